What follows belongs to an exercise in optimizing a design on an open flow for small area; a production flow would make more cautious choices.
Where RTL was checked, it was by simulation tests only, not by an equivalence proof against the original.
Runs are listed by start time; runs that overlapped did not see each other's results, and the first one shown may already differ from the original design.
Not every run is shown, and edits may drop behaviour that the tests do not exercise.
Only the layout flow was run in runs 2 to 4, 18, 19, 23 and 24; the RTL was not checked for function there.
The clock port is modelled as an ideal driver; clocking choices that lean on that would not hold on a real chip.
Power figures rest on the tool's default switching activity, not on a simulated workload.

<file path="run.sh">
#!/bin/bash
# synth_recipe.tcl (not shown) runs the flow's synth.tcl, then flattens the netlist and writes it again
# the make line also repeats each setting of config.mk as NAME=value (left out here)
make -C /OpenROAD-flow-scripts/flow DESIGN_CONFIG=/design/flow/config.mk WORK_HOME=/design/flow/orfs CLKGATE_MAP_FILE= SYNTH_SCRIPT=/design/flow/synth_recipe.tcl finish
</file>
<file path="config.mk">
export PLATFORM = sky130hd
export DESIGN_NAME = combined_image_upload_splitter_core
export DESIGN_NICKNAME = combined_image_upload_splitter_core
export VERILOG_FILES = /design/flow/design.v
export SDC_FILE = /design/flow/constraint.sdc
export NUM_CORES = 4
export LEC_CHECK = 0
export CAP_MARGIN = 20
export CORE_MARGIN = 2
export CORE_UTILIZATION = 40
export SLEW_MARGIN = 20
</file>
<file path="constraint.sdc">
create_clock -name core_clock -period 6.0 [get_ports {clk}]
set_input_delay 1.2000 -clock core_clock [delete_from_list [all_inputs] [get_ports {clk}]]
set_output_delay 1.2000 -clock core_clock [all_outputs]
set_load 0.01 [all_outputs]
</file>
<file path="design.v">
package cius_pkg;
  localparam int unsigned HDR_LEN   = 13;
  localparam int unsigned STORE_LEN = HDR_LEN - 1;
  localparam int unsigned CNT_W     = 4;
  localparam int unsigned ADDR_W    = 3;
  localparam logic [7:0] MAGIC_0         = 8'h52;
  localparam logic [7:0] MAGIC_1         = 8'h54;
  localparam logic [7:0] MAGIC_2         = 8'h34;
  localparam logic [7:0] MAGIC_3         = 8'h4F;
  localparam logic [7:0] FORMAT_VERSION  = 8'd1;
  localparam logic [ADDR_W-3:0] REG_EXPECTED_TOTAL = '0;
  typedef enum logic [1:0] {
    PH_IDLE,
    PH_HEADER,
    PH_FS,
    PH_FW
  } phase_t;
  typedef enum logic [1:0] {
    DEST_HEADER  = 2'd0,
    DEST_FS      = 2'd1,
    DEST_FW      = 2'd2,
    DEST_DISCARD = 2'd3
  } dest_t;
  typedef enum logic [2:0] {
    EV_NONE      = 3'd0,
    EV_HEADER_OK = 3'd1,
    EV_FS_DONE   = 3'd2,
    EV_DONE      = 3'd3,
    EV_BAD_MAGIC = 3'd4,
    EV_MISMATCH  = 3'd5,
    EV_TOO_SMALL = 3'd6
  } event_t;
  typedef logic [8*STORE_LEN-1:0] hdr_store_t;   
  typedef struct packed {
    phase_t             phase;
    logic [CNT_W-1:0]   header_count;
    logic [31:0]        fs_len;
    logic [31:0]        fw_len;
    logic [31:0]        seg_cnt;
    logic [31:0]        byte_cnt;
  } split_state_t;
  typedef struct packed {
    logic [7:0]  data_out;
    dest_t       destination;
    logic [31:0] segment_offset;
    event_t      event_res;
    logic [31:0] announced_length;
  } split_result_t;
  typedef struct packed {
    logic             wr;
    logic [CNT_W-1:0] idx;
  } hdr_write_t;
endpackage
import cius_pkg::*;
module cius_cfg (
  input  logic              clk,
  input  logic              rst,
  input  logic              psel,
  input  logic              penable,
  input  logic              pwrite,
  input  logic [cius_pkg::ADDR_W-1:0] paddr,
  input  logic [31:0]       pwdata,
  output logic [31:0]       prdata,
  output logic              pready,
  output logic [31:0]       expected_total
);
  logic sel_total;
  assign sel_total = (paddr[ADDR_W-1:2] == REG_EXPECTED_TOTAL);
  assign pready    = 1'b1;
  assign prdata    = sel_total ? expected_total : 32'd0;
  always_ff @(posedge clk) begin
    if (rst) begin
      expected_total <= 32'd0;
    end else if (psel && penable && pwrite && pready && sel_total) begin
      expected_total <= pwdata;
    end
  end
endmodule
import cius_pkg::*;
module cius_step (
  input  cius_pkg::split_state_t  cur,
  input  cius_pkg::hdr_store_t    hdr,
  input  logic [31:0]   expected_total,
  input  logic [7:0]    data_byte,
  input  logic          first_byte,
  output cius_pkg::split_state_t  nxt,
  output cius_pkg::split_result_t res,
  output cius_pkg::hdr_write_t    hdr_wr
);
  cius_pkg::split_state_t st;
  logic         magic_ok;
  logic [31:0]  fs_len;
  logic [31:0]  fw_len;
  logic [33:0]  sum;
  logic [31:0]  seg_inc;
  logic [32:0]  bc_inc;
  always_comb begin
    st = cur;
    if (first_byte) begin
      st.phase        = (expected_total <= 32'(HDR_LEN)) ? PH_IDLE : PH_HEADER;
      st.header_count = '0;
      st.fs_len       = 32'd0;
      st.fw_len       = 32'd0;
      st.seg_cnt      = 32'd0;
      st.byte_cnt     = 32'd0;
    end
  end
  assign magic_ok = (hdr[0 +: 8] == MAGIC_0) && (hdr[8 +: 8] == MAGIC_1) && (hdr[16 +: 8] == MAGIC_2)
                 && (hdr[24 +: 8] == MAGIC_3) && (hdr[32 +: 8] == FORMAT_VERSION);
  assign fs_len   = {hdr[64 +: 8], hdr[56 +: 8], hdr[48 +: 8], hdr[40 +: 8]};
  assign fw_len   = {data_byte, hdr[88 +: 8], hdr[80 +: 8], hdr[72 +: 8]};
  assign sum      = 34'(HDR_LEN) + {2'b00, fs_len} + {2'b00, fw_len};
  assign seg_inc  = st.seg_cnt + 32'd1;
  assign bc_inc   = {1'b0, st.byte_cnt} + 33'd1;
  always_comb begin
    nxt                  = st;
    nxt.byte_cnt         = bc_inc[31:0];
    res.data_out         = data_byte;
    res.destination      = DEST_DISCARD;
    res.segment_offset   = 32'd0;
    res.event_res        = (first_byte && st.phase == PH_IDLE) ? EV_TOO_SMALL : EV_NONE;
    res.announced_length = 32'd0;
    hdr_wr.wr            = 1'b0;
    hdr_wr.idx           = st.header_count;
    unique case (st.phase)
      PH_HEADER: begin
        res.destination    = DEST_HEADER;
        res.segment_offset = 32'(st.header_count);
        nxt.header_count   = st.header_count + CNT_W'(1);
        hdr_wr.wr          = (st.header_count != CNT_W'(STORE_LEN));
        if (st.header_count == CNT_W'(STORE_LEN)) begin
          nxt.fs_len = fs_len;
          nxt.fw_len = fw_len;
          if (!magic_ok) begin
            res.event_res = EV_BAD_MAGIC;
            nxt.phase     = PH_IDLE;
          end else if (fs_len == 32'd0 || fw_len == 32'd0
                       || sum != {2'b00, expected_total}) begin
            res.event_res = EV_MISMATCH;
            nxt.phase     = PH_IDLE;
          end else begin
            res.event_res        = EV_HEADER_OK;
            res.announced_length = fs_len;
            nxt.seg_cnt          = 32'd0;
            nxt.phase            = PH_FS;
          end
        end
      end
      PH_FS: begin
        res.destination    = DEST_FS;
        res.segment_offset = st.seg_cnt;
        nxt.seg_cnt        = seg_inc;
        if (seg_inc >= st.fs_len) begin
          res.event_res        = EV_FS_DONE;
          res.announced_length = st.fw_len;
          nxt.seg_cnt          = 32'd0;
          nxt.phase            = PH_FW;
        end
      end
      PH_FW: begin
        res.destination    = DEST_FW;
        res.segment_offset = st.seg_cnt;
        nxt.seg_cnt        = seg_inc;
        if (bc_inc >= {1'b0, expected_total}) begin
          res.event_res = EV_DONE;
          nxt.phase     = PH_IDLE;
        end
      end
      default: begin
      end
    endcase
  end
endmodule
import cius_pkg::*;
module combined_image_upload_splitter_core (
  input  logic              clk,
  input  logic              rst,
  input  logic              psel,
  input  logic              penable,
  input  logic              pwrite,
  input  logic [cius_pkg::ADDR_W-1:0] paddr,
  input  logic [31:0]       pwdata,
  output logic [31:0]       prdata,
  output logic              pready,
  input  logic              byte_valid,
  output logic              byte_ready,
  input  logic [7:0]        data_byte,
  input  logic              first_byte,
  output logic              result_valid,
  input  logic              result_ready,
  output logic [7:0]        data_out,
  output logic [1:0]        destination,
  output logic [31:0]       segment_offset,
  output logic [2:0]        event_res,
  output logic [31:0]       announced_length
);
  logic [31:0]   expected_total;
  cius_pkg::split_state_t  state;
  cius_pkg::split_state_t  state_next;
  cius_pkg::split_result_t res_next;
  cius_pkg::split_result_t res;
  cius_pkg::hdr_write_t    hdr_wr;
  cius_pkg::hdr_store_t    hdr;
  logic          accept;
  cius_cfg u_cfg (
    .clk            (clk),
    .rst            (rst),
    .psel           (psel),
    .penable        (penable),
    .pwrite         (pwrite),
    .paddr          (paddr),
    .pwdata         (pwdata),
    .prdata         (prdata),
    .pready         (pready),
    .expected_total (expected_total)
  );
  cius_step u_step (
    .cur            (state),
    .hdr            (hdr),
    .expected_total (expected_total),
    .data_byte      (data_byte),
    .first_byte     (first_byte),
    .nxt            (state_next),
    .res            (res_next),
    .hdr_wr         (hdr_wr)
  );
  assign byte_ready = !result_valid || result_ready;
  assign accept     = byte_valid && byte_ready;
  always_ff @(posedge clk) begin
    if (rst) begin
      state        <= '0;   
      result_valid <= 1'b0;
    end else begin
      if (accept) begin
        state        <= state_next;
        result_valid <= 1'b1;
      end else if (result_ready) begin
        result_valid <= 1'b0;
      end
    end
  end
  always_ff @(posedge clk) begin
    if (accept) begin
      res <= res_next;
    end
  end
  always_ff @(posedge clk) begin
    if (accept && hdr_wr.wr) begin
      hdr[8*hdr_wr.idx +: 8] <= data_byte;
    end
  end
  assign data_out         = res.data_out;
  assign destination      = res.destination;
  assign segment_offset   = res.segment_offset;
  assign event_res        = res.event_res;
  assign announced_length = res.announced_length;
endmodule
</file>
==> results.json, run 1 <==
{
  "yosys_register_bits": 340,
  "pin_count": 163,
  "cts_tree": "built",
  "async_reset_ff_share_pct": 0,
  "syn_avg_cell_area_um2": 8.67,
  "avgRoutedWirePerCell_um": 22.3,
  "path_clk_slew_ns": 0.06,
  "drc": 0,
  "routed_wirelength_um": 72800,
  "ys_types": 94,
  "crit_type": "in2reg",
  "netlist_area_um2": 20600,
  "vdd_drop_max_uv": 215,
  "ctsRootBufferMaster": "clkbuf_16",
  "synth_common_cells": "nand2_1, nor2_1, edfxtp_1",
  "fin_cells": 3269,
  "syn_to_final_growth_pct": 20.7,
  "crit_path_end_kind": "register",
  "dieArea_um2": 53300,
  "grt_pass1_wl_um": 110000,
  "core_area_um2": 51100,
  "synthFlopType": "edfxtp_1",
  "antenna_cells": 0,
  "post_cts_buffers": 0,
  "cap_violations": 0,
  "rows": 83,
  "cts_buffers": 40,
  "hold_viol": 0,
  "vias": 18993,
  "cts.sinks": 340,
  "clock_latency_ns": 0.58,
  "first_pass_iters": 7,
  "hold_slack_ns": 0.457,
  "power.density_nw_per_um2": 245,
  "relSlewSlack_pct": 28.3,
  "ys_seq_area_share_pct": 41.5,
  "required_ns": 6.30,
  "ant_nets": 0,
  "finalMaxSlewViolations": 0,
  "gp_congestion": 0.944,
  "fmax_mhz": 176,
  "placed_cells": 3195,
  "drive_above_1_share_pct": 10.9,
  "status": "no timing/DRC/antenna violations",
  "tightest_slew_ns": 1.08,
  "fin_crit_ns": 5.68,
  "cts_hold_buf": 0,
  "post_cts_resized": 0,
  "skew_ns": 0.0265,
  "syn_nets": 2538,
  "grt_max_degree": 90,
  "dp_hpwl_um": 54000,
  "synth_warnings": 3,
  "crit_path_start_kind": "primary input",
  "p_leak_uw": 0.00886,
  "grt_pass1_vias": 18081,
  "synthCells": 2375,
  "hp-class": "reg2reg",
  "grt_usage_pct": 26.7,
  "fin_util_pct": 48.6,
  "antenna_found_initial": 0,
  "grt_overflow": 0,
  "die_h_um": 231,
  "nNetsFinal": 2720,
  "synth_top_area_share_pct": 25.2,
  "port_buffers": 159,
  "synthTopCellsByArea": "edfxtp_1, dfxtp_1, ha_1, nand2_1, nor2_1",
  "path_max_fanout": 17,
  "n_fill_cell": 4933,
  "rsz0062_at_grt": "no",
  "die_w_um": 231,
  "htree_levels": 2,
  "setup_violations": 0,
  "yosys.area.top_type": "edfxtp_1",
  "critPathArrivalTime_ns": 5.97,
  "period_share_pct": 94.6,
  "start_util_pct": 40.3,
  "clock_path_buffers": 3,
  "yosysMostFrequentCell": "nand2_1",
  "synth_edf_count": 173,
  "avgViaCountPerCell": 5.81,
  "drt_iter0_drc": 1708
}
==> cell usage in the layout, fill, tap and decap left out, types with 33 or more instances in the layout <==
master	instances
o21ai_0	151
nor2_1	258
clkdlybuf4s50_1	156
mux2_2	48
nand3_1	54
clkbuf_16	41
nor3_1	45
buf_4	129
xnor2_1	79
edfxtp_1	173
nand2_1	354
a21oi_1	142
a22oi_1	80
inv_1	66
xor2_1	47
nor4_1	33
nand4_1	85
dfxtp_1	167
ha_1	110
==> flip-flops by register name, summed over array words and instances, names as in the netlist <==
name / count
hdr: 96
res: 77
result_valid: 1
state: 134
u_cfg.expected_total: 32
==> routing by layer <==
metal	wire length (um)	GRT usage, %	vias to the layer above
met5	0	0	-
met4	1960	7.98	0
met3	4230	3.84	121
met2	34200	44.2	668
met1	32300	36.2	9231
li1	-	-	8973
==> power by group <==
part           internal [uW]  switching (uW)  total (uW)  leakage (uW)
clock                   1440            1040        2480      0.000641
combinational            366             633         999       0.00521
sequential              2540            71.8        2620       0.00301
==> worst max-delay path, stage by stage <==
cell,delay [ns]
buf_4,0.16
nor2b_2,0.14
ha_2,0.20
nand3_2,0.12
nor4_4,0.22
and2_0,0.23
and4_1,0.29
and3_4,0.24
xnor2_1,0.12
nor2_1,0.08
ha_1,0.32
nand4_1,0.09
or3_1,0.33
or4_1,0.56
a21oi_1,0.14
o41ai_1,0.16
nand2_1,0.09
nand2_1,0.10
nor3b_4,0.85
nand2_1,0.10
o21ai_0,0.23
==> area by class of cell <==
type	count	area (um2)	share of cell area, %
Tap cell	680	851	3.42
Multi-Input combinational cell	1817	11300	45.3
Sequential cell	340	8540	34.4
Clock inverter	21	224	0.901
Inverter	68	258	1.04
Timing Repair Buffer	290	2620	10.5
Clock buffer	53	1100	4.43
==> worst paths after layout <==
| check | start | end | slack [ns] | depth (start not counted) |
|---|---|---|---|---|
| setup / recovery | first_byte | res[2] | 0.32 | 21 |
| hold reg to reg | u_cfg.expected_total[2] | u_cfg.expected_total[2] | 0.46 | 2 |
| setup reg to reg | hdr[40] | state[38] | 0.33 | 19 |
| hold / removal | u_cfg.expected_total[2] | u_cfg.expected_total[2] | 0.46 | 2 |
==> metrics by stage <==
step                      area [um2]  power, uW  worst slack [ns]  setup TNS (ns)
after floorplan                20600       3230            0.0144               0
after global placement         23500       3640            -0.109           -1.18
after detailed placement       23500       3650            -0.187           -2.91
after CTS                      24900       6130             0.383               0
after global routing           24900       6310            0.0404               0
final                          24900       6090             0.322               0
==> logic make-up (layout without fill, tap and decap cells) <==
logic type      Yosys count  after routing  synth area share, %
simple gates            985            985                 22.9
compound gates          542            542                 16.5
flops                   340            340                 41.5
buf+inv                 218            432                 4.15
xor+xnor                126            126                 5.36
fa+ha+maj               112            112                 6.84
mux                      51             51                 2.77
other cells               1              1               0.0182
==> run 2, diff against run 1 <==
==> design.v (replaced) <==
package cius_pkg;
  localparam int unsigned HDR_LEN = 13;
  localparam int unsigned ADDR_W  = 3;
  localparam logic [39:0] MAGIC_VER = 40'h01_4F_34_54_52;
  localparam logic [1:0] PH_IDLE   = 2'd0;
  localparam logic [1:0] PH_HEADER = 2'd1;
  localparam logic [1:0] PH_FS     = 2'd2;
  localparam logic [1:0] PH_FW     = 2'd3;
  localparam logic [1:0] DEST_HEADER  = 2'd0;
  localparam logic [1:0] DEST_FS      = 2'd1;
  localparam logic [1:0] DEST_FW      = 2'd2;
  localparam logic [1:0] DEST_DISCARD = 2'd3;
  localparam logic [2:0] EV_NONE      = 3'd0;
  localparam logic [2:0] EV_HEADER_OK = 3'd1;
  localparam logic [2:0] EV_FS_DONE   = 3'd2;
  localparam logic [2:0] EV_DONE      = 3'd3;
  localparam logic [2:0] EV_BAD_MAGIC = 3'd4;
  localparam logic [2:0] EV_MISMATCH  = 3'd5;
  localparam logic [2:0] EV_TOO_SMALL = 3'd6;
endpackage
module cius_cfg (
  input  logic        clk,
  input  logic        rst,
  input  logic        psel,
  input  logic        penable,
  input  logic        pwrite,
  input  logic [2:0]  paddr,
  input  logic [31:0] pwdata,
  output logic [31:0] prdata,
  output logic        pready,
  output logic [31:0] expected_total
);
  assign pready = 1'b1;
  assign prdata = paddr[2] ? 32'd0 : expected_total;
  always_ff @(posedge clk) begin
    if (rst) begin
      expected_total <= 32'd0;
    end else if (psel && penable && pwrite && !paddr[2]) begin
      expected_total <= pwdata;
    end
  end
endmodule
import cius_pkg::*;
module cius_step (
  input  logic [1:0]  phase,
  input  logic [31:0] off,
  input  logic [31:0] lo,
  input  logic [31:0] hi,
  input  logic        mg,
  input  logic [2:0]  ev,
  input  logic [31:0] expected_total,
  input  logic [7:0]  data_byte,
  input  logic        first_byte,
  output logic [1:0]  phase_nxt,
  output logic [31:0] off_nxt,
  output logic [31:0] lo_nxt,
  output logic [31:0] hi_nxt,
  output logic        mg_nxt,
  output logic [2:0]  ev_nxt,
  output logic [1:0]  dest_nxt
);
  logic        too_small;
  logic [1:0]  ph;
  logic        seg_start;
  logic        zero_off;
  logic [31:0] inc;
  logic [31:0] o;
  logic        pos4;
  logic        pos12;
  logic [31:0] fs_len;
  logic [31:0] fw_len;
  logic [33:0] sum;
  logic        fs_last;
  logic        fw_done;
  assign too_small = (expected_total <= 32'(HDR_LEN));
  assign ph        = first_byte ? (too_small ? PH_IDLE : PH_HEADER) : phase;
  assign seg_start = (ev == EV_HEADER_OK) || (ev == EV_FS_DONE);
  assign zero_off  = first_byte || (ph == PH_IDLE) || seg_start;
  assign inc       = off + 32'd1;
  assign o         = zero_off ? 32'd0 : inc;
  assign pos4  = !first_byte && (off[3:0] == 4'd3);
  assign pos12 = !first_byte && (off[3:0] == 4'd11);
  assign fs_len = {hi[7:0], lo[31:8]};
  assign fw_len = {data_byte, hi[31:8]};
  assign sum    = 34'(HDR_LEN) + {2'b00, fs_len} + {2'b00, fw_len};
  assign fs_last = seg_start ? (lo == 32'd1) : ((inc + 32'd1) == lo);
  assign fw_done = (lo >= expected_total);
  always_comb begin
    phase_nxt = ph;
    off_nxt   = o;
    lo_nxt    = lo;
    hi_nxt    = hi;
    mg_nxt    = mg;
    ev_nxt    = (first_byte && too_small) ? EV_TOO_SMALL : EV_NONE;
    dest_nxt  = DEST_DISCARD;
    case (ph)
      PH_HEADER: begin
        dest_nxt = DEST_HEADER;
        lo_nxt   = {hi[7:0], lo[31:8]};
        hi_nxt   = {data_byte, hi[31:8]};
        if (pos4) mg_nxt = ({data_byte, hi} == MAGIC_VER);
        if (pos12) begin
          if (!mg) begin
            ev_nxt    = EV_BAD_MAGIC;
            phase_nxt = PH_IDLE;
          end else if (fs_len == 32'd0 || fw_len == 32'd0
                       || sum != {2'b00, expected_total}) begin
            ev_nxt    = EV_MISMATCH;
            phase_nxt = PH_IDLE;
          end else begin
            ev_nxt    = EV_HEADER_OK;
            phase_nxt = PH_FS;
          end
        end
      end
      PH_FS: begin
        dest_nxt = DEST_FS;
        if (fs_last) begin
          ev_nxt    = EV_FS_DONE;
          phase_nxt = PH_FW;
          lo_nxt    = lo + 32'(HDR_LEN + 1);
        end
      end
      PH_FW: begin
        dest_nxt = DEST_FW;
        lo_nxt   = lo + 32'd1;
        if (fw_done) begin
          ev_nxt    = EV_DONE;
          phase_nxt = PH_IDLE;
        end
      end
      default: begin
      end
    endcase
  end
endmodule
import cius_pkg::*;
module combined_image_upload_splitter_core (
  input  logic              clk,
  input  logic              rst,
  input  logic              psel,
  input  logic              penable,
  input  logic              pwrite,
  input  logic [2:0]        paddr,
  input  logic [31:0]       pwdata,
  output logic [31:0]       prdata,
  output logic              pready,
  input  logic              byte_valid,
  output logic              byte_ready,
  input  logic [7:0]        data_byte,
  input  logic              first_byte,
  output logic              result_valid,
  input  logic              result_ready,
  output logic [7:0]        data_out,
  output logic [1:0]        destination,
  output logic [31:0]       segment_offset,
  output logic [2:0]        event_res,
  output logic [31:0]       announced_length
);
  logic [31:0] expected_total;
  logic [1:0]  phase, phase_nxt;
  logic [31:0] off, off_nxt;
  logic [31:0] lo, lo_nxt;
  logic [31:0] hi, hi_nxt;
  logic        mg, mg_nxt;
  logic [2:0]  ev, ev_nxt;
  logic [1:0]  dest, dest_nxt;
  logic [7:0]  dout;
  logic        accept;
  cius_cfg u_cfg (
    .clk            (clk),
    .rst            (rst),
    .psel           (psel),
    .penable        (penable),
    .pwrite         (pwrite),
    .paddr          (paddr),
    .pwdata         (pwdata),
    .prdata         (prdata),
    .pready         (pready),
    .expected_total (expected_total)
  );
  cius_step u_step (
    .phase          (phase),
    .off            (off),
    .lo             (lo),
    .hi             (hi),
    .mg             (mg),
    .ev             (ev),
    .expected_total (expected_total),
    .data_byte      (data_byte),
    .first_byte     (first_byte),
    .phase_nxt      (phase_nxt),
    .off_nxt        (off_nxt),
    .lo_nxt         (lo_nxt),
    .hi_nxt         (hi_nxt),
    .mg_nxt         (mg_nxt),
    .ev_nxt         (ev_nxt),
    .dest_nxt       (dest_nxt)
  );
  assign byte_ready = !result_valid || result_ready;
  assign accept     = byte_valid && byte_ready;
  always_ff @(posedge clk) begin
    if (rst) begin
      phase        <= PH_IDLE;
      result_valid <= 1'b0;
    end else if (accept) begin
      phase        <= phase_nxt;
      result_valid <= 1'b1;
    end else if (result_ready) begin
      result_valid <= 1'b0;
    end
  end
  always_ff @(posedge clk) begin
    if (accept) begin
      off  <= off_nxt;
      lo   <= lo_nxt;
      hi   <= hi_nxt;
      mg   <= mg_nxt;
      ev   <= ev_nxt;
      dest <= dest_nxt;
      dout <= data_byte;
    end
  end
  assign data_out         = dout;
  assign destination      = dest;
  assign segment_offset   = off;
  assign event_res        = ev;
  assign announced_length = (ev == EV_HEADER_OK) ? lo :
                            (ev == EV_FS_DONE)   ? hi : 32'd0;
endmodule
==> run 2 against run 1 <==
Hold slack better by 0.036 ns; count of clock-buffer cells in the layout is 34 lower; fmax is 0.22% lower; non-clock buffer count is 64 lower; die area is 33% lower; clock skew is 0.0072 ns lower; cell area is 34% lower; sequential share of layout area is 10 points lower; critical endpoint is now phase[1]; largest cell class unchanged.
==> results.json, run 2 <==
{
  "status": "no timing/DRC/antenna violations",
  "rr_startpoint": "lo[10]",
  "p_leak_uw": 0.00590,
  "fmax_mhz": 176,
  "vias": 13686,
  "r2r-end": "phase[1]",
  "cts.sinks": 145,
  "tightest_slew_ns": 1.02,
  "synthFlopType": "edfxtp_1",
  "drive_above_1_share_pct": 7.86,
  "hold_end": "u_cfg.expected_total[22]",
  "mostFrequentLayoutCells": "nand2_1, clkdlybuf4s50_1, nor2_1",
  "netlist_area_um2": 13700,
  "syn_avg_cell_area_um2": 8.23,
  "yosysMostFrequentCell": "nand2_1",
  "synth_common_cells": "nand2_1, nor2_1, xnor2_1",
  "yosys.area.top_type": "edfxtp_1",
  "ctsRootBufferMaster": "clkbuf_16",
  "clock_latency_ns": 0.46,
  "start_util_pct": 40.6,
  "n_fill_cell": 3283,
  "avgRoutedWirePerCell_um": 23.3,
  "nNetsFinal": 1921,
  "port_buffers": 159,
  "cts_buffers": 17,
  "crit_type": "reg2reg",
  "setup_violations": 0,
  "path_max_fanout": 9,
  "fin_crit_ns": 5.69,
  "synthCells": 1660,
  "syn_to_final_growth_pct": 20.5,
  "rr_worst_depth": 21,
  "die_w_um": 189,
  "die_h_um": 189,
  "vdd_drop_max_uv": 222,
  "crit_path_start_kind": "register",
  "rsz0062_at_grt": "no",
  "rows": 67,
  "synth_top_area_share_pct": 24.2,
  "grt_overflow": 0,
  "crit_path_end_kind": "register",
  "skew_ns": 0.0192,
  "ys_seq_area_share_pct": 29.3,
  "grt_usage_pct": 29.4,
  "ant_nets": 0,
  "first_pass_iters": 6,
  "rrSetupSlack_ns": 0.31,
  "htree_levels": 4,
  "yosys_register_bits": 145,
  "setup_tns_ns": 0,
  "dp_hpwl_um": 41200,
  "ys_types": 95,
  "synth_warnings": 3,
  "final_common_cell": "nand2_1",
  "grt_max_degree": 47,
  "pre_cts_slack_ns": 0.217,
  "critPathArrivalTime_ns": 6.05,
  "gp_congestion": 0.978,
  "cts_tree": "built",
  "layout_setup_ws_ns": 0.309,
  "antenna_found_initial": 1,
  "relSlewSlack_pct": 31.7,
  "required_ns": 6.36,
  "dieArea_um2": 35600,
  "min_path_cells": 2,
  "clock_path_buffers": 2,
  "synth_edf_count": 110,
  "hp-class": "reg2reg",
  "hold_viol": 0,
  "avgViaCountPerCell": 6.07,
  "hold_start": "u_cfg.expected_total[22]",
  "finalMaxSlewViolations": 0,
  "synthTopCellsByArea": "edfxtp_1, xnor2_1, ha_1, dfxtp_1, nand2_1",
  "routed_wirelength_um": 52600,
  "grt_pass1_wl_um": 80100,
  "grt_pass1_vias": 13126,
  "cap_violations": 0,
  "syn_nets": 1788,
  "period_share_pct": 94.8,
  "drt_iter0_drc": 1105,
  "drc": 0,
  "path_clk_slew_ns": 0.07,
  "async_reset_ff_share_pct": 0,
  "core_area_um2": 33600,
  "power.density_nw_per_um2": 203,
  "pin_count": 163
}
==> run 2: cell types whose count changed in the layout (fill, tap and decap cells not counted), sizes merged, moves of 56 or more <==
| cell | change |
|---|---|
| a22oi | -56 |
| buf | -67 |
| dfxtp | -132 |
| edfxtp | -63 |
| nand2 | -175 |
| nor2 | -109 |
| o21ai | -108 |
==> run 2: cells by family after synthesis <==
| logic type | after synthesis | synth area share (%) |
|---|---|---|
| xor+xnor | 185 | 12.0 |
| flops | 145 | 29.3 |
| buf+inv | 182 | 5.35 |
| simple gates | 668 | 25.5 |
| other cells | 1 | 0.0275 |
| compound gates | 391 | 19.9 |
| fa+ha+maj | 77 | 7.11 |
| mux | 11 | 0.824 |
==> run 2: timing repair <==
action	in CTS	in global routing
setup buffers	0	0
endpoints found under the setup margin	0	2
resized for setup	0	4
endpoints found under the hold margin	0	0
hold buffers	0	0
==> run 2: per-stage QoR <==
step | hold WS, ns | total power, uW | cell area [um2] | utilization (%) | instances
after detailed placement | 0.486 | 2350 | 15900 | 47.3 | 2222
final | 0.493 | 3350 | 16500 | 49.0 | 2255
after global routing | 0.507 | 3500 | 16500 | 48.9 | 2254
after CTS | 0.496 | 3340 | 16400 | 48.9 | 2254
after floorplan | 0.461 | 1920 | 13700 | - | 1660
after global placement | 0.475 | 2340 | 15900 | 47.3 | 2222
==> run 2: layout make-up <==
type / count / area (um2) / share of cell area (%)
Multi-Input combinational cell: 1333 / 8980 / 54.6
Sequential cell: 145 / 4000 / 24.3
Timing Repair Buffer: 226 / 2120 / 12.9
Tap cell: 448 / 561 / 3.41
Clock buffer: 19 / 433 / 2.63
Inverter: 70 / 264 / 1.60
Clock inverter: 13 / 90.1 / 0.547
Antenna cell: 1 / 2.50 / 0.0152
==> run 2: power breakdown <==
| group | total (uW) | switching (uW) | internal (uW) |
|---|---|---|---|
| clock network | 998 | 473 | 526 |
| registers | 1270 | 110 | 1160 |
| logic | 1080 | 627 | 456 |
==> run 2: critical path: stages, from the launching register on <==
cell and delay [ns]:
edfxtp_1 0.57, a21oi_1 0.27, nand2b_1 0.14, and2_1 0.23, nand2_1 0.18, nor2_1 0.08
xor2_1 0.16, ha_1 0.46, xor2_1 0.26, o22ai_1 0.12, a2111oi_1 0.32, buf_4 0.19
nand4_1 0.08, or4_1 0.54, nor4_1 0.39, nand4_1 0.15, nor4bb_1 0.40, nand4_1 0.16
nor4_2 0.29, buf_4 0.21, nand3_1 0.13, a211oi_1 0.26
==> run 2: worst max path at each step <==
stage,start,to,slack (ns)
final,lo[10],phase[1],0.31
after floorplan,off[0],lo[10],0.84
after global placement,lo[8],phase[1],0.25
after global routing,lo[12],phase[1],0.04
after CTS,lo[8],phase[1],0.18
after detailed placement,lo[8],phase[1],0.22
==> run 2: metal layers <==
| metal | GRT usage (%) | vias to the layer above | wire length [um] |
|---|---|---|---|
| met5 | 0 | - | 0 |
| met4 | 13.2 | 0 | 2210 |
| met3 | 4.43 | 114 | 3500 |
| met2 | 49.1 | 620 | 24800 |
| met1 | 37.6 | 6585 | 22000 |
| li1 | - | 6367 | - |
==> run 3, diff against run 2 <==
--- a/design.v
+++ b/design.v
@@ -71,3 +71,2 @@
   logic [31:0] fw_len;
-  logic [33:0] sum;
   logic        fs_last;
@@ -78,3 +77,10 @@
   assign zero_off  = first_byte || (ph == PH_IDLE) || seg_start;
-  assign inc       = off + 32'd1;
+  always_comb begin
+    logic c;
+    c = 1'b1;
+    for (int i = 0; i < 32; i++) begin
+      inc[i] = off[i] ^ c;
+      c      = c & off[i];
+    end
+  end
   assign o         = zero_off ? 32'd0 : inc;
@@ -84,5 +90,46 @@
   assign fw_len = {data_byte, hi[31:8]};
-  assign sum    = 34'(HDR_LEN) + {2'b00, fs_len} + {2'b00, fw_len};
-  assign fs_last = seg_start ? (lo == 32'd1) : ((inc + 32'd1) == lo);
-  assign fw_done = (lo >= expected_total);
+  localparam logic [33:0] SUM_K = 34'h3_FFFF_FFF2;
+  logic [33:0] sx, sy, sz, su, sv;
+  logic        sum_ok;
+  assign sx = {2'b00, fs_len};
+  assign sy = {2'b00, fw_len};
+  assign sz = ~{2'b00, expected_total};
+  assign su = sx ^ sy ^ sz;
+  assign sv = {(sx[32:0] & sy[32:0]) | (sx[32:0] & sz[32:0]) | (sy[32:0] & sz[32:0]), 1'b0};
+  always_comb begin
+    sum_ok = !(su[0] ^ sv[0] ^ SUM_K[0]);
+    for (int i = 1; i < 34; i++)
+      sum_ok = sum_ok && ((su[i] ^ sv[i] ^ SUM_K[i])
+                          == (SUM_K[i-1] ? (su[i-1] & sv[i-1]) : (su[i-1] | sv[i-1])));
+  end
+  logic [31:0] dl;
+  logic        add2_eq;
+  assign dl = off ^ lo;
+  always_comb begin
+    add2_eq = !dl[0] && dl[1];
+    for (int i = 2; i < 32; i++)
+      add2_eq = add2_eq && (dl[i] == (dl[i-1] && off[i-1]));
+  end
+  assign fs_last = seg_start ? (lo == 32'd1) : add2_eq;
+  always_comb begin
+    logic ge;
+    ge = 1'b1;
+    for (int i = 0; i < 32; i++)
+      ge = (lo[i] && !expected_total[i]) || ((lo[i] == expected_total[i]) && ge);
+    fw_done = ge;
+  end
+  logic [3:0]  k;
+  logic [4:0]  lo_lsb;
+  logic [31:0] lo_add;
+  assign k      = fs_last ? 4'd14 : 4'd1;
+  assign lo_lsb = {1'b0, lo[3:0]} + {1'b0, k};
+  always_comb begin
+    logic c;
+    c = lo_lsb[4];
+    lo_add[3:0] = lo_lsb[3:0];
+    for (int i = 4; i < 32; i++) begin
+      lo_add[i] = lo[i] ^ c;
+      c         = c & lo[i];
+    end
+  end
   always_comb begin
@@ -106,3 +153,3 @@
           end else if (fs_len == 32'd0 || fw_len == 32'd0
-                       || sum != {2'b00, expected_total}) begin
+                       || !sum_ok) begin
             ev_nxt    = EV_MISMATCH;
@@ -120,3 +167,3 @@
           phase_nxt = PH_FW;
-          lo_nxt    = lo + 32'(HDR_LEN + 1);
+          lo_nxt    = lo_add;
         end
@@ -125,3 +172,3 @@
         dest_nxt = DEST_FW;
-        lo_nxt   = lo + 32'd1;
+        lo_nxt   = lo_add;
         if (fw_done) begin
==> run 3 against run 2 <==
The layout now fails its checks (setup timing); register-to-register slack got worse by 1.4 ns; sequential power shrank 5%; die area decreased by 26%; synthesized cell count is 43% lower; utilization is 8.7 points higher; non-clock buffer count up 61; clock skew fell by 0.0062 ns; global-route usage fell by 4.5 points.
==> results.json, run 3 <==
{
  "status": "failed layout checks",
  "so_faults": "setup timing",
  "yosysMostFrequentCell": "ha_1",
  "syn_to_final_growth_pct": 43.1,
  "cp_common_cell": "ha_4",
  "p_int_uw": 2090,
  "critical-path-max-stage-delay_ns": 0.48,
  "syn_nets": 1179,
  "cts.sinks": 145,
  "p_clk_share_pct": 33.7,
  "avgViaCountPerCell": 5.32,
  "port_buffers": 159,
  "antenna_found_initial": 1,
  "dp_hpwl_um": 25400,
  "drive_above_1_share_pct": 22.3,
  "p_comb_share_pct": 25.6,
  "tightest_slew_ns": 0.868,
  "skew_ns": 0.0130,
  "crit_end": "lo[31]",
  "fin_crit_ns": 7.09,
  "rsz0062_at_grt": "yes",
  "fin_total_pwr_uw": 2980,
  "cap_violations": 0,
  "placed_cells": 1505,
  "fin_cells": 1556,
  "routed_wirelength_um": 33100,
  "mostFrequentLayoutCells": "clkdlybuf4s50_1, buf_4, nand2_1",
  "crit_path_start_kind": "register",
  "synth_warnings": 3,
  "synth_top_area_share_pct": 32.8,
  "grt_usage_pct": 24.9,
  "die_w_um": 163,
  "startpoint": "lo[31]",
  "grt_max_degree": 56,
  "finalMaxSlewViolations": 0,
  "synthFlopType": "edfxtp_1",
  "fmax_mhz": 141,
  "synth_edf_count": 110,
  "vias": 8278,
  "hp-class": "reg2reg",
  "crit_path_end_kind": "register",
  "core_area_um2": 25000,
  "rr_worst_depth": 41,
  "cts_buffers": 17,
  "path_clk_slew_ns": 0.07,
  "switching_share_pct": 30.0,
  "rrSetupSlack_ns": -1.09,
  "first_pass_iters": 5,
  "rr_startpoint": "lo[31]",
  "fin_area_um2": 14400,
  "clock_path_buffers": 2,
  "vdd_drop_max_uv": 144,
  "grt_overflow": 0,
  "synth_common_cells": "ha_1, nand2_1, edfxtp_1",
  "setup_violations": 8,
  "async_reset_ff_share_pct": 0,
  "synthTopCellsByArea": "edfxtp_1, ha_1, dfxtp_1, fa_1, nand2_1",
  "gp_congestion": 0.897,
  "drc": 0,
  "cts_tree": "built",
  "ant_nets": 0,
  "relSlewSlack_pct": 42.1,
  "avgRoutedWirePerCell_um": 21.3,
  "syn_avg_cell_area_um2": 10.7,
  "pin_count": 163,
  "r2r-end": "lo[31]",
  "path_max_fanout": 6,
  "crit_type": "reg2reg",
  "power.density_nw_per_um2": 207,
  "netlist_area_um2": 10100,
  "period_share_pct": 118,
  "setup_tns_ns": -4.71,
  "nNetsFinal": 1453,
  "die_h_um": 163,
  "ys_types": 58,
  "ys_seq_area_share_pct": 39.8,
  "seqPwrFrac_pct": 40.7,
  "cp_slowest_cell": "edfxtp_1",
  "placed_cell_area_um2": 13200,
  "clock_latency_ns": 0.43,
  "rows": 58,
  "cts_hold_buf": 0,
  "synthCells": 938,
  "start_util_pct": 40.3,
  "hold_viol": 0,
  "required_ns": 6.17,
  "yosys_register_bits": 145,
  "p_switching_uw": 893,
  "layout_setup_ws_ns": -1.09,
  "dieArea_um2": 26400,
  "drt_iter0_drc": 528,
  "pre_cts_slack_ns": -1.19,
  "yosys.area.top_type": "edfxtp_1",
  "final_common_cell": "clkdlybuf4s50_1",
  "grt_pass1_vias": 8064,
  "ctsRootBufferMaster": "clkbuf_16",
  "critPathArrivalTime_ns": 7.26,
  "grt_pass1_wl_um": 48400,
  "p_leak_uw": 0.00546,
  "htree_levels": 4
}
[run 3: what timing repair did]
action,CTS,global route
pin swaps,14,17
endpoints found under the hold margin,0,0
setup buffers,9,10
resized for setup,43,40
endpoints found under the setup margin,12,11
[run 3: cells by family (layout without fill, tap and decap cells)]
group	count (synthesis)	in the layout	synth area share, %
flip-flops	145	145	39.8
XOR/XNOR	65	65	5.66
adder cells (fa/ha/maj)	190	190	26.1
AND/OR/NAND/NOR	279	279	14.1
other	1	2	0.0373
buffers and inverters	114	401	4.32
AO/OA/AOI/OAI	144	144	9.99
[run 3: how the worst min path moves through the flow]
stage | startpoint | endpoint | slack [ns] | depth (start not counted)
floorplan | u_cfg.expected_total[1] | u_cfg.expected_total[1] | 0.44 | 2
detailed placement | u_cfg.expected_total[30] | u_cfg.expected_total[30] | 0.45 | 2
finish | u_cfg.expected_total[30] | u_cfg.expected_total[30] | 0.46 | 2
CTS | u_cfg.expected_total[30] | u_cfg.expected_total[30] | 0.46 | 2
global placement | u_cfg.expected_total[29] | u_cfg.expected_total[29] | 0.44 | 2
global route | u_cfg.expected_total[20] | u_cfg.expected_total[20] | 0.48 | 2
[run 3: final cells by class]
type	instances	area, um2
Clock inverter	9	56.3
Timing Repair Buffer	287	2560
Clock buffer	23	479
Sequential cell	145	4000
Tap cell	330	413
Inverter	82	309
Antenna cell	1	2.50
Multi-Input combinational cell	679	6570
Fill cell	2172	10600
[run 3: through the flow]
step                utilization (%)  hold slack, ns
finish                         57.7           0.458
global placement               52.7           0.443
detailed placement             52.8           0.449
floorplan                         -           0.436
CTS                            56.0           0.458
global route                   57.7           0.477
[run 3: power groups by stage]
stage,Combinational [uW],Sequential [uW],Clock (uW)
finish,762,1210,1010
global route,833,1220,1050
CTS,738,1210,1020
detailed placement,710,1230,0
global placement,701,1230,0
floorplan,364,1240,0
[run 3: layer usage]
layer,up-vias,global-route usage (%),routed length [um]
li1,3889,-,-
met1,4056,31.9,13800
met2,284,42.4,16400
met3,49,5.17,2060
met4,0,8.17,894
met5,-,0,0
[run 3: critical path: cells and delay by family, from the launching register on]
family                   cells  cell delay (ns)
flip-flops                   1             0.48
AND/OR/NAND/NOR              4             0.39
adder cells (fa/ha/maj)     28             4.38
buffers and inverters        3             0.46
AO/OA/AOI/OAI                3             0.40
XOR/XNOR                     3             0.61
==> run 4, diff against run 3 <==
--- a/design.v
+++ b/design.v
@@ -79,9 +79,12 @@
     logic c;
-    c = 1'b1;
-    for (int i = 0; i < 32; i++) begin
-      inc[i] = off[i] ^ c;
-      c      = c & off[i];
-    end
-  end
-  assign o         = zero_off ? 32'd0 : inc;
+    for (int b = 0; b < 4; b++) begin
+      c = 1'b1;
+      for (int i = 0; i < 8*b; i++) c = c & off[i];
+      for (int i = 8*b; i < 8*b + 8; i++) begin
+        inc[i] = off[i] ^ c;
+        c      = c & off[i];
+      end
+    end
+  end
+  assign o = zero_off ? 32'd0 : inc;
   assign pos4  = !first_byte && (off[3:0] == 4'd3);
@@ -127,7 +130,10 @@
     logic c;
-    c = lo_lsb[4];
     lo_add[3:0] = lo_lsb[3:0];
-    for (int i = 4; i < 32; i++) begin
-      lo_add[i] = lo[i] ^ c;
-      c         = c & lo[i];
+    for (int b = 0; b < 4; b++) begin
+      c = lo_lsb[4];
+      for (int i = 4; i < 4 + 7*b; i++) c = c & lo[i];
+      for (int i = 4 + 7*b; i < 11 + 7*b; i++) begin
+        lo_add[i] = lo[i] ^ c;
+        c         = c & lo[i];
+      end
     end
==> run 4 against run 3 <==
The layout still fails its checks (setup timing); synthesized area rose by 1.1%; setup slack got worse by 0.12 ns; clock power barely moved; cell area fell by 0.79%; combinational power fell by 5.4%; largest power group unchanged; first-iteration DRC count rose by 28%; fmax fell by 1.6%; critical endpoint unchanged; synthesized cell count rose by 3.2%; hold slack barely moved.
==> results.json, run 4 <==
{
  "skew_ns": 0.0107,
  "layout_setup_ws_ns": -1.21,
  "synth_warnings": 3,
  "cts_tree": "built",
  "so_faults": "setup timing",
  "yosys.area.top_type": "edfxtp_1",
  "cap_violations": 0,
  "drc": 0,
  "vdd_drop_max_uv": 172,
  "ctsRootBufferMaster": "clkbuf_16",
  "critical-path-max-stage-delay_ns": 0.51,
  "grt_usage_pct": 26.6,
  "grt_max_degree": 54,
  "ys_types": 53,
  "ant_nets": 0,
  "synth_edf_count": 110,
  "path_clk_slew_ns": 0.07,
  "clock_latency_ns": 0.44,
  "status": "failed layout checks",
  "gp_congestion": 0.928,
  "cts.sinks": 145,
  "synth_common_cells": "ha_1, nand2_1, edfxtp_1",
  "final_common_cell": "clkdlybuf4s50_1",
  "vias": 8559,
  "yosysMostFrequentCell": "ha_1",
  "avgRoutedWirePerCell_um": 22.2,
  "die_h_um": 163,
  "fin_crit_ns": 7.21,
  "routed_wirelength_um": 34800,
  "synthFlopType": "edfxtp_1",
  "cp_slowest_cell": "or4_1",
  "first_pass_iters": 5,
  "hold_slack_ns": 0.457,
  "drt_iter0_drc": 676,
  "ys_seq_area_share_pct": 39.4,
  "crit_path_end_kind": "register",
  "rows": 58,
  "hp-class": "reg2reg",
  "netlist_area_um2": 10200,
  "syn_avg_cell_area_um2": 10.5,
  "port_buffers": 159,
  "setup_tns_ns": -5.81,
  "htree_levels": 4,
  "pin_count": 163,
  "required_ns": 6.18,
  "yosys_register_bits": 145,
  "rrSetupSlack_ns": -1.21,
  "period_share_pct": 120,
  "crit_type": "reg2reg",
  "cts_hold_buf": 0,
  "rsz0062_at_grt": "yes",
  "relSlewSlack_pct": 38.9,
  "avgViaCountPerCell": 5.45,
  "clock_path_buffers": 2,
  "power.density_nw_per_um2": 207,
  "fin_area_um2": 14300,
  "p_leak_uw": 0.00548,
  "grt_pass1_vias": 8414,
  "start_util_pct": 40.5,
  "mostFrequentLayoutCells": "clkdlybuf4s50_1, nand2_1, buf_4",
  "pre_cts_slack_ns": -1.26,
  "tightest_slew_ns": 0.908,
  "core_area_um2": 25100,
  "drive_above_1_share_pct": 18.1,
  "fmax_mhz": 139,
  "synthCells": 968,
  "antenna_cells": 0,
  "dieArea_um2": 26700,
  "finalMaxSlewViolations": 0,
  "nNetsFinal": 1469,
  "cts_buffers": 17,
  "critPathArrivalTime_ns": 7.39,
  "dp_hpwl_um": 27200,
  "die_w_um": 163,
  "grt_pass1_wl_um": 52100,
  "setup_violations": 10,
  "crit_path_start_kind": "register",
  "path_max_fanout": 3,
  "syn_nets": 1209,
  "grt_overflow": 0,
  "antenna_found_initial": 0,
  "fin_util_pct": 56.9,
  "synth_top_area_share_pct": 32.5,
  "hold_viol": 0,
  "syn_to_final_growth_pct": 40.4,
  "cp_common_cell": "ha_4",
  "placed_cell_area_um2": 13200,
  "synthTopCellsByArea": "edfxtp_1, ha_1, dfxtp_1, fa_1, nand2_1",
  "async_reset_ff_share_pct": 0
}
[run 4: area by class of cell]
class	count	area, um2
fillers	2217	10800
clock inverters	10	71.3
inverters	82	313
well taps	330	413
multi-input cells	709	6530
repair buffers	273	2460
flip-flops and latches	145	4000
clock buffers	22	485
[run 4: path summary, 6_finish.rpt]
| path | start | cells past startpoint | endpoint |
|---|---|---|---|
| worst max-delay path | lo[22] | 43 | lo[31] |
| worst min-delay path | u_cfg.expected_total[20] | 2 | u_cfg.expected_total[20] |
| worst max register to register | lo[22] | 43 | lo[31] |
| worst min register to register | u_cfg.expected_total[20] | 2 | u_cfg.expected_total[20] |
[run 4: logic make-up after synthesis]
family / Yosys count / share of synthesized area (%)
AND/OR/NAND/NOR: 284 / 13.6
AO/OA/AOI/OAI: 169 / 11.3
flip-flops: 145 / 39.4
adder cells (fa/ha/maj): 190 / 25.8
other: 1 / 0.0369
buffers and inverters: 114 / 4.24
XOR/XNOR: 65 / 5.60
[run 4: metal layers]
metal	track usage [%]	wire length [um]	vias to the layer above
li1	-	-	4004
met1	36.8	15700	4170
met2	42.7	16100	335
met3	4.80	2220	50
met4	7.66	820	0
met5	0	0	-
[run 4: per-stage QoR]
| stage | total power, uW | instances |
|---|---|---|
| after floorplan | 1580 | 968 |
| after global placement | 1910 | 1530 |
| after detailed placement | 1910 | 1531 |
| after CTS | 2960 | 1569 |
| after global routing | 3080 | 1571 |
| final | 2960 | 1571 |
[run 4: where the power goes]
part	leakage (uW)	total (uW)	internal, uW	switching, uW
Combinational	0.00386	721	345	376
Sequential	0.00134	1200	1150	54.6
Clock	0.000278	1040	579	461
[run 4: critical path: cells and delay by family (launching register included)]
kind / cells / cell delay, ns
buf+inv: 3 / 0.20
xor+xnor: 2 / 0.26
flops: 1 / 0.41
simple gates: 5 / 0.84
compound gates: 3 / 0.46
fa+ha+maj: 30 / 4.71
[run 4: what timing repair did]
item                                    CTS  global route
resized for setup                        42            24
setup buffers                             6             3
pin swaps                                 9            34
endpoints found under the setup margin   14            13
==> run 5, diff against run 4 <==
--- a/design.v
+++ b/design.v
@@ -77,7 +77,9 @@
   assign zero_off  = first_byte || (ph == PH_IDLE) || seg_start;
+  logic [3:0] off_bp;
   always_comb begin
     logic c;
+    for (int b = 0; b < 4; b++) off_bp[b] = &off[8*b +: 8];
     for (int b = 0; b < 4; b++) begin
       c = 1'b1;
-      for (int i = 0; i < 8*b; i++) c = c & off[i];
+      for (int j = 0; j < b; j++) c = c & off_bp[j];
       for (int i = 8*b; i < 8*b + 8; i++) begin
@@ -128,4 +130,6 @@
   assign lo_lsb = {1'b0, lo[3:0]} + {1'b0, k};
+  logic [3:0] lo_bp;
   always_comb begin
     logic c;
+    for (int b = 0; b < 4; b++) lo_bp[b] = &lo[4 + 7*b +: 7];
     lo_add[3:0] = lo_lsb[3:0];
@@ -133,3 +137,3 @@
       c = lo_lsb[4];
-      for (int i = 4; i < 4 + 7*b; i++) c = c & lo[i];
+      for (int j = 0; j < b; j++) c = c & lo_bp[j];
       for (int i = 4 + 7*b; i < 11 + 7*b; i++) begin
==> run 5 against run 4 <==
Now clean on timing, DRC and antenna; first-iteration DRC count fell by 19%; final cell count fell by 6.6%; count of clock-buffer cells in the layout fell by 1; flip-flop and latch count did not move; global-route usage fell by 2.6 points; total power fell by 5.2%; synthesized cell count fell by 0.52%; clock skew barely moved; largest cell class unchanged; hold slack barely moved; fmax rose by 34%; wire length fell by 11%.
==> results.json, run 5 <==
{
  "grt_pass1_vias": 7839,
  "synth-xor-area-share_pct": 6.19,
  "ant_nets": 0,
  "cts_buffers": 17,
  "dp_hpwl_um": 23800,
  "grt_max_degree": 57,
  "ys_types": 53,
  "dieArea_um2": 26400,
  "core_area_um2": 24900,
  "synthAdderAreaFrac_pct": 25.4,
  "hold_end": "u_cfg.expected_total[24]",
  "synthCells": 963,
  "synthTopCellsByArea": "edfxtp_1, ha_1, dfxtp_1, fa_1, xor2_1",
  "die_h_um": 162,
  "crit_type": "reg2reg",
  "relSlewSlack_pct": 29.5,
  "fin_area_um2": 12600,
  "required_ns": 6.16,
  "fin_cells": 1468,
  "antenna_cells": 0,
  "hold_start": "u_cfg.expected_total[24]",
  "use_met3_pct": 3.90,
  "yosys.area.top_type": "edfxtp_1",
  "synth_common_cells": "ha_1, nand2_1, edfxtp_1",
  "use_met1_pct": 31.2,
  "r2r-end": "lo[31]",
  "pin_count": 163,
  "tightest_slew_ns": 1.06,
  "routed_wirelength_um": 31100,
  "syn_to_final_growth_pct": 25.6,
  "post_cts_resized": 0,
  "synth_warnings": 3,
  "cts_hold_buf": 0,
  "final_common_cell": "clkdlybuf4s50_1",
  "hp-class": "reg2reg",
  "rr_startpoint": "lo[13]",
  "rows": 58,
  "rrSetupSlack_ns": 0.60,
  "grt_overflow": 0,
  "finalMaxSlewViolations": 0,
  "critPathArrivalTime_ns": 5.55,
  "synth_top_area_share_pct": 32.9,
  "setup_tns_ns": 0,
  "hold_viol": 0,
  "drt_iter0_drc": 548,
  "syn_nets": 1198,
  "period_share_pct": 89.9,
  "power.density_nw_per_um2": 223,
  "first_pass_iters": 5,
  "yosysMostFrequentCell": "ha_1",
  "synthSimpleGateAreaFrac_pct": 14.8,
  "die_w_um": 162,
  "rsz0062_at_grt": "no",
  "antenna_found_initial": 0,
  "ctsRootBufferMaster": "clkbuf_16",
  "nNetsFinal": 1360,
  "grt_usage_pct": 24.0,
  "synth_edf_count": 110,
  "placed_cell_area_um2": 12100,
  "drc": 0,
  "min_path_cells": 2,
  "async_reset_ff_share_pct": 0,
  "cap_violations": 0,
  "avgRoutedWirePerCell_um": 21.2,
  "htree_levels": 4,
  "port_buffers": 159,
  "synthMuxAreaShare_pct": 0,
  "status": "no timing/DRC/antenna violations",
  "clock_latency_ns": 0.43,
  "p_leak_uw": 0.00507,
  "setup_violations": 0,
  "synth_comb_area_leader": "adder cells",
  "path_clk_slew_ns": 0.07,
  "skew_ns": 0.0110,
  "cts.sinks": 145,
  "crit_path_end_kind": "register",
  "vias": 7876,
  "fin_crit_ns": 5.40,
  "netlist_area_um2": 10000,
  "fmax_mhz": 185,
  "crit_path_start_kind": "register",
  "cts_tree": "built",
  "yosys_register_bits": 145,
  "gp_congestion": 0.920,
  "grtUsageMet2_pct": 40.2,
  "drive_above_1_share_pct": 5.45,
  "ys_seq_area_share_pct": 39.8,
  "top_usage_layer": "met2",
  "post_cts_buffers": 0,
  "vdd_drop_max_uv": 168,
  "avgViaCountPerCell": 5.37,
  "rr_worst_depth": 22,
  "placed_cells": 1436,
  "fin_util_pct": 50.7,
  "syn_avg_cell_area_um2": 10.4,
  "mostFrequentLayoutCells": "clkdlybuf4s50_1, ha_1, nand2_1",
  "synth_compound_area_share_pct": 9.30,
  "start_util_pct": 40.4,
  "grt_pass1_wl_um": 47000,
  "clock_path_buffers": 2,
  "path_max_fanout": 7,
  "synthFlopType": "edfxtp_1"
}
run 5: layout make-up:
| cell class | instances | area (um2) |
|---|---|---|
| fillers | 2300 | 12300 |
| multi-input cells | 700 | 5610 |
| flip-flops and latches | 145 | 4000 |
| repair buffers | 175 | 1710 |
| clock buffers | 21 | 483 |
| well taps | 330 | 413 |
| inverters | 86 | 324 |
| clock inverters | 11 | 73.8 |
run 5: routing by layer:
metal,up-vias,share of wire (%),wire length [um]
met5,-,0,0
met4,0,3.1,964
met3,54,5.7,1780
met2,278,48,14900
met1,3792,43,13400
li1,3752,-,-
run 5: worst max path at each step:
stage	from	end	slack, ns	cells after the start
after global placement	lo[13]	lo[31]	0.71	22
after floorplan	lo[14]	lo[31]	1.33	22
final	lo[13]	lo[31]	0.60	22
after CTS	lo[13]	lo[31]	0.60	22
after detailed placement	lo[13]	lo[31]	0.66	22
after global routing	lo[13]	lo[31]	0.37	22
run 5: where the power goes:
part / internal (uW) / switching (uW) / leakage [uW] / total, uW
registers: 1150 / 79.9 / 0.00134 / 1230
clock network: 579 / 448 / 0.000287 / 1030
logic: 263 / 294 / 0.00344 / 557
run 5: worst max-delay path, stage by stage (launching register included):
cell	delay [ns]
edfxtp_1	0.57
inv_1	0.14
ha_1	0.21
xnor2_1	0.12
or4_4	0.53
nor4_4	0.29
a31oi_2	0.23
ha_1	0.28
fa_1	0.41
a21o_1	0.17
a21oi_1	0.32
or3_1	0.23
nor3_1	0.08
and2_1	0.15
ha_1	0.19
ha_1	0.18
ha_1	0.18
ha_1	0.18
ha_1	0.18
ha_1	0.19
xor2_1	0.14
nand2_1	0.07
o21ai_0	0.08
run 5: cells by family after synthesis:
logic type | after synthesis
XOR/XNOR | 71
adder cells (fa/ha/maj) | 184
other | 1
AND/OR/NAND/NOR | 301
AO/OA/AOI/OAI | 143
buffers and inverters | 118
flip-flops | 145
run 5: metrics by stage:
stage	setup slack, ns	hold WS, ns	power, uW
after detailed placement	0.661	0.448	1800
after floorplan	1.33	0.436	1540
after CTS	0.596	0.457	2830
after global placement	0.709	0.444	1790
after global routing	0.372	0.471	2930
final	0.603	0.458	2810
==> run 6, diff against run 5 <==
==> flow/run.sh (new file) <==
#!/bin/bash
# The standard layout, with the smallest buffer as each port's buffer.
set -euo pipefail
export BUFFER_PORTS_ARGS="-buffer_cell sky130_fd_sc_hd__buf_1"
bash standard.sh > flow.log 2>&1
==> standard.sh (new file) <==
#!/bin/bash
# synth_recipe.tcl (not shown) runs the flow's synth.tcl, then flattens the netlist and writes it again
# the make line also repeats each setting of config.mk as NAME=value (left out here)
make -C /OpenROAD-flow-scripts/flow DESIGN_CONFIG=/design/flow/config.mk WORK_HOME=/design/flow/orfs CLKGATE_MAP_FILE= SYNTH_SCRIPT=/design/flow/synth_recipe.tcl "${@:-finish}"
removed: run.sh
==> run 6 against run 5 <==
Still clean on timing, DRC and antenna; final cell count grew 0.27%; fmax is 1.7% higher; synthesized cell count is the same; combinational power is 11% lower; clock power increased by 9.7%; wire length hardly changed; critical path depth unchanged; die area is the same; clock skew about the same; first-iteration DRC count is 29% higher; flip-flop and latch count is the same; largest cell class unchanged.
==> results.json, run 6 <==
{
  "status": "no timing/DRC/antenna violations",
  "drive_above_1_share_pct": 5.60,
  "crit_path_start_kind": "register",
  "cts_tree": "built",
  "seqPwrFrac_pct": 42.9,
  "path_cells": "inv_1 -> ha_1 -> xor2_1 -> nand4_1 -> nor4_2 -> a31oi_2 -> ha_1 -> fa_1 -> a21o_1 -> a21oi_1 -> or3_1 -> nor3_1 -> and2_1 -> ha_1 -> ha_1 -> ha_1 -> ha_1 -> ha_1 -> ha_1 -> xor2_1 -> nand2_1 -> o21ai_0",
  "path_clk_slew_ns": 0.07,
  "avgViaCountPerCell": 5.42,
  "core_area_um2": 24900,
  "finalMaxSlewViolations": 0,
  "clock_path_buffers": 2,
  "async_reset_ff_share_pct": 0,
  "fmax_mhz": 188,
  "post_cts_buffers": 0,
  "routed_wirelength_um": 31100,
  "synthTopCellsByArea": "edfxtp_1, ha_1, dfxtp_1, fa_1, xor2_1",
  "p_comb_share_pct": 17.4,
  "ys_seq_area_share_pct": 39.8,
  "yosysMostFrequentCell": "ha_1",
  "cp_slowest_cell": "edfxtp_1",
  "yosys_register_bits": 145,
  "first_pass_iters": 5,
  "relSlewSlack_pct": 53.9,
  "p_int_uw": 2000,
  "tightest_slew_ns": 0.692,
  "drt_iter0_drc": 705,
  "synth_common_cells": "ha_1, nand2_1, edfxtp_1",
  "avgRoutedWirePerCell_um": 21.1,
  "cts_hold_buf": 0,
  "crit_family": "adder cells",
  "switching_share_pct": 29.7,
  "nNetsFinal": 1364,
  "p_switching_uw": 847,
  "synth_edf_count": 110,
  "period_share_pct": 88.4,
  "p_clk_share_pct": 39.7,
  "vdd_drop_max_uv": 166,
  "crit_path_end_kind": "register",
  "start_util_pct": 40.4,
  "p_leak_uw": 0.00469,
  "htree_levels": 4,
  "grt_usage_pct": 24.0,
  "placed_cells": 1439,
  "ys_types": 53,
  "syn_nets": 1198,
  "grt_pass1_wl_um": 47200,
  "synthFlopType": "edfxtp_1",
  "gp_congestion": 0.942,
  "crit_cells": 22,
  "syn_avg_cell_area_um2": 10.4,
  "setup_violations": 0,
  "path_max_fanout": 6,
  "fin_crit_ns": 5.31,
  "clock_latency_ns": 0.44,
  "cts_buffers": 17,
  "grt_max_degree": 57,
  "r2r-end": "lo[31]",
  "crit_type": "reg2reg",
  "die_w_um": 162,
  "dp_hpwl_um": 23700,
  "mostFrequentLayoutCells": "buf_1, ha_1, nand2_1",
  "antenna_cells": 0,
  "yosys.area.top_type": "edfxtp_1",
  "dieArea_um2": 26400,
  "grt_overflow": 0,
  "n_fill_cell": 2391,
  "drc": 0,
  "hp-class": "reg2reg",
  "required_ns": 6.17,
  "synthCells": 963,
  "skew_ns": 0.0113,
  "synth_warnings": 3,
  "antenna_found_initial": 0,
  "fin_cells": 1472,
  "critPathArrivalTime_ns": 5.47,
  "setup_tns_ns": 0,
  "vias": 7985,
  "ctsRootBufferMaster": "clkbuf_16",
  "die_h_um": 162,
  "syn_to_final_growth_pct": 16.6,
  "rsz0062_at_grt": "no",
  "hold_viol": 0,
  "port_buffers": 159,
  "cts.sinks": 145,
  "post_cts_resized": 0,
  "rrSetupSlack_ns": 0.69,
  "startpoint": "lo[28]",
  "cap_violations": 0,
  "netlist_area_um2": 10000,
  "rr_startpoint": "lo[28]",
  "critical-path-max-stage-delay_ns": 0.62,
  "rows": 58,
  "critical_path.n_buffers_inverters": 1,
  "crit_end": "lo[31]",
  "rr_worst_depth": 22,
  "ant_nets": 0,
  "cp_common_cell": "ha_1",
  "synth_top_area_share_pct": 32.9,
  "final_common_cell": "buf_1",
  "power.density_nw_per_um2": 243,
  "grt_pass1_vias": 7968,
  "pin_count": 163
}
run 6: worst min path at each step:
stage                             start                  endpoint  cells after the start
4_1_cts        u_cfg.expected_total[24]  u_cfg.expected_total[24]                      2
3_3_place_gp   u_cfg.expected_total[24]  u_cfg.expected_total[24]                      2
3_5_place_dp   u_cfg.expected_total[24]  u_cfg.expected_total[24]                      2
5_1_grt         u_cfg.expected_total[1]   u_cfg.expected_total[1]                      2
6_report       u_cfg.expected_total[24]  u_cfg.expected_total[24]                      2
2_1_floorplan  u_cfg.expected_total[15]  u_cfg.expected_total[15]                      2
run 6: stage by stage:
stage | utilization, % | hold WS (ns) | worst slack [ns] | area [um2] | total power [uW]
floorplan | - | 0.436 | 1.33 | 10000 | 1540
global placement | 44.6 | 0.444 | 0.852 | 11100 | 1720
detailed placement | 44.6 | 0.447 | 0.806 | 11100 | 1730
CTS | 47.0 | 0.457 | 0.707 | 11700 | 2860
global route | 47.1 | 0.479 | 0.423 | 11700 | 2970
finish | 47.1 | 0.457 | 0.695 | 11700 | 2850
run 6: cell type report:
| type | instances | area, um2 | share of cell area (%) |
|---|---|---|---|
| clock buffer | 17 | 425 | 3.63 |
| clock inverter | 15 | 183 | 1.56 |
| inverter | 86 | 324 | 2.77 |
| multi-input combinational | 700 | 5610 | 47.9 |
| sequential | 145 | 4000 | 34.2 |
| tap | 330 | 413 | 3.52 |
| timing repair buffer | 179 | 759 | 6.48 |
run 6: power by group through the flow:
stage	logic [uW]	clock network [uW]	registers, uW
2_1_floorplan	315	0	1220
3_3_place_gp	480	0	1240
3_5_place_dp	489	0	1240
4_1_cts	495	1140	1220
5_1_grt	558	1190	1230
6_report	495	1130	1220
run 6: layer usage:
| layer | wire (um) | share of wire, % | GRT usage [%] | vias up |
|---|---|---|---|---|
| li1 | - | - | - | 3755 |
| met1 | 13500 | 43 | 31.6 | 3917 |
| met2 | 15000 | 48 | 39.7 | 262 |
| met3 | 1600 | 5.2 | 3.79 | 51 |
| met4 | 976 | 3.1 | 9.61 | 0 |
| met5 | 0 | 0 | 0 | - |
run 6: worst min-delay path, delay by kind of cell (launching register included):
kind / cells / cell delay [ns]
compound gates: 1 / 0.05
flops: 1 / 0.31
simple gates: 1 / 0.05
run 6: logic make-up after synthesis:
group / Yosys count / share of synthesized area (%)
compound gates: 143 / 9.30
xor+xnor: 71 / 6.19
fa+ha+maj: 184 / 25.4
buf+inv: 118 / 4.46
flops: 145 / 39.8
other cells: 1 / 0.0373
simple gates: 301 / 14.8
==> run 7, diff against run 6 <==
--- a/config.mk
+++ b/config.mk
@@ -9,3 +9,6 @@
 export CORE_MARGIN = 2
-export CORE_UTILIZATION = 40
+export CORE_UTILIZATION = 60
+export CTS_BUF_LIST = sky130_fd_sc_hd__clkbuf_8
+export CTS_CLUSTER_DIAMETER = 100
+export CTS_CLUSTER_SIZE = 40
 export SLEW_MARGIN = 20
==> run 7 against run 6 <==
Still clean; fmax grew 1.9%; sequential power is essentially flat; non-clock buffer count shrank 1; hold slack gained 0.0010 ns; critical path depth is the same; synthesized area is the same; final cell count shrank 7.5%; sequential share of layout area grew 1.1 points; critical endpoint unchanged; largest cell class unchanged.
==> results.json, run 7 <==
{
  "status": "no timing/DRC/antenna violations",
  "synth_common_cells": "ha_1, nand2_1, edfxtp_1",
  "vias": 8000,
  "pin_count": 163,
  "die_w_um": 133,
  "synth_top_area_share_pct": 32.9,
  "required_ns": 6.19,
  "cts.sinks": 145,
  "cts_tree": "built",
  "start_util_pct": 61.0,
  "synth_edf_count": 110,
  "fin_cells": 1361,
  "grt_max_degree": 46,
  "fin_total_pwr_uw": 2470,
  "crit_type": "reg2reg",
  "syn_nets": 1198,
  "dieArea_um2": 17800,
  "grt_pass1_vias": 7762,
  "startpoint": "lo[18]",
  "syn_to_final_growth_pct": 12.8,
  "final_common_cell": "buf_1",
  "use_met3_pct": 4.87,
  "first_pass_iters": 5,
  "cts_hold_buf": 0,
  "crit_path_end_kind": "register",
  "pre_cts_slack_ns": 0.834,
  "synthTopCellsByArea": "edfxtp_1, ha_1, dfxtp_1, fa_1, xor2_1",
  "syn_avg_cell_area_um2": 10.4,
  "layout_setup_ws_ns": 0.793,
  "ctsRootBufferMaster": "clkbuf_8",
  "critical-path-max-stage-delay_ns": 0.62,
  "dp_hpwl_um": 21800,
  "critPathArrivalTime_ns": 5.40,
  "avgRoutedWirePerCell_um": 20.8,
  "hold_slack_ns": 0.458,
  "ys_types": 53,
  "path_max_fanout": 7,
  "clock_path_buffers": 2,
  "period_share_pct": 86.8,
  "n_fill_cell": 1360,
  "antenna_found_initial": 0,
  "top_usage_layer": "met2",
  "nNetsFinal": 1363,
  "use_met1_pct": 43.0,
  "grtUsageMet2_pct": 55.6,
  "path_cells": "inv_1 -> ha_1 -> xnor2_1 -> or4_4 -> nor4_4 -> a31oi_2 -> ha_1 -> fa_1 -> a21o_1 -> a21oi_1 -> or3_1 -> nor3_1 -> and2_1 -> ha_1 -> ha_1 -> ha_1 -> ha_1 -> ha_1 -> ha_1 -> xor2_1 -> nand2_1 -> o21ai_0",
  "fmax_mhz": 192,
  "rows": 47,
  "gp_congestion": 0.970,
  "mostFrequentLayoutCells": "buf_1, ha_1, nand2_1",
  "hold_viol": 0,
  "clock_latency_ns": 0.45,
  "die_h_um": 133,
  "drive_above_1_share_pct": 5.35,
  "async_reset_ff_share_pct": 0,
  "netlist_area_um2": 10000,
  "tightest_slew_ns": 1.00,
  "hp-class": "reg2reg",
  "grt_pass1_wl_um": 43700,
  "register_area_um2": 4000,
  "setup_tns_ns": 0,
  "routed_wirelength_um": 28400,
  "finalMaxSlewViolations": 0,
  "drt_iter0_drc": 728,
  "cp_slowest_cell": "edfxtp_1",
  "path_clk_slew_ns": 0.08,
  "yosysMostFrequentCell": "ha_1",
  "grt_overflow": 0,
  "synthFlopType": "edfxtp_1",
  "crit_path_start_kind": "register",
  "drc": 0,
  "p_leak_uw": 0.00459,
  "antenna_cells": 0,
  "htree_levels": 4,
  "core_area_um2": 16500,
  "multi_input_area_um2": 5620,
  "post_cts_buffers": 0,
  "synth_warnings": 3,
  "skew_ns": 0.00980,
  "port_buffers": 159,
  "cap_violations": 0,
  "rr_startpoint": "lo[18]",
  "cts_buffers": 17,
  "setup_violations": 0,
  "placed_cells": 1329,
  "cp_common_cell": "ha_1",
  "synthCells": 963,
  "rsz0062_at_grt": "no",
  "ant_nets": 0,
  "grt_usage_pct": 32.8,
  "yosys_register_bits": 145,
  "vdd_drop_max_uv": 155,
  "post_cts_resized": 0,
  "avgViaCountPerCell": 5.88,
  "power.density_nw_per_um2": 218,
  "relSlewSlack_pct": 33.3,
  "fin_crit_ns": 5.21,
  "ys_seq_area_share_pct": 39.8,
  "yosys.area.top_type": "edfxtp_1",
  "hold_start": "u_cfg.expected_total[24]"
}
-- run 7: cell types whose count changed in the layout (fill, tap and decap cells not counted) --
cell	change
bufinv_16	-1
clkbuf_8	+17
nor3_4	+1
clkinvlp_4	-1
clkinv_2	+2
buf_12	-1
clkbuf_16	-17
inv_6	-2
inv_1	+2
nor3_2	-1
-- run 7: worst max-delay path: cells and delay by family, from the launching register on --
kind | cells | cell delay, ns
fa+ha+maj | 9 | 2.06
simple gates | 6 | 1.18
compound gates | 4 | 0.67
flops | 1 | 0.62
xor+xnor | 2 | 0.27
buf+inv | 1 | 0.16
-- run 7: power by group --
group	total [uW]	switching, uW	internal, uW
combinational	492	296	196
sequential	1220	74.6	1140
clock	764	398	366
-- run 7: area by class of cell --
type                            count  area share (%)
Clock inverter                     15            1.28
Tap cell                          220            2.43
Sequential cell                   145            35.3
Clock buffer                       17            2.06
Multi-Input combinational cell    700            49.5
Timing Repair Buffer              178            6.52
Inverter                           86            2.86
-- run 7: final timing paths --
check	to	slack [ns]	cells after the start
min	u_cfg.expected_total[24]	0.46	2
max reg2reg	lo[31]	0.79	22
min reg2reg	u_cfg.expected_total[24]	0.46	2
max	lo[31]	0.79	22
-- run 7: logic make-up (layout without fill, tap and decap cells) --
logic type | count (synthesis) | count (layout) | share of synthesized area [%]
AND/OR/NAND/NOR | 301 | 301 | 14.8
adder cells (fa/ha/maj) | 184 | 184 | 25.4
flip-flops | 145 | 145 | 39.8
AO/OA/AOI/OAI | 143 | 143 | 9.30
buffers and inverters | 118 | 296 | 4.46
XOR/XNOR | 71 | 71 | 6.19
other | 1 | 1 | 0.0373
-- run 7: stage by stage --
step | instance area, um2 | util (%)
3_5_place_dp | 11000 | 66.6
6_report | 11300 | 68.9
2_1_floorplan | 10000 | -
4_1_cts | 11300 | 68.9
5_1_grt | 11300 | 68.9
3_3_place_gp | 11000 | 66.5
-- run 7: routing by layer --
metal | wire length [um] | vias up
li1 | - | 3753
met3 | 1770 | 60
met4 | 841 | 0
met2 | 13900 | 331
met5 | 0 | -
met1 | 11800 | 3856
==> run 8, diff against run 7 <==
--- a/config.mk
+++ b/config.mk
@@ -9,6 +9,4 @@
 export CORE_MARGIN = 2
-export CORE_UTILIZATION = 60
+export CORE_UTILIZATION = 75
 export CTS_BUF_LIST = sky130_fd_sc_hd__clkbuf_8
-export CTS_CLUSTER_DIAMETER = 100
-export CTS_CLUSTER_SIZE = 40
 export SLEW_MARGIN = 20
==> run 8 against run 7 <==
Critical endpoint unchanged; critical path type unchanged; wire length up 5.0%; largest power group unchanged; sequential share of layout area up 0.19 points; clock skew is 0.0013 ns higher; cell area down 0.53%; synthesized area unchanged; setup slack worse by 0.20 ns; clock power is about 10% higher.
==> results.json, run 8 <==
{
  "status": "no timing/DRC/antenna violations",
  "vdd_drop_max_uv": 178,
  "hold_viol": 0,
  "synth_warnings": 3,
  "skew_ns": 0.0111,
  "first_pass_iters": 6,
  "crit_path_start_kind": "register",
  "post_cts_resized": 0,
  "drt_iter0_drc": 1017,
  "path_cells": "inv_1 -> ha_1 -> xnor2_1 -> or4_4 -> nor4_4 -> a31oi_2 -> ha_1 -> fa_1 -> a21o_1 -> a21oi_1 -> or3_1 -> nor3_1 -> and2_1 -> ha_1 -> ha_1 -> ha_1 -> ha_1 -> ha_1 -> ha_1 -> xor2_1 -> nand2_1 -> o21ai_0",
  "period_share_pct": 90.1,
  "cp_slowest_cell": "edfxtp_1",
  "ant_nets": 0,
  "syn_to_final_growth_pct": 12.3,
  "cp_common_cell": "ha_1",
  "clock_path_buffers": 2,
  "grt_pass1_wl_um": 44600,
  "cts_buffers": 17,
  "cts_tree": "built",
  "synth_top_area_share_pct": 32.9,
  "critical_path.n_buffers_inverters": 1,
  "pre_cts_slack_ns": 0.807,
  "required_ns": 6.20,
  "rr_worst_depth": 22,
  "cap_violations": 0,
  "fmax_mhz": 185,
  "drive_above_1_share_pct": 4.85,
  "grt_overflow": 0,
  "ys_types": 53,
  "clock_latency_ns": 0.47,
  "cts_hold_buf": 0,
  "synth_edf_count": 110,
  "tightest_slew_ns": 0.977,
  "grt_max_degree": 57,
  "gp_congestion": 1.01,
  "pin_count": 163,
  "syn_nets": 1198,
  "rr_startpoint": "lo[23]",
  "cts.sinks": 145,
  "synthFlopType": "edfxtp_1",
  "grt_pass1_vias": 8162,
  "crit_cells": 22,
  "startpoint": "lo[23]",
  "path_max_fanout": 7,
  "dieArea_um2": 14300,
  "async_reset_ff_share_pct": 0,
  "htree_levels": 4,
  "dp_hpwl_um": 21600,
  "fin_crit_ns": 5.41,
  "netlist_area_um2": 10000,
  "relSlewSlack_pct": 34.9,
  "r2r-end": "lo[31]",
  "min_path_cells": 2,
  "grt_usage_pct": 41.9,
  "routed_wirelength_um": 29800,
  "die_w_um": 120,
  "nNetsFinal": 1356,
  "antenna_cells": 0,
  "drc": 0,
  "yosysMostFrequentCell": "ha_1",
  "synth_common_cells": "ha_1, nand2_1, edfxtp_1",
  "avgRoutedWirePerCell_um": 22.7,
  "power.density_nw_per_um2": 228,
  "synthTopCellsByArea": "edfxtp_1, ha_1, dfxtp_1, fa_1, xor2_1",
  "avgViaCountPerCell": 6.51,
  "hold_start": "u_cfg.expected_total[17]",
  "post_cts_buffers": 0,
  "critPathArrivalTime_ns": 5.61,
  "port_buffers": 159,
  "vias": 8523,
  "crit_family": "adder cells",
  "core_area_um2": 13100,
  "crit_path_end_kind": "register",
  "n_fill_cell": 723,
  "path_clk_slew_ns": 0.08,
  "rows": 42,
  "rrSetupSlack_ns": 0.59,
  "p_leak_uw": 0.00458,
  "yosys_register_bits": 145,
  "hp-class": "reg2reg",
  "ys_seq_area_share_pct": 39.8,
  "start_util_pct": 76.5,
  "ctsRootBufferMaster": "clkbuf_8",
  "rsz0062_at_grt": "no",
  "final_common_cell": "buf_1",
  "syn_avg_cell_area_um2": 10.4,
  "finalMaxSlewViolations": 0,
  "hold_end": "u_cfg.expected_total[17]",
  "setup_violations": 0,
  "die_h_um": 120,
  "setup_tns_ns": 0,
  "crit_type": "reg2reg",
  "synthCells": 963,
  "critical-path-max-stage-delay_ns": 0.63,
  "layout_setup_ws_ns": 0.592,
  "yosys.area.top_type": "edfxtp_1",
  "antenna_found_initial": 0,
  "mostFrequentLayoutCells": "buf_1, ha_1, nand2_1"
}
-- run 8: cell counts after synthesis --
Identical to the previous run, type by type.
-- run 8: where the power goes --
group	switching, uW	internal (uW)
clock	391	450
sequential	83.1	1140
combinational	304	196
-- run 8: layout make-up --
| type | instances | area [um2] | share of cell area, % |
|---|---|---|---|
| clock buffers | 17 | 234 | 2.07 |
| clock inverters | 15 | 193 | 1.71 |
| inverters | 86 | 324 | 2.87 |
| multi-input cells | 700 | 5620 | 49.8 |
| flip-flops and latches | 145 | 4000 | 35.5 |
| well taps | 176 | 220 | 1.95 |
| repair buffers | 171 | 687 | 6.09 |
-- run 8: logic make-up after synthesis --
group                      Yosys count  synth area share [%]
adders and majority gates          184                  25.4
AOI/OAI and AO/OA                  143                  9.30
buffers and inverters              118                  4.46
xor gates and xnor gates            71                  6.19
DFF                                145                  39.8
other                                1                0.0373
and+or+nand+nor                    301                  14.8
-- run 8: worst reg2reg max path: cells and delay by family, from the launching register on --
kind | cells | cell delay [ns]
xor+xnor | 2 | 0.31
compound gates | 4 | 0.73
simple gates | 6 | 1.30
flops | 1 | 0.63
buf+inv | 1 | 0.14
fa+ha+maj | 9 | 2.05
-- run 8: stage by stage --
step | power, uW | std cells | area (um2) | util, % | hold WS [ns]
final | 2570 | 1310 | 11300 | 85.9 | 0.458
after global routing | 2650 | 1310 | 11300 | 85.9 | 0.488
after global placement | 1700 | 1278 | 10800 | 82.6 | 0.444
after floorplan | 1540 | 963 | 10000 | - | 0.436
after CTS | 2550 | 1310 | 11300 | 85.8 | 0.459
after detailed placement | 1720 | 1278 | 10800 | 82.6 | 0.448
-- run 8: routing by layer --
metal | GRT usage, % | vias to the layer above | routed length, um
met5 | 0 | - | 0
met4 | 23.9 | 0 | 1890
met3 | 9.41 | 164 | 3050
met2 | 70.8 | 606 | 14300
met1 | 49.4 | 4016 | 10500
li1 | - | 3737 | -
-- run 8: how the worst max path moves through the flow --
stage	to	slack, ns
floorplan	lo[31]	1.33
global placement	lo[31]	0.90
detailed placement	lo[31]	0.81
CTS	lo[31]	0.68
global route	lo[31]	0.42
finish	lo[31]	0.59
==> run 9, diff against run 8 <==
--- a/config.mk
+++ b/config.mk
@@ -9,3 +9,3 @@
 export CORE_MARGIN = 2
-export CORE_UTILIZATION = 75
+export CORE_UTILIZATION = 60
 export CTS_BUF_LIST = sky130_fd_sc_hd__clkbuf_8
==> run 9 against run 8 <==
Via count down 6.1%; critical path type unchanged; sequential share of layout area down 0.19 points; clock power down 9.3%; wire length down 4.7%; cell area up 0.53%; combinational power down 2%; sequential power about the same; flip-flop and latch count unchanged; highest routed layer unchanged.
==> results.json, run 9 <==
{
  "status": "no timing/DRC/antenna violations",
  "syn_to_final_growth_pct": 12.8,
  "cts_hold_buf": 0,
  "synthTopCellsByArea": "edfxtp_1, ha_1, dfxtp_1, fa_1, xor2_1",
  "ctsRootBufferMaster": "clkbuf_8",
  "path_max_fanout": 7,
  "syn_nets": 1198,
  "hold_viol": 0,
  "n_fill_cell": 1360,
  "synth_warnings": 3,
  "yosys_register_bits": 145,
  "avgRoutedWirePerCell_um": 20.8,
  "skew_ns": 0.00980,
  "synth_top_area_share_pct": 32.9,
  "setup_violations": 0,
  "drive_above_1_share_pct": 5.35,
  "relSlewSlack_pct": 33.3,
  "grt_overflow": 0,
  "grt_pass1_wl_um": 43700,
  "critPathArrivalTime_ns": 5.40,
  "required_ns": 6.19,
  "final_common_cell": "buf_1",
  "routed_wirelength_um": 28400,
  "grt_pass1_vias": 7762,
  "cap_violations": 0,
  "fin_cells": 1361,
  "start_util_pct": 61.0,
  "yosys.area.top_type": "edfxtp_1",
  "clock_path_buffers": 2,
  "die_h_um": 133,
  "yosysMostFrequentCell": "ha_1",
  "rows": 47,
  "rrSetupSlack_ns": 0.79,
  "ys_types": 53,
  "htree_levels": 4,
  "avgViaCountPerCell": 5.88,
  "cts.sinks": 145,
  "vias": 8000,
  "vdd_drop_max_uv": 155,
  "syn_avg_cell_area_um2": 10.4,
  "fmax_mhz": 192,
  "post_cts_resized": 0,
  "path_clk_slew_ns": 0.08,
  "die_w_um": 133,
  "crit_path_end_kind": "register",
  "ys_seq_area_share_pct": 39.8,
  "port_buffers": 159,
  "finalMaxSlewViolations": 0,
  "drt_iter0_drc": 728,
  "post_cts_buffers": 0,
  "p_leak_uw": 0.00459,
  "setup_tns_ns": 0,
  "synthFlopType": "edfxtp_1",
  "placed_cells": 1329,
  "dieArea_um2": 17800,
  "tightest_slew_ns": 1.00,
  "ant_nets": 0,
  "hp-class": "reg2reg",
  "drc": 0,
  "first_pass_iters": 5,
  "crit_path_start_kind": "register",
  "power.density_nw_per_um2": 218,
  "clock_latency_ns": 0.45,
  "async_reset_ff_share_pct": 0,
  "crit_type": "reg2reg",
  "dp_hpwl_um": 21800,
  "cts_tree": "built",
  "core_area_um2": 16500,
  "synthCells": 963,
  "grt_max_degree": 46,
  "mostFrequentLayoutCells": "buf_1, ha_1, nand2_1",
  "antenna_cells": 0,
  "period_share_pct": 86.8,
  "netlist_area_um2": 10000,
  "gp_congestion": 0.970,
  "synth_edf_count": 110,
  "antenna_found_initial": 0,
  "fin_crit_ns": 5.21,
  "cts_buffers": 17,
  "rsz0062_at_grt": "no",
  "synth_common_cells": "ha_1, nand2_1, edfxtp_1",
  "grt_usage_pct": 32.8,
  "nNetsFinal": 1363,
  "pin_count": 163
}
==> run 9: cell counts after synthesis <==
No cell type changed its count.
==> run 9: area by class of cell <==
class	count	area (um2)	area share, %
Clock buffer	17	234	2.06
Clock inverter	15	145	1.28
Inverter	86	324	2.86
Multi-Input combinational cell	700	5620	49.5
Sequential cell	145	4000	35.3
Tap cell	220	275	2.43
Timing Repair Buffer	178	739	6.52
==> run 9: power breakdown <==
group	switching, uW	leakage [uW]	total (uW)	internal (uW)
combinational	296	0.00306	492	196
sequential	74.6	0.00134	1220	1140
clock	398	0.000196	764	366
total	769	0.00459	2470	1710
==> run 9: critical path, cell delays in order, from the launching register on <==
cell      delay (ns)
edfxtp_1        0.62
inv_1           0.16
ha_1            0.31
xnor2_1         0.13
or4_4           0.43
nor4_4          0.27
a31oi_2         0.22
ha_1            0.27
fa_1            0.40
a21o_1          0.18
a21oi_1         0.20
or3_1           0.18
nor3_1          0.09
and2_1          0.15
ha_1            0.17
ha_1            0.18
ha_1            0.18
ha_1            0.18
ha_1            0.18
ha_1            0.19
xor2_1          0.14
nand2_1         0.06
o21ai_0         0.07
==> run 9: logic make-up (layout without fill, tap and decap cells) <==
family,after synthesis,after routing,synth area share [%]
AOI/OAI and AO/OA,143,143,9.30
xor gates and xnor gates,71,71,6.19
adders and majority gates,184,184,25.4
buffers and inverters,118,296,4.46
DFF,145,145,39.8
other,1,1,0.0373
and+or+nand+nor,301,301,14.8
==> run 9: per-layer routing <==
metal  global-route usage (%)  part of all wire [%]
met3                     4.87                   6.2
met2                     55.6                    49
met1                     43.0                    42
met4                     11.8                   3.0
met5                        0                     0
==> run 9: per-stage QoR <==
| stage | util, % | total power, uW | hold slack [ns] | setup WS, ns | cell area (um2) |
|---|---|---|---|---|---|
| 5_1_grt | 68.9 | 2580 | 0.477 | 0.510 | 11300 |
| 3_5_place_dp | 66.6 | 1730 | 0.448 | 0.834 | 11000 |
| 4_1_cts | 68.9 | 2480 | 0.460 | 0.808 | 11300 |
| 2_1_floorplan | - | 1540 | 0.436 | 1.33 | 10000 |
| 6_report | 68.9 | 2470 | 0.458 | 0.793 | 11300 |
| 3_3_place_gp | 66.5 | 1720 | 0.444 | 0.899 | 11000 |
==> run 9: path summary, 6_finish.rpt <==
kind,end,start,depth (start not counted)
min reg2reg,u_cfg.expected_total[24],u_cfg.expected_total[24],2
max reg2reg,lo[31],lo[18],22
max,lo[31],lo[18],22
min,u_cfg.expected_total[24],u_cfg.expected_total[24],2
==> run 10, diff against run 9 <==
==> flow/run.sh (replaced) <==
#!/bin/bash
# The standard layout, with the smallest buffer as each port's buffer and no dummy clock loads.
set -euo pipefail
export BUFFER_PORTS_ARGS="-buffer_cell sky130_fd_sc_hd__buf_1"
export CTS_ARGS="-sink_clustering_enable -repair_clock_nets -buf_list sky130_fd_sc_hd__clkbuf_8 -dont_use_dummy_load"
bash standard.sh > flow.log 2>&1
==> run 10 against run 9 <==
Synthesized cell count unchanged; largest cell class unchanged; combinational power about the same; global-route usage up 0.066 points; largest power group unchanged; highest routed layer unchanged; synthesized area unchanged; fmax about the same; hold slack about the same; clock power down 24%.
==> results.json, run 10 <==
{
  "synth_top_area_share_pct": 32.9,
  "grt_pass1_wl_um": 43700,
  "cap_violations": 0,
  "dieArea_um2": 17800,
  "power.density_nw_per_um2": 205,
  "htree_levels": 4,
  "cts_tree": "built",
  "rrSetupSlack_ns": 0.79,
  "critPathArrivalTime_ns": 5.38,
  "cp_common_cell": "ha_1",
  "pin_count": 163,
  "synthTopCellsByArea": "edfxtp_1, ha_1, dfxtp_1, fa_1, xor2_1",
  "hold_slack_ns": 0.457,
  "register_area_um2": 4000,
  "seqPwrFrac_pct": 53.1,
  "finalMaxSlewViolations": 0,
  "async_reset_ff_share_pct": 0,
  "die_h_um": 133,
  "relSlewSlack_pct": 33.3,
  "final_common_cell": "buf_1",
  "synthCells": 963,
  "rows": 47,
  "p_int_uw": 1590,
  "grt_max_degree": 46,
  "crit_path_end_kind": "register",
  "drc": 0,
  "hp-class": "reg2reg",
  "fin_crit_ns": 5.21,
  "path_max_fanout": 7,
  "cts_hold_buf": 0,
  "drive_above_1_share_pct": 4.35,
  "syn_avg_cell_area_um2": 10.4,
  "cts_buffers": 17,
  "path_clk_slew_ns": 0.07,
  "cts.sinks": 145,
  "p_leak_uw": 0.00452,
  "n_fill_cell": 1373,
  "p_clk_share_pct": 25.4,
  "ys_seq_area_share_pct": 39.8,
  "post_cts_resized": 0,
  "synthFlopType": "edfxtp_1",
  "ys_types": 53,
  "grt_pass1_vias": 7699,
  "syn_to_final_growth_pct": 11.4,
  "p_switching_uw": 704,
  "synth_common_cells": "ha_1, nand2_1, edfxtp_1",
  "yosysMostFrequentCell": "ha_1",
  "multi_input_area_um2": 5620,
  "gp_congestion": 0.970,
  "switching_share_pct": 30.7,
  "grt_usage_pct": 32.8,
  "nNetsFinal": 1363,
  "post_cts_buffers": 0,
  "synth_warnings": 3,
  "core_area_um2": 16500,
  "antenna_found_initial": 0,
  "setup_violations": 0,
  "routed_wirelength_um": 28300,
  "ant_nets": 0,
  "synth_edf_count": 110,
  "yosys.area.top_type": "edfxtp_1",
  "required_ns": 6.18,
  "first_pass_iters": 5,
  "dp_hpwl_um": 21800,
  "cp_slowest_cell": "edfxtp_1",
  "yosys_register_bits": 145,
  "die_w_um": 133,
  "syn_nets": 1198,
  "drt_iter0_drc": 752,
  "vias": 7908,
  "clock_latency_ns": 0.45,
  "clock_path_buffers": 2,
  "crit_family": "adder cells",
  "ctsRootBufferMaster": "clkbuf_8",
  "port_buffers": 159,
  "path_cells": "inv_1 -> ha_1 -> xnor2_1 -> or4_4 -> nor4_4 -> a31oi_2 -> ha_1 -> fa_1 -> a21o_1 -> a21oi_1 -> or3_1 -> nor3_1 -> and2_1 -> ha_1 -> ha_1 -> ha_1 -> ha_1 -> ha_1 -> ha_1 -> xor2_1 -> nand2_1 -> o21ai_0",
  "rsz0062_at_grt": "no",
  "fmax_mhz": 192,
  "crit_type": "reg2reg",
  "crit_path_start_kind": "register",
  "avgViaCountPerCell": 5.88,
  "tightest_slew_ns": 1.00,
  "mostFrequentLayoutCells": "buf_1, ha_1, nand2_1",
  "p_comb_share_pct": 21.4,
  "setup_tns_ns": 0,
  "hold_viol": 0,
  "start_util_pct": 61.0,
  "avgRoutedWirePerCell_um": 21.1,
  "period_share_pct": 86.8,
  "grt_overflow": 0,
  "netlist_area_um2": 10000,
  "antenna_cells": 0,
  "status": "no timing/DRC/antenna violations",
  "vdd_drop_max_uv": 154,
  "critical-path-max-stage-delay_ns": 0.61,
  "critical_path.n_buffers_inverters": 1,
  "skew_ns": 0.0240
}
[run 10: cell counts after synthesis]
Identical to the previous run, type by type.
[run 10: cell type report]
type                            instances  share of cell area, %
Clock buffer                           17                   2.09
Sequential cell                       145                   35.8
Multi-Input combinational cell        700                   50.2
Tap cell                              220                   2.46
Timing Repair Buffer                  178                   6.61
Inverter                               86                   2.89
[run 10: worst min-delay path: cells and delay by family (launching register included)]
kind	cells	cell delay, ns
flip-flops	1	0.31
AO/OA/AOI/OAI	1	0.05
AND/OR/NAND/NOR	1	0.05
[run 10: routing by layer]
metal | vias to the layer above | part of all wire [%] | track usage [%]
met5 | - | 0 | 0
met1 | 3809 | 41 | 43.5
met2 | 318 | 49 | 55.5
met3 | 47 | 6.5 | 4.64
met4 | 0 | 2.8 | 11.6
li1 | 3734 | - | -
[run 10: logic make-up (layout without fill, tap and decap cells)]
family	after synthesis	after routing	synth area share, %
and+or+nand+nor	301	301	14.8
adders and majority gates	184	184	25.4
DFF	145	145	39.8
AOI/OAI and AO/OA	143	143	9.30
buffers and inverters	118	281	4.46
xor gates and xnor gates	71	71	6.19
other	1	1	0.0373
[run 10: per-stage QoR]
| step | utilization [%] | power [uW] | cell area, um2 | setup WS [ns] | instances |
|---|---|---|---|---|---|
| after floorplan | - | 1540 | 10000 | 1.33 | 963 |
| after global placement | 66.5 | 1720 | 11000 | 0.899 | 1329 |
| after detailed placement | 66.6 | 1730 | 11000 | 0.834 | 1329 |
| after CTS | 68.0 | 2300 | 11200 | 0.813 | 1346 |
| after global routing | 68.0 | 2400 | 11200 | 0.496 | 1346 |
| final | 68.0 | 2290 | 11200 | 0.793 | 1346 |
[run 10: worst paths after layout]
| kind | from | end | cells after the start |
|---|---|---|---|
| worst min register to register | u_cfg.expected_total[24] | u_cfg.expected_total[24] | 2 |
| worst max register to register | lo[18] | lo[31] | 22 |
| worst min-delay path | u_cfg.expected_total[24] | u_cfg.expected_total[24] | 2 |
| worst max-delay path | lo[18] | lo[31] | 22 |
[run 10: power by group through the flow]
stage               sequential (uW)  combinational [uW]  clock (uW)
CTS                            1220                 490         592
detailed placement             1240                 486           0
floorplan                      1220                 315           0
finish                         1220                 492         584
global placement               1240                 477           0
global route                   1220                 547         626
==> run 11, diff against run 10 <==
==> flow/run.sh (replaced) <==
#!/bin/bash
set -euo pipefail
export BUFFER_PORTS_ARGS="-buffer_cell sky130_fd_sc_hd__buf_1"
export CTS_ARGS="-sink_clustering_enable -repair_clock_nets -buf_list sky130_fd_sc_hd__clkbuf_8 -dont_use_dummy_load -sink_clustering_size 30 -sink_clustering_max_diameter 80"
bash standard.sh > flow.log 2>&1
==> run 11 against run 10 <==
Still clean on timing, DRC and antenna; clock power is essentially flat; combinational power is essentially flat; wire length is the same; sequential share of layout area is the same; total power is the same; first-iteration DRC count is the same; non-clock buffer count is the same; global-route usage is the same; clock skew is the same; critical path depth is the same; hold slack is the same; utilization is the same; largest power group unchanged; highest routed layer unchanged.
==> results.json, run 11 <==
{
  "status": "no timing/DRC/antenna violations",
  "core_area_um2": 16500,
  "fin_cells": 1346,
  "grt_max_degree": 46,
  "grt_pass1_vias": 7699,
  "synthFlopType": "edfxtp_1",
  "synth_warnings": 3,
  "rsz0062_at_grt": "no",
  "path_clk_slew_ns": 0.07,
  "crit_type": "reg2reg",
  "placed_cells": 1329,
  "multi_input_area_um2": 5620,
  "nNetsFinal": 1363,
  "ys_seq_area_share_pct": 39.8,
  "syn_to_final_growth_pct": 11.4,
  "drive_above_1_share_pct": 4.35,
  "crit_family": "adder cells",
  "antenna_cells": 0,
  "top_layer": "met4",
  "netlist_area_um2": 10000,
  "period_share_pct": 86.8,
  "syn_nets": 1198,
  "crit_cells": 22,
  "synth_common_cells": "ha_1, nand2_1, edfxtp_1",
  "yosys_register_bits": 145,
  "vdd_drop_max_uv": 154,
  "die_w_um": 133,
  "cts.sinks": 145,
  "final_common_cell": "buf_1",
  "tightest_slew_ns": 1.00,
  "synth_edf_count": 110,
  "cp_slowest_cell": "edfxtp_1",
  "critical_path.n_buffers_inverters": 1,
  "crit_path_start_kind": "register",
  "power.density_nw_per_um2": 205,
  "fin_area_um2": 11200,
  "crit_path_end_kind": "register",
  "wl_met1_um": 11700,
  "gp_congestion": 0.970,
  "avgViaCountPerCell": 5.88,
  "pin_count": 163,
  "fin_crit_ns": 5.21,
  "dp_hpwl_um": 21800,
  "synthCells": 963,
  "antenna_found_initial": 0,
  "setup_tns_ns": 0,
  "relSlewSlack_pct": 33.3,
  "drc": 0,
  "clock_latency_ns": 0.45,
  "syn_avg_cell_area_um2": 10.4,
  "setup_violations": 0,
  "p_leak_uw": 0.00452,
  "hold_viol": 0,
  "synth_top_area_share_pct": 32.9,
  "ant_nets": 0,
  "async_reset_ff_share_pct": 0,
  "fmax_mhz": 192,
  "hp-class": "reg2reg",
  "required_ns": 6.18,
  "vias": 7908,
  "avgRoutedWirePerCell_um": 21.1,
  "start_util_pct": 61.0,
  "post_cts_buffers": 0,
  "first_pass_iters": 5,
  "dieArea_um2": 17800,
  "cts_hold_buf": 0,
  "route.met2.wl_um": 14000,
  "grt_overflow": 0,
  "path_cells": "inv_1 -> ha_1 -> xnor2_1 -> or4_4 -> nor4_4 -> a31oi_2 -> ha_1 -> fa_1 -> a21o_1 -> a21oi_1 -> or3_1 -> nor3_1 -> and2_1 -> ha_1 -> ha_1 -> ha_1 -> ha_1 -> ha_1 -> ha_1 -> xor2_1 -> nand2_1 -> o21ai_0",
  "rr_worst_depth": 22,
  "synthTopCellsByArea": "edfxtp_1, ha_1, dfxtp_1, fa_1, xor2_1",
  "mostFrequentLayoutCells": "buf_1, ha_1, nand2_1",
  "drt_iter0_drc": 752,
  "ys_types": 53,
  "cap_violations": 0,
  "finalMaxSlewViolations": 0,
  "critPathArrivalTime_ns": 5.38,
  "port_buffers": 159,
  "critical-path-max-stage-delay_ns": 0.61,
  "post_cts_resized": 0,
  "yosys.area.top_type": "edfxtp_1",
  "ctsRootBufferMaster": "clkbuf_8",
  "met3_length_um": 1830,
  "grt_pass1_wl_um": 43700,
  "clock_path_buffers": 2,
  "grt_usage_pct": 32.8,
  "path_max_fanout": 7,
  "htree_levels": 4,
  "rows": 47,
  "cts_tree": "built",
  "n_fill_cell": 1373,
  "yosysMostFrequentCell": "ha_1",
  "routed_wirelength_um": 28300,
  "cts_buffers": 17,
  "min_path_cells": 2,
  "register_area_um2": 4000,
  "placed_cell_area_um2": 11000,
  "die_h_um": 133,
  "cp_common_cell": "ha_1",
  "skew_ns": 0.0240
}
## run 11: cell counts after synthesis
Identical to the previous run, type by type.
## run 11: kinds of logic (layout without fill, tap and decap cells)
| group | after synthesis | in the layout | synth area share (%) |
|---|---|---|---|
| DFF | 145 | 145 | 39.8 |
| buffers and inverters | 118 | 281 | 4.46 |
| and+or+nand+nor | 301 | 301 | 14.8 |
| AOI/OAI and AO/OA | 143 | 143 | 9.30 |
| adders and majority gates | 184 | 184 | 25.4 |
| other | 1 | 1 | 0.0373 |
| xor gates and xnor gates | 71 | 71 | 6.19 |
## run 11: path summary, 6_finish.rpt
kind	slack [ns]	start	end
hold / removal	0.46	u_cfg.expected_total[24]	u_cfg.expected_total[24]
setup reg to reg	0.79	lo[18]	lo[31]
setup / recovery	0.79	lo[18]	lo[31]
hold reg to reg	0.46	u_cfg.expected_total[24]	u_cfg.expected_total[24]
## run 11: where the power goes
part | total, uW | internal (uW) | switching (uW)
registers | 1220 | 1140 | 74.4
logic | 492 | 196 | 296
clock network | 584 | 250 | 334
total | 2290 | 1590 | 704
## run 11: cell type report
class	instances	share of cell area, %
clock buffer	17	2.09
multi-input combinational	700	50.2
inverter	86	2.89
sequential	145	35.8
tap	220	2.46
timing repair buffer	178	6.61
## run 11: metal layers
metal / vias to the layer above / track usage, %
met3: 47 / 4.64
met4: 0 / 11.6
met1: 3809 / 43.5
met5: - / 0
met2: 318 / 55.5
li1: 3734 / -
## run 11: worst min-delay path: stages, from the launching register on
cell     delay [ns]
dfxtp_1        0.31
nand2_1        0.05
a21oi_1        0.05
## run 11: metrics by stage
step           setup slack (ns)  total power [uW]  util (%)  hold WS, ns
2_1_floorplan              1.33              1540         -        0.436
3_3_place_gp              0.899              1720      66.5        0.444
3_5_place_dp              0.834              1730      66.6        0.448
4_1_cts                   0.813              2300      68.0        0.458
5_1_grt                   0.496              2400      68.0        0.476
6_report                  0.793              2290      68.0        0.457
==> run 12, diff against run 11 <==
--- a/design.v
+++ b/design.v
@@ -122,3 +122,3 @@
     for (int i = 0; i < 32; i++)
-      ge = (lo[i] && !expected_total[i]) || ((lo[i] == expected_total[i]) && ge);
+      ge = (lo[i] & ~expected_total[i]) | ((lo[i] | ~expected_total[i]) & ge);
     fw_done = ge;
==> flow/run.sh (replaced) <==
#!/bin/bash
# The standard layout, with the smallest buffer as each port's buffer and no dummy clock loads.
set -euo pipefail
export BUFFER_PORTS_ARGS="-buffer_cell sky130_fd_sc_hd__buf_1"
export CTS_ARGS="-sink_clustering_enable -repair_clock_nets -buf_list sky130_fd_sc_hd__clkbuf_8 -dont_use_dummy_load"
bash standard.sh > flow.log 2>&1
==> run 12 against run 11 <==
Hold slack better by 0.017 ns; final cell count down 1.0%; clock skew up 0.013 ns; clock power down 2%; global-route usage up 0.69 points; total power up 3.3%; combinational power up 12%; critical path depth unchanged; flip-flop and latch count unchanged; setup slack worse by 0.16 ns.
==> results.json, run 12 <==
{
  "status": "no timing/DRC/antenna violations",
  "skew_ns": 0.0369,
  "mostFrequentLayoutCells": "buf_1, nand2_1, ha_1",
  "nNetsFinal": 1322,
  "critPathArrivalTime_ns": 5.54,
  "antenna_cells": 0,
  "grt_max_degree": 57,
  "hp-class": "reg2reg",
  "pin_count": 163,
  "dp_hpwl_um": 22500,
  "synthCells": 952,
  "cap_violations": 0,
  "relSlewSlack_pct": 28.5,
  "avgViaCountPerCell": 6.03,
  "clock_latency_ns": 0.46,
  "p_leak_uw": 0.00438,
  "ys_seq_area_share_pct": 40.6,
  "synth_top_area_share_pct": 33.5,
  "placed_cell_area_um2": 10800,
  "core_area_um2": 16000,
  "dieArea_um2": 17500,
  "cts_tree": "built",
  "n_fill_cell": 1348,
  "port_buffers": 159,
  "fmax_mhz": 186,
  "fin_area_um2": 11000,
  "syn_to_final_growth_pct": 11.6,
  "rr_worst_depth": 22,
  "rr_startpoint": "lo[24]",
  "synthTopCellsByArea": "edfxtp_1, ha_1, dfxtp_1, fa_1, nand2_1",
  "synth_warnings": 3,
  "register_area_um2": 4000,
  "vias": 8037,
  "ctsRootBufferMaster": "clkbuf_8",
  "routed_wirelength_um": 29000,
  "fin_util_pct": 68.8,
  "fin_cells": 1332,
  "power.density_nw_per_um2": 215,
  "syn_avg_cell_area_um2": 10.4,
  "period_share_pct": 89.4,
  "avgRoutedWirePerCell_um": 21.8,
  "cts_hold_buf": 0,
  "clock_path_buffers": 2,
  "post_cts_resized": 0,
  "netlist_area_um2": 9870,
  "grt_pass1_vias": 7660,
  "crit_path_start_kind": "register",
  "setup_violations": 0,
  "grt_usage_pct": 33.5,
  "drc": 0,
  "yosys_register_bits": 145,
  "gp_congestion": 0.991,
  "synthFlopType": "edfxtp_1",
  "syn_nets": 1156,
  "placed_cells": 1315,
  "yosys.area.top_type": "edfxtp_1",
  "cts_buffers": 17,
  "fin_total_pwr_uw": 2370,
  "hold_viol": 0,
  "first_pass_iters": 5,
  "die_h_um": 132,
  "rows": 46,
  "hold_start": "u_cfg.expected_total[0]",
  "crit_path_end_kind": "register",
  "path_clk_slew_ns": 0.07,
  "crit_type": "reg2reg",
  "grt_overflow": 0,
  "setup_tns_ns": 0,
  "antenna_found_initial": 1,
  "ant_nets": 0,
  "grt_pass1_wl_um": 43800,
  "drt_iter0_drc": 935,
  "startpoint": "lo[24]",
  "htree_levels": 4,
  "yosysMostFrequentCell": "nand2_1",
  "finalMaxSlewViolations": 0,
  "cts.sinks": 145,
  "die_w_um": 132,
  "synth_edf_count": 110,
  "path_max_fanout": 6,
  "drive_above_1_share_pct": 4.66,
  "multi_input_area_um2": 5460,
  "vdd_drop_max_uv": 140,
  "start_util_pct": 61.7,
  "required_ns": 6.17,
  "ys_types": 66,
  "async_reset_ff_share_pct": 0,
  "fin_crit_ns": 5.37,
  "min_path_cells": 2,
  "tightest_slew_ns": 1.06,
  "final_common_cell": "buf_1",
  "rsz0062_at_grt": "no",
  "post_cts_buffers": 0,
  "synth_common_cells": "nand2_1, ha_1, edfxtp_1"
}
run 12: changes by cell type after synthesis, moves of 4 or more:
cell      delta
a21oi_1      -8
ha_1        -31
inv_1        -7
nand2_1      +8
nand2b_1     +7
nand4_1      -4
nor2b_1      +7
nor3_1       +4
o21ai_0      -5
o221ai_1     +4
o22ai_1      +6
run 12: kinds of logic (layout without fill, tap and decap cells):
kind of cell,after synthesis,in the layout,share of synthesized area [%]
simple gates,322,322,16.3
fa+ha+maj,157,157,22.3
flops,145,145,40.6
compound gates,144,144,10.1
buf+inv,111,275,4.26
xor+xnor,72,72,6.39
other cells,1,1,0.0380
run 12: stage by stage:
stage / worst slack [ns] / hold slack, ns
final: 0.634 / 0.474
after global routing: 0.369 / 0.510
after CTS: 0.700 / 0.477
after detailed placement: 0.717 / 0.467
after global placement: 0.779 / 0.459
after floorplan: 1.35 / 0.445
run 12: report_power, final:
group          internal [uW]  switching (uW)
clock                    249             325
combinational            220             332
sequential              1160            86.7
run 12: final cells by class:
class / instances / share of cell area (%)
Timing Repair Buffer: 178 / 6.72
Multi-Input combinational cell: 696 / 49.6
Tap cell: 216 / 2.45
Sequential cell: 145 / 36.4
Inverter: 80 / 2.73
Clock buffer: 17 / 2.12
run 12: path summary, 6_finish.rpt:
path	slack, ns	to
max	0.63	lo[31]
max reg2reg	0.63	lo[31]
min reg2reg	0.47	u_cfg.expected_total[0]
min	0.47	u_cfg.expected_total[0]
run 12: metal layers:
metal  track usage (%)  share of wire (%)
met1              46.3                 42
met2              51.8                 44
met3              9.07                 11
met4              10.7                2.5
met5                 0                  0
run 12: critical path, cell delays in order, from the launching register on:
cell and delay (ns):
edfxtp_1 0.52, inv_1 0.17, ha_1 0.32, xnor2_1 0.16
or4_4 0.52, nor4_2 0.25, a31oi_1 0.22, inv_1 0.24
fa_1 0.24, a21o_1 0.12, a21oi_1 0.08, or4_1 0.56
nor3_1 0.35, and2_1 0.21, ha_1 0.15, ha_1 0.16
ha_1 0.16, ha_1 0.15, ha_1 0.14, ha_1 0.16
xor2_1 0.07, nand2_1 0.06, o21ai_0 0.08
==> run 13, diff against run 12 <==
--- a/config.mk
+++ b/config.mk
@@ -11,2 +11,3 @@
 export CTS_BUF_LIST = sky130_fd_sc_hd__clkbuf_8
+export GPL_TIMING_DRIVEN = 0
 export SLEW_MARGIN = 20
==> run 13 against run 12 <==
Sequential power is essentially flat; via count increased by 3.6%; die area unchanged; flip-flop and latch count unchanged; count of clock-buffer cells in the layout unchanged; wire length is 5.6% higher; global-route usage grew 1.5 points; fmax down 0.86%; synthesized cell count did not move; setup slack worse by 0.046 ns; largest power group unchanged.
==> results.json, run 13 <==
{
  "hold_viol": 0,
  "die_w_um": 132,
  "top_layer": "met4",
  "setup_tns_ns": 0,
  "vias": 8327,
  "path_clk_slew_ns": 0.08,
  "p_leak_uw": 0.00435,
  "p_comb_share_pct": 23.2,
  "synthFlopType": "edfxtp_1",
  "fmax_mhz": 185,
  "finalMaxSlewViolations": 0,
  "switching_share_pct": 32.1,
  "status": "no timing/DRC/antenna violations",
  "vdd_drop_max_uv": 159,
  "p_switching_uw": 768,
  "dieArea_um2": 17500,
  "crit_path_start_kind": "register",
  "synthTopCellsByArea": "edfxtp_1, ha_1, dfxtp_1, fa_1, nand2_1",
  "ys_types": 66,
  "syn_avg_cell_area_um2": 10.4,
  "mostFrequentLayoutCells": "buf_1, nand2_1, ha_1",
  "yosysMostFrequentCell": "nand2_1",
  "grt_usage_pct": 35.1,
  "drt_iter0_drc": 1058,
  "tightest_slew_ns": 1.07,
  "clock_path_buffers": 2,
  "core_area_um2": 16000,
  "htree_levels": 4,
  "synth_warnings": 3,
  "rr_worst_depth": 22,
  "cp_slowest_cell": "or4_1",
  "netlist_area_um2": 9870,
  "yosys_register_bits": 145,
  "hp-class": "reg2reg",
  "path_max_fanout": 6,
  "grt_pass1_vias": 7914,
  "critical-path-max-stage-delay_ns": 0.55,
  "required_ns": 6.19,
  "antenna_found_initial": 0,
  "layout_setup_ws_ns": 0.587,
  "crit_path_end_kind": "register",
  "crit_type": "reg2reg",
  "first_pass_iters": 5,
  "yosys.area.top_type": "edfxtp_1",
  "path_cells": "inv_1 -> ha_1 -> xnor2_1 -> or4_4 -> nor4_2 -> a31oi_1 -> inv_1 -> fa_1 -> a21o_1 -> a21oi_1 -> or4_1 -> nor3_1 -> and2_1 -> ha_1 -> ha_1 -> ha_1 -> ha_1 -> ha_1 -> ha_1 -> xor2_1 -> nand2_1 -> o21ai_0",
  "syn_nets": 1156,
  "avgRoutedWirePerCell_um": 22.8,
  "drc": 0,
  "synthCells": 952,
  "dp_hpwl_um": 24000,
  "antenna_cells": 0,
  "cts_hold_buf": 0,
  "ant_nets": 0,
  "gp_congestion": 1.00,
  "die_h_um": 132,
  "avgViaCountPerCell": 6.19,
  "cap_violations": 0,
  "final_common_cell": "buf_1",
  "grt_max_degree": 35,
  "routed_wirelength_um": 30600,
  "drive_above_1_share_pct": 3.19,
  "nNetsFinal": 1336,
  "port_buffers": 158,
  "grt_pass1_wl_um": 45800,
  "skew_ns": 0.0294,
  "synth_edf_count": 110,
  "cts_buffers": 17,
  "cts.sinks": 145,
  "wl_met1_um": 12800,
  "fin_util_pct": 69.0,
  "period_share_pct": 90.2,
  "clock_latency_ns": 0.47,
  "post_cts_resized": 0,
  "min_path_cells": 2,
  "synth_common_cells": "nand2_1, ha_1, edfxtp_1",
  "start_util_pct": 61.7,
  "pre_cts_slack_ns": 0.656,
  "rows": 46,
  "p_int_uw": 1630,
  "async_reset_ff_share_pct": 0,
  "power.density_nw_per_um2": 217,
  "synth_top_area_share_pct": 33.5,
  "syn_to_final_growth_pct": 11.9,
  "relSlewSlack_pct": 28.3,
  "rsz0062_at_grt": "no",
  "ctsRootBufferMaster": "clkbuf_8",
  "critPathArrivalTime_ns": 5.60,
  "ys_seq_area_share_pct": 40.6,
  "route.met2.wl_um": 13500,
  "setup_violations": 0,
  "grt_overflow": 0,
  "met3_length_um": 3220,
  "seqPwrFrac_pct": 52.4,
  "fin_crit_ns": 5.41,
  "post_cts_buffers": 0,
  "cp_common_cell": "ha_1",
  "n_fill_cell": 1352,
  "cts_tree": "built",
  "p_clk_share_pct": 24.4,
  "pin_count": 163
}
run 13: cell counts after synthesis:
No cell type changed its count.
run 13: final timing paths:
| path | slack [ns] | end | start |
|---|---|---|---|
| min reg2reg | 0.48 | u_cfg.expected_total[12] | u_cfg.expected_total[12] |
| max reg2reg | 0.59 | lo[31] | lo[24] |
| min | 0.48 | u_cfg.expected_total[12] | u_cfg.expected_total[12] |
| max | 0.59 | lo[31] | lo[24] |
run 13: kinds of logic after synthesis:
group	share of synthesized area, %
AOI/OAI and AO/OA	10.1
xor gates and xnor gates	6.39
adders and majority gates	22.3
buffers and inverters	4.26
DFF	40.6
other	0.0380
and+or+nand+nor	16.3
run 13: power groups by stage:
stage          combinational, uW  clock [uW]  sequential [uW]
2_1_floorplan                358           0             1240
3_3_place_gp                 521           0             1270
3_5_place_dp                 545           0             1270
4_1_cts                      549         587             1250
5_1_grt                      613         622             1260
6_report                     556         585             1250
run 13: area by class of cell:
| cell class | instances | area (um2) | share of cell area (%) |
|---|---|---|---|
| tap | 216 | 270 | 2.45 |
| multi-input combinational | 696 | 5450 | 49.4 |
| sequential | 145 | 4000 | 36.3 |
| clock buffer | 17 | 234 | 2.12 |
| buffer | 31 | 120 | 1.09 |
| inverter | 80 | 300 | 2.72 |
| timing repair buffer | 161 | 661 | 5.98 |
run 13: metal layers:
layer / GRT usage [%] / up-vias
met5: 0 / -
met4: 13.4 / 0
met3: 6.50 / 66
met2: 53.1 / 521
met1: 50.3 / 3992
li1: - / 3748
run 13: worst max-delay path: cells and delay by family (launching register included):
kind | cells | cell delay, ns
flops | 1 | 0.51
buf+inv | 2 | 0.45
xor+xnor | 2 | 0.22
compound gates | 4 | 0.50
simple gates | 6 | 2.04
fa+ha+maj | 8 | 1.42
run 13: through the flow:
stage	power [uW]	cells	cell area (um2)	hold WS, ns
6_report	2400	1346	11000	0.478
5_1_grt	2490	1346	11000	0.497
4_1_cts	2390	1346	11000	0.474
3_5_place_dp	1820	1329	10800	0.463
3_3_place_gp	1800	1326	10700	0.456
2_1_floorplan	1600	952	9870	0.445
==> run 14, diff against run 13 <==
--- a/config.mk
+++ b/config.mk
@@ -7,2 +7,3 @@
 export LEC_CHECK = 0
+export ABC_AREA = 1
 export CAP_MARGIN = 20
@@ -11,3 +12,2 @@
 export CTS_BUF_LIST = sky130_fd_sc_hd__clkbuf_8
-export GPL_TIMING_DRIVEN = 0
 export SLEW_MARGIN = 20
==> run 14 against run 13 <==
Highest routed layer unchanged; final cell count rose by 12%; setup slack got worse by 0.068 ns; still clean on timing, DRC and antenna; cell area rose by 1.1%.
==> results.json, run 14 <==
{
  "ys_types": 41,
  "cts_hold_buf": 0,
  "cap_violations": 0,
  "dp_hpwl_um": 24200,
  "gp_congestion": 0.997,
  "synth_edf_count": 110,
  "path_max_fanout": 7,
  "port_buffers": 159,
  "synthSimpleGateAreaFrac_pct": 16.3,
  "die_w_um": 134,
  "synth_comb_area_leader": "adder cells",
  "fin_cells": 1503,
  "netlist_area_um2": 10100,
  "routed_wirelength_um": 31000,
  "pin_count": 163,
  "switching_share_pct": 34.3,
  "yosys.area.top_type": "edfxtp_1",
  "cp_slowest_cell": "edfxtp_1",
  "htree_levels": 4,
  "antenna_cells": 0,
  "critical-path-max-stage-delay_ns": 0.57,
  "clock_path_buffers": 2,
  "nNetsFinal": 1489,
  "yosysMostFrequentCell": "nand2_1",
  "p_int_uw": 1680,
  "grt_overflow": 0,
  "grt_pass1_wl_um": 46800,
  "post_cts_resized": 0,
  "fin_crit_ns": 5.48,
  "syn_nets": 1330,
  "grt_max_degree": 65,
  "final_common_cell": "buf_1",
  "async_reset_ff_share_pct": 0,
  "setup_tns_ns": 0,
  "power.density_nw_per_um2": 229,
  "tightest_slew_ns": 1.08,
  "hold_slack_ns": 0.490,
  "mostFrequentLayoutCells": "buf_1, nand2_1, inv_1",
  "synthTopCellsByArea": "edfxtp_1, ha_1, dfxtp_1, fa_1, nand2_1",
  "status": "no timing/DRC/antenna violations",
  "grt_pass1_vias": 8200,
  "period_share_pct": 91.4,
  "path_clk_slew_ns": 0.08,
  "critical_path.n_buffers_inverters": 1,
  "yosys_register_bits": 145,
  "crit_path_end_kind": "register",
  "fin_area_um2": 11200,
  "synth_warnings": 3,
  "avgViaCountPerCell": 5.93,
  "p_leak_uw": 0.00478,
  "core_area_um2": 16500,
  "synthCells": 1126,
  "p_clk_share_pct": 22.8,
  "crit_type": "reg2reg",
  "required_ns": 6.17,
  "synth_common_cells": "nand2_1, inv_1, ha_1",
  "finalMaxSlewViolations": 0,
  "vdd_drop_max_uv": 160,
  "vias": 8913,
  "cts_tree": "built",
  "antenna_found_initial": 0,
  "drive_above_1_share_pct": 7.72,
  "post_cts_buffers": 0,
  "synth-xor-area-share_pct": 3.13,
  "fmax_mhz": 182,
  "ctsRootBufferMaster": "clkbuf_8",
  "setup_violations": 0,
  "placed_cell_area_um2": 10900,
  "synthMuxAreaShare_pct": 0,
  "ys_seq_area_share_pct": 39.7,
  "placed_cells": 1486,
  "p_switching_uw": 877,
  "ant_nets": 0,
  "fin_total_pwr_uw": 2550,
  "drc": 0,
  "cp_common_cell": "ha_1",
  "rows": 47,
  "rrSetupSlack_ns": 0.52,
  "clock_latency_ns": 0.47,
  "synthAdderAreaFrac_pct": 21.4,
  "cts.sinks": 145,
  "rsz0062_at_grt": "no",
  "avgRoutedWirePerCell_um": 20.7,
  "critPathArrivalTime_ns": 5.65,
  "synthFlopType": "edfxtp_1",
  "syn_to_final_growth_pct": 10.7,
  "p_comb_share_pct": 28.0,
  "path_cells": "inv_1 -> ha_1 -> nor2_1 -> or4_1 -> nor4_1 -> nand4_1 -> nor4_1 -> a41oi_1 -> ha_1 -> fa_1 -> a21oi_1 -> o21bai_1 -> nand2_1 -> nor3_1 -> and3_1 -> ha_1 -> ha_1 -> ha_1 -> ha_1 -> ha_1 -> ha_1 -> xnor2_1 -> o21ai_0",
  "hp-class": "reg2reg",
  "first_pass_iters": 5,
  "crit_path_start_kind": "register",
  "die_h_um": 134,
  "cts_buffers": 17,
  "seqPwrFrac_pct": 49.2,
  "grt_usage_pct": 35.3,
  "synth_compound_area_share_pct": 11.0,
  "hold_viol": 0,
  "relSlewSlack_pct": 27.7,
  "crit_family": "adder cells",
  "start_util_pct": 61.0,
  "skew_ns": 0.0284,
  "drt_iter0_drc": 946,
  "synth_top_area_share_pct": 32.8,
  "syn_avg_cell_area_um2": 8.96,
  "dieArea_um2": 17900
}
==> run 14: cell count changes in the layout (fill, tap and decap cells not counted), moves of 13 or more <==
cell / before / now
o21ai_0: 28 / 46
nor2_1: 48 / 118
inv_1: 77 / 130
o22ai_1: 6 / 53
a22o_1: 32 / 0
and2_1: 30 / 0
xor2_1: 54 / 8
o21ai_1: 1 / 34
clkbuf_1: 27 / 0
nand2_1: 126 / 141
nand2b_1: 13 / 0
inv_2: 3 / 62
==> run 14: routing by layer <==
| metal | global-route usage [%] | vias to the layer above | wire length (um) |
|---|---|---|---|
| li1 | - | 4171 | - |
| met1 | 50.6 | 4142 | 13400 |
| met2 | 53.6 | 532 | 13400 |
| met3 | 7.15 | 68 | 3270 |
| met4 | 12.8 | 0 | 937 |
| met5 | 0 | - | 0 |
==> run 14: cells by family (layout without fill, tap and decap cells) <==
kind of cell               count (synthesis)  after routing
and+or+nand+nor                          369            369
buffers and inverters                    225            382
AOI/OAI and AO/OA                        197            197
adders and majority gates                153            153
DFF                                      145            145
xor gates and xnor gates                  36             36
other                                      1              1
==> run 14: worst paths after layout <==
kind / startpoint / endpoint / depth (start not counted)
worst min-delay path: hi[12] / hi[4] / 0
worst min register to register: hi[12] / hi[4] / 0
worst max-delay path: lo[23] / lo[31] / 23
worst max register to register: lo[23] / lo[31] / 23
==> run 14: per-stage QoR <==
stage	setup WS [ns]	util, %
global placement	0.821	66.2
CTS	0.686	67.6
floorplan	1.29	-
global route	0.225	67.6
detailed placement	0.723	66.2
finish	0.519	67.6
==> run 14: layout make-up <==
cell class / count / area [um2]
clock buffer: 17 / 234
fill: 1410 / 5360
inverter: 195 / 737
multi-input combinational: 756 / 5240
sequential: 145 / 4000
tap: 220 / 275
timing repair buffer: 170 / 679
==> run 14: power by group through the flow <==
stage | logic [uW] | clock network [uW] | registers [uW]
finish | 716 | 583 | 1260
global route | 797 | 618 | 1260
CTS | 702 | 588 | 1250
detailed placement | 696 | 0 | 1270
global placement | 681 | 0 | 1270
floorplan | 465 | 0 | 1260
==> run 15, diff against run 14 <==
--- a/flow/run.sh
+++ b/flow/run.sh
@@ -5,2 +5,3 @@
 export CTS_ARGS="-sink_clustering_enable -repair_clock_nets -buf_list sky130_fd_sc_hd__clkbuf_8 -dont_use_dummy_load"
+export RECOVER_POWER=100
 bash standard.sh > flow.log 2>&1
--- a/config.mk
+++ b/config.mk
@@ -7,3 +7,2 @@
 export LEC_CHECK = 0
-export ABC_AREA = 1
 export CAP_MARGIN = 20
==> run 15 against run 14 <==
The layout now fails its checks (capacitance limit, slew limit); register-to-register slack worse by 0.07 ns; flip-flop and latch count unchanged; fmax down 1.2%; wire length down 6.5%; largest power group unchanged.
==> results.json, run 15 <==
{
  "status": "failed layout checks",
  "so_faults": "capacitance limit, slew limit",
  "htree_levels": 4,
  "required_ns": 6.17,
  "dp_hpwl_um": 22500,
  "p_comb_share_pct": 23.1,
  "yosys_register_bits": 145,
  "ctsRootBufferMaster": "clkbuf_8",
  "switching_share_pct": 31.3,
  "rsz0062_at_grt": "no",
  "final_common_cell": "buf_1",
  "ys_seq_area_share_pct": 40.6,
  "cts.sinks": 145,
  "synth_top_area_share_pct": 33.5,
  "rrSetupSlack_ns": 0.45,
  "drive_above_1_share_pct": 3.67,
  "ys_types": 66,
  "netlist_area_um2": 9870,
  "grt_overflow": 0,
  "p_switching_uw": 741,
  "yosys.area.top_type": "edfxtp_1",
  "n_fill_cell": 1358,
  "vdd_drop_max_uv": 138,
  "skew_ns": 0.0384,
  "crit_path_end_kind": "register",
  "nNetsFinal": 1322,
  "routed_wirelength_um": 29000,
  "p_leak_uw": 0.00433,
  "synth_warnings": 3,
  "fin_crit_ns": 5.55,
  "cts_tree": "built",
  "crit_path_start_kind": "register",
  "post_cts_resized": 0,
  "cts_hold_buf": 0,
  "path_clk_slew_ns": 0.07,
  "synth_edf_count": 110,
  "avgRoutedWirePerCell_um": 21.8,
  "rows": 46,
  "hp-class": "reg2reg",
  "crit_type": "reg2reg",
  "vias": 8006,
  "power.density_nw_per_um2": 216,
  "setup_violations": 0,
  "start_util_pct": 61.7,
  "cts_buffers": 17,
  "setup_tns_ns": 0,
  "post_cts_buffers": 0,
  "yosysMostFrequentCell": "nand2_1",
  "ant_nets": 0,
  "syn_to_final_growth_pct": 11.1,
  "path_max_fanout": 6,
  "syn_nets": 1156,
  "seqPwrFrac_pct": 52.6,
  "grt_pass1_vias": 7660,
  "synthTopCellsByArea": "edfxtp_1, ha_1, dfxtp_1, fa_1, nand2_1",
  "fmax_mhz": 180,
  "syn_avg_cell_area_um2": 10.4,
  "grt_max_degree": 57,
  "antenna_found_initial": 1,
  "synthFlopType": "edfxtp_1",
  "avgViaCountPerCell": 6.01,
  "relSlewSlack_pct": -30.0,
  "p_int_uw": 1620,
  "cap_violations": 5,
  "port_buffers": 159,
  "p_clk_share_pct": 24.3,
  "drt_iter0_drc": 879,
  "pin_count": 163,
  "period_share_pct": 92.5,
  "dieArea_um2": 17500,
  "clock_latency_ns": 0.46,
  "mostFrequentLayoutCells": "buf_1, nand2_1, ha_1",
  "critPathArrivalTime_ns": 5.72,
  "tightest_slew_ns": 1.95,
  "synth_common_cells": "nand2_1, ha_1, edfxtp_1",
  "placed_cell_area_um2": 10800,
  "die_h_um": 132,
  "die_w_um": 132,
  "first_pass_iters": 5,
  "hold_viol": 0,
  "gp_congestion": 0.991,
  "finalMaxSlewViolations": 187,
  "clock_path_buffers": 2,
  "fin_util_pct": 68.5,
  "fin_area_um2": 11000,
  "grt_pass1_wl_um": 43800,
  "grt_usage_pct": 33.5,
  "async_reset_ff_share_pct": 0,
  "synthCells": 952,
  "core_area_um2": 16000,
  "drc": 0
}
[run 15: per-stage QoR]
step           worst slack (ns)  hold slack, ns  cells  power [uW]
6_report                  0.450           0.474   1333        2370
5_1_grt                   0.191           0.510   1332        2470
2_1_floorplan              1.35           0.445    952        1600
4_1_cts                   0.700           0.477   1332        2370
3_3_place_gp              0.779           0.459   1315        1800
3_5_place_dp              0.717           0.467   1315        1810
[run 15: cell type report]
cell class                 instances  area [um2]  area share [%]
timing repair buffer             178         717            6.54
inverter                          80         300            2.74
clock buffer                      17         234            2.14
tap                              216         270            2.47
sequential                       145        4000            36.5
antenna                            1        2.50          0.0228
multi-input combinational        696        5430            49.6
[run 15: final timing paths]
check / start / to / depth (start not counted)
hold / removal: u_cfg.expected_total[0] / u_cfg.expected_total[0] / 2
setup / recovery: lo[24] / lo[31] / 22
hold reg to reg: u_cfg.expected_total[0] / u_cfg.expected_total[0] / 2
setup reg to reg: lo[24] / lo[31] / 22
[run 15: critical path, cell delays in order (launching register included)]
cell and delay, ns:
edfxtp_1 0.52, inv_1 0.17, ha_1 0.32, xnor2_1 0.15
or4_2 0.65, nor4_1 0.29, a31oi_1 0.23, inv_1 0.24
fa_1 0.24, a21o_1 0.12, a21oi_1 0.08, or4_1 0.56
nor3_1 0.36, and2_1 0.20, ha_1 0.15, ha_1 0.16
ha_1 0.16, ha_1 0.15, ha_1 0.14, ha_1 0.16
xor2_1 0.07, nand2_1 0.06, o21ai_0 0.08
[run 15: kinds of logic after synthesis]
logic type / share of synthesized area [%]
simple gates: 16.3
buf+inv: 4.26
other cells: 0.0380
fa+ha+maj: 22.3
flops: 40.6
xor+xnor: 6.39
compound gates: 10.1
[run 15: power by group through the flow]
| stage | Combinational, uW | Sequential, uW | Clock (uW) |
|---|---|---|---|
| 6_report | 546 | 1250 | 574 |
| 4_1_cts | 547 | 1240 | 582 |
| 3_3_place_gp | 534 | 1260 | 0 |
| 3_5_place_dp | 543 | 1260 | 0 |
| 2_1_floorplan | 358 | 1240 | 0 |
| 5_1_grt | 608 | 1250 | 614 |
[run 15: routing by layer]
metal  part of all wire [%]  vias up  wire length (um)  GRT usage, %
met5                      0        -                 0             0
met1                     42     3760             12000          46.3
met3                     11       44              3330          9.07
li1                       -     3722                 -             -
met2                     44      480             12900          51.8
met4                    2.5        0               735          10.7
==> run 16, diff against run 15 <==
--- a/design.v
+++ b/design.v
@@ -54,3 +54,4 @@
   output logic [1:0]  phase_nxt,
-  output logic [31:0] off_nxt,
+  output logic [31:0] off_inc,
+  output logic        off_zero,
   output logic [31:0] lo_nxt,
@@ -91,2 +92,4 @@
   assign o = zero_off ? 32'd0 : inc;
+  assign off_inc  = inc;
+  assign off_zero = zero_off;
   assign pos4  = !first_byte && (off[3:0] == 4'd3);
@@ -146,3 +149,2 @@
     phase_nxt = ph;
-    off_nxt   = o;
     lo_nxt    = lo;
@@ -218,3 +220,4 @@
   logic [1:0]  phase, phase_nxt;
-  logic [31:0] off, off_nxt;
+  logic [31:0] off, off_inc;
+  logic        off_zero;
   logic [31:0] lo, lo_nxt;
@@ -249,3 +252,4 @@
     .phase_nxt      (phase_nxt),
-    .off_nxt        (off_nxt),
+    .off_inc        (off_inc),
+    .off_zero       (off_zero),
     .lo_nxt         (lo_nxt),
@@ -270,4 +274,6 @@
   always_ff @(posedge clk) begin
+    off <= (off & {32{!accept}}) | (off_inc & {32{accept && !off_zero}});
+  end
+  always_ff @(posedge clk) begin
     if (accept) begin
-      off  <= off_nxt;
       lo   <= lo_nxt;
--- a/flow/run.sh
+++ b/flow/run.sh
@@ -5,3 +5,2 @@
 export CTS_ARGS="-sink_clustering_enable -repair_clock_nets -buf_list sky130_fd_sc_hd__clkbuf_8 -dont_use_dummy_load"
-export RECOVER_POWER=100
 bash standard.sh > flow.log 2>&1
==> run 16 against run 15 <==
The run now finishes clean; die area down 2.8%; cell area fell by 1.3%; total power decreased by 7.9%; synthesized area fell by 2.9%; flip-flop and latch count stayed put; via count up 3.0%; clock power is 2% higher.
==> results.json, run 16 <==
{
  "die_h_um": 130,
  "routed_wirelength_um": 30000,
  "power.density_nw_per_um2": 202,
  "cts_buffers": 17,
  "syn_avg_cell_area_um2": 9.98,
  "syn_to_final_growth_pct": 12.9,
  "drive_above_1_share_pct": 5.56,
  "synth_top_area_share_pct": 24.5,
  "path_cells": "inv_1 -> ha_1 -> xnor2_1 -> nor4_1 -> nand4_1 -> nor4_1 -> a21oi_2 -> inv_1 -> fa_1 -> a21o_1 -> a21oi_1 -> or3_1 -> nor3_1 -> ha_1 -> ha_1 -> ha_1 -> ha_1 -> ha_1 -> ha_1 -> nand2_1 -> o21ai_0",
  "hold_slack_ns": 0.456,
  "tightest_slew_ns": 0.944,
  "vias": 8249,
  "synth_warnings": 3,
  "die_w_um": 130,
  "crit_path_end_kind": "register",
  "yosysMostFrequentCell": "nand2_1",
  "synth_common_cells": "nand2_1, ha_1, edfxtp_1, inv_1, dfxtp_1",
  "cts.sinks": 145,
  "avgRoutedWirePerCell_um": 22.2,
  "crit_path_start_kind": "register",
  "grtUsageMet2_pct": 56.9,
  "avgViaCountPerCell": 6.11,
  "synthAdderAreaFrac_pct": 23.1,
  "cap_violations": 0,
  "crit_family": "simple AND/OR/NAND/NOR gates",
  "grt_pass1_vias": 7613,
  "critical_path.n_buffers_inverters": 2,
  "final_common_cell": "buf_1",
  "rows": 46,
  "top_usage_layer": "met2",
  "cts_hold_buf": 0,
  "pin_count": 163,
  "first_pass_iters": 6,
  "cts_tree": "built",
  "cp_common_cell": "ha_1",
  "synth_edf_count": 78,
  "fin_crit_ns": 5.64,
  "vdd_drop_max_uv": 132,
  "drc": 0,
  "period_share_pct": 94.1,
  "synthMuxAreaShare_pct": 0,
  "status": "no timing/DRC/antenna violations",
  "port_buffers": 159,
  "grt_pass1_wl_um": 44400,
  "grt_max_degree": 58,
  "rsz0062_at_grt": "no",
  "synthSimpleGateAreaFrac_pct": 14.3,
  "dp_hpwl_um": 22800,
  "cp_slowest_cell": "nor4_1",
  "setup_tns_ns": 0,
  "gp_congestion": 0.965,
  "critical-path-max-stage-delay_ns": 0.54,
  "crit_type": "reg2reg",
  "ant_nets": 0,
  "synth_comb_area_leader": "adder cells",
  "nNetsFinal": 1339,
  "start_util_pct": 60.7,
  "dieArea_um2": 17000,
  "relSlewSlack_pct": 37.0,
  "path_clk_slew_ns": 0.07,
  "htree_levels": 4,
  "synthCells": 960,
  "ys_seq_area_share_pct": 38.5,
  "use_met1_pct": 45.9,
  "clock_path_buffers": 2,
  "path_max_fanout": 6,
  "synthTopCellsByArea": "edfxtp_1, ha_1, dfxtp_1, fa_1, a22o_1",
  "syn_nets": 1164,
  "netlist_area_um2": 9580,
  "hp-class": "reg2reg",
  "ys_types": 59,
  "core_area_um2": 15800,
  "yosys.area.top_type": "edfxtp_1",
  "mostFrequentLayoutCells": "buf_1, nand2_1, ha_1",
  "async_reset_ff_share_pct": 0,
  "yosys_register_bits": 145,
  "synth_compound_area_share_pct": 13.3,
  "hold_viol": 0,
  "setup_violations": 0,
  "synthFlopType": "edfxtp_1",
  "drt_iter0_drc": 781,
  "ctsRootBufferMaster": "clkbuf_8",
  "finalMaxSlewViolations": 0,
  "grt_overflow": 0,
  "post_cts_buffers": 0,
  "post_cts_resized": 0,
  "use_met3_pct": 8.73,
  "p_leak_uw": 0.00437,
  "critPathArrivalTime_ns": 5.79,
  "skew_ns": 0.0342,
  "fmax_mhz": 177,
  "clock_latency_ns": 0.46,
  "synth-xor-area-share_pct": 6.22,
  "grt_usage_pct": 36.0,
  "antenna_found_initial": 0,
  "required_ns": 6.15,
  "antenna_cells": 0
}
[run 16: path summary, 6_finish.rpt]
kind	from	endpoint	slack, ns	depth (start not counted)
max	lo[26]	lo[23]	0.36	21
min reg2reg	u_cfg.expected_total[13]	u_cfg.expected_total[13]	0.46	2
min	u_cfg.expected_total[13]	u_cfg.expected_total[13]	0.46	2
max reg2reg	lo[26]	lo[23]	0.36	21
[run 16: power by group]
part	switching, uW	leakage, uW	internal [uW]
logic	271	0.00297	172
clock network	338	0.000122	250
registers	52.7	0.00127	1100
[run 16: final cells by class]
cell class / instances / area [um2]
multi-input cells: 698 / 5470
clock buffers: 17 / 234
fillers: 1389 / 4960
well taps: 216 / 270
inverters: 81 / 304
repair buffers: 192 / 845
flip-flops and latches: 145 / 3680
[run 16: through the flow]
| stage | instances | setup slack (ns) | power [uW] | utilization [%] | area (um2) |
|---|---|---|---|---|---|
| 2_1_floorplan | 960 | 0.951 | 1430 | - | 9580 |
| 3_3_place_gp | 1332 | 0.588 | 1590 | 67.1 | 10600 |
| 3_5_place_dp | 1332 | 0.532 | 1600 | 67.1 | 10600 |
| 4_1_cts | 1349 | 0.521 | 2170 | 68.5 | 10800 |
| 5_1_grt | 1349 | 0.159 | 2270 | 68.5 | 10800 |
| 6_report | 1349 | 0.355 | 2180 | 68.5 | 10800 |
[run 16: worst reg2reg max path, delay by kind of cell (launching register included)]
family	cells	cell delay [ns]
AOI/OAI and AO/OA	4	0.55
xor gates and xnor gates	1	0.13
adders and majority gates	8	1.73
buffers and inverters	2	0.46
DFF	1	0.51
and+or+nand+nor	6	1.94
[run 16: cell families (layout without fill, tap and decap cells)]
kind of cell | count (synthesis) | count (layout)
other | 1 | 1
adder cells (fa/ha/maj) | 158 | 158
AND/OR/NAND/NOR | 286 | 286
AO/OA/AOI/OAI | 185 | 185
buffers and inverters | 117 | 290
flip-flops | 145 | 145
XOR/XNOR | 68 | 68
[run 16: metal layers]
metal | part of all wire, % | wire (um)
met1 | 39 | 11700
met5 | 0 | 0
met4 | 5.2 | 1570
met3 | 9.5 | 2850
met2 | 46 | 13900
==> run 17, diff against run 16 <==
--- a/config.mk
+++ b/config.mk
@@ -7,3 +7,3 @@
 export LEC_CHECK = 0
-export CAP_MARGIN = 20
+export CAP_MARGIN = 0
 export CORE_MARGIN = 2
@@ -11,2 +11,2 @@
 export CTS_BUF_LIST = sky130_fd_sc_hd__clkbuf_8
-export SLEW_MARGIN = 20
+export SLEW_MARGIN = 0
==> run 17 against run 16 <==
Still clean on timing, DRC and antenna; global-route usage decreased by 0.51 points; wire length decreased by 1.2%; non-clock buffer count is the same; largest cell class unchanged.
==> results.json, run 17 <==
{
  "synth_warnings": 3,
  "finalMaxSlewViolations": 0,
  "ctsRootBufferMaster": "clkbuf_8",
  "cp_slowest_cell": "edfxtp_1",
  "synthFlopType": "edfxtp_1",
  "first_pass_iters": 5,
  "crit_path_end_kind": "register",
  "syn_to_final_growth_pct": 12.8,
  "yosys.area.top_type": "edfxtp_1",
  "cts.sinks": 145,
  "htree_levels": 4,
  "port_buffers": 159,
  "netlist_area_um2": 9580,
  "wl_met1_um": 12000,
  "required_ns": 6.20,
  "p_int_uw": 1520,
  "synth_common_cells": "nand2_1, ha_1, edfxtp_1, inv_1, dfxtp_1",
  "vias": 8235,
  "dieArea_um2": 17000,
  "switching_share_pct": 30.3,
  "startpoint": "lo[26]",
  "mostFrequentLayoutCells": "buf_1, nand2_1, ha_1",
  "vdd_drop_max_uv": 141,
  "synthCells": 960,
  "period_share_pct": 91.1,
  "antenna_found_initial": 0,
  "syn_nets": 1164,
  "rsz0062_at_grt": "no",
  "hold_start": "u_cfg.expected_total[13]",
  "path_max_fanout": 6,
  "cts_hold_buf": 0,
  "setup_violations": 0,
  "min_path_cells": 2,
  "core_area_um2": 15800,
  "fin_total_pwr_uw": 2180,
  "fin_crit_ns": 5.47,
  "p_leak_uw": 0.00437,
  "syn_avg_cell_area_um2": 9.98,
  "path_cells": "inv_1 -> ha_1 -> xnor2_1 -> nor4_1 -> nand4_1 -> nor4_1 -> a21oi_2 -> ha_1 -> fa_1 -> a21o_1 -> a21oi_1 -> or3_1 -> nor3_1 -> and2_1 -> ha_1 -> ha_1 -> ha_1 -> ha_1 -> ha_1 -> ha_1 -> xor2_1 -> nand2_1 -> o21ai_0",
  "met3_length_um": 2140,
  "rrSetupSlack_ns": 0.53,
  "p_comb_share_pct": 20.3,
  "path_clk_slew_ns": 0.09,
  "routed_wirelength_um": 29600,
  "ant_nets": 0,
  "antenna_cells": 0,
  "seqPwrFrac_pct": 52.8,
  "pin_count": 163,
  "grt_pass1_vias": 7539,
  "critical-path-max-stage-delay_ns": 0.51,
  "grt_max_degree": 58,
  "power.density_nw_per_um2": 202,
  "drt_iter0_drc": 804,
  "crit_type": "reg2reg",
  "grt_usage_pct": 35.4,
  "synth_top_area_share_pct": 24.5,
  "skew_ns": 0.0290,
  "crit_path_start_kind": "register",
  "status": "no timing/DRC/antenna violations",
  "tightest_slew_ns": 1.23,
  "setup_tns_ns": 0,
  "route.met2.wl_um": 14000,
  "cp_common_cell": "ha_1",
  "fmax_mhz": 183,
  "synth_edf_count": 78,
  "drc": 0,
  "final_common_cell": "buf_1",
  "rr_startpoint": "lo[26]",
  "nNetsFinal": 1339,
  "ys_seq_area_share_pct": 38.5,
  "hold_viol": 0,
  "cts_tree": "built",
  "post_cts_buffers": 0,
  "post_cts_resized": 0,
  "synthTopCellsByArea": "edfxtp_1, ha_1, dfxtp_1, fa_1, a22o_1",
  "rr_worst_depth": 23,
  "yosys_register_bits": 145,
  "drive_above_1_share_pct": 5.47,
  "clock_latency_ns": 0.46,
  "start_util_pct": 60.7,
  "top_layer": "met4",
  "p_switching_uw": 659,
  "avgViaCountPerCell": 6.10,
  "dp_hpwl_um": 22700,
  "async_reset_ff_share_pct": 0,
  "ys_types": 59,
  "gp_congestion": 0.965,
  "grt_overflow": 0,
  "die_h_um": 130,
  "cts_buffers": 17,
  "avgRoutedWirePerCell_um": 22.0,
  "rows": 46,
  "relSlewSlack_pct": 18.2,
  "hold_end": "u_cfg.expected_total[13]",
  "p_clk_share_pct": 26.9,
  "cap_violations": 0,
  "die_w_um": 130,
  "grt_pass1_wl_um": 43700,
  "critPathArrivalTime_ns": 5.66,
  "yosysMostFrequentCell": "nand2_1",
  "clock_path_buffers": 2,
  "hp-class": "reg2reg",
  "r2r-end": "lo[31]"
}
==> run 17: power by group through the flow <==
stage	Combinational [uW]	Sequential (uW)	Clock [uW]
6_report	442	1150	587
5_1_grt	482	1150	626
4_1_cts	438	1150	588
3_5_place_dp	433	1170	0
3_3_place_gp	426	1170	0
2_1_floorplan	270	1160	0
==> run 17: stage by stage <==
step                utilization, %  setup slack (ns)  hold WS, ns  cells  cell area [um2]
global route                  68.5             0.151        0.494   1349            10800
detailed placement            67.1             0.559        0.447   1332            10600
CTS                           68.5             0.553        0.460   1349            10800
finish                        68.5             0.535        0.459   1349            10800
floorplan                        -             0.951        0.436    960             9580
global placement              67.1             0.588        0.443   1332            10600
==> run 17: kinds of logic after synthesis <==
group	Yosys count	synth area share, %
AOI/OAI and AO/OA	185	13.3
adders and majority gates	158	23.1
buffers and inverters	117	4.62
other	1	0.0391
DFF	145	38.5
and+or+nand+nor	286	14.3
xor gates and xnor gates	68	6.22
==> run 17: worst max-delay path, delay by kind of cell (launching register included) <==
kind | cells | cell delay (ns)
adder cells (fa/ha/maj) | 9 | 2.09
AND/OR/NAND/NOR | 7 | 1.43
AO/OA/AOI/OAI | 4 | 0.67
flip-flops | 1 | 0.51
XOR/XNOR | 2 | 0.28
buffers and inverters | 1 | 0.23
==> run 17: how the worst max path moves through the flow <==
| stage | end | slack [ns] | cells past startpoint |
|---|---|---|---|
| after floorplan | lo[0] | 0.95 | 8 |
| after global placement | lo[31] | 0.59 | 23 |
| after detailed placement | lo[31] | 0.56 | 23 |
| after CTS | lo[31] | 0.55 | 23 |
| after global routing | lo[31] | 0.15 | 23 |
| final | lo[31] | 0.53 | 23 |
==> run 17: final cells by class <==
cell class / count / area [um2]
fillers: 1358 / 4960
repair buffers: 192 / 845
inverters: 81 / 304
multi-input cells: 698 / 5470
flip-flops and latches: 145 / 3680
clock buffers: 17 / 234
well taps: 216 / 270
==> run 17: metal layers <==
layer,global-route usage [%],vias up
met1,45.4,3937
met4,18.5,0
met3,5.82,92
met5,0,-
met2,58.2,427
li1,-,3779
==> run 18, diff against run 17 <==
--- a/design.v
+++ b/design.v
@@ -131,3 +131,3 @@
   logic [31:0] lo_add;
-  assign k      = fs_last ? 4'd14 : 4'd1;
+  assign k      = (phase == PH_FS) ? 4'd14 : 4'd1;
   assign lo_lsb = {1'b0, lo[3:0]} + {1'b0, k};
--- a/config.mk
+++ b/config.mk
@@ -7,3 +7,3 @@
 export LEC_CHECK = 0
-export CAP_MARGIN = 0
+export CAP_MARGIN = 20
 export CORE_MARGIN = 2
@@ -11,2 +11,2 @@
 export CTS_BUF_LIST = sky130_fd_sc_hd__clkbuf_8
-export SLEW_MARGIN = 0
+export SLEW_MARGIN = 20
==> run 18 against run 17 <==
Cell area decreased by 0.58%; via count decreased by 2.6%; fmax increased by 37%; first-iteration DRC count is 12% higher; setup slack improved by 1.5 ns; clock skew down 0.0019 ns; critical endpoint is now ev[2]; highest routed layer unchanged.
==> results.json, run 18 <==
{
  "post_cts_buffers": 0,
  "drive_above_1_share_pct": 6.55,
  "syn_to_final_growth_pct": 10.7,
  "startpoint": "data_byte[0]",
  "htree_levels": 4,
  "synthTopCellsByArea": "edfxtp_1, ha_1, dfxtp_1, fa_1, a22o_1",
  "antenna_cells": 0,
  "yosys.area.top_type": "edfxtp_1",
  "cts_tree": "built",
  "synth_top_area_share_pct": 24.1,
  "syn_avg_cell_area_um2": 10.3,
  "antenna_found_initial": 0,
  "avgRoutedWirePerCell_um": 22.4,
  "rr_startpoint": "lo[11]",
  "synthCells": 938,
  "top_usage_layer": "met2",
  "grt_usage_pct": 33.7,
  "synthFlopType": "edfxtp_1",
  "synthSimpleGateAreaFrac_pct": 13.7,
  "crit_type": "in2reg",
  "routed_wirelength_um": 29100,
  "hold_start": "u_cfg.expected_total[12]",
  "final_common_cell": "buf_1",
  "grtUsageMet2_pct": 50.2,
  "grt_max_degree": 44,
  "required_ns": 6.21,
  "dieArea_um2": 17200,
  "cp_slowest_cell": "a2111oi_1",
  "p_leak_uw": 0.00430,
  "critPathArrivalTime_ns": 4.21,
  "path_cells": "buf_1 -> fa_1 -> ha_1 -> xnor2_1 -> nor4_1 -> nand4_1 -> a2111oi_1 -> nor3_1 -> a311oi_1 -> nand2_1",
  "skew_ns": 0.0271,
  "n_fill_cell": 1292,
  "dp_hpwl_um": 22000,
  "cts_hold_buf": 0,
  "synthMuxAreaShare_pct": 2.90,
  "clock_path_buffers": 2,
  "rows": 46,
  "period_share_pct": 66.6,
  "use_met3_pct": 8.26,
  "relSlewSlack_pct": 41.3,
  "hold_viol": 0,
  "crit_path_start_kind": "primary input",
  "cap_violations": 0,
  "ys_seq_area_share_pct": 38.0,
  "ant_nets": 0,
  "syn_nets": 1142,
  "power.density_nw_per_um2": 202,
  "avgViaCountPerCell": 6.17,
  "use_met1_pct": 48.5,
  "synthAdderAreaFrac_pct": 22.7,
  "yosys_register_bits": 145,
  "cts.sinks": 145,
  "setup_tns_ns": 0,
  "port_buffers": 159,
  "crit_family": "compound AO/OA/AOI/OAI gates",
  "mostFrequentLayoutCells": "buf_1, ha_1, nand2_1",
  "post_cts_resized": 0,
  "synth_compound_area_share_pct": 11.9,
  "setup_violations": 0,
  "async_reset_ff_share_pct": 0,
  "first_pass_iters": 8,
  "fin_crit_ns": 4.00,
  "status": "no timing/DRC/antenna violations",
  "grt_pass1_wl_um": 43800,
  "vdd_drop_max_uv": 151,
  "start_util_pct": 61.3,
  "synth_edf_count": 78,
  "core_area_um2": 15800,
  "critical-path-max-stage-delay_ns": 0.83,
  "die_h_um": 131,
  "drc": 0,
  "nNetsFinal": 1290,
  "critical_path.n_buffers_inverters": 1,
  "ctsRootBufferMaster": "clkbuf_8",
  "path_clk_slew_ns": 0.08,
  "grt_pass1_vias": 7500,
  "grt_overflow": 0,
  "synth_warnings": 3,
  "min_path_cells": 2,
  "rsz0062_at_grt": "no",
  "yosysMostFrequentCell": "ha_1",
  "crit_cells": 10,
  "clock_latency_ns": 0.46,
  "fmax_mhz": 250,
  "drt_iter0_drc": 901,
  "tightest_slew_ns": 0.878,
  "pin_count": 163,
  "synth-xor-area-share_pct": 6.14,
  "crit_path_end_kind": "register",
  "fin_total_pwr_uw": 2170,
  "finalMaxSlewViolations": 0,
  "die_w_um": 131,
  "synth_comb_area_leader": "adder cells",
  "netlist_area_um2": 9710,
  "ys_types": 62,
  "path_max_fanout": 5,
  "cts_buffers": 17,
  "gp_congestion": 0.951,
  "vias": 8022,
  "synth_common_cells": "ha_1, nand2_1, edfxtp_1",
  "hp-class": "reg2reg",
  "rr_worst_depth": 10
}
==> run 18: cell count changes after synthesis, sizes merged, moves of 4 or more <==
cell / delta
buf: +4
mux2: +25
nand3: -4
nand2b: +4
a31oi: -4
nor2b: +9
nor3: +5
nand2: -37
o21ai: -23
==> run 18: path summary, 6_finish.rpt <==
| path | endpoint | slack, ns |
|---|---|---|
| max | ev[2] | 2.00 |
| min | u_cfg.expected_total[12] | 0.48 |
| max reg2reg | ev[2] | 2.01 |
| min reg2reg | u_cfg.expected_total[12] | 0.48 |
==> run 18: tightest hold or removal path: cells and delay by family, from the launching register on <==
| family | cells | cell delay [ns] |
|---|---|---|
| DFF | 1 | 0.32 |
| AOI/OAI and AO/OA | 1 | 0.05 |
| and+or+nand+nor | 1 | 0.06 |
==> run 18: cells by family (layout without fill, tap and decap cells) <==
group                      Yosys count  in the layout
DFF                                145            145
xor gates and xnor gates            68             68
AOI/OAI and AO/OA                  160            160
other                                1              1
and+or+nand+nor                    265            265
buffers and inverters              117            263
muxes                               25             25
adders and majority gates          157            157
==> run 18: layer usage <==
layer  up-vias  wire, um
met5         -         0
met1      3826     12500
met4         0       657
li1       3671         -
met2       478     12700
met3        47      3270
==> run 18: power by group <==
group          total, uW  switching [uW]  internal, uW
registers           1170            77.5          1100
logic                418             246           172
clock network        577             328           250
==> run 18: cell type report <==
class / instances / area (um2) / area share, %
inverter: 78 / 293 / 2.72
clock buffer: 17 / 234 / 2.18
sequential: 145 / 3680 / 34.3
tap: 216 / 270 / 2.51
multi-input combinational: 676 / 5600 / 52.1
timing repair buffer: 168 / 666 / 6.19
==> run 18: per-stage QoR <==
step | instances | setup WS (ns) | util, % | instance area, um2 | hold WS, ns
2_1_floorplan | 938 | 0.659 | - | 9710 | 0.444
6_report | 1300 | 2.00 | 67.9 | 10700 | 0.477
5_1_grt | 1300 | 1.86 | 67.9 | 10700 | 0.503
4_1_cts | 1300 | 2.13 | 67.9 | 10700 | 0.476
3_5_place_dp | 1283 | 1.67 | 66.4 | 10500 | 0.467
3_3_place_gp | 1283 | 1.44 | 66.4 | 10500 | 0.464
==> run 19, diff against run 18 <==
==> flow/run.sh (replaced) <==
#!/bin/bash
# The standard layout, with the smallest buffer as each port's buffer and no dummy clock loads.
set -euo pipefail
export BUFFER_PORTS_ARGS="-buffer_cell sky130_fd_sc_hd__buf_1"
export CTS_ARGS="-sink_clustering_enable -repair_clock_nets -buf_list sky130_fd_sc_hd__clkbuf_4 sky130_fd_sc_hd__clkbuf_8 -dont_use_dummy_load"
bash standard.sh > flow.log 2>&1
==> run 19 against run 18 <==
The flow now stops in clock tree synthesis (4_1_cts); synthesized cell count unchanged; synthesized area unchanged.
==> results.json, run 19 <==
{
  "netlist_area_um2": 9710,
  "synth_edf_count": 78,
  "gp_congestion": 0.951,
  "yosys_register_bits": 145,
  "ys_seq_area_share_pct": 38.0,
  "dp_hpwl_um": 22000,
  "status": "stopped before the end",
  "haltStage": "clock tree synthesis (4_1_cts)",
  "rows": 46,
  "pin_count": 163,
  "placed_cell_area_um2": 10500,
  "syn_avg_cell_area_um2": 10.3,
  "die_w_um": 131,
  "error_message": "[ERROR STA-0564] clock_tree_synthesis positional arguments not supported.",
  "port_buffers": 159,
  "synthCells": 938,
  "async_reset_ff_share_pct": 0,
  "die_h_um": 131,
  "synth_warnings": 3,
  "synthFlopType": "edfxtp_1",
  "start_util_pct": 61.3,
  "yosys.area.top_type": "edfxtp_1",
  "yosysMostFrequentCell": "ha_1",
  "ys_types": 62,
  "synth_common_cells": "ha_1, nand2_1, edfxtp_1",
  "synthTopCellsByArea": "edfxtp_1, ha_1, dfxtp_1, fa_1, a22o_1",
  "synth_top_area_share_pct": 24.1,
  "syn_nets": 1142,
  "placed_cells": 1283
}
[run 19: stage by stage]
step / hold WS [ns] / setup WS [ns]
2_1_floorplan: 0.444 / 0.659
3_3_place_gp: 0.464 / 1.44
3_5_place_dp: 0.467 / 1.67
[run 19: power by group through the flow]
stage / Sequential [uW] / Clock, uW / Combinational [uW]
2_1_floorplan: 1160 / 0 / 286
3_3_place_gp: 1190 / 0 / 403
3_5_place_dp: 1190 / 0 / 409
[run 19: worst max-delay path by stage]
stage	end	from
after detailed placement	ev[2]	data_byte[0]
after global placement	ev[2]	data_byte[7]
after floorplan	lo[0]	first_byte
[run 19: cell families after synthesis]
logic type               Yosys count  synth area share [%]
flip-flops                       145                  38.0
buffers and inverters            117                  4.60
other                              1                0.0386
AO/OA/AOI/OAI                    160                  11.9
XOR/XNOR                          68                  6.14
multiplexers                      25                  2.90
AND/OR/NAND/NOR                  265                  13.7
adder cells (fa/ha/maj)          157                  22.7
==> run 20, diff against run 19 <==
--- a/design.v
+++ b/design.v
@@ -81,7 +81,7 @@
     logic c;
-    for (int b = 0; b < 4; b++) off_bp[b] = &off[8*b +: 8];
-    for (int b = 0; b < 4; b++) begin
+    for (int b = 0; b < 2; b++) off_bp[b] = &off[16*b +: 16];
+    for (int b = 0; b < 2; b++) begin
       c = 1'b1;
       for (int j = 0; j < b; j++) c = c & off_bp[j];
-      for (int i = 8*b; i < 8*b + 8; i++) begin
+      for (int i = 16*b; i < 16*b + 16; i++) begin
         inc[i] = off[i] ^ c;
@@ -136,8 +136,8 @@
     logic c;
-    for (int b = 0; b < 4; b++) lo_bp[b] = &lo[4 + 7*b +: 7];
+    for (int b = 0; b < 2; b++) lo_bp[b] = &lo[4 + 14*b +: 14];
     lo_add[3:0] = lo_lsb[3:0];
-    for (int b = 0; b < 4; b++) begin
+    for (int b = 0; b < 2; b++) begin
       c = lo_lsb[4];
       for (int j = 0; j < b; j++) c = c & lo_bp[j];
-      for (int i = 4 + 7*b; i < 11 + 7*b; i++) begin
+      for (int i = 4 + 14*b; i < 18 + 14*b; i++) begin
         lo_add[i] = lo[i] ^ c;
==> flow/run.sh (replaced) <==
#!/bin/bash
# The standard layout, with the smallest buffer as each port's buffer and no dummy clock loads.
set -euo pipefail
export BUFFER_PORTS_ARGS="-buffer_cell sky130_fd_sc_hd__buf_1"
export CTS_ARGS="-sink_clustering_enable -repair_clock_nets -buf_list sky130_fd_sc_hd__clkbuf_8 -dont_use_dummy_load"
bash standard.sh > flow.log 2>&1
==> run 20 against run 19 <==
Now clean on timing, DRC and antenna; synthesized cell count increased by 1.6%; synthesized area decreased by 0.64%.
==> results.json, run 20 <==
{
  "cp_slowest_cell": "dfxtp_1",
  "syn_avg_cell_area_um2": 10.1,
  "ant_nets": 0,
  "status": "no timing/DRC/antenna violations",
  "synth_top_area_share_pct": 24.3,
  "avgRoutedWirePerCell_um": 21.4,
  "skew_ns": 0.0332,
  "critical-path-max-stage-delay_ns": 0.38,
  "synth_comb_area_leader": "adder cells",
  "drive_above_1_share_pct": 3.99,
  "hold_viol": 0,
  "first_pass_iters": 5,
  "cp_common_cell": "ha_1",
  "drc": 0,
  "ctsRootBufferMaster": "clkbuf_8",
  "fin_total_pwr_uw": 2260,
  "rsz0062_at_grt": "no",
  "die_w_um": 131,
  "antenna_cells": 0,
  "required_ns": 6.16,
  "final_common_cell": "buf_1",
  "cts_tree": "built",
  "ys_types": 64,
  "yosys.area.top_type": "edfxtp_1",
  "crit_path_end_kind": "register",
  "pin_count": 163,
  "path_cells": "nand2b_1 -> inv_1 -> ha_1 -> nor2b_1 -> o21ai_0 -> nand2b_1 -> nor4b_1 -> ha_1 -> ha_1 -> ha_1 -> ha_1 -> ha_1 -> ha_1 -> ha_1 -> ha_1 -> ha_1 -> ha_1 -> ha_1 -> ha_1 -> ha_1 -> xor2_1 -> nand2_1 -> o21ai_0",
  "rr_worst_depth": 23,
  "post_cts_resized": 0,
  "rows": 46,
  "synthCells": 953,
  "synthTopCellsByArea": "edfxtp_1, ha_1, dfxtp_1, fa_1, a22o_1",
  "nNetsFinal": 1314,
  "async_reset_ff_share_pct": 0,
  "hp-class": "reg2reg",
  "cap_violations": 0,
  "syn_to_final_growth_pct": 11.1,
  "synth_warnings": 3,
  "crit_type": "reg2reg",
  "ys_seq_area_share_pct": 38.2,
  "drt_iter0_drc": 730,
  "setup_violations": 0,
  "gp_congestion": 0.938,
  "grt_overflow": 0,
  "cts_buffers": 17,
  "fmax_mhz": 218,
  "grt_pass1_vias": 7539,
  "path_clk_slew_ns": 0.09,
  "synth-xor-area-share_pct": 5.90,
  "grt_usage_pct": 33.8,
  "critPathArrivalTime_ns": 4.74,
  "dp_hpwl_um": 21400,
  "routed_wirelength_um": 28200,
  "vdd_drop_max_uv": 138,
  "hold_start": "u_cfg.expected_total[15]",
  "clock_latency_ns": 0.47,
  "finalMaxSlewViolations": 0,
  "die_h_um": 131,
  "mostFrequentLayoutCells": "buf_1, nand2_1, ha_1",
  "avgViaCountPerCell": 6.10,
  "rrSetupSlack_ns": 1.42,
  "setup_tns_ns": 0,
  "synthMuxAreaShare_pct": 0.117,
  "netlist_area_um2": 9640,
  "synthSimpleGateAreaFrac_pct": 15.1,
  "cts.sinks": 145,
  "pre_cts_slack_ns": 1.50,
  "syn_nets": 1161,
  "path_max_fanout": 3,
  "p_leak_uw": 0.00435,
  "post_cts_buffers": 0,
  "synthAdderAreaFrac_pct": 23.1,
  "yosys_register_bits": 145,
  "grt_pass1_wl_um": 42100,
  "tightest_slew_ns": 0.825,
  "htree_levels": 4,
  "period_share_pct": 76.3,
  "core_area_um2": 15800,
  "synth_common_cells": "ha_1, nand2_1, edfxtp_1",
  "dieArea_um2": 17100,
  "layout_setup_ws_ns": 1.42,
  "antenna_found_initial": 0,
  "synthFlopType": "edfxtp_1",
  "startpoint": "phase[0]",
  "synth_compound_area_share_pct": 13.0,
  "port_buffers": 159,
  "grt_max_degree": 57,
  "crit_path_start_kind": "register",
  "synth_edf_count": 78,
  "power.density_nw_per_um2": 211,
  "cts_hold_buf": 0,
  "fin_crit_ns": 4.58,
  "clock_path_buffers": 2,
  "rr_startpoint": "phase[0]",
  "vias": 8058,
  "start_util_pct": 61.1,
  "min_path_cells": 2,
  "relSlewSlack_pct": 44.9
}
-- run 20: cell types whose count changed after synthesis, moves of 5 or more --
cell	before	now
nand2_1	93	124
nor3_1	12	6
o21ai_0	16	37
nor4_1	36	31
xor2_1	35	43
o22ai_1	8	2
xnor2_1	33	22
mux2_2	25	1
-- run 20: per-layer routing --
| metal | up-vias | global-route usage, % | share of wire (%) | routed length, um |
|---|---|---|---|---|
| met1 | 3820 | 44.3 | 40 | 11300 |
| met2 | 448 | 54.6 | 47 | 13300 |
| li1 | 3724 | - | - | - |
| met4 | 0 | 14.1 | 3.6 | 1030 |
| met5 | - | 0 | 0 | 0 |
| met3 | 66 | 7.45 | 9.3 | 2630 |
-- run 20: final timing paths --
check,endpoint
worst min-delay path,u_cfg.expected_total[15]
worst max register to register,lo[31]
worst min register to register,u_cfg.expected_total[15]
worst max-delay path,lo[31]
-- run 20: per-stage QoR --
| stage | cells | hold WS, ns | util, % | cell area, um2 |
|---|---|---|---|---|
| finish | 1320 | 0.458 | 67.9 | 10700 |
| detailed placement | 1303 | 0.449 | 66.4 | 10500 |
| CTS | 1320 | 0.458 | 67.9 | 10700 |
| global route | 1320 | 0.485 | 67.9 | 10700 |
| floorplan | 953 | 0.436 | - | 9640 |
| global placement | 1302 | 0.445 | 66.4 | 10500 |
-- run 20: cell type report --
class                           instances  area (um2)
Sequential cell                       145        3680
Inverter                               79         297
Multi-Input combinational cell        694        5550
Tap cell                              216         270
Timing Repair Buffer                  169         676
Clock buffer                           17         234
Fill cell                            1357        5060
-- run 20: logic make-up after synthesis --
family                     after synthesis
other                                    1
DFF                                    145
buffers and inverters                  114
and+or+nand+nor                        292
xor gates and xnor gates                65
muxes                                    1
adders and majority gates              159
AOI/OAI and AO/OA                      176
-- run 20: worst max-delay path, delay by kind of cell, from the launching register on --
family,cells,cell delay (ns)
fa+ha+maj,14,2.72
buf+inv,1,0.11
simple gates,5,0.70
xor+xnor,1,0.14
flops,1,0.38
compound gates,2,0.25
-- run 20: report_power, final --
group	total, uW	leakage (uW)	switching (uW)	internal (uW)
Clock	573	0.000122	324	249
Sequential	1200	0.00128	92.4	1110
Combinational	486	0.00295	287	199
Total	2260	0.00435	703	1560
==> run 21, diff against run 20 <==
==> flow/run.sh (replaced) <==
#!/bin/bash
# The standard layout, with the smallest buffer as each port's buffer and no dummy clock loads.
set -euo pipefail
export BUFFER_PORTS_ARGS="-buffer_cell sky130_fd_sc_hd__buf_1"
export CTS_ARGS="-sink_clustering_enable -sink_clustering_size 30 -sink_clustering_max_diameter 150 -sink_clustering_levels 1 -repair_clock_nets -buf_list sky130_fd_sc_hd__clkbuf_8 -dont_use_dummy_load"
bash standard.sh > flow.log 2>&1
==> run 21 against run 20 <==
Register-to-register slack about the same; critical path type unchanged; non-clock buffer count unchanged; clock power barely moved; highest routed layer unchanged; largest power group unchanged; cell area is the same.
==> results.json, run 21 <==
{
  "power.density_nw_per_um2": 211,
  "syn_avg_cell_area_um2": 10.1,
  "ys_seq_area_share_pct": 38.2,
  "tightest_slew_ns": 0.825,
  "required_ns": 6.16,
  "hold_slack_ns": 0.458,
  "rsz0062_at_grt": "no",
  "drt_iter0_drc": 730,
  "antenna_found_initial": 0,
  "rr_worst_depth": 23,
  "clock_latency_ns": 0.47,
  "synthCells": 953,
  "routed_wirelength_um": 28200,
  "setup_tns_ns": 0,
  "start_util_pct": 61.1,
  "post_cts_buffers": 0,
  "async_reset_ff_share_pct": 0,
  "seqPwrFrac_pct": 53.1,
  "yosys_register_bits": 145,
  "final_common_cell": "buf_1",
  "synth_warnings": 3,
  "min_path_cells": 2,
  "avgRoutedWirePerCell_um": 21.4,
  "grt_pass1_vias": 7539,
  "synthTopCellsByArea": "edfxtp_1, ha_1, dfxtp_1, fa_1, a22o_1",
  "synth_common_cells": "ha_1, nand2_1, edfxtp_1",
  "p_int_uw": 1560,
  "grt_max_degree": 57,
  "drc": 0,
  "fmax_mhz": 218,
  "skew_ns": 0.0332,
  "core_area_um2": 15800,
  "dp_hpwl_um": 21400,
  "crit_path_end_kind": "register",
  "ant_nets": 0,
  "critPathArrivalTime_ns": 4.74,
  "port_buffers": 159,
  "path_clk_slew_ns": 0.09,
  "finalMaxSlewViolations": 0,
  "crit_path_start_kind": "register",
  "setup_violations": 0,
  "vias": 8058,
  "rows": 46,
  "htree_levels": 4,
  "r2r-end": "lo[31]",
  "dieArea_um2": 17100,
  "synth_edf_count": 78,
  "hold_end": "u_cfg.expected_total[15]",
  "rrSetupSlack_ns": 1.42,
  "path_max_fanout": 3,
  "cap_violations": 0,
  "post_cts_resized": 0,
  "yosys.area.top_type": "edfxtp_1",
  "hold_viol": 0,
  "cts_hold_buf": 0,
  "p_clk_share_pct": 25.4,
  "switching_share_pct": 31.1,
  "status": "no timing/DRC/antenna violations",
  "period_share_pct": 76.3,
  "first_pass_iters": 5,
  "synth_top_area_share_pct": 24.3,
  "pre_cts_slack_ns": 1.50,
  "pin_count": 163,
  "antenna_cells": 0,
  "mostFrequentLayoutCells": "buf_1, nand2_1, ha_1",
  "grt_pass1_wl_um": 42100,
  "rr_startpoint": "phase[0]",
  "die_h_um": 131,
  "vdd_drop_max_uv": 138,
  "grt_usage_pct": 33.8,
  "ys_types": 64,
  "crit_type": "reg2reg",
  "layout_setup_ws_ns": 1.42,
  "cts.sinks": 145,
  "die_w_um": 131,
  "p_leak_uw": 0.00435,
  "hold_start": "u_cfg.expected_total[15]",
  "clock_path_buffers": 2,
  "grt_overflow": 0,
  "cts_tree": "built",
  "ctsRootBufferMaster": "clkbuf_8",
  "p_comb_share_pct": 21.5,
  "fin_crit_ns": 4.58,
  "relSlewSlack_pct": 44.9,
  "synthFlopType": "edfxtp_1",
  "netlist_area_um2": 9640,
  "cts_buffers": 17,
  "syn_nets": 1161,
  "gp_congestion": 0.938,
  "hp-class": "reg2reg",
  "drive_above_1_share_pct": 3.99,
  "syn_to_final_growth_pct": 11.1,
  "avgViaCountPerCell": 6.10,
  "p_switching_uw": 703,
  "nNetsFinal": 1314
}
run 21: area by class of cell:
| class | instances | area [um2] |
|---|---|---|
| clock buffer | 17 | 234 |
| fill | 1357 | 5060 |
| multi-input combinational | 694 | 5550 |
| sequential | 145 | 3680 |
| inverter | 79 | 297 |
| timing repair buffer | 169 | 676 |
| tap | 216 | 270 |
run 21: stage by stage:
step | util (%) | power, uW | cell area [um2] | std cells
floorplan | - | 1520 | 9640 | 953
CTS | 67.9 | 2260 | 10700 | 1320
finish | 67.9 | 2260 | 10700 | 1320
global route | 67.9 | 2360 | 10700 | 1320
detailed placement | 66.4 | 1690 | 10500 | 1303
global placement | 66.4 | 1680 | 10500 | 1302
run 21: power by group through the flow:
stage	sequential (uW)	clock [uW]	combinational [uW]
CTS	1200	580	481
global placement	1220	0	465
floorplan	1180	0	333
detailed placement	1220	0	475
global route	1200	616	539
finish	1200	573	486
run 21: worst max path at each step:
stage / startpoint / end / slack [ns]
detailed placement: phase[0] / lo[31] / 1.50
CTS: phase[0] / lo[31] / 1.45
global placement: phase[0] / lo[31] / 1.57
global route: phase[0] / lo[31] / 1.07
finish: phase[0] / lo[31] / 1.42
floorplan: first_byte / lo[0] / 1.15
run 21: kinds of logic after synthesis:
| logic type | count (synthesis) | share of synthesized area (%) |
|---|---|---|
| AO/OA/AOI/OAI | 176 | 13.0 |
| XOR/XNOR | 65 | 5.90 |
| adder cells (fa/ha/maj) | 159 | 23.1 |
| buffers and inverters | 114 | 4.49 |
| flip-flops | 145 | 38.2 |
| multiplexers | 1 | 0.117 |
| other | 1 | 0.0389 |
| AND/OR/NAND/NOR | 292 | 15.1 |
run 21: critical path, stage by stage, from the launching register on:
cell      delay, ns
dfxtp_1        0.38
nand2b_1       0.19
inv_1          0.11
ha_1           0.31
nor2b_1        0.15
o21ai_0        0.15
nand2b_1       0.11
nor4b_1        0.17
ha_1           0.19
ha_1           0.18
ha_1           0.18
ha_1           0.18
ha_1           0.18
ha_1           0.18
ha_1           0.19
ha_1           0.18
ha_1           0.19
ha_1           0.19
ha_1           0.19
ha_1           0.19
ha_1           0.19
xor2_1         0.14
nand2_1        0.08
o21ai_0        0.10
run 21: routing by layer:
metal | GRT usage, % | up-vias | part of all wire (%)
met5 | 0 | - | 0
met4 | 14.1 | 0 | 3.6
met3 | 7.45 | 66 | 9.3
met2 | 54.6 | 448 | 47
met1 | 44.3 | 3820 | 40
li1 | - | 3724 | -
==> run 22, diff against run 21 <==
==> flow/run.sh (replaced) <==
#!/bin/bash
# The standard layout, with the smallest buffer as each port's buffer and no dummy clock loads.
set -euo pipefail
export BUFFER_PORTS_ARGS="-buffer_cell sky130_fd_sc_hd__buf_1"
export CTS_ARGS="-repair_clock_nets -buf_list sky130_fd_sc_hd__clkbuf_8 -dont_use_dummy_load"
bash standard.sh > flow.log 2>&1
==> run 22 against run 21 <==
First-iteration DRC count stayed put; clock skew unchanged; hold slack stayed put; synthesized cell count is the same; via count did not move; utilization stayed put; largest cell class unchanged; cell area stayed put; combinational power about the same; sequential power about the same; non-clock buffer count unchanged.
==> results.json, run 22 <==
{
  "start_util_pct": 61.1,
  "async_reset_ff_share_pct": 0,
  "status": "no timing/DRC/antenna violations",
  "syn_nets": 1161,
  "vias": 8058,
  "avgRoutedWirePerCell_um": 21.4,
  "period_share_pct": 76.3,
  "n_fill_cell": 1357,
  "tightest_slew_ns": 0.825,
  "ys_seq_area_share_pct": 38.2,
  "critical-path-max-stage-delay_ns": 0.38,
  "pre_cts_slack_ns": 1.50,
  "critical_path.n_buffers_inverters": 1,
  "grt_overflow": 0,
  "htree_levels": 4,
  "required_ns": 6.16,
  "crit_family": "adder cells",
  "hp-class": "reg2reg",
  "min_path_cells": 2,
  "relSlewSlack_pct": 44.9,
  "synth_top_area_share_pct": 24.3,
  "setup_violations": 0,
  "yosys.area.top_type": "edfxtp_1",
  "pin_count": 163,
  "post_cts_buffers": 0,
  "drive_above_1_share_pct": 3.99,
  "critPathArrivalTime_ns": 4.74,
  "synthCells": 953,
  "cts.sinks": 145,
  "yosys_register_bits": 145,
  "fin_total_pwr_uw": 2260,
  "register_area_um2": 3680,
  "rsz0062_at_grt": "no",
  "dp_hpwl_um": 21400,
  "grt_usage_pct": 33.8,
  "synthFlopType": "edfxtp_1",
  "synth_common_cells": "ha_1, nand2_1, edfxtp_1",
  "power.density_nw_per_um2": 211,
  "syn_avg_cell_area_um2": 10.1,
  "avgViaCountPerCell": 6.10,
  "crit_path_end_kind": "register",
  "antenna_cells": 0,
  "fmax_mhz": 218,
  "nNetsFinal": 1314,
  "rr_worst_depth": 23,
  "cp_slowest_cell": "dfxtp_1",
  "synthTopCellsByArea": "edfxtp_1, ha_1, dfxtp_1, fa_1, a22o_1",
  "crit_cells": 23,
  "synth_edf_count": 78,
  "final_common_cell": "buf_1",
  "path_max_fanout": 3,
  "p_leak_uw": 0.00435,
  "routed_wirelength_um": 28200,
  "crit_path_start_kind": "register",
  "vdd_drop_max_uv": 138,
  "antenna_found_initial": 0,
  "hold_viol": 0,
  "ant_nets": 0,
  "gp_congestion": 0.938,
  "post_cts_resized": 0,
  "clock_path_buffers": 2,
  "synth_warnings": 3,
  "path_cells": "nand2b_1 -> inv_1 -> ha_1 -> nor2b_1 -> o21ai_0 -> nand2b_1 -> nor4b_1 -> ha_1 -> ha_1 -> ha_1 -> ha_1 -> ha_1 -> ha_1 -> ha_1 -> ha_1 -> ha_1 -> ha_1 -> ha_1 -> ha_1 -> ha_1 -> xor2_1 -> nand2_1 -> o21ai_0",
  "netlist_area_um2": 9640,
  "skew_ns": 0.0332,
  "rows": 46,
  "syn_to_final_growth_pct": 11.1,
  "cts_tree": "built",
  "crit_type": "reg2reg",
  "die_w_um": 131,
  "die_h_um": 131,
  "grt_max_degree": 57,
  "port_buffers": 159,
  "multi_input_area_um2": 5550,
  "fin_crit_ns": 4.58,
  "first_pass_iters": 5,
  "cap_violations": 0,
  "ctsRootBufferMaster": "clkbuf_8",
  "setup_tns_ns": 0,
  "cts_buffers": 17,
  "path_clk_slew_ns": 0.09,
  "drc": 0,
  "layout_setup_ws_ns": 1.42,
  "mostFrequentLayoutCells": "buf_1, nand2_1, ha_1",
  "finalMaxSlewViolations": 0,
  "drt_iter0_drc": 730,
  "cts_hold_buf": 0,
  "cp_common_cell": "ha_1",
  "ys_types": 64,
  "grt_pass1_vias": 7539,
  "clock_latency_ns": 0.47,
  "grt_pass1_wl_um": 42100,
  "core_area_um2": 15800,
  "dieArea_um2": 17100
}
-- run 22: cell counts after synthesis --
No cell type changed its count.
-- run 22: final cells by class --
type	instances	area share (%)
Clock buffer	17	2.18
Inverter	79	2.77
Multi-Input combinational cell	694	51.8
Sequential cell	145	34.4
Tap cell	216	2.52
Timing Repair Buffer	169	6.31
-- run 22: final timing paths --
| kind | from | end | slack, ns |
|---|---|---|---|
| max | phase[0] | lo[31] | 1.42 |
| min reg2reg | u_cfg.expected_total[15] | u_cfg.expected_total[15] | 0.46 |
| min | u_cfg.expected_total[15] | u_cfg.expected_total[15] | 0.46 |
| max reg2reg | phase[0] | lo[31] | 1.42 |
-- run 22: metal layers --
metal  vias up  global-route usage, %  part of all wire (%)
met5         -                      0                     0
met2       448                   54.6                    47
met1      3820                   44.3                    40
met4         0                   14.1                   3.6
li1       3724                      -                     -
met3        66                   7.45                   9.3
-- run 22: tightest hold or removal path: cells and delay by family, from the launching register on --
family	cells	cell delay [ns]
flip-flops	1	0.31
AND/OR/NAND/NOR	1	0.05
AO/OA/AOI/OAI	1	0.05
-- run 22: per-stage QoR --
stage	area, um2	std cells	hold WS, ns	utilization (%)
finish	10700	1320	0.458	67.9
global route	10700	1320	0.485	67.9
CTS	10700	1320	0.458	67.9
detailed placement	10500	1303	0.449	66.4
global placement	10500	1302	0.445	66.4
floorplan	9640	953	0.436	-
-- run 22: cell families after synthesis --
logic type / synth area share (%)
compound gates: 13.0
xor+xnor: 5.90
fa+ha+maj: 23.1
buf+inv: 4.49
flops: 38.2
mux: 0.117
other cells: 0.0389
simple gates: 15.1
-- run 22: report_power, final --
part	switching (uW)	internal [uW]	leakage (uW)	total, uW
combinational	287	199	0.00295	486
clock	324	249	0.000122	573
sequential	92.4	1110	0.00128	1200
==> run 23, diff against run 22 <==
--- a/design.v
+++ b/design.v
@@ -34,8 +34,8 @@
   assign prdata = paddr[2] ? 32'd0 : expected_total;
-  always_ff @(posedge clk) begin
-    if (rst) begin
-      expected_total <= 32'd0;
-    end else if (psel && penable && pwrite && !paddr[2]) begin
-      expected_total <= pwdata;
-    end
+  logic wr_total;
+  logic keep_total;
+  assign wr_total   = !rst && psel && penable && pwrite && !paddr[2];
+  assign keep_total = !rst && !(psel && penable && pwrite && !paddr[2]);
+  always_ff @(posedge clk) begin
+    expected_total <= (expected_total & {32{keep_total}}) | (pwdata & {32{wr_total}});
   end
==> flow/run.sh (replaced) <==
#!/bin/bash
# The standard layout, with the smallest buffer as each port's buffer and no dummy clock loads.
set -euo pipefail
export BUFFER_PORTS_ARGS="-buffer_cell sky130_fd_sc_hd__buf_1"
export CTS_ARGS="-sink_clustering_enable -repair_clock_nets -buf_list sky130_fd_sc_hd__clkbuf_8 -dont_use_dummy_load"
bash standard.sh > flow.log 2>&1
==> run 23 against run 22 <==
Still clean; first-iteration DRC count is 45% higher; synthesized cell count is the same; sequential share of layout area rose by 0.28 points; critical endpoint unchanged; highest routed layer unchanged.
==> results.json, run 23 <==
{
  "dieArea_um2": 17000,
  "setup_tns_ns": 0,
  "synth_top_area_share_pct": 24.5,
  "cts.sinks": 145,
  "status": "no timing/DRC/antenna violations",
  "yosys.area.top_type": "edfxtp_1",
  "post_cts_resized": 0,
  "drt_iter0_drc": 1055,
  "hold_start": "u_cfg.expected_total[22]",
  "grt_overflow": 0,
  "crit_type": "reg2reg",
  "ys_seq_area_share_pct": 38.5,
  "drc": 0,
  "fin_util_pct": 67.6,
  "yosys_register_bits": 145,
  "start_util_pct": 60.9,
  "core_area_um2": 15700,
  "relSlewSlack_pct": 27.2,
  "cts_tree": "built",
  "p_leak_uw": 0.00429,
  "path_max_fanout": 3,
  "grt_pass1_vias": 7091,
  "die_h_um": 130,
  "dp_hpwl_um": 22400,
  "vdd_drop_max_uv": 127,
  "drive_above_1_share_pct": 3.72,
  "clock_latency_ns": 0.46,
  "crit_path_end_kind": "register",
  "grt_pass1_wl_um": 42000,
  "syn_to_final_growth_pct": 11.0,
  "rr_worst_depth": 23,
  "synth_common_cells": "nand2_1, ha_1, inv_1",
  "power.density_nw_per_um2": 210,
  "path_clk_slew_ns": 0.08,
  "synth_warnings": 3,
  "critPathArrivalTime_ns": 4.75,
  "die_w_um": 130,
  "clock_path_buffers": 2,
  "async_reset_ff_share_pct": 0,
  "finalMaxSlewViolations": 0,
  "synthTopCellsByArea": "edfxtp_1, ha_1, dfxtp_1, fa_1, a22o_1",
  "tightest_slew_ns": 1.09,
  "synthFlopType": "edfxtp_1",
  "n_fill_cell": 1358,
  "routed_wirelength_um": 29100,
  "avgRoutedWirePerCell_um": 22.1,
  "synth_edf_count": 78,
  "post_cts_buffers": 0,
  "cts_hold_buf": 0,
  "rows": 46,
  "pin_count": 163,
  "mostFrequentLayoutCells": "buf_1, nand2_1, ha_1",
  "cts_buffers": 17,
  "period_share_pct": 75.9,
  "crit_path_start_kind": "register",
  "ys_types": 58,
  "gp_congestion": 0.935,
  "ant_nets": 0,
  "rr_startpoint": "phase[0]",
  "hp-class": "reg2reg",
  "setup_violations": 0,
  "fin_crit_ns": 4.55,
  "antenna_found_initial": 0,
  "syn_nets": 1161,
  "avgViaCountPerCell": 6.17,
  "skew_ns": 0.0286,
  "synthCells": 953,
  "startpoint": "phase[0]",
  "syn_avg_cell_area_um2": 10.0,
  "hold_viol": 0,
  "ctsRootBufferMaster": "clkbuf_8",
  "cap_violations": 0,
  "yosysMostFrequentCell": "nand2_1",
  "grt_usage_pct": 34.3,
  "rsz0062_at_grt": "no",
  "final_common_cell": "buf_1",
  "antenna_cells": 0,
  "netlist_area_um2": 9570,
  "required_ns": 6.20,
  "port_buffers": 159,
  "first_pass_iters": 6,
  "vias": 8135,
  "grt_max_degree": 55,
  "htree_levels": 4,
  "fmax_mhz": 220,
  "min_path_cells": 2,
  "nNetsFinal": 1313
}
-- run 23: cell families after synthesis --
kind of cell	share of synthesized area (%)
adder cells (fa/ha/maj)	23.8
AND/OR/NAND/NOR	14.0
other	0.0392
XOR/XNOR	5.58
multiplexers	0.118
buffers and inverters	4.68
flip-flops	38.5
AO/OA/AOI/OAI	13.3
-- run 23: path summary, 6_finish.rpt --
path	end	slack, ns
worst min-delay path	u_cfg.expected_total[22]	0.47
worst min register to register	u_cfg.expected_total[22]	0.47
worst max register to register	lo[31]	1.45
worst max-delay path	lo[31]	1.45
-- run 23: power breakdown --
| part | switching [uW] | internal [uW] | total [uW] | leakage, uW |
|---|---|---|---|---|
| clock network | 332 | 250 | 581 | 0.000122 |
| logic | 277 | 190 | 467 | 0.00289 |
| registers | 83.0 | 1100 | 1190 | 0.00127 |
-- run 23: cell type report --
class	instances	area [um2]	share of cell area (%)
inverters	82	308	2.90
repair buffers	169	672	6.32
flip-flops and latches	145	3680	34.7
clock buffers	17	234	2.20
multi-input cells	690	5460	51.4
well taps	216	270	2.54
-- run 23: metrics by stage --
| step | area (um2) | power, uW | instances | worst slack, ns | hold slack (ns) |
|---|---|---|---|---|---|
| after floorplan | 9570 | 1490 | 953 | 1.94 | 0.449 |
| after global placement | 10400 | 1650 | 1302 | 1.58 | 0.459 |
| after detailed placement | 10400 | 1660 | 1302 | 1.48 | 0.463 |
| after CTS | 10600 | 2230 | 1319 | 1.47 | 0.473 |
| after global routing | 10600 | 2330 | 1319 | 1.18 | 0.493 |
| final | 10600 | 2230 | 1319 | 1.45 | 0.472 |
-- run 23: worst max-delay path: stages, from the launching register on --
cell,delay [ns]
dfxtp_1,0.35
nand2b_1,0.21
inv_1,0.11
ha_1,0.31
nor2b_1,0.16
o21ai_0,0.17
nand2b_1,0.12
and2_1,0.18
ha_1,0.18
ha_1,0.19
ha_1,0.20
ha_1,0.19
ha_1,0.18
ha_1,0.18
ha_1,0.18
ha_1,0.18
ha_1,0.20
ha_1,0.19
ha_1,0.18
ha_1,0.18
ha_1,0.18
xor2_1,0.14
nand2_1,0.09
o21ai_0,0.07
-- run 23: routing by layer --
layer | vias up | track usage (%) | routed length [um]
met5 | - | 0 | 0
met4 | 0 | 11.2 | 967
met3 | 62 | 6.68 | 2950
met2 | 484 | 52.4 | 13100
met1 | 3872 | 49.3 | 12000
li1 | 3717 | - | -
==> run 24, diff against run 23 <==
--- a/design.v
+++ b/design.v
@@ -59,4 +59,3 @@
   output logic        mg_nxt,
-  output logic [2:0]  ev_nxt,
-  output logic [1:0]  dest_nxt
+  output logic [2:0]  ev_nxt
 );
@@ -64,2 +63,3 @@
   logic [1:0]  ph;
+  logic [1:0]  dest_nxt;
   logic        seg_start;
@@ -226,3 +226,2 @@
   logic [2:0]  ev, ev_nxt;
-  logic [1:0]  dest, dest_nxt;
   logic [7:0]  dout;
@@ -257,4 +256,3 @@
     .mg_nxt         (mg_nxt),
-    .ev_nxt         (ev_nxt),
-    .dest_nxt       (dest_nxt)
+    .ev_nxt         (ev_nxt)
   );
@@ -282,3 +280,2 @@
       ev   <= ev_nxt;
-      dest <= dest_nxt;
       dout <= data_byte;
@@ -287,3 +284,11 @@
   assign data_out         = dout;
-  assign destination      = dest;
+  always_comb begin
+    case (ev)
+      EV_HEADER_OK, EV_BAD_MAGIC, EV_MISMATCH: destination = DEST_HEADER;
+      EV_FS_DONE:                              destination = DEST_FS;
+      EV_DONE:                                 destination = DEST_FW;
+      EV_TOO_SMALL:                            destination = DEST_DISCARD;
+      default:                                 destination = phase - 2'd1;
+    endcase
+  end
   assign segment_offset   = off;
==> run 24 against run 23 <==
Still clean; synthesized cell count is 0.63% lower; combinational power is 9.9% lower; fmax shrank 5.4%; setup slack worse by 0.26 ns; global-route usage shrank 0.41 points; critical path depth grew 3; flip-flop and latch count is 2 lower; hold slack gained 0.023 ns; cell area down 0.82%; largest power group unchanged; highest routed layer unchanged.
==> results.json, run 24 <==
{
  "status": "no timing/DRC/antenna violations",
  "cts_tree": "built",
  "cts.sinks": 143,
  "seqPwrFrac_pct": 53.9,
  "die_w_um": 130,
  "synthFlopType": "edfxtp_1",
  "pin_count": 163,
  "clock_path_buffers": 2,
  "start_util_pct": 61.9,
  "cts_buffers": 17,
  "synth_compound_area_share_pct": 13.0,
  "path_clk_slew_ns": 0.07,
  "synthAdderAreaFrac_pct": 23.6,
  "p_comb_share_pct": 19.5,
  "synth_common_cells": "ha_1, nand2_1, inv_1",
  "crit_type": "reg2reg",
  "finalMaxSlewViolations": 0,
  "drt_iter0_drc": 963,
  "synth_warnings": 3,
  "grt_max_degree": 51,
  "ys_seq_area_share_pct": 38.2,
  "layout_setup_ws_ns": 1.19,
  "async_reset_ff_share_pct": 0,
  "grt_pass1_vias": 7320,
  "startpoint": "phase[0]",
  "p_clk_share_pct": 26.6,
  "hold_viol": 0,
  "synthCells": 947,
  "post_cts_buffers": 0,
  "port_buffers": 159,
  "rrSetupSlack_ns": 1.19,
  "setup_tns_ns": 0,
  "r2r-end": "lo[31]",
  "grt_overflow": 0,
  "antenna_found_initial": 0,
  "fin_cells": 1308,
  "core_area_um2": 15300,
  "syn_nets": 1152,
  "dp_hpwl_um": 21300,
  "netlist_area_um2": 9480,
  "clock_latency_ns": 0.47,
  "grt_usage_pct": 33.9,
  "drive_above_1_share_pct": 3.83,
  "ant_nets": 0,
  "post_cts_resized": 0,
  "rr_startpoint": "phase[0]",
  "relSlewSlack_pct": 38.5,
  "period_share_pct": 80.2,
  "skew_ns": 0.0236,
  "antenna_cells": 0,
  "mostFrequentLayoutCells": "buf_1, nand2_1, ha_1",
  "drc": 0,
  "routed_wirelength_um": 27700,
  "nNetsFinal": 1304,
  "ctsRootBufferMaster": "clkbuf_8",
  "critPathArrivalTime_ns": 5.11,
  "fin_area_um2": 10500,
  "final_common_cell": "buf_1",
  "first_pass_iters": 5,
  "pre_cts_slack_ns": 1.29,
  "avgViaCountPerCell": 6.04,
  "synth-xor-area-share_pct": 5.91,
  "die_h_um": 130,
  "synthMuxAreaShare_pct": 0.330,
  "placed_cell_area_um2": 10300,
  "vias": 7899,
  "cts_hold_buf": 0,
  "syn_avg_cell_area_um2": 10.0,
  "yosys_register_bits": 143,
  "avgRoutedWirePerCell_um": 21.2,
  "fmax_mhz": 208,
  "vdd_drop_max_uv": 157,
  "dieArea_um2": 16800,
  "cap_violations": 0,
  "synthSimpleGateAreaFrac_pct": 14.2,
  "power.density_nw_per_um2": 205,
  "fin_crit_ns": 4.81,
  "synth_top_area_share_pct": 24.1,
  "syn_to_final_growth_pct": 11.2,
  "yosys.area.top_type": "edfxtp_1",
  "synth_comb_area_leader": "adder cells",
  "rsz0062_at_grt": "no",
  "fin_total_pwr_uw": 2160,
  "synthTopCellsByArea": "edfxtp_1, ha_1, dfxtp_1, fa_1, a22o_1",
  "synth_edf_count": 76,
  "switching_share_pct": 30.3,
  "p_leak_uw": 0.00417,
  "crit_end": "lo[31]",
  "placed_cells": 1291,
  "tightest_slew_ns": 0.913,
  "ys_types": 58,
  "required_ns": 6.30,
  "hp-class": "reg2reg",
  "crit_path_start_kind": "register",
  "crit_path_end_kind": "register",
  "p_int_uw": 1510,
  "setup_violations": 0,
  "grt_pass1_wl_um": 41800,
  "rr_worst_depth": 26,
  "path_max_fanout": 6,
  "rows": 45,
  "p_switching_uw": 654,
  "gp_congestion": 1.01,
  "htree_levels": 4
}
-- run 24: cell types whose count changed after synthesis, sizes merged, moves of 3 or more --
cell and change:
or2 -3, nor2 +9, ha -3, o21ai -10, nor3 -5, a21oi +7, nand2 -6, xnor2 +9
xor2 -6, o221ai -3, nor2b +6, or3 +4
-- run 24: through the flow --
step | hold slack, ns | utilization, %
2_1_floorplan | 0.449 | -
3_3_place_gp | 0.476 | 67.3
3_5_place_dp | 0.488 | 67.3
4_1_cts | 0.494 | 68.8
5_1_grt | 0.526 | 68.8
6_report | 0.495 | 68.8
-- run 24: cell type report --
cell class	instances	area [um2]
Multi-Input combinational cell	686	5430
Timing Repair Buffer	171	687
Clock buffer	17	234
Inverter	80	300
Fill cell	1331	4780
Tap cell	211	264
Sequential cell	143	3620
-- run 24: power by group through the flow --
stage	logic, uW	registers (uW)	clock network [uW]
floorplan	291	1150	0
global placement	409	1180	0
detailed placement	414	1180	0
CTS	418	1160	580
global route	469	1170	615
finish	421	1160	575
-- run 24: how the worst min path moves through the flow --
stage | depth (start not counted) | end | slack [ns] | from
floorplan | 2 | u_cfg.expected_total[9] | 0.45 | u_cfg.expected_total[9]
global placement | 2 | u_cfg.expected_total[0] | 0.48 | u_cfg.expected_total[0]
detailed placement | 2 | u_cfg.expected_total[0] | 0.49 | u_cfg.expected_total[0]
CTS | 2 | u_cfg.expected_total[0] | 0.49 | u_cfg.expected_total[0]
global route | 2 | u_cfg.expected_total[0] | 0.53 | u_cfg.expected_total[0]
finish | 2 | u_cfg.expected_total[0] | 0.49 | u_cfg.expected_total[0]
-- run 24: critical path, cell delays in order, from the launching register on --
cell and delay, ns:
dfxtp_1 0.44, inv_1 0.07, ha_1 0.27, inv_1 0.12
ha_1 0.17, inv_1 0.05, fa_1 0.37, nor2b_1 0.15
o21ai_0 0.09, nand2b_1 0.12, nor4b_1 0.47, ha_1 0.25
ha_1 0.15, ha_1 0.14, ha_1 0.14, ha_1 0.14
ha_1 0.14, ha_1 0.14, ha_1 0.14, ha_1 0.15
ha_1 0.14, ha_1 0.14, ha_1 0.15, ha_1 0.15
xor2_1 0.15, nor2_1 0.05, a21oi_1 0.16
-- run 24: cells by family (layout without fill, tap and decap cells) --
| logic type | Yosys count | after routing |
|---|---|---|
| and+or+nand+nor | 282 | 282 |
| other | 1 | 1 |
| AOI/OAI and AO/OA | 176 | 176 |
| muxes | 3 | 3 |
| buffers and inverters | 118 | 268 |
| DFF | 143 | 143 |
| adders and majority gates | 160 | 160 |
| xor gates and xnor gates | 64 | 64 |
-- run 24: routing by layer --
metal  share of wire, %  wire [um]  global-route usage [%]
met1                 43      11800                    48.3
met2                 45      12500                    52.5
met3                 11       2940                    7.84
met4                1.8        510                    8.73
met5                  0          0                       0
==> run 25, diff against run 24 <==
--- a/design.v
+++ b/design.v
@@ -63,3 +63,2 @@
   logic [1:0]  ph;
-  logic [1:0]  dest_nxt;
   logic        seg_start;
@@ -67,3 +66,2 @@
   logic [31:0] inc;
-  logic [31:0] o;
   logic        pos4;
@@ -78,3 +76,3 @@
   assign zero_off  = first_byte || (ph == PH_IDLE) || seg_start;
-  logic [3:0] off_bp;
+  logic [1:0] off_bp;
   always_comb begin
@@ -91,3 +89,2 @@
   end
-  assign o = zero_off ? 32'd0 : inc;
   assign off_inc  = inc;
@@ -133,3 +130,3 @@
   assign lo_lsb = {1'b0, lo[3:0]} + {1'b0, k};
-  logic [3:0] lo_bp;
+  logic [1:0] lo_bp;
   always_comb begin
@@ -153,6 +150,4 @@
     ev_nxt    = (first_byte && too_small) ? EV_TOO_SMALL : EV_NONE;
-    dest_nxt  = DEST_DISCARD;
     case (ph)
       PH_HEADER: begin
-        dest_nxt = DEST_HEADER;
         lo_nxt   = {hi[7:0], lo[31:8]};
@@ -175,3 +170,2 @@
       PH_FS: begin
-        dest_nxt = DEST_FS;
         if (fs_last) begin
@@ -183,3 +177,2 @@
       PH_FW: begin
-        dest_nxt = DEST_FW;
         lo_nxt   = lo_add;
==> run 25 against run 24 <==
Setup slack lost 0.10 ns; sequential share of layout area barely moved; total power grew 0.22%; first-iteration DRC count down 6.9%; utilization is essentially flat; hold slack better by 0.0074 ns; cell area hardly changed; critical endpoint unchanged; largest cell class unchanged; largest power group unchanged.
==> results.json, run 25 <==
{
  "rows": 45,
  "vdd_drop_max_uv": 181,
  "routed_wirelength_um": 28200,
  "post_cts_buffers": 0,
  "avgViaCountPerCell": 6.10,
  "crit_path_start_kind": "register",
  "synthCells": 947,
  "power.density_nw_per_um2": 206,
  "pin_count": 163,
  "drt_iter0_drc": 897,
  "grt_max_degree": 51,
  "yosys_register_bits": 143,
  "cts_buffers": 17,
  "post_cts_resized": 0,
  "vias": 7973,
  "dp_hpwl_um": 21600,
  "n_fill_cell": 1311,
  "grt_pass1_wl_um": 42900,
  "syn_avg_cell_area_um2": 10.0,
  "core_area_um2": 15300,
  "setup_tns_ns": 0,
  "clock_latency_ns": 0.45,
  "crit_path_end_kind": "register",
  "hp-class": "reg2reg",
  "required_ns": 6.28,
  "synth_edf_count": 76,
  "final_common_cell": "buf_1",
  "cap_violations": 0,
  "syn_nets": 1152,
  "path_max_fanout": 6,
  "synthTopCellsByArea": "edfxtp_1, ha_1, dfxtp_1, fa_1, a22o_1",
  "cts_hold_buf": 0,
  "first_pass_iters": 7,
  "synth_common_cells": "ha_1, nand2_1, inv_1",
  "rsz0062_at_grt": "no",
  "hold_slack_ns": 0.502,
  "synth_warnings": 3,
  "ys_types": 58,
  "synth_top_area_share_pct": 24.1,
  "antenna_found_initial": 1,
  "fin_util_pct": 68.8,
  "clock_path_buffers": 2,
  "period_share_pct": 81.9,
  "port_buffers": 159,
  "ys_seq_area_share_pct": 38.2,
  "die_w_um": 130,
  "hold_viol": 0,
  "crit_type": "reg2reg",
  "yosys.area.top_type": "edfxtp_1",
  "status": "no timing/DRC/antenna violations",
  "nNetsFinal": 1303,
  "cts.sinks": 143,
  "async_reset_ff_share_pct": 0,
  "multi_input_area_um2": 5430,
  "drive_above_1_share_pct": 3.74,
  "gp_congestion": 0.998,
  "finalMaxSlewViolations": 0,
  "grt_usage_pct": 34.4,
  "fin_crit_ns": 4.91,
  "netlist_area_um2": 9480,
  "synthFlopType": "edfxtp_1",
  "ant_nets": 0,
  "fmax_mhz": 204,
  "antenna_cells": 0,
  "register_area_um2": 3620,
  "die_h_um": 130,
  "syn_to_final_growth_pct": 11.1,
  "tightest_slew_ns": 0.948,
  "dieArea_um2": 16800,
  "grt_pass1_vias": 7494,
  "relSlewSlack_pct": 36.8,
  "path_clk_slew_ns": 0.08,
  "rrSetupSlack_ns": 1.09,
  "skew_ns": 0.0289,
  "drc": 0,
  "htree_levels": 4,
  "avgRoutedWirePerCell_um": 21.5,
  "ctsRootBufferMaster": "clkbuf_8",
  "p_leak_uw": 0.00417,
  "mostFrequentLayoutCells": "buf_1, nand2_1, ha_1",
  "start_util_pct": 61.9,
  "setup_violations": 0,
  "critPathArrivalTime_ns": 5.20,
  "cts_tree": "built",
  "grt_overflow": 0
}
[run 25: area by class of cell]
type | count | area share [%]
tap | 211 | 2.51
clock buffer | 17 | 2.22
multi-input combinational | 686 | 51.6
sequential | 143 | 34.4
inverter | 80 | 2.85
timing repair buffer | 170 | 6.45
[run 25: critical path, stage by stage (launching register included)]
cell	delay, ns
dfxtp_1	0.43
inv_1	0.07
ha_1	0.28
inv_1	0.13
ha_1	0.18
inv_1	0.05
fa_1	0.38
nor2b_1	0.15
o21ai_0	0.10
nand2b_1	0.12
nor4b_1	0.48
ha_1	0.25
ha_1	0.15
ha_1	0.15
ha_1	0.15
ha_1	0.14
ha_1	0.14
ha_1	0.15
ha_1	0.16
ha_1	0.15
ha_1	0.15
ha_1	0.15
ha_1	0.14
ha_1	0.15
xor2_1	0.14
nor2_1	0.05
a21oi_1	0.15
[run 25: per-stage QoR]
stage          instance area (um2)  power (uW)  std cells  setup slack [ns]
6_report                     10500        2170       1307              1.09
5_1_grt                      10500        2250       1307             0.661
4_1_cts                      10500        2160       1307              1.11
3_5_place_dp                 10300        1600       1290              1.19
3_3_place_gp                 10300        1590       1290              1.31
2_1_floorplan                 9480        1440        947              1.15
[run 25: kinds of logic (layout without fill, tap and decap cells)]
kind of cell    after synthesis  after routing  share of synthesized area [%]
simple gates                282            282                           14.2
xor+xnor                     64             64                           5.91
other cells                   1              1                         0.0396
fa+ha+maj                   160            160                           23.6
compound gates              176            176                           13.0
flops                       143            143                           38.2
mux                           3              3                          0.330
buf+inv                     118            267                           4.73
[run 25: power by group]
part           leakage, uW  switching (uW)  total (uW)  internal, uW
clock network     0.000122             327         576           250
logic              0.00279             249         424           175
registers          0.00125            81.6        1170          1080
total              0.00417             658        2170          1510
[run 25: layer usage]
| layer | GRT usage, % | share of wire, % | vias to the layer above |
|---|---|---|---|
| met5 | 0 | 0 | - |
| met4 | 11.1 | 2.9 | 0 |
| met3 | 7.64 | 11 | 74 |
| met2 | 53.2 | 45 | 466 |
| met1 | 48.3 | 42 | 3754 |
| li1 | - | - | 3679 |
[run 25: path summary, 6_finish.rpt]
check                                 from                  endpoint  cells after the start
setup / recovery                  phase[0]                    lo[31]                     26
hold / removal    u_cfg.expected_total[27]  u_cfg.expected_total[27]                      2
setup reg to reg                  phase[0]                    lo[31]                     26
hold reg to reg   u_cfg.expected_total[27]  u_cfg.expected_total[27]                      2
==> run 26, diff against run 25 <==
==> flow/run.sh (replaced) <==
#!/bin/bash
# The standard layout, with the smallest buffer as each port's buffer and no dummy clock loads.
set -euo pipefail
export BUFFER_PORTS_ARGS="-buffer_cell sky130_fd_sc_hd__buf_1"
export CTS_ARGS='-sink_clustering_enable -repair_clock_nets -root_buf sky130_fd_sc_hd__clkbuf_8 -buf_list {sky130_fd_sc_hd__clkbuf_4 sky130_fd_sc_hd__clkbuf_8} -dont_use_dummy_load'
bash standard.sh > flow.log 2>&1
==> run 26 against run 25 <==
Still clean on timing, DRC and antenna; final cell count unchanged; sequential share of layout area stayed put; setup slack did not move; flip-flop and latch count unchanged; wire length stayed put; global-route usage did not move; clock power hardly changed; count of clock-buffer cells in the layout unchanged; clock skew unchanged; first-iteration DRC count unchanged.
==> results.json, run 26 <==
{
  "status": "no timing/DRC/antenna violations",
  "hold_viol": 0,
  "fin_total_pwr_uw": 2170,
  "async_reset_ff_share_pct": 0,
  "vias": 7973,
  "rows": 45,
  "synth_comb_area_leader": "adder cells",
  "core_area_um2": 15300,
  "clock_latency_ns": 0.45,
  "pre_cts_slack_ns": 1.19,
  "power.density_nw_per_um2": 206,
  "syn_avg_cell_area_um2": 10.0,
  "avgRoutedWirePerCell_um": 21.5,
  "netlist_area_um2": 9480,
  "pin_count": 163,
  "synth_common_cells": "ha_1, nand2_1, inv_1",
  "synth_edf_count": 76,
  "vdd_drop_max_uv": 181,
  "synthAdderAreaFrac_pct": 23.6,
  "ys_types": 58,
  "fin_crit_ns": 4.91,
  "yosys.area.top_type": "edfxtp_1",
  "synthSimpleGateAreaFrac_pct": 14.2,
  "ctsRootBufferMaster": "clkbuf_8",
  "ys_seq_area_share_pct": 38.2,
  "rsz0062_at_grt": "no",
  "start_util_pct": 61.9,
  "grt_pass1_wl_um": 42900,
  "nNetsFinal": 1303,
  "final_common_cell": "buf_1",
  "synthMuxAreaShare_pct": 0.330,
  "p_leak_uw": 0.00417,
  "cts_buffers": 17,
  "dp_hpwl_um": 21600,
  "hp-class": "reg2reg",
  "first_pass_iters": 7,
  "layout_setup_ws_ns": 1.09,
  "drc": 0,
  "fin_util_pct": 68.8,
  "antenna_cells": 0,
  "placed_cells": 1290,
  "fin_cells": 1307,
  "path_clk_slew_ns": 0.08,
  "clock_path_buffers": 2,
  "synthTopCellsByArea": "edfxtp_1, ha_1, dfxtp_1, fa_1, a22o_1",
  "synth_top_area_share_pct": 24.1,
  "setup_violations": 0,
  "synth_warnings": 3,
  "synth_compound_area_share_pct": 13.0,
  "setup_tns_ns": 0,
  "port_buffers": 159,
  "tightest_slew_ns": 0.948,
  "dieArea_um2": 16800,
  "required_ns": 6.28,
  "gp_congestion": 0.998,
  "drive_above_1_share_pct": 3.74,
  "post_cts_resized": 0,
  "die_h_um": 130,
  "relSlewSlack_pct": 36.8,
  "routed_wirelength_um": 28200,
  "cts_tree": "built",
  "syn_nets": 1152,
  "cap_violations": 0,
  "syn_to_final_growth_pct": 11.1,
  "grt_usage_pct": 34.4,
  "drt_iter0_drc": 897,
  "path_max_fanout": 6,
  "cts_hold_buf": 0,
  "crit_path_start_kind": "register",
  "cts.sinks": 143,
  "synth-xor-area-share_pct": 5.91,
  "grt_pass1_vias": 7494,
  "grt_overflow": 0,
  "die_w_um": 130,
  "mostFrequentLayoutCells": "buf_1, nand2_1, ha_1",
  "synthFlopType": "edfxtp_1",
  "skew_ns": 0.0289,
  "grt_max_degree": 51,
  "post_cts_buffers": 0,
  "synthCells": 947,
  "critPathArrivalTime_ns": 5.20,
  "crit_type": "reg2reg",
  "ant_nets": 0,
  "avgViaCountPerCell": 6.10,
  "crit_path_end_kind": "register",
  "yosys_register_bits": 143,
  "period_share_pct": 81.9,
  "fmax_mhz": 204,
  "htree_levels": 4,
  "antenna_found_initial": 1,
  "finalMaxSlewViolations": 0
}
[run 26: cell counts in the layout (fill, tap and decap cells not counted)]
Identical to the previous run, type by type.
[run 26: kinds of logic (layout without fill, tap and decap cells)]
family,count (synthesis),count (layout)
flip-flops,143,143
AO/OA/AOI/OAI,176,176
multiplexers,3,3
AND/OR/NAND/NOR,282,282
buffers and inverters,118,267
XOR/XNOR,64,64
adder cells (fa/ha/maj),160,160
other,1,1
[run 26: power by group]
| group | switching (uW) | internal [uW] |
|---|---|---|
| combinational | 249 | 175 |
| clock | 327 | 250 |
| sequential | 81.6 | 1080 |
[run 26: metrics by stage]
stage / hold WS, ns / cell area, um2
after floorplan: 0.449 / 9480
after detailed placement: 0.485 / 10300
after CTS: 0.501 / 10500
after global routing: 0.525 / 10500
after global placement: 0.478 / 10300
final: 0.502 / 10500
[run 26: final timing paths]
kind,slack (ns),from,to,cells after the start
worst min-delay path,0.50,u_cfg.expected_total[27],u_cfg.expected_total[27],2
worst max register to register,1.09,phase[0],lo[31],26
worst min register to register,0.50,u_cfg.expected_total[27],u_cfg.expected_total[27],2
worst max-delay path,1.09,phase[0],lo[31],26
[run 26: per-layer routing]
metal  track usage [%]  share of wire (%)
met5                 0                  0
met4              11.1                2.9
met3              7.64                 11
met2              53.2                 45
met1              48.3                 42
[run 26: area by class of cell]
cell class,instances,area [um2]
Multi-Input combinational cell,686,5430
Sequential cell,143,3620
Inverter,80,300
Tap cell,211,264
Fill cell,1311,4780
Clock buffer,17,234
Timing Repair Buffer,170,679
[run 26: worst max-delay path, cell delays in order (launching register included)]
cell	delay, ns
dfxtp_1	0.43
inv_1	0.07
ha_1	0.28
inv_1	0.13
ha_1	0.18
inv_1	0.05
fa_1	0.38
nor2b_1	0.15
o21ai_0	0.10
nand2b_1	0.12
nor4b_1	0.48
ha_1	0.25
ha_1	0.15
ha_1	0.15
ha_1	0.15
ha_1	0.14
ha_1	0.14
ha_1	0.15
ha_1	0.16
ha_1	0.15
ha_1	0.15
ha_1	0.15
ha_1	0.14
ha_1	0.15
xor2_1	0.14
nor2_1	0.05
a21oi_1	0.15
==> run 27, diff against run 26 <==
==> flow/run.sh (replaced) <==
#!/bin/bash
# The standard layout, with the smallest buffer as each port's buffer, no dummy
# clock loads, and after CTS the smallest leaf clock buffers that keep the slew low.
set -euo pipefail
export BUFFER_PORTS_ARGS="-buffer_cell sky130_fd_sc_hd__buf_1"
export CTS_ARGS="-sink_clustering_enable -repair_clock_nets -buf_list sky130_fd_sc_hd__clkbuf_8 -dont_use_dummy_load"
export POST_CTS_TCL="$(pwd)/flow/post_cts.tcl"
bash standard.sh > flow.log 2>&1
==> flow/post_cts.tcl (new file) <==
set small_bufs {sky130_fd_sc_hd__clkbuf_2 sky130_fd_sc_hd__clkbuf_4}
set max_sink_slew 0.100

proc leaf_sinks { inst } {
  set opin [get_pins -of_objects $inst -filter "direction==output"]
  set net [get_nets -of_objects $opin]
  return [get_pins -of_objects $net -filter "direction==input"]
}

proc max_slew { pins } {
  set mx 0
  foreach p $pins {
    set sl [get_property $p slew_max]
    if { $sl > $mx } { set mx $sl }
  }
  return $mx
}

estimate_parasitics -placement
foreach inst [get_cells *] {
  set master [get_property $inst ref_name]
  if { $master != "sky130_fd_sc_hd__clkbuf_8" } { continue }
  set sinks [leaf_sinks $inst]
  set leaf 1
  foreach s $sinks {
    set sink_master [get_property [get_cells -of_objects $s] ref_name]
    if { ![string match "*__*df*" $sink_master] } { set leaf 0 }
  }
  if { !$leaf } { continue }
  set name [get_full_name $inst]
  set chosen $master
  foreach buf $small_bufs {
    replace_cell $inst $buf
    estimate_parasitics -placement
    set sl [max_slew $sinks]
    if { $sl < $max_sink_slew } {
      set chosen $buf
      break
    }
  }
  if { $chosen == $master } {
    replace_cell $inst $master
    estimate_parasitics -placement
  }
  puts "post_cts: $name [llength $sinks] sinks -> $chosen"
}
==> run 27 against run 26 <==
Still clean on timing, DRC and antenna; final cell count stayed put; setup slack worse by 0.014 ns; synthesized cell count stayed put; critical path depth stayed put; non-clock buffer count stayed put; count of clock-buffer cells in the layout stayed put; sequential power hardly changed; largest cell class unchanged; largest power group unchanged; highest routed layer unchanged.
==> results.json, run 27 <==
{
  "synth_common_cells": "ha_1, nand2_1, inv_1",
  "rrSetupSlack_ns": 1.07,
  "syn_to_final_growth_pct": 10.7,
  "tightest_slew_ns": 0.951,
  "antenna_found_initial": 1,
  "syn_nets": 1152,
  "yosys_register_bits": 143,
  "placed_cell_area_um2": 10300,
  "status": "no timing/DRC/antenna violations",
  "drive_above_1_share_pct": 3.74,
  "hp-class": "reg2reg",
  "routed_wirelength_um": 28200,
  "power.density_nw_per_um2": 201,
  "avgRoutedWirePerCell_um": 21.6,
  "rows": 45,
  "final_common_cell": "buf_1",
  "dieArea_um2": 16800,
  "crit_cells": 26,
  "crit_family": "adder cells",
  "cts_tree": "built",
  "port_buffers": 159,
  "synthCells": 947,
  "grt_pass1_vias": 7482,
  "ys_types": 58,
  "finalMaxSlewViolations": 0,
  "fin_total_pwr_uw": 2110,
  "grt_usage_pct": 34.4,
  "clock_latency_ns": 0.45,
  "mostFrequentLayoutCells": "buf_1, nand2_1, ha_1",
  "ant_nets": 0,
  "drc": 0,
  "cp_slowest_cell": "nor4b_1",
  "pin_count": 163,
  "n_fill_cell": 1323,
  "r2r-end": "lo[31]",
  "grt_max_degree": 51,
  "startpoint": "phase[0]",
  "core_area_um2": 15300,
  "first_pass_iters": 5,
  "vdd_drop_max_uv": 182,
  "nNetsFinal": 1303,
  "setup_tns_ns": 0,
  "fin_crit_ns": 4.93,
  "cts.sinks": 143,
  "synth_edf_count": 76,
  "fin_util_pct": 68.5,
  "start_util_pct": 61.9,
  "rsz0062_at_grt": "no",
  "ys_seq_area_share_pct": 38.2,
  "period_share_pct": 82.1,
  "fin_area_um2": 10500,
  "syn_avg_cell_area_um2": 10.0,
  "fmax_mhz": 203,
  "path_clk_slew_ns": 0.08,
  "die_h_um": 130,
  "cp_common_cell": "ha_1",
  "grt_pass1_wl_um": 42900,
  "avgViaCountPerCell": 6.11,
  "critical-path-max-stage-delay_ns": 0.51,
  "multi_input_area_um2": 5430,
  "crit_type": "reg2reg",
  "yosys.area.top_type": "edfxtp_1",
  "crit_path_end_kind": "register",
  "relSlewSlack_pct": 36.6,
  "setup_violations": 0,
  "p_leak_uw": 0.00415,
  "gp_congestion": 0.998,
  "cap_violations": 0,
  "critical_path.n_buffers_inverters": 3,
  "path_max_fanout": 6,
  "synthTopCellsByArea": "edfxtp_1, ha_1, dfxtp_1, fa_1, a22o_1",
  "register_area_um2": 3620,
  "crit_end": "lo[31]",
  "min_path_cells": 2,
  "die_w_um": 130,
  "skew_ns": 0.0346,
  "synth_top_area_share_pct": 24.1,
  "vias": 7992,
  "critPathArrivalTime_ns": 5.07,
  "required_ns": 6.14,
  "crit_path_start_kind": "register",
  "rr_startpoint": "phase[0]",
  "grt_overflow": 0,
  "rr_worst_depth": 26,
  "netlist_area_um2": 9480,
  "dp_hpwl_um": 21600,
  "synthFlopType": "edfxtp_1",
  "antenna_cells": 0,
  "drt_iter0_drc": 948,
  "synth_warnings": 3,
  "async_reset_ff_share_pct": 0,
  "hold_viol": 0
}
[run 27: where the power goes]
part / internal, uW / switching, uW / total [uW]
Sequential: 1080 / 81.6 / 1160
Clock: 202 / 318 / 519
Combinational: 175 / 249 / 424
Total: 1460 / 648 / 2110
[run 27: cell type report]
cell class | instances | share of cell area, %
well taps | 211 | 2.52
clock buffers | 17 | 1.81
inverters | 80 | 2.86
flip-flops and latches | 143 | 34.6
repair buffers | 170 | 6.48
multi-input cells | 686 | 51.8
[run 27: how the worst min path moves through the flow]
stage / from / to / slack, ns
6_report: u_cfg.expected_total[27] / u_cfg.expected_total[27] / 0.50
5_1_grt: u_cfg.expected_total[0] / u_cfg.expected_total[0] / 0.53
3_5_place_dp: u_cfg.expected_total[0] / u_cfg.expected_total[0] / 0.49
3_3_place_gp: u_cfg.expected_total[0] / u_cfg.expected_total[0] / 0.48
2_1_floorplan: u_cfg.expected_total[9] / u_cfg.expected_total[9] / 0.45
[run 27: per-stage QoR]
step	hold slack [ns]	worst slack, ns	std cells
3_5_place_dp	0.485	1.19	1290
6_report	0.503	1.07	1307
2_1_floorplan	0.449	1.15	947
3_3_place_gp	0.478	1.31	1290
5_1_grt	0.529	0.663	1307
[run 27: kinds of logic (layout without fill, tap and decap cells)]
| family | Yosys count | count (layout) | synth area share, % |
|---|---|---|---|
| muxes | 3 | 3 | 0.330 |
| AOI/OAI and AO/OA | 176 | 176 | 13.0 |
| xor gates and xnor gates | 64 | 64 | 5.91 |
| DFF | 143 | 143 | 38.2 |
| buffers and inverters | 118 | 267 | 4.73 |
| other | 1 | 1 | 0.0396 |
| adders and majority gates | 160 | 160 | 23.6 |
| and+or+nand+nor | 282 | 282 | 14.2 |
[run 27: worst register-to-register path, stage by stage (launching register included)]
cell,delay [ns]
dfxtp_1,0.43
inv_1,0.07
ha_1,0.27
inv_1,0.13
ha_1,0.18
inv_1,0.05
fa_1,0.38
nor2b_1,0.15
o21ai_0,0.10
nand2b_1,0.13
nor4b_1,0.51
ha_1,0.26
ha_1,0.15
ha_1,0.15
ha_1,0.15
ha_1,0.14
ha_1,0.14
ha_1,0.15
ha_1,0.16
ha_1,0.15
ha_1,0.15
ha_1,0.15
ha_1,0.14
ha_1,0.15
xor2_1,0.06
nor2_1,0.10
a21oi_1,0.05
[run 27: per-layer routing]
metal	wire length [um]	global-route usage (%)	part of all wire, %
met5	0	0	0
met4	724	10.9	2.6
met3	3050	7.60	11
met2	12600	53.2	45
met1	11800	48.3	42

-- what the ideal ports hide --
The flow's constraints put no driver on any port. The routed layouts listed below were extracted and timed again, unchanged, in two steps.
Step 1 (the two cells are an assumption about what drives the block):
set clk [get_ports {clk}]
set_driving_cell -lib_cell sky130_fd_sc_hd__clkbuf_16 $clk
set_driving_cell -lib_cell sky130_fd_sc_hd__buf_2 [delete_from_list [all_inputs] $clk]
Step 2 times the ports against the registers' clock, not the clock port: input delays grow and output delays shrink by t, the midpoint of the rising clock arrivals with the driver on.
a / b / c = ideal / step 1 / step 2; a / b = the first two.
run | t, ns | slack for setup (ns) | latest minus earliest clock arrival (ns) | worst register clock-pin slew, ns | worst slew at a driven data input, ns
run 1 | 0.624 | 0.322 / 0.325 / -0.268 | 0.026 / 0.026 | 0.06 / 0.06 | 0.05
run 2 | 0.504 | 0.309 / 0.309 / 0.309 | 0.019 / 0.019 | 0.07 / 0.07 | 0.06
run 3 | 0.475 | -1.091 / -1.091 / -1.091 | 0.013 / 0.013 | 0.07 / 0.07 | 0.05
run 4 | 0.483 | -1.207 / -1.207 / -1.207 | 0.011 / 0.011 | 0.07 / 0.07 | 0.05
run 5 | 0.473 | 0.603 / 0.603 / 0.603 | 0.012 / 0.012 | 0.07 / 0.07 | 0.05
run 6 | 0.478 | 0.695 / 0.695 / 0.695 | 0.014 / 0.013 | 0.07 / 0.07 | 0.04
run 7 | 0.489 | 0.793 / 0.793 / 0.793 | 0.010 / 0.010 | 0.09 / 0.09 | 0.04
run 8 | 0.508 | 0.592 / 0.592 / 0.592 | 0.011 / 0.011 | 0.08 / 0.08 | 0.04
run 9 | 0.489 | 0.793 / 0.793 / 0.793 | 0.010 / 0.010 | 0.09 / 0.09 | 0.04
run 10 | 0.480 | 0.793 / 0.793 / 0.793 | 0.027 / 0.027 | 0.09 / 0.09 | 0.04
run 11 | 0.480 | 0.793 / 0.793 / 0.793 | 0.027 / 0.027 | 0.09 / 0.09 | 0.04
run 12 | 0.487 | 0.634 / 0.634 / 0.634 | 0.037 / 0.037 | 0.09 / 0.09 | 0.03
run 13 | 0.493 | 0.587 / 0.587 / 0.587 | 0.030 / 0.030 | 0.09 / 0.09 | 0.04
run 14 | 0.496 | 0.519 / 0.519 / 0.519 | 0.028 / 0.029 | 0.09 / 0.09 | 0.04
run 15 | 0.488 | 0.450 / 0.450 / 0.450 | 0.038 / 0.038 | 0.09 / 0.09 | 0.04
run 16 | 0.479 | 0.355 / 0.355 / 0.355 | 0.034 / 0.034 | 0.09 / 0.09 | 0.04
run 17 | 0.486 | 0.535 / 0.535 / 0.535 | 0.029 / 0.029 | 0.09 / 0.09 | 0.04
run 18 | 0.484 | 2.001 / 2.014 / 1.533 | 0.030 / 0.029 | 0.09 / 0.09 | 0.04
run 20 | 0.493 | 1.420 / 1.420 / 1.420 | 0.034 / 0.033 | 0.09 / 0.09 | 0.03
run 21 | 0.493 | 1.420 / 1.420 / 1.420 | 0.034 / 0.033 | 0.09 / 0.09 | 0.03
run 22 | 0.493 | 1.420 / 1.420 / 1.420 | 0.034 / 0.033 | 0.09 / 0.09 | 0.03
run 23 | 0.486 | 1.448 / 1.448 / 1.448 | 0.028 / 0.028 | 0.09 / 0.09 | 0.03
run 24 | 0.499 | 1.189 / 1.189 / 1.189 | 0.023 / 0.024 | 0.09 / 0.09 | 0.03
run 25 | 0.479 | 1.087 / 1.087 / 1.087 | 0.029 / 0.029 | 0.08 / 0.08 | 0.03
run 26 | 0.479 | 1.087 / 1.087 / 1.087 | 0.029 / 0.029 | 0.08 / 0.08 | 0.03
run 27 | 0.473 | 1.073 / 1.073 / 1.073 | 0.034 / 0.034 | 0.10 / 0.10 | 0.03
Met with ideal ports but missed after step 2: setup timing in run 1. The setup slack of run 1, which loses most, moves by +0.003 ns with the drivers and by -0.590 ns with both steps.
